What follows belongs to an exercise in optimizing a design on an open flow for small area and a short achievable clock period; a production flow would make more cautious choices. RTL that was checked went through simulation tests only; none was proved equivalent to the original. Runs are listed by start time; runs that overlapped did not see each other's results, and the first one shown may already differ from the original design. Not every run is shown, and edits may drop behaviour that the tests do not exercise. The RTL of runs 2 to 4 was laid out without a check of its function. Power and IR drop assume default switching activity.

## design.v

```verilog
`timescale 1ns/1ns
package exe_pkg;
    localparam int xlen = 64;
    localparam int ilen = 32;
    localparam int reg_idx_w = 5;
    localparam int shamt_w = 6;
    localparam logic [6:0] opcode_system = 7'b1110011;
    typedef logic [xlen-1:0] data_t;
    typedef logic [ilen-1:0] inst_t;
    typedef logic [reg_idx_w-1:0] reg_idx_t;
    typedef enum logic [3:0] {
        alu_add, alu_sub, alu_and, alu_or, alu_xor,
        alu_slt, alu_sltu, alu_sll, alu_srl, alu_sra
    } alu_op_t;
    typedef enum logic [2:0] {
        cmp_none, cmp_eq, cmp_ne, cmp_lt, cmp_ge, cmp_ltu, cmp_geu
    } cmp_op_t;
    typedef enum logic [1:0] {
        asel_zero, asel_rs1, asel_pc
    } alu_asel_t;
    typedef enum logic [1:0] {
        bsel_zero, bsel_rs2, bsel_imm
    } alu_bsel_t;
    typedef enum logic [1:0] {
        csr_add, csr_or, csr_andnot
    } csr_op_t;
    typedef enum logic {
        csr_asel_zero, csr_asel_csr
    } csr_asel_t;
    typedef enum logic [1:0] {
        csr_bsel_zero, csr_bsel_rs1, csr_bsel_uimm
    } csr_bsel_t;
    typedef struct packed {
        alu_op_t   alu_op;
        cmp_op_t   cmp_op;
        alu_asel_t alu_asel;
        alu_bsel_t alu_bsel;
        csr_op_t   csr_op;
        csr_asel_t csr_asel;
        csr_bsel_t csr_bsel;
        logic      npc_sel;
        reg_idx_t  rd;
        logic      we_reg;
    } exe_ctrl_t;
endpackage
`timescale 1ns/1ns
module int_exec (
    input  exe_pkg::data_t     pc,
    input  exe_pkg::data_t     rs1_data,
    input  exe_pkg::data_t     rs2_data,
    input  exe_pkg::data_t     imm,
    input  exe_pkg::alu_op_t   alu_op,
    input  exe_pkg::alu_asel_t asel,
    input  exe_pkg::alu_bsel_t bsel,
    input  exe_pkg::cmp_op_t   cmp_op,
    output exe_pkg::data_t     alu_res,
    output logic               br_taken
);
    exe_pkg::data_t alu_a;
    exe_pkg::data_t alu_b;
    logic [exe_pkg::shamt_w-1:0] shamt;
    always_comb begin
        case (asel)
            exe_pkg::asel_rs1: alu_a = rs1_data;
            exe_pkg::asel_pc:  alu_a = pc;
            default:           alu_a = '0;
        endcase
    end
    always_comb begin
        case (bsel)
            exe_pkg::bsel_rs2: alu_b = rs2_data;
            exe_pkg::bsel_imm: alu_b = imm;
            default:           alu_b = '0;
        endcase
    end
    assign shamt = alu_b[exe_pkg::shamt_w-1:0];
    always_comb begin
        case (alu_op)
            exe_pkg::alu_add:  alu_res = alu_a + alu_b;
            exe_pkg::alu_sub:  alu_res = alu_a - alu_b;
            exe_pkg::alu_and:  alu_res = alu_a & alu_b;
            exe_pkg::alu_or:   alu_res = alu_a | alu_b;
            exe_pkg::alu_xor:  alu_res = alu_a ^ alu_b;
            exe_pkg::alu_slt: begin
                alu_res = exe_pkg::data_t'($signed(alu_a) < $signed(alu_b));
            end
            exe_pkg::alu_sltu: alu_res = exe_pkg::data_t'(alu_a < alu_b);
            exe_pkg::alu_sll:  alu_res = alu_a << shamt;
            exe_pkg::alu_srl:  alu_res = alu_a >> shamt;
            exe_pkg::alu_sra: begin
                alu_res = exe_pkg::data_t'($signed(alu_a) >>> shamt);
            end
            default:           alu_res = '0;
        endcase
    end
    always_comb begin
        case (cmp_op)
            exe_pkg::cmp_eq:  br_taken = (rs1_data == rs2_data);
            exe_pkg::cmp_ne:  br_taken = (rs1_data != rs2_data);
            exe_pkg::cmp_lt:  br_taken = ($signed(rs1_data) < $signed(rs2_data));
            exe_pkg::cmp_ge:  br_taken = ($signed(rs1_data) >= $signed(rs2_data));
            exe_pkg::cmp_ltu: br_taken = (rs1_data < rs2_data);
            exe_pkg::cmp_geu: br_taken = (rs1_data >= rs2_data);
            default:          br_taken = 1'b0;
        endcase
    end
endmodule
`timescale 1ns/1ns
module csr_exec (
    input  exe_pkg::inst_t     inst,
    input  exe_pkg::data_t     rs1_data,
    input  exe_pkg::data_t     csr_val,
    input  exe_pkg::csr_op_t   csr_op,
    input  exe_pkg::csr_asel_t csr_asel,
    input  exe_pkg::csr_bsel_t csr_bsel,
    output exe_pkg::data_t     csr_res
);
    exe_pkg::reg_idx_t rs1_idx;
    exe_pkg::data_t    csr_a;
    exe_pkg::data_t    csr_b;
    assign rs1_idx = inst[19:15];
    assign csr_a = (csr_asel == exe_pkg::csr_asel_csr) ? csr_val : '0;
    always_comb begin
        case (csr_bsel)
            exe_pkg::csr_bsel_rs1:  csr_b = rs1_data;
            exe_pkg::csr_bsel_uimm: csr_b = exe_pkg::data_t'(rs1_idx);
            default:                csr_b = '0;
        endcase
    end
    always_comb begin
        case (csr_op)
            exe_pkg::csr_add:    csr_res = csr_a + csr_b;
            exe_pkg::csr_or:     csr_res = csr_a | csr_b;
            exe_pkg::csr_andnot: csr_res = csr_a & ~csr_b;
            default:             csr_res = '0;
        endcase
    end
endmodule
`timescale 1ns/1ns
module exe_commit (
    input  logic                clk,
    input  logic                rst,
    input  logic                in_valid,
    input  logic                hold,
    input  logic                flush,
    input  exe_pkg::data_t      pc,
    input  exe_pkg::inst_t      inst,
    input  exe_pkg::exe_ctrl_t  ctrl,
    input  exe_pkg::data_t      alu_res,
    input  exe_pkg::data_t      csr_res,
    input  exe_pkg::data_t      csr_val,
    input  logic                br_taken,
    output logic                out_valid,
    output logic                out_redirect,
    output logic                out_we_reg,
    output exe_pkg::reg_idx_t   out_rd,
    output exe_pkg::data_t      out_pc,
    output exe_pkg::data_t      out_result,
    output exe_pkg::data_t      out_csr_result,
    output exe_pkg::data_t      out_npc
);
    logic           is_csr;
    logic           redirect;
    exe_pkg::data_t result;
    exe_pkg::data_t npc;
    assign is_csr = (inst[6:0] == exe_pkg::opcode_system) && (inst[14:12] != 3'b000);
    assign result   = is_csr ? csr_val : alu_res;
    assign redirect = ctrl.npc_sel | br_taken;
    assign npc      = redirect ? alu_res : pc + exe_pkg::data_t'(4);
    always_ff @(posedge clk) begin
        if (rst || flush || (!hold && !in_valid)) begin
            out_valid      <= 1'b0;
            out_redirect   <= 1'b0;
            out_we_reg     <= 1'b0;
            out_rd         <= '0;
            out_pc         <= '0;
            out_result     <= '0;
            out_csr_result <= '0;
            out_npc        <= '0;
        end else if (!hold) begin
            out_valid      <= 1'b1;
            out_redirect   <= redirect;
            out_we_reg     <= ctrl.we_reg;
            out_rd         <= ctrl.rd;
            out_pc         <= pc;
            out_result     <= result;
            out_csr_result <= csr_res;
            out_npc        <= npc;
        end
    end
endmodule
`timescale 1ns/1ns
module exe_stage (
    input  logic        clk,
    input  logic        rst,
    input  logic        in_valid,
    input  logic        hold,
    input  logic        flush,
    input  logic [63:0] pc,
    input  logic [31:0] inst,
    input  logic [63:0] rs1_data,
    input  logic [63:0] rs2_data,
    input  logic [63:0] imm,
    input  logic [63:0] csr_val,
    input  logic [22:0] ctrl,
    output logic        out_valid,
    output logic        out_redirect,
    output logic        out_we_reg,
    output logic [4:0]  out_rd,
    output logic [63:0] out_pc,
    output logic [63:0] out_result,
    output logic [63:0] out_csr_result,
    output logic [63:0] out_npc
);
    exe_pkg::exe_ctrl_t ctrl_s;
    exe_pkg::data_t     alu_res;
    exe_pkg::data_t     csr_res;
    logic               br_taken;
    assign ctrl_s = exe_pkg::exe_ctrl_t'(ctrl);
    int_exec int_exec_i (
        .pc       (pc),
        .rs1_data (rs1_data),
        .rs2_data (rs2_data),
        .imm      (imm),
        .alu_op   (ctrl_s.alu_op),
        .asel     (ctrl_s.alu_asel),
        .bsel     (ctrl_s.alu_bsel),
        .cmp_op   (ctrl_s.cmp_op),
        .alu_res  (alu_res),
        .br_taken (br_taken)
    );
    csr_exec csr_exec_i (
        .inst     (inst),
        .rs1_data (rs1_data),
        .csr_val  (csr_val),
        .csr_op   (ctrl_s.csr_op),
        .csr_asel (ctrl_s.csr_asel),
        .csr_bsel (ctrl_s.csr_bsel),
        .csr_res  (csr_res)
    );
    exe_commit exe_commit_i (
        .clk            (clk),
        .rst            (rst),
        .in_valid       (in_valid),
        .hold           (hold),
        .flush          (flush),
        .pc             (pc),
        .inst           (inst),
        .ctrl           (ctrl_s),
        .alu_res        (alu_res),
        .csr_res        (csr_res),
        .csr_val        (csr_val),
        .br_taken       (br_taken),
        .out_valid      (out_valid),
        .out_redirect   (out_redirect),
        .out_we_reg     (out_we_reg),
        .out_rd         (out_rd),
        .out_pc         (out_pc),
        .out_result     (out_result),
        .out_csr_result (out_csr_result),
        .out_npc        (out_npc)
    );
endmodule
```

## run.sh

```bash
#!/bin/bash
# synth_recipe.tcl (not shown) runs the flow's synth.tcl, then flattens the netlist and writes it again
# the make line also repeats each setting of config.mk as NAME=value (left out here)
make -C /OpenROAD-flow-scripts/flow DESIGN_CONFIG=/design/flow/config.mk WORK_HOME=/design/flow/orfs CLKGATE_MAP_FILE= SYNTH_SCRIPT=/design/flow/synth_recipe.tcl finish
```

## config.mk

```make
export PLATFORM = sky130hd
export DESIGN_NAME = exe_stage
export DESIGN_NICKNAME = exe_stage
export VERILOG_FILES = /design/flow/design.v
export SDC_FILE = /design/flow/constraint.sdc
export NUM_CORES = 4
export LEC_CHECK = 0
export CAP_MARGIN = 20
export CORE_MARGIN = 2
export CORE_UTILIZATION = 30
export SLEW_MARGIN = 20
```

## constraint.sdc

```tcl
create_clock -name core_clock -period 7.0 [get_ports {clk}]
set_input_delay 1.4000 -clock core_clock [delete_from_list [all_inputs] [get_ports {clk}]]
set_output_delay 1.4000 -clock core_clock [all_outputs]
set_load 0.01 [all_outputs]
```

==> results of run 1 <==
==> worst register-to-register path: stages, from the launching register on <==
cell	delay [ns]
dfxtp_1	0.35
a22oi_1	0.18
o21ai_0	0.12
a31oi_1	0.20
nor3_1	0.06
==> worst paths after layout <==
path / endpoint / depth (start not counted) / startpoint / slack (ns)
max reg2reg: exe_commit_i.out_csr_result[59] / 4 / exe_commit_i.out_csr_result[59] / 5.99
max: exe_commit_i.out_result[60] / 24 / ctrl[14] / 0.14
min reg2reg: exe_commit_i.out_result[8] / 2 / exe_commit_i.out_result[8] / 0.46
min: exe_commit_i.out_result[8] / 2 / exe_commit_i.out_result[8] / 0.46
==> per-layer routing <==
metal | up-vias | GRT usage [%] | share of wire, %
met1 | 26300 | 48.2 | 40
met3 | 653 | 8.35 | 10
li1 | 23800 | - | -
met2 | 3274 | 57.0 | 42
met4 | 12 | 25.3 | 8.2
met5 | - | 0 | 0.032
==> stage by stage <==
stage          total power (uW)  instance area (um2)  util, %
2_1_floorplan              3590                42200        -
3_3_place_gp               5790                56000     40.1
3_5_place_dp               5810                56000     40.1
4_1_cts                    7300                56900     40.8
5_1_grt                    7670                56900     40.8
6_report                   7450                56900     40.8
==> power by group through the flow <==
stage	Combinational (uW)	Clock [uW]	Sequential [uW]
6_report	4360	1510	1580
5_1_grt	4530	1570	1580
4_1_cts	4220	1510	1570
3_5_place_dp	4200	0	1610
3_3_place_gp	4190	0	1610
2_1_floorplan	1970	0	1620
==> cells in the final DEF (no fill, tap or decap), types with 73 or more instances in the layout <==
cell type | netlist | final
buf_4 | 10 | 829
clkdlybuf4s50_1 | 0 | 622
nand2_1 | 602 | 600
nor2_1 | 556 | 550
a21oi_1 | 545 | 545
ha_1 | 458 | 453
inv_1 | 422 | 420
o21ai_0 | 371 | 368
dfxtp_1 | 264 | 264
mux2i_1 | 222 | 221
a22oi_1 | 171 | 171
nand3_1 | 131 | 131
nor3_1 | 114 | 113
xnor2_1 | 109 | 109
a21o_1 | 108 | 108
a211oi_1 | 100 | 99
mux4_2 | 96 | 96
or2_2 | 79 | 76
a31oi_1 | 73 | 73
==> final cells by class <==
cell class | count | area, um2 | area share, %
Multi-Input combinational cell | 4806 | 33600 | 59.0
Timing Repair Buffer | 1492 | 13200 | 23.2
Sequential cell | 264 | 5290 | 9.29
Tap cell | 1876 | 2350 | 4.12
Inverter | 426 | 1610 | 2.83
Clock buffer | 39 | 790 | 1.39
Clock inverter | 9 | 68.8 | 0.121
Antenna cell | 12 | 30.0 | 0.0528
==> cell families after synthesis <==
logic type                 count (synthesis)
and+or+nand+nor                         1852
AOI/OAI and AO/OA                       1992
DFF                                      264
adders and majority gates                461
muxes                                    339
xor gates and xnor gates                 162
buffers and inverters                    873
==> flow_metrics.py, run 1 <==
metrics = {
    "sta": {
        "fin_tns_setup_ns": 0,
        "rsz0062_at_grt": "false",
        "clock_skew_ns": 0,
        "holdWs_ns": 0.458,
        "tightest_slew_ns": 1.10,
        "fmax_ghz": 0.146,
        "slew_viol_final": 0,
        "setup_violations": 0,
        "hold_viol_final": 0,
        "max-slew-margin-rel_pct": 26.6,
        "setup_slack_ns": 0.141,
        "fin_crit_ns": 6.86,
        "fin_crit_sh_pct": 98.0,
    },
    "grt": {
        "grt_overflow_total": 0,
        "grt_pass1_wl_mm": 391,
        "antenna_found_initial": 22,
        "grt_use_total_pct": 37.8,
        "grt_max_degree": 143,
        "grt_pass1_vias": 51100,
    },
    "critical_path": {
        "max_stage_delay_ns": 0.76,
        "critPathTopFamily": "simple AND/OR/NAND/NOR gates",
        "start_kind": "primary input",
        "crit_slowest_cell": "nor2_1",
        "path_common_cell": "buf_4",
        "crit_arrival_ns": 7.35,
        "end_kind": "flip-flop",
        "path_class": "primary input to flip-flop",
        "critPathMaxFanout": 10,
        "cp_num_buf_inv": 8,
        "cp_data_required_time_ns": 7.49,
        "path_cells": "clkdlybuf4s50_1, inv_1, ha_2, a22oi_1, nor2_1, ha_1, nor4_1, buf_4, nor4b_1, buf_4, and4_1, nand3_1, buf_4, a21boi_0, o21bai_1, a21oi_1, buf_4, o2111a_1, a211oi_1, buf_4, xnor2_1, buf_4, o211a_1, nor3_1",
    },
    "logic_synthesis": {
        "yosys.area_share.simple_pct": 20.2,
        "yosysTopAreaCell": "ha_1",
        "avgSynthCellArea_um2": 7.10,
        "synth_cell_types": 98,
        "synthAdderAreaFrac_pct": 13.7,
        "synth_most_common_cell": "nand2_1",
        "yosysSeqAreaShare_pct": 12.5,
        "synth_comb_area_leader": "compound AO/OA/AOI/OAI gates",
        "synth-xor-area-share_pct": 3.36,
        "syn_area_um2": 42200,
        "ys_top_cells_by_count": "nand2_1 (602), nor2_1 (556), a21oi_1 (545), ha_1 (458), inv_1 (422)",
        "yosysWarnings": 3,
        "async_flop_share_pct": 0,
        "syn_inst": 5943,
        "synth_compound_area_share_pct": 31.0,
        "synth_edf_count": 0,
        "synth_top_area_share_pct": 13.6,
        "synth_top_cells_by_area": "ha_1 (14%), dfxtp_1 (13%), a21oi_1 (6.5%), nand2_1 (5.4%), mux2i_1 (5.3%)",
        "syn_nets": 6784,
        "synth_flop_cell": "dfxtp_1",
        "yosys-mux-area-fraction_pct": 10.9,
        "ys_ff_latch": 264,
    },
    "min_path": {
        "hp-class": "flip-flop to flip-flop",
    },
    "power": {
        "switchingPower_uw": 3440,
        "power_frac_seq_pct": 21.2,
        "p_clk_share_pct": 20.2,
        "power_density_nw_per_um2": 131,
        "swShare_pct": 46.2,
        "pwr-share-comb_pct": 58.6,
        "peakVddDrop_v": 0.000156,
        "leakagePower_uw": 0.0251,
        "internal-power_uw": 4010,
    },
    "run_status": {
        "status": "finished clean",
    },
    "floorplanning": {
        "die_height_um": 379,
        "rows": 137,
        "dieWidth_um": 379,
        "ios": 644,
        "dieArea_um2": 144000,
        "core_um2": 140000,
        "start_util_pct": 30.2,
    },
    "routing": {
        "drc": 0,
        "ant_nets": 0,
        "vias": 54000,
        "drt-wirelength-per-cell_um": 31.8,
        "vias_per_cell": 6.05,
        "wl_mm": 284,
        "drt_pre_antenna_iters": 6,
        "drtIter0Drc": 7313,
    },
    "clock_network": {
        "postCtsHoldBufs": 0,
        "cts_tree": "done",
        "clkTransAtPathRegs_ns": 0.07,
        "post_cts_buffers": 0,
        "cts_resized": 0,
        "h-tree-depth": 1,
        "clock_latency_ns": 0.60,
        "cts.sinks": 264,
        "cts_root_buffer": "clkbuf_16",
        "cts_buffer_depth": 3,
        "cts_made_buffers": 26,
    },
    "final_layout": {
        "nFillCells": 14900,
        "drive_gt1_share_pct": 16.7,
        "area_growth_pct": 34.9,
        "instances_no_fill": 8924,
        "fin_nets": 7857,
    },
    "place": {
        "io_buffers": 626,
        "placedCellCount": 8863,
        "dp_slack_ns": -0.205,
        "place.gp.congestion": 1.04,
        "hpwl_mm": 233,
    },
    "job": {
        "max_cap_viol_count": 0,
    },
}
==> inputs of run 2 (changes only) <==
==> design.v (replaced) <==
`timescale 1ns/1ns
package exe_pkg;
    localparam int xlen = 64;
    localparam int ilen = 32;
    localparam int reg_idx_w = 5;
    localparam int shamt_w = 6;
    localparam logic [6:0] opcode_system = 7'b1110011;
    typedef logic [xlen-1:0] data_t;
    typedef logic [ilen-1:0] inst_t;
    typedef logic [reg_idx_w-1:0] reg_idx_t;
    typedef enum logic [3:0] {
        alu_add, alu_sub, alu_and, alu_or, alu_xor,
        alu_slt, alu_sltu, alu_sll, alu_srl, alu_sra
    } alu_op_t;
    typedef enum logic [2:0] {
        cmp_none, cmp_eq, cmp_ne, cmp_lt, cmp_ge, cmp_ltu, cmp_geu
    } cmp_op_t;
    typedef enum logic [1:0] {
        asel_zero, asel_rs1, asel_pc
    } alu_asel_t;
    typedef enum logic [1:0] {
        bsel_zero, bsel_rs2, bsel_imm
    } alu_bsel_t;
    typedef enum logic [1:0] {
        csr_add, csr_or, csr_andnot
    } csr_op_t;
    typedef enum logic {
        csr_asel_zero, csr_asel_csr
    } csr_asel_t;
    typedef enum logic [1:0] {
        csr_bsel_zero, csr_bsel_rs1, csr_bsel_uimm
    } csr_bsel_t;
    typedef struct packed {
        alu_op_t   alu_op;
        cmp_op_t   cmp_op;
        alu_asel_t alu_asel;
        alu_bsel_t alu_bsel;
        csr_op_t   csr_op;
        csr_asel_t csr_asel;
        csr_bsel_t csr_bsel;
        logic      npc_sel;
        reg_idx_t  rd;
        logic      we_reg;
    } exe_ctrl_t;
endpackage
`timescale 1ns/1ns
module pfx_add #(
    parameter int W = 64,
    parameter int KIND = 0
) (
    input  logic [W-1:0] a,
    input  logic [W-1:0] b,
    input  logic         cin,
    output logic [W-1:0] sum,
    output logic [W-1:0] p_o,
    output logic [W-1:0] g_o,
    output logic         cout
);
    localparam int L = $clog2(W);
    logic [W-1:0] p0, g0;
    logic [W-1:0] gg [0:2*L+1];
    logic [W-1:0] pp [0:2*L+1];
    assign p0 = a ^ b;
    assign g0 = a & b;
    assign p_o = p0;
    assign g_o = g0;
    always_comb begin
        gg[0] = g0;
        pp[0] = p0;
        gg[0][0] = g0[0] | (p0[0] & cin);
    end
    genvar l, i;
    generate
        if (KIND == 0) begin : g_sk
            for (l = 0; l < L; l++) begin : lv
                for (i = 0; i < W; i++) begin : bt
                    if ((i >> l) & 1) begin : op
                        localparam int J = ((i >> l) << l) - 1;
                        assign gg[l+1][i] = gg[l][i] | (pp[l][i] & gg[l][J]);
                        assign pp[l+1][i] = pp[l][i] & pp[l][J];
                    end else begin : pass
                        assign gg[l+1][i] = gg[l][i];
                        assign pp[l+1][i] = pp[l][i];
                    end
                end
            end
            for (i = 0; i < W; i++) begin : fin
                assign gg[2*L+1][i] = gg[L][i];
            end
        end else if (KIND == 2) begin : g_ks
            for (l = 0; l < L; l++) begin : lv
                for (i = 0; i < W; i++) begin : bt
                    if (i >= (1 << l)) begin : op
                        assign gg[l+1][i] = gg[l][i] | (pp[l][i] & gg[l][i-(1<<l)]);
                        assign pp[l+1][i] = pp[l][i] & pp[l][i-(1<<l)];
                    end else begin : pass
                        assign gg[l+1][i] = gg[l][i];
                        assign pp[l+1][i] = pp[l][i];
                    end
                end
            end
            for (i = 0; i < W; i++) begin : fin
                assign gg[2*L+1][i] = gg[L][i];
            end
        end else if (KIND == 3) begin : g_hc
            for (i = 0; i < W; i++) begin : l0
                if (i % 2 == 1) begin : op
                    assign gg[1][i] = gg[0][i] | (pp[0][i] & gg[0][i-1]);
                    assign pp[1][i] = pp[0][i] & pp[0][i-1];
                end else begin : pass
                    assign gg[1][i] = gg[0][i];
                    assign pp[1][i] = pp[0][i];
                end
            end
            for (l = 1; l < L; l++) begin : lv
                for (i = 0; i < W; i++) begin : bt
                    if (i % 2 == 1 && i >= (1 << l) + 1) begin : op
                        assign gg[l+1][i] = gg[l][i] | (pp[l][i] & gg[l][i-(1<<l)]);
                        assign pp[l+1][i] = pp[l][i] & pp[l][i-(1<<l)];
                    end else begin : pass
                        assign gg[l+1][i] = gg[l][i];
                        assign pp[l+1][i] = pp[l][i];
                    end
                end
            end
            for (i = 0; i < W; i++) begin : fin
                if (i % 2 == 0 && i > 0) begin : op
                    assign gg[2*L+1][i] = gg[L][i] | (pp[L][i] & gg[L][i-1]);
                end else begin : pass
                    assign gg[2*L+1][i] = gg[L][i];
                end
            end
        end else begin : g_bk
            for (l = 0; l < L; l++) begin : up
                for (i = 0; i < W; i++) begin : bt
                    if ((i + 1) % (2 << l) == 0) begin : op
                        assign gg[l+1][i] = gg[l][i] | (pp[l][i] & gg[l][i-(1<<l)]);
                        assign pp[l+1][i] = pp[l][i] & pp[l][i-(1<<l)];
                    end else begin : pass
                        assign gg[l+1][i] = gg[l][i];
                        assign pp[l+1][i] = pp[l][i];
                    end
                end
            end
            for (l = L - 2; l >= 0; l--) begin : dn
                for (i = 0; i < W; i++) begin : bt
                    if ((i + 1) % (2 << l) == (1 << l) && i >= (2 << l)) begin : op
                        assign gg[2*L-1-l][i] = gg[2*L-2-l][i] | (pp[2*L-2-l][i] & gg[2*L-2-l][i-(1<<l)]);
                        assign pp[2*L-1-l][i] = pp[2*L-2-l][i] & pp[2*L-2-l][i-(1<<l)];
                    end else begin : pass
                        assign gg[2*L-1-l][i] = gg[2*L-2-l][i];
                        assign pp[2*L-1-l][i] = pp[2*L-2-l][i];
                    end
                end
            end
            for (i = 0; i < W; i++) begin : fin
                assign gg[2*L+1][i] = gg[2*L-1][i];
            end
        end
    endgenerate
    assign sum  = p0 ^ {gg[2*L+1][W-2:0], cin};
    assign cout = gg[2*L+1][W-1];
endmodule
module cmp_tree #(
    parameter int W = 64
) (
    input  logic [W-1:0] a,
    input  logic [W-1:0] b,
    output logic         geu,
    output logic         eq
);
    localparam int L = $clog2(W);
    logic [W-1:0] gg [0:L];
    logic [W-1:0] pp [0:L];
    always_comb begin
        gg[0] = a & ~b;
        pp[0] = ~(a ^ b);
        gg[0][0] = a[0] | ~b[0];
    end
    genvar l, i;
    generate
        for (l = 0; l < L; l++) begin : lv
            for (i = 0; i < (W >> (l + 1)); i++) begin : nd
                assign gg[l+1][i] = gg[l][2*i+1] | (pp[l][2*i+1] & gg[l][2*i]);
                assign pp[l+1][i] = pp[l][2*i+1] & pp[l][2*i];
            end
            if (l < L) begin : pad
                assign gg[l+1][W-1:(W >> (l + 1))] = '0;
                assign pp[l+1][W-1:(W >> (l + 1))] = '0;
            end
        end
    endgenerate
    assign geu = gg[L][0];
    assign eq  = pp[L][0];
endmodule
module int_exec #(
    parameter int ADD_KIND = 0
) (
    input  exe_pkg::data_t     pc,
    input  exe_pkg::data_t     rs1_data,
    input  exe_pkg::data_t     rs2_data,
    input  exe_pkg::data_t     imm,
    input  logic [3:0]         alu_op,
    input  logic [1:0]         asel,
    input  logic [1:0]         bsel,
    input  logic [2:0]         cmp_op,
    output exe_pkg::data_t     alu_res,
    output logic               br_taken
);
    exe_pkg::data_t a, b, bx, sum, p, g, shin, shr, shl;
    logic sub, cout, left, fill, lt;
    logic [5:0] sh;
    logic geu, eq, bgeu, blt;
    assign a  = ({64{asel[0]}} & rs1_data) | ({64{asel[1]}} & pc);
    assign b  = ({64{bsel[0]}} & rs2_data) | ({64{bsel[1]}} & imm);
    assign sub = (alu_op == 4'd1) || (alu_op == 4'd5) || (alu_op == 4'd6);
    assign bx = b ^ {64{sub}};
    pfx_add #(.W(64), .KIND(ADD_KIND)) add_i (
        .a(a), .b(bx), .cin(sub), .sum(sum), .p_o(p), .g_o(g), .cout(cout)
    );
    assign lt = (alu_op == 4'd5) ? (~cout ^ a[63] ^ b[63]) : ~cout;
    assign sh   = b[5:0];
    assign left = (alu_op == 4'd7);
    assign fill = (alu_op == 4'd9) & a[63];
    always_comb begin
        for (int k = 0; k < 64; k++) shin[k] = left ? a[63-k] : a[k];
    end
    assign shr = exe_pkg::data_t'($signed({fill, shin}) >>> sh);
    always_comb begin
        for (int k = 0; k < 64; k++) shl[k] = shr[63-k];
    end
    always_comb begin
        casez (alu_op)
            4'b000?: alu_res = sum;
            4'b0010: alu_res = g;
            4'b0011: alu_res = p | g;
            4'b0100: alu_res = p;
            4'b0101,
            4'b0110: alu_res = {63'd0, lt};
            4'b0111: alu_res = shl;
            default: alu_res = shr;
        endcase
    end
    cmp_tree #(.W(64)) cmp_i (.a(rs1_data), .b(rs2_data), .geu(geu), .eq(eq));
    assign bgeu = geu;
    assign blt  = ~geu ^ rs1_data[63] ^ rs2_data[63];
    always_comb begin
        case (cmp_op)
            3'd1:    br_taken = eq;
            3'd2:    br_taken = ~eq;
            3'd3:    br_taken = blt;
            3'd4:    br_taken = ~blt;
            3'd5:    br_taken = ~bgeu;
            3'd0:    br_taken = 1'b0;
            default: br_taken = bgeu;
        endcase
    end
endmodule
`timescale 1ns/1ns
module csr_exec #(
    parameter int ADD_KIND = 1
) (
    input  exe_pkg::inst_t     inst,
    input  exe_pkg::data_t     rs1_data,
    input  exe_pkg::data_t     csr_val,
    input  logic [1:0]         csr_op,
    input  logic               csr_asel,
    input  logic [1:0]         csr_bsel,
    output exe_pkg::data_t     csr_res
);
    exe_pkg::data_t ca, cb, sum, p, g;
    logic cout;
    assign ca = {64{csr_asel}} & csr_val;
    assign cb = ({64{csr_bsel[0]}} & rs1_data) | ({64{csr_bsel[1]}} & {59'd0, inst[19:15]});
    pfx_add #(.W(64), .KIND(ADD_KIND)) add_i (
        .a(ca), .b(cb), .cin(1'b0), .sum(sum), .p_o(p), .g_o(g), .cout(cout)
    );
    always_comb begin
        case (csr_op)
            2'd0:    csr_res = sum;
            2'd1:    csr_res = p | g;
            default: csr_res = ca & ~cb;
        endcase
    end
endmodule
`timescale 1ns/1ns
module exe_commit (
    input  logic                clk,
    input  logic                rst,
    input  logic                in_valid,
    input  logic                hold,
    input  logic                flush,
    input  exe_pkg::data_t      pc,
    input  exe_pkg::inst_t      inst,
    input  logic                npc_sel,
    input  logic [4:0]          rd,
    input  logic                we_reg,
    input  exe_pkg::data_t      alu_res,
    input  exe_pkg::data_t      csr_res,
    input  exe_pkg::data_t      csr_val,
    input  logic                br_taken,
    output logic                out_valid,
    output logic                out_redirect,
    output logic                out_we_reg,
    output exe_pkg::reg_idx_t   out_rd,
    output exe_pkg::data_t      out_pc,
    output exe_pkg::data_t      out_result,
    output exe_pkg::data_t      out_csr_result,
    output exe_pkg::data_t      out_npc
);
    logic           is_csr;
    logic           redirect;
    exe_pkg::data_t result;
    exe_pkg::data_t npc;
    logic [61:0]    pc_inc;
    assign is_csr = (inst[6:0] == exe_pkg::opcode_system) && (inst[14:12] != 3'b000);
    assign result   = is_csr ? csr_val : alu_res;
    assign redirect = npc_sel | br_taken;
    assign pc_inc   = pc[63:2] + 62'd1;
    assign npc      = redirect ? alu_res : {pc_inc, pc[1:0]};
    always_ff @(posedge clk) begin
        if (rst || flush || (!hold && !in_valid)) begin
            out_valid      <= 1'b0;
            out_redirect   <= 1'b0;
            out_we_reg     <= 1'b0;
            out_rd         <= '0;
            out_pc         <= '0;
            out_result     <= '0;
            out_csr_result <= '0;
            out_npc        <= '0;
        end else if (!hold) begin
            out_valid      <= 1'b1;
            out_redirect   <= redirect;
            out_we_reg     <= we_reg;
            out_rd         <= rd;
            out_pc         <= pc;
            out_result     <= result;
            out_csr_result <= csr_res;
            out_npc        <= npc;
        end
    end
endmodule
`timescale 1ns/1ns
module exe_stage (
    input  logic        clk,
    input  logic        rst,
    input  logic        in_valid,
    input  logic        hold,
    input  logic        flush,
    input  logic [63:0] pc,
    input  logic [31:0] inst,
    input  logic [63:0] rs1_data,
    input  logic [63:0] rs2_data,
    input  logic [63:0] imm,
    input  logic [63:0] csr_val,
    input  logic [22:0] ctrl,
    output logic        out_valid,
    output logic        out_redirect,
    output logic        out_we_reg,
    output logic [4:0]  out_rd,
    output logic [63:0] out_pc,
    output logic [63:0] out_result,
    output logic [63:0] out_csr_result,
    output logic [63:0] out_npc
);
    exe_pkg::exe_ctrl_t ctrl_s;
    exe_pkg::data_t     alu_res;
    exe_pkg::data_t     csr_res;
    logic               br_taken;
    assign ctrl_s = exe_pkg::exe_ctrl_t'(ctrl);
    int_exec int_exec_i (
        .pc       (pc),
        .rs1_data (rs1_data),
        .rs2_data (rs2_data),
        .imm      (imm),
        .alu_op   (ctrl[22:19]),
        .asel     (ctrl[15:14]),
        .bsel     (ctrl[13:12]),
        .cmp_op   (ctrl[18:16]),
        .alu_res  (alu_res),
        .br_taken (br_taken)
    );
    csr_exec csr_exec_i (
        .inst     (inst),
        .rs1_data (rs1_data),
        .csr_val  (csr_val),
        .csr_op   (ctrl[11:10]),
        .csr_asel (ctrl[9]),
        .csr_bsel (ctrl[8:7]),
        .csr_res  (csr_res)
    );
    exe_commit exe_commit_i (
        .clk            (clk),
        .rst            (rst),
        .in_valid       (in_valid),
        .hold           (hold),
        .flush          (flush),
        .pc             (pc),
        .inst           (inst),
        .npc_sel        (ctrl_s.npc_sel),
        .rd             (ctrl_s.rd),
        .we_reg         (ctrl_s.we_reg),
        .alu_res        (alu_res),
        .csr_res        (csr_res),
        .csr_val        (csr_val),
        .br_taken       (br_taken),
        .out_valid      (out_valid),
        .out_redirect   (out_redirect),
        .out_we_reg     (out_we_reg),
        .out_rd         (out_rd),
        .out_pc         (out_pc),
        .out_result     (out_result),
        .out_csr_result (out_csr_result),
        .out_npc        (out_npc)
    );
endmodule
==> flow_metrics.py, run 2 <==
metrics = {
    "run_status": {
        "status": "finished clean",
    },
    "min_path": {
        "hold_path_startpoint": "exe_commit_i.out_npc[5]",
        "whs_path_depth": 2,
        "holdPathEnd": "exe_commit_i.out_npc[5]",
        "hp-class": "flip-flop to flip-flop",
    },
    "final_layout": {
        "stdcell_area_um2": 44500,
        "final_cell_mix": "clkdlybuf4s50_1 (616), nor2_1 (413), a21oi_1 (382), ha_1 (382), inv_1 (363)",
        "layout_commonest_cell": "clkdlybuf4s50_1",
        "area_growth_pct": 32.8,
        "drive_gt1_share_pct": 10.7,
        "fin_nets": 5945,
        "instances_no_fill": 6659,
    },
    "logic_synthesis": {
        "synth_top_area_share_pct": 15.8,
        "ys_ff_latch": 264,
        "avgSynthCellArea_um2": 7.56,
        "yosysSeqAreaShare_pct": 15.8,
        "syn_inst": 4437,
        "syn_nets": 5237,
        "syn_area_um2": 33500,
        "ys_top_cells_by_count": "nor2_1 (416), a21oi_1 (383), ha_1 (382), inv_1 (364), nand2_1 (356)",
        "yosysWarnings": 2454,
        "async_flop_share_pct": 0,
        "synth_top_cells_by_area": "dfxtp_1 (16%), ha_1 (14%), mux2i_1 (8.8%), a21oi_1 (5.7%), nor2_1 (4.7%)",
        "synth_cell_types": 94,
        "synth_edf_count": 0,
        "synth_most_common_cell": "nor2_1",
        "yosysTopAreaCell": "dfxtp_1",
        "synth_flop_cell": "dfxtp_1",
    },
    "sta": {
        "max-slew-margin-rel_pct": 24.3,
        "fin_crit_sh_pct": 93.1,
        "hold_viol_final": 0,
        "slew_viol_final": 0,
        "fin_tns_setup_ns": 0,
        "rsz0062_at_grt": "false",
        "setup_violations": 0,
        "tightest_slew_ns": 1.11,
        "fmax_ghz": 0.153,
        "clock_skew_ns": 0,
        "fin_crit_ns": 6.52,
    },
    "power": {
        "peakVddDrop_v": 0.000216,
        "power_density_nw_per_um2": 161,
        "power_frac_seq_pct": 22.2,
        "switchingPower_uw": 3140,
        "leakagePower_uw": 0.0197,
        "pwr-share-comb_pct": 52.8,
        "swShare_pct": 43.9,
        "p_clk_share_pct": 25.1,
        "internal-power_uw": 4030,
    },
    "clock_network": {
        "cts_made_buffers": 30,
        "cts_tree": "done",
        "postCtsHoldBufs": 0,
        "clock_latency_ns": 0.62,
        "cts_buffer_depth": 3,
        "post_cts_buffers": 0,
        "h-tree-depth": 1,
        "clkTransAtPathRegs_ns": 0.07,
        "cts.sinks": 264,
        "cts_root_buffer": "clkbuf_16",
        "cts_resized": 0,
    },
    "critical_path": {
        "ff2ff_path_depth": 3,
        "crit_arrival_ns": 7.03,
        "path_cells": "clkdlybuf4s50_1, nand3b_1, a21oi_4, buf_4, xnor2_1, ha_1, a21oi_1, o21ai_0, a31o_2, a2111oi_1, buf_4, nor2_1, fa_1, nor3b_1, a2111oi_0, buf_4, o21ai_0, o221ai_1, buf_4, nand2_1, a32o_1",
        "critPathMaxFanout": 5,
        "path_class": "primary input to flip-flop",
        "rrSetupSlack_ns": 6.03,
        "cp_data_required_time_ns": 7.51,
        "crit_slowest_cell": "a2111oi_0",
        "path_common_cell": "buf_4",
        "r2r-end": "exe_commit_i.out_result[61]",
        "end_kind": "flip-flop",
        "max_stage_delay_ns": 0.96,
        "r2r-start": "exe_commit_i.out_result[61]",
        "start_kind": "primary input",
    },
    "routing": {
        "drt-wirelength-per-cell_um": 31.2,
        "drt_pre_antenna_iters": 6,
        "wl_mm": 208,
        "drtIter0Drc": 5099,
        "vias_per_cell": 5.91,
        "drc": 0,
        "ant_nets": 0,
        "vias": 39300,
    },
    "place": {
        "place.gp.congestion": 1.06,
        "postPlaceCellArea_um2": 43400,
        "placedCellCount": 6601,
        "hpwl_mm": 170,
        "io_buffers": 626,
    },
    "floorplanning": {
        "core_um2": 111000,
        "start_util_pct": 30.2,
        "die_height_um": 338,
        "dieWidth_um": 338,
        "dieArea_um2": 114000,
        "rows": 122,
        "ios": 644,
    },
    "grt": {
        "grt_use_total_pct": 34.4,
        "grt_max_degree": 147,
        "grt_overflow_total": 0,
        "grt_pass1_vias": 36500,
        "grt_pass1_wl_mm": 285,
        "antenna_found_initial": 18,
    },
    "job": {
        "max_cap_viol_count": 0,
    },
}
## run 2: cell count changes in the layout (fill, tap and decap cells not counted), moves of 73 or more
cell     previous run  this run
o21ai_0           368       242
mux4_2             96        21
a22oi_1           171        93
or2_2              76         3
a21oi_1           545       382
nor2_1            550       413
mux2i_1           221       295
a22o_1             15        88
nor3_1            113        37
nand2_1           600       356
buf_4             829       334
## run 2: per-stage QoR
step / setup WS (ns) / power [uW] / utilization [%] / hold WS (ns)
5_1_grt: 0.461 / 7380 / 40.2 / 0.487
3_5_place_dp: 0.0315 / 5260 / 39.2 / 0.436
6_report: 0.484 / 7170 / 40.2 / 0.454
2_1_floorplan: 1.01 / 3480 / - / 0.467
4_1_cts: 0.646 / 7040 / 40.2 / 0.454
3_3_place_gp: 0.0748 / 5250 / 39.2 / 0.434
## run 2: final cells by class
cell class | count | area, um2
diodes | 5 | 12.5
clock buffers | 40 | 840
clock inverters | 13 | 208
fillers | 11500 | 66300
inverters | 367 | 1380
multi-input cells | 3498 | 25700
flip-flops and latches | 264 | 5290
well taps | 1488 | 1860
repair buffers | 984 | 9240
## run 2: critical path: cells and delay by family
family,cells,cell delay [ns]
compound gates,9,2.60
xor+xnor,1,0.20
fa+ha+maj,2,0.72
buf+inv,5,1.52
simple gates,4,0.57
## run 2: worst max-delay path by stage
stage	from	end	slack [ns]	cells past startpoint
finish	ctrl[21]	exe_commit_i.out_npc[17]	0.48	21
global route	rs1_data[0]	exe_commit_i.out_csr_result[62]	0.46	24
CTS	ctrl[19]	exe_commit_i.out_npc[17]	0.65	21
detailed placement	ctrl[19]	exe_commit_i.out_npc[17]	0.03	21
global placement	ctrl[21]	exe_commit_i.out_result[17]	0.07	22
floorplan	ctrl[7]	exe_commit_i.out_csr_result[51]	1.01	22
## run 2: metal layers
metal | wire, um | global-route usage, % | part of all wire, %
met3 | 22900 | 8.88 | 11
met4 | 12100 | 17.0 | 5.8
met5 | 124 | 0 | 0.060
met2 | 88700 | 52.7 | 43
met1 | 83900 | 44.6 | 40
## run 2: logic make-up after synthesis
kind of cell,share of synthesized area (%)
flops,15.8
mux,12.4
xor+xnor,4.89
fa+ha+maj,16.5
simple gates,16.0
compound gates,26.4
buf+inv,8.03
## run 2: power by group through the flow
stage	Sequential [uW]	Clock (uW)	Combinational [uW]
floorplan	1640	0	1840
CTS	1590	1800	3660
global placement	1620	0	3630
finish	1590	1800	3780
global route	1590	1860	3930
detailed placement	1620	0	3640
==> inputs of run 3 (changes only) <==
--- a/design.v
+++ b/design.v
@@ -310,34 +310,28 @@
 );
     logic           is_csr;
     logic           redirect;
-    exe_pkg::data_t result;
-    exe_pkg::data_t npc;
     logic [61:0]    pc_inc;
     assign is_csr = (inst[6:0] == exe_pkg::opcode_system) && (inst[14:12] != 3'b000);
-    assign result   = is_csr ? csr_val : alu_res;
     assign redirect = npc_sel | br_taken;
     assign pc_inc   = pc[63:2] + 62'd1;
-    assign npc      = redirect ? alu_res : {pc_inc, pc[1:0]};
+    logic keep, load, ld_alu_r, ld_csr_r, ld_red, ld_inc;
+    assign keep = hold & ~rst & ~flush;
+    assign load = ~hold & in_valid & ~rst & ~flush;
+    assign ld_csr_r = load & is_csr;
+    assign ld_alu_r = load & ~is_csr;
+    assign ld_red   = load & redirect;
+    assign ld_inc   = load & ~redirect;
     always_ff @(posedge clk) begin
-        if (rst || flush || (!hold && !in_valid)) begin
-            out_valid      <= 1'b0;
-            out_redirect   <= 1'b0;
-            out_we_reg     <= 1'b0;
-            out_rd         <= '0;
-            out_pc         <= '0;
-            out_result     <= '0;
-            out_csr_result <= '0;
-            out_npc        <= '0;
-        end else if (!hold) begin
-            out_valid      <= 1'b1;
-            out_redirect   <= redirect;
-            out_we_reg     <= we_reg;
-            out_rd         <= rd;
-            out_pc         <= pc;
-            out_result     <= result;
-            out_csr_result <= csr_res;
-            out_npc        <= npc;
-        end
+        out_valid      <= (out_valid & keep) | load;
+        out_redirect   <= (out_redirect & keep) | ld_red;
+        out_we_reg     <= (out_we_reg & keep) | (we_reg & load);
+        out_rd         <= (out_rd & {5{keep}}) | (rd & {5{load}});
+        out_pc         <= (out_pc & {64{keep}}) | (pc & {64{load}});
+        out_result     <= (out_result & {64{keep}}) | (csr_val & {64{ld_csr_r}})
+                          | (alu_res & {64{ld_alu_r}});
+        out_csr_result <= (out_csr_result & {64{keep}}) | (csr_res & {64{load}});
+        out_npc        <= (out_npc & {64{keep}}) | (alu_res & {64{ld_red}})
+                          | ({pc_inc, pc[1:0]} & {64{ld_inc}});
     end
 endmodule
 `timescale 1ns/1ns
==> flow/run.sh (new file) <==
#!/bin/bash
# Standard ORFS layout (standard.sh), with the port buffers made of
# sky130_fd_sc_hd__buf_1 instead of the default delay buffer.
set -euo pipefail
cd "$(dirname "$0")/.."
bash standard.sh "BUFFER_PORTS_ARGS=-buffer_cell sky130_fd_sc_hd__buf_1" finish > make_finish.log 2>&1
==> standard.sh (new file) <==
#!/bin/bash
# synth_recipe.tcl (not shown) runs the flow's synth.tcl, then flattens the netlist and writes it again
# the make line also repeats each setting of config.mk as NAME=value (left out here)
make -C /OpenROAD-flow-scripts/flow DESIGN_CONFIG=/design/flow/config.mk WORK_HOME=/design/flow/orfs CLKGATE_MAP_FILE= SYNTH_SCRIPT=/design/flow/synth_recipe.tcl "${@:-finish}"
--- a/config.mk
+++ b/config.mk
@@ -5,7 +5,8 @@
 export SDC_FILE = /design/flow/constraint.sdc
 export NUM_CORES = 4
 export LEC_CHECK = 0
+export ABC_AREA = 1
 export CAP_MARGIN = 20
 export CORE_MARGIN = 2
-export CORE_UTILIZATION = 30
+export CORE_UTILIZATION = 45
 export SLEW_MARGIN = 20
removed: run.sh
==> flow_metrics.py, run 3 <==
metrics = {
    "clock_network": {
        "cts_made_buffers": 34,
        "h-tree-depth": 2,
        "clock_latency_ns": 0.56,
        "cts_root_buffer": "clkbuf_16",
        "cts_buffer_depth": 3,
        "post_cts_buffers": 0,
        "cts_tree": "done",
        "cts.sinks": 264,
        "cts_resized": 0,
        "clkTransAtPathRegs_ns": 0.06,
        "postCtsHoldBufs": 0,
    },
    "logic_synthesis": {
        "yosysTopAreaCell": "nand2_1",
        "yosysWarnings": 2454,
        "ys_ff_latch": 264,
        "async_flop_share_pct": 0,
        "synth_flop_cell": "dfxtp_1",
        "avgSynthCellArea_um2": 5.96,
        "syn_nets": 6468,
        "synth_edf_count": 0,
        "syn_inst": 5668,
        "synth_cell_types": 64,
        "syn_area_um2": 33800,
        "synth_top_area_share_pct": 21.1,
        "synth_most_common_cell": "nand2_1",
        "synth_top_cells_by_area": "nand2_1 (21%), dfxtp_1 (16%), ha_1 (14%), nand3_1 (13%), inv_1 (7.3%)",
        "yosysSeqAreaShare_pct": 15.6,
        "ys_top_cells_by_count": "nand2_1 (1898), nand3_1 (859), inv_1 (660), ha_1 (382), o21ai_0 (292)",
    },
    "sta": {
        "fin_crit_ns": 5.75,
        "tightest_slew_ns": 1.16,
        "rsz0062_at_grt": "false",
        "setup_violations": 0,
        "max-slew-margin-rel_pct": 22.3,
        "clock_skew_ns": 0,
        "fmax_ghz": 0.174,
        "hold_viol_final": 0,
        "fin_crit_sh_pct": 82.1,
        "slew_viol_final": 0,
        "fin_tns_setup_ns": 0,
    },
    "power": {
        "power_density_nw_per_um2": 167,
        "leakagePower_uw": 0.0195,
        "peakVddDrop_v": 0.000172,
    },
    "critical_path": {
        "r2r-end": "exe_commit_i.out_npc[50]",
        "end_kind": "flip-flop",
        "path_class": "primary input to flip-flop",
        "rrSetupSlack_ns": 6.11,
        "ff2ff_path_depth": 4,
        "max_stage_delay_ns": 0.66,
        "crit_arrival_ns": 6.20,
        "critPathMaxFanout": 13,
        "start_kind": "primary input",
        "worstSetupStartpoint": "ctrl[19]",
        "crit_path_end": "exe_commit_i.out_result[33]",
        "cp_data_required_time_ns": 7.45,
        "crit_slowest_cell": "a2111oi_0",
        "path_common_cell": "nand2_1",
        "r2r-start": "exe_commit_i.out_npc[50]",
    },
    "routing": {
        "drtIter0Drc": 6630,
        "vias": 43600,
        "vias_per_cell": 6.12,
        "drt_pre_antenna_iters": 7,
        "drc": 0,
        "ant_nets": 0,
        "wl_mm": 199,
        "drt-wirelength-per-cell_um": 27.9,
    },
    "place": {
        "place.gp.congestion": 1.14,
        "hpwl_mm": 160,
        "io_buffers": 626,
    },
    "job": {
        "max_cap_viol_count": 0,
    },
    "grt": {
        "grt_max_degree": 170,
        "antenna_found_initial": 26,
        "grt_overflow_total": 0,
        "grt_pass1_wl_mm": 275,
        "grt_pass1_vias": 38600,
        "grt_use_total_pct": 49.1,
    },
    "floorplanning": {
        "dieArea_um2": 77300,
        "start_util_pct": 45.4,
        "die_height_um": 278,
        "core_um2": 74400,
        "dieWidth_um": 278,
        "rows": 100,
        "ios": 644,
    },
    "final_layout": {
        "multi_input_area_um2": 24700,
        "nFillCells": 8117,
        "finish.utilization_pct": 51.1,
        "area_growth_pct": 12.6,
        "layout_commonest_cell": "nand2_1",
        "drive_gt1_share_pct": 3.60,
        "fin_nets": 6916,
        "final_cell_mix": "nand2_1 (1893), nand3_1 (858), inv_1 (657)",
        "area.sequential_um2": 5290,
    },
    "min_path": {
        "hp-class": "flip-flop to flip-flop",
    },
    "run_status": {
        "status": "finished clean",
    },
}
run 3: metal layers:
layer | global-route usage (%) | share of wire, %
met5 | 1.81 | 0.17
met4 | 31.5 | 7.9
met3 | 17.4 | 15
met2 | 67.7 | 39
met1 | 64.0 | 38
run 3: cell families after synthesis:
kind of cell               Yosys count  share of synthesized area, %
adders and majority gates          420                          16.4
AOI/OAI and AO/OA                  708                          12.4
buffers and inverters              982                          11.7
xor gates and xnor gates           153                          3.96
DFF                                264                          15.6
and+or+nand+nor                   3141                          39.9
run 3: worst min path at each step:
stage	start	endpoint	slack, ns	cells past startpoint
2_1_floorplan	exe_commit_i.out_valid	exe_commit_i.out_valid	0.47	2
3_3_place_gp	exe_commit_i.out_redirect	exe_commit_i.out_redirect	0.43	1
3_5_place_dp	exe_commit_i.out_redirect	exe_commit_i.out_redirect	0.44	1
4_1_cts	exe_commit_i.out_redirect	exe_commit_i.out_redirect	0.45	1
5_1_grt	exe_commit_i.out_csr_result[3]	exe_commit_i.out_csr_result[3]	0.47	2
6_report	exe_commit_i.out_redirect	exe_commit_i.out_redirect	0.45	1
run 3: per-stage QoR:
stage          std cells  worst slack [ns]  cell area (um2)  power (uW)  hold WS [ns]
2_1_floorplan       5668              2.11            33800        3300         0.472
3_3_place_gp        7048              1.03            36900        4370         0.433
3_5_place_dp        7048              1.01            36900        4380         0.438
4_1_cts             7108              1.58            38000        6210         0.452
5_1_grt             7114             0.999            38000        6600         0.467
6_report            7127              1.25            38100        6370         0.451
run 3: area by class of cell:
class,count,share of cell area (%)
Multi-Input combinational cell,4422,64.9
Sequential cell,264,13.9
Timing Repair Buffer,715,8.24
Inverter,679,6.73
Tap cell,969,3.19
Clock buffer,49,2.68
Clock inverter,11,0.302
Antenna cell,18,0.118
run 3: critical path: cells and delay by family:
family / cells / cell delay [ns]
adders and majority gates: 2 / 0.65
and+or+nand+nor: 14 / 2.15
AOI/OAI and AO/OA: 4 / 1.10
xor gates and xnor gates: 1 / 0.24
buffers and inverters: 5 / 0.64
run 3: report_power, final:
| group | total (uW) | internal [uW] | switching, uW |
|---|---|---|---|
| clock | 1860 | 1090 | 768 |
| sequential | 1560 | 1540 | 25.2 |
| combinational | 2940 | 790 | 2150 |
| total | 6370 | 3420 | 2950 |
==> inputs of run 4 (changes only) <==
--- a/config.mk
+++ b/config.mk
@@ -9,4 +9,6 @@
 export CAP_MARGIN = 20
 export CORE_MARGIN = 2
 export CORE_UTILIZATION = 45
+export SETUP_SLACK_MARGIN = 2.5
 export SLEW_MARGIN = 20
+export TNS_END_PERCENT = 0
==> flow_metrics.py, run 4 <==
metrics = {
    "place": {
        "hpwl_mm": 163,
        "postPlaceCellArea_um2": 37000,
        "placedCellCount": 7047,
        "io_buffers": 626,
        "place.gp.congestion": 1.14,
    },
    "final_layout": {
        "stdcell_area_um2": 39600,
        "instances_no_fill": 7165,
        "drive_gt1_share_pct": 7.10,
        "area.sequential_um2": 5290,
        "multi_input_area_um2": 25600,
        "final_cell_mix": "nand2_1 (1846), nand3_1 (847), inv_1 (645)",
        "nFillCells": 8142,
        "fin_nets": 6957,
        "layout_commonest_cell": "nand2_1",
        "area_growth_pct": 17.1,
    },
    "logic_synthesis": {
        "synth_most_common_cell": "nand2_1",
        "syn_nets": 6468,
        "yosysSeqAreaShare_pct": 15.6,
        "async_flop_share_pct": 0,
        "synth_top_cells_by_area": "nand2_1 (21%), dfxtp_1 (16%), ha_1 (14%), nand3_1 (13%), inv_1 (7.3%)",
        "yosysTopAreaCell": "nand2_1",
        "synth_edf_count": 0,
        "syn_inst": 5668,
        "syn_area_um2": 33800,
        "avgSynthCellArea_um2": 5.96,
        "synth_cell_types": 64,
        "ys_top_cells_by_count": "nand2_1 (1898), nand3_1 (859), inv_1 (660), ha_1 (382), o21ai_0 (292)",
        "ys_ff_latch": 264,
        "synth_flop_cell": "dfxtp_1",
        "yosysWarnings": 2454,
        "synth_top_area_share_pct": 21.1,
    },
    "power": {
        "power_density_nw_per_um2": 166,
        "leakagePower_uw": 0.0199,
        "peakVddDrop_v": 0.000166,
    },
    "sta": {
        "slew_viol_final": 0,
        "fin_tns_setup_ns": 0,
        "fin_crit_sh_pct": 67.3,
        "clock_skew_ns": 0,
        "fmax_ghz": 0.212,
        "max-slew-margin-rel_pct": 17.0,
        "setup_violations": 0,
        "rsz0062_at_grt": "true",
        "tightest_slew_ns": 1.24,
        "holdWs_ns": 0.455,
        "fin_crit_ns": 4.71,
        "hold_viol_final": 0,
    },
    "grt": {
        "antenna_found_initial": 21,
        "use_met2_pct": 68.3,
        "use_met1_pct": 65.5,
        "grt_util_met3_pct": 15.3,
        "grt_pass1_wl_mm": 280,
        "grt_overflow_total": 0,
        "grt_use_total_pct": 49.9,
        "top_usage_layer": "met2",
        "grt_max_degree": 171,
        "grt_pass1_vias": 39600,
    },
    "floorplanning": {
        "dieWidth_um": 278,
        "dieArea_um2": 77300,
        "ios": 644,
        "start_util_pct": 45.4,
        "core_um2": 74400,
        "die_height_um": 278,
        "rows": 100,
    },
    "critical_path": {
        "cp_data_required_time_ns": 7.51,
        "crit_arrival_ns": 5.23,
        "rrSetupSlack_ns": 6.11,
        "ff2ff_path_depth": 4,
        "path_class": "primary input to flip-flop",
        "critPathMaxFanout": 40,
        "r2r-start": "exe_commit_i.out_npc[51]",
        "end_kind": "flip-flop",
        "worstSetupStartpoint": "ctrl[14]",
        "r2r-end": "exe_commit_i.out_npc[51]",
        "crit_path_end": "exe_commit_i.out_npc[29]",
        "start_kind": "primary input",
    },
    "clock_network": {
        "h-tree-depth": 2,
        "cts_root_buffer": "clkbuf_16",
        "cts_made_buffers": 35,
        "clkTransAtPathRegs_ns": 0.06,
        "cts.sinks": 264,
        "cts_tree": "done",
        "clock_latency_ns": 0.57,
        "postCtsHoldBufs": 0,
        "cts_buffer_depth": 3,
    },
    "run_status": {
        "status": "finished clean",
    },
    "routing": {
        "drtIter0Drc": 7124,
        "vias_per_cell": 6.18,
        "vias": 44300,
        "drt_pre_antenna_iters": 10,
        "wl_mm": 203,
        "drc": 0,
        "ant_nets": 0,
        "drt-wirelength-per-cell_um": 28.4,
    },
    "job": {
        "max_cap_viol_count": 0,
    },
    "min_path": {
        "whs_path_depth": 2,
        "hp-class": "flip-flop to flip-flop",
    },
}
## run 4: cell count changes in the layout (fill, tap and decap cells not counted), sizes merged
| cell | change |
|---|---|
| clkinvlp | +3 |
| clkbuf | +8 |
| buf | +31 |
| clkinv | +3 |
| inv | -3 |
| bufinv | -1 |
| diode | -3 |
## run 4: per-layer routing
layer / share of wire [%] / routed length, um
met3: 15 / 29500
met5: 0.040 / 82
met4: 8.7 / 17700
met1: 38 / 77100
met2: 39 / 79100
## run 4: cell families after synthesis
family,Yosys count,synth area share [%]
AND/OR/NAND/NOR,3141,39.9
buffers and inverters,982,11.7
AO/OA/AOI/OAI,708,12.4
adder cells (fa/ha/maj),420,16.4
flip-flops,264,15.6
XOR/XNOR,153,3.96
## run 4: where the power goes
group          internal, uW  switching, uW  leakage [uW]  total [uW]
combinational           895           2270        0.0172        3160
clock                  1060            790      0.000559        1850
sequential             1540           24.6       0.00214        1560
total                  3490           3080        0.0199        6570
## run 4: worst max-delay path: stages
cell and delay, ns:
clkbuf_2 0.16, buf_6 0.31, nand2_1 0.35, nand2_1 0.39, inv_1 0.21, nand2_1 0.14, nand3_1 0.09, nand3_1 0.19
nand3_1 0.17, nand3_1 0.18, nand3_1 0.20, nand3_1 0.34, nand3_1 0.16, nand3_1 0.22, nand2_1 0.08, inv_1 0.31
nand2_1 0.17, nand3_1 0.10
## run 4: final cells by class
cell class                 instances  share of cell area [%]
multi-input combinational       4422                    64.7
sequential                       264                    13.3
timing repair buffer             754                    9.42
inverter                         679                    6.54
tap                              969                    3.06
clock buffer                      49                    2.58
clock inverter                    12                   0.269
antenna                           15                  0.0948
timing repair inverter             1                  0.0126
## run 4: timing repair
item	4_1_cts	5_1_grt
pin swaps	8	32
gates cloned	0	4
setup endpoints to repair	157	151
setup buffers	12	26
resized for setup	107	191
## run 4: how the worst min path moves through the flow
| stage | from | endpoint | slack, ns |
|---|---|---|---|
| floorplan | exe_commit_i.out_valid | exe_commit_i.out_valid | 0.47 |
| global placement | exe_commit_i.out_valid | exe_commit_i.out_valid | 0.43 |
| detailed placement | exe_commit_i.out_csr_result[49] | exe_commit_i.out_csr_result[49] | 0.44 |
| CTS | exe_commit_i.out_csr_result[29] | exe_commit_i.out_csr_result[29] | 0.45 |
| global route | exe_commit_i.out_pc[31] | exe_commit_i.out_pc[31] | 0.47 |
| finish | exe_commit_i.out_csr_result[15] | exe_commit_i.out_csr_result[15] | 0.45 |
## run 4: per-stage QoR
step           setup WS, ns  utilization (%)  total power [uW]
2_1_floorplan          2.50                -              3320
3_3_place_gp          0.911             49.7              4380
3_5_place_dp          0.837             49.7              4400
4_1_cts                2.35             51.7              6270
5_1_grt                2.26             53.1              6780
6_report               2.29             53.2              6570
==> inputs of run 5 (changes only) <==
--- a/design.v
+++ b/design.v
@@ -56,7 +56,7 @@
     output logic [W-1:0] g_o,
     output logic         cout
 );
-    localparam int L = $clog2(W);
+    localparam int L = 6;
     logic [W-1:0] p0, g0;
     logic [W-1:0] gg [0:2*L+1];
     logic [W-1:0] pp [0:2*L+1];
@@ -169,7 +169,7 @@
     output logic         geu,
     output logic         eq
 );
-    localparam int L = $clog2(W);
+    localparam int L = 6;
     logic [W-1:0] gg [0:L];
     logic [W-1:0] pp [0:L];
     always_comb begin
--- a/config.mk
+++ b/config.mk
@@ -9,6 +9,6 @@
 export CAP_MARGIN = 20
 export CORE_MARGIN = 2
 export CORE_UTILIZATION = 45
-export SETUP_SLACK_MARGIN = 2.5
+export SETUP_SLACK_MARGIN = 3.5
 export SLEW_MARGIN = 20
 export TNS_END_PERCENT = 0
==> flow_metrics.py, run 5 <==
metrics = {
    "run_status": {
        "status": "finished clean",
    },
    "sta": {
        "hold_viol_final": 0,
        "fin_tns_setup_ns": 0,
        "fin_crit_sh_pct": 62.5,
        "slew_viol_final": 0,
        "fmax_ghz": 0.229,
        "clock_skew_ns": 0,
        "fin_crit_ns": 4.37,
        "rsz0062_at_grt": "true",
        "setup_violations": 0,
        "max-slew-margin-rel_pct": 29.2,
        "setup_slack_ns": 2.63,
        "tightest_slew_ns": 1.06,
    },
    "routing": {
        "ant_nets": 0,
        "vias_per_cell": 6.18,
        "drt-wirelength-per-cell_um": 28.5,
        "drc": 0,
        "drt_pre_antenna_iters": 9,
        "drtIter0Drc": 6867,
        "wl_mm": 205,
        "vias": 44400,
    },
    "final_layout": {
        "fin_nets": 6984,
        "drive_gt1_share_pct": 9.07,
        "area_growth_pct": 20.1,
        "final_cell_mix": "nand2_1 (1818), nand3_1 (841), inv_1 (631)",
        "layout_commonest_cell": "nand2_1",
    },
    "job": {
        "max_cap_viol_count": 0,
    },
    "logic_synthesis": {
        "avgSynthCellArea_um2": 5.96,
        "synth_edf_count": 0,
        "synth_most_common_cell": "nand2_1",
        "synth_top_area_share_pct": 21.1,
        "syn_inst": 5668,
        "async_flop_share_pct": 0,
        "yosysSeqAreaShare_pct": 15.6,
        "synth_flop_cell": "dfxtp_1",
        "yosysTopAreaCell": "nand2_1",
        "syn_area_um2": 33800,
        "ys_top_cells_by_count": "nand2_1 (1898), nand3_1 (859), inv_1 (660), ha_1 (382), o21ai_0 (292)",
        "synth_cell_types": 64,
        "synth_top_cells_by_area": "nand2_1 (21%), dfxtp_1 (16%), ha_1 (14%), nand3_1 (13%), inv_1 (7.3%)",
        "ys_ff_latch": 264,
        "yosysWarnings": 2454,
        "syn_nets": 6468,
    },
    "critical_path": {
        "path_class": "primary input to flip-flop",
        "start_kind": "primary input",
        "crit_slowest_cell": "a21oi_4",
        "path_cells": "clkbuf_2, buf_6, nand2_1, nand2_4, ha_1, inv_1, o21ai_1, nand2_1, nand2_2, nand2_2, nand2_4, nand2_4, nand2_8, nand2_8, nand2_4, fa_2, inv_2, nand2_1, a21oi_2, a2111oi_4, a21oi_4, nand2_1, nand3_1",
        "end_kind": "flip-flop",
        "critPathMaxFanout": 30,
        "cp_num_buf_inv": 4,
        "critPathTopFamily": "simple AND/OR/NAND/NOR gates",
        "max_stage_delay_ns": 0.38,
        "cp_data_required_time_ns": 7.50,
        "crit_arrival_ns": 4.88,
    },
    "power": {
        "internal-power_uw": 3550,
        "power.total_uw": 6670,
        "pwr-share-comb_pct": 49.0,
        "power_frac_seq_pct": 23.4,
        "swShare_pct": 46.8,
        "peakVddDrop_v": 0.000154,
        "switchingPower_uw": 3120,
        "p_clk_share_pct": 27.5,
        "power_density_nw_per_um2": 164,
        "leakagePower_uw": 0.0203,
    },
    "grt": {
        "grt_overflow_total": 0,
        "use_met2_pct": 70.1,
        "grt_max_degree": 102,
        "antenna_found_initial": 18,
        "grt_pass1_vias": 40000,
        "grt_util_met3_pct": 18.6,
        "grt_use_total_pct": 50.8,
        "grt_pass1_wl_mm": 284,
        "top_usage_layer": "met2",
        "use_met1_pct": 63.9,
    },
    "clock_network": {
        "clkTransAtPathRegs_ns": 0.06,
        "cts_made_buffers": 34,
        "cts.sinks": 264,
        "postCtsHoldBufs": 0,
        "h-tree-depth": 2,
        "cts_tree": "done",
        "cts_buffer_depth": 3,
        "clock_latency_ns": 0.58,
        "cts_root_buffer": "clkbuf_16",
    },
    "floorplanning": {
        "dieWidth_um": 278,
        "core_um2": 74400,
        "ios": 644,
        "die_height_um": 278,
        "dieArea_um2": 77300,
        "rows": 100,
        "start_util_pct": 45.4,
    },
    "place": {
        "hpwl_mm": 162,
        "dp_slack_ns": 0.987,
        "place.gp.congestion": 1.21,
        "io_buffers": 626,
    },
    "min_path": {
        "hp-class": "flip-flop to flip-flop",
    },
}
## run 5: cell counts after synthesis
Identical to the previous run, type by type.
## run 5: kinds of logic (layout without fill, tap and decap cells)
family                   count (synthesis)  count (layout)  share of synthesized area (%)
AO/OA/AOI/OAI                          708             708                           12.4
XOR/XNOR                               153             153                           3.96
adder cells (fa/ha/maj)                420             420                           16.4
AND/OR/NAND/NOR                       3141            3147                           39.9
other                                    0              12                              0
buffers and inverters                  982            1513                           11.7
flip-flops                             264             264                           15.6
## run 5: timing repair
item / CTS / global route
setup endpoints to repair: 187 / 217
pin swaps: 72 / 30
resized for setup: 365 / 65
cloned: 13 / 0
setup buffers: 60 / 2
## run 5: worst paths after layout
| path | startpoint | end | slack [ns] | depth (start not counted) |
|---|---|---|---|---|
| max | ctrl[14] | exe_commit_i.out_npc[33] | 2.63 | 23 |
| min | exe_commit_i.out_redirect | exe_commit_i.out_redirect | 0.45 | 1 |
| max reg2reg | exe_commit_i.out_npc[43] | exe_commit_i.out_npc[43] | 6.18 | 4 |
| min reg2reg | exe_commit_i.out_redirect | exe_commit_i.out_redirect | 0.45 | 1 |
## run 5: metrics by stage
step                util, %  hold slack, ns  cells  cell area (um2)
floorplan                 -           0.472   5668            34100
finish                 54.5           0.450   7186            40600
global route           54.5           0.464   7176            40600
CTS                    54.1           0.451   7172            40300
global placement       49.6           0.432   7042            37000
detailed placement     49.6           0.435   7042            37000
## run 5: metal layers
metal  wire, um  vias to the layer above  share of wire, %
met2      79200                     3388                39
met5        275                        -              0.13
met4      19300                       22               9.4
met3      29700                      708                14
li1           -                    19600                 -
met1      76500                    20700                37
## run 5: cell type report
class                   count  area [um2]
multi-input cells        4428       26300
inverters                 679        2610
clock buffers              45         962
fillers                  7917       33800
flip-flops and latches    264        5290
well taps                 969        1210
clock inverters            12         135
repair buffers            775        4040
diodes                     12        30.0
repair inverters            2        13.8
## run 5: power groups by stage
stage / clock network, uW / logic [uW] / registers, uW
5_1_grt: 1880 / 3440 / 1570
3_5_place_dp: 0 / 2770 / 1590
6_report: 1840 / 3270 / 1560
3_3_place_gp: 0 / 2760 / 1590
4_1_cts: 1830 / 3060 / 1560
2_1_floorplan: 0 / 1720 / 1610
==> inputs of run 6 (changes only) <==
--- a/config.mk
+++ b/config.mk
@@ -5,10 +5,10 @@
 export SDC_FILE = /design/flow/constraint.sdc
 export NUM_CORES = 4
 export LEC_CHECK = 0
-export ABC_AREA = 1
+export ABC_AREA = 0
 export CAP_MARGIN = 20
 export CORE_MARGIN = 2
 export CORE_UTILIZATION = 45
-export SETUP_SLACK_MARGIN = 3.5
+export SETUP_SLACK_MARGIN = 2.5
 export SLEW_MARGIN = 20
 export TNS_END_PERCENT = 0
==> flow_metrics.py, run 6 <==
metrics = {
    "run_status": {
        "status": "finished clean",
    },
    "grt": {
        "antenna_found_initial": 13,
        "grt_pass1_vias": 31500,
        "grt_use_total_pct": 42.6,
        "grt_overflow_total": 0,
        "grt_max_degree": 181,
        "grt_pass1_wl_mm": 223,
    },
    "sta": {
        "fin_tns_setup_ns": 0,
        "fmax_ghz": 0.180,
        "setup_violations": 0,
        "rsz0062_at_grt": "true",
        "hold_viol_final": 0,
        "max-slew-margin-rel_pct": 24.8,
        "tightest_slew_ns": 1.12,
        "slew_viol_final": 0,
        "fin_crit_sh_pct": 79.5,
        "fin_crit_ns": 5.56,
        "clock_skew_ns": 0,
    },
    "clock_network": {
        "cts_root_buffer": "clkbuf_16",
        "cts.sinks": 264,
        "h-tree-depth": 1,
        "clock_latency_ns": 0.56,
        "postCtsHoldBufs": 0,
        "cts_buffer_depth": 3,
        "clkTransAtPathRegs_ns": 0.06,
        "cts_made_buffers": 27,
        "cts_tree": "done",
    },
    "logic_synthesis": {
        "syn_nets": 4855,
        "synth_flop_cell": "dfxtp_1",
        "syn_inst": 4055,
        "synth_edf_count": 0,
        "yosysSeqAreaShare_pct": 16.9,
        "async_flop_share_pct": 0,
        "ys_top_cells_by_count": "nand2_1 (390), ha_1 (382), inv_1 (371), o21ai_0 (288), a21oi_1 (265)",
        "yosysTopAreaCell": "dfxtp_1",
        "ys_ff_latch": 264,
        "syn_area_um2": 31300,
        "synth_top_cells_by_area": "dfxtp_1 (17%), ha_1 (15%), mux2i_1 (6.6%), nand2_1 (4.7%), o21ai_0 (4.6%)",
        "avgSynthCellArea_um2": 7.71,
        "synth_cell_types": 86,
        "yosysWarnings": 2454,
        "synth_most_common_cell": "nand2_1",
        "synth_top_area_share_pct": 16.9,
    },
    "final_layout": {
        "drive_gt1_share_pct": 8.80,
        "area_growth_pct": 17.3,
        "fin_nets": 5419,
        "layout_commonest_cell": "buf_1",
        "final_cell_mix": "buf_1 (603), nand2_1 (388), ha_1 (377)",
    },
    "floorplanning": {
        "die_height_um": 268,
        "core_um2": 68700,
        "ios": 644,
        "dieArea_um2": 71600,
        "dieWidth_um": 268,
        "start_util_pct": 45.5,
        "rows": 96,
    },
    "routing": {
        "vias": 35200,
        "drt_pre_antenna_iters": 7,
        "ant_nets": 0,
        "drc": 0,
        "drtIter0Drc": 4574,
        "drt-wirelength-per-cell_um": 28.8,
        "vias_per_cell": 6.32,
        "wl_mm": 160,
    },
    "power": {
        "power.total_uw": 5960,
        "leakagePower_uw": 0.0160,
        "p_clk_share_pct": 25.0,
        "pwr-share-comb_pct": 48.8,
        "power_frac_seq_pct": 26.2,
        "power_density_nw_per_um2": 162,
        "peakVddDrop_v": 0.000140,
        "internal-power_uw": 3360,
        "swShare_pct": 43.6,
        "switchingPower_uw": 2600,
    },
    "critical_path": {
        "crit_arrival_ns": 6.07,
        "critPathTopFamily": "compound AO/OA/AOI/OAI gates",
        "crit_slowest_cell": "and4b_4",
        "cp_num_buf_inv": 4,
        "max_stage_delay_ns": 0.60,
        "cp_data_required_time_ns": 7.50,
        "end_kind": "flip-flop",
        "path_class": "primary input to flip-flop",
        "critPathMaxFanout": 24,
        "path_common_cell": "buf_4",
        "r2r-start": "exe_commit_i.out_npc[53]",
        "path_cells": "buf_2, buf_4, and4b_4, buf_4, buf_4, mux2_2, mux2i_1, mux2i_1, mux4_2, a222oi_1, nor2_1, a21oi_1, a221oi_1, a21oi_1, a221o_1",
        "rrSetupSlack_ns": 6.09,
        "r2r-end": "exe_commit_i.out_npc[53]",
        "ff2ff_path_depth": 1,
        "start_kind": "primary input",
    },
    "min_path": {
        "whs_path_depth": 2,
        "hold_path_startpoint": "exe_commit_i.out_npc[1]",
        "holdPathEnd": "exe_commit_i.out_npc[1]",
        "hp-class": "flip-flop to flip-flop",
    },
    "job": {
        "max_cap_viol_count": 0,
    },
    "place": {
        "place.gp.congestion": 1.08,
        "io_buffers": 626,
        "hpwl_mm": 129,
    },
}
## run 6: changes by cell type after synthesis, sizes merged, moves of 79 or more
| cell | previous run | this run |
|---|---|---|
| mux2i | 0 | 206 |
| nand2 | 1905 | 390 |
| nand4 | 116 | 26 |
| a22oi | 0 | 130 |
| nand3 | 861 | 49 |
| inv | 676 | 371 |
| a22o | 14 | 157 |
| a21oi | 186 | 265 |
## run 6: power groups by stage
stage	Clock, uW	Sequential, uW	Combinational [uW]
after CTS	1490	1560	2760
after global placement	0	1590	2700
after detailed placement	0	1590	2710
after floorplan	0	1610	1660
after global routing	1550	1560	3070
final	1490	1560	2910
## run 6: kinds of logic (layout without fill, tap and decap cells)
kind of cell / count (synthesis) / after routing / synth area share, %
and+or+nand+nor: 928 / 928 / 13.5
DFF: 264 / 264 / 16.9
buffers and inverters: 645 / 1226 / 8.14
xor gates and xnor gates: 199 / 199 / 5.57
other: 0 / 9 / 0
muxes: 272 / 272 / 9.37
AOI/OAI and AO/OA: 1327 / 1327 / 28.8
adders and majority gates: 420 / 420 / 17.7
## run 6: per-layer routing
metal  global-route usage, %  vias to the layer above  share of wire, %
met5                       0                        -             0.049
met4                    18.9                       12               5.2
met3                    9.43                      394                12
met2                    64.5                     2131                42
met1                    57.6                    17000                41
li1                        -                    15700                 -
## run 6: layout make-up
cell class	count	area (um2)
inverter	371	1390
antenna	9	22.5
clock buffer	35	746
tap	931	1160
clock inverter	11	120
sequential	264	5290
timing repair buffer	809	4030
fill	6994	32000
multi-input combinational	3146	23900
## run 6: per-stage QoR
stage | hold WS, ns | utilization, % | cell area (um2) | cells | worst slack [ns]
finish | 0.444 | 53.4 | 36700 | 5576 | 1.44
detailed placement | 0.433 | 51.0 | 35000 | 5489 | 0.173
CTS | 0.442 | 53.0 | 36400 | 5549 | 1.60
global placement | 0.425 | 51.0 | 35000 | 5489 | 0.156
global route | 0.455 | 53.4 | 36700 | 5572 | 1.40
floorplan | 0.463 | - | 31400 | 4055 | 1.48
## run 6: worst max path at each step
stage,start,end,slack (ns),depth (start not counted)
final,ctrl[22],exe_commit_i.out_npc[50],1.44,15
after global routing,ctrl[9],exe_commit_i.out_csr_result[62],1.40,22
after CTS,ctrl[9],exe_commit_i.out_csr_result[62],1.60,20
after detailed placement,ctrl[9],exe_commit_i.out_csr_result[62],0.17,21
after global placement,ctrl[9],exe_commit_i.out_csr_result[62],0.16,21
after floorplan,ctrl[9],exe_commit_i.out_csr_result[62],1.48,22
## run 6: what timing repair did
action                                  CTS  global route
setup buffers                            13            18
pin swaps                                20            11
gates cloned                              1             0
endpoints found under the setup margin  176           172
resized for setup                        81            26
==> inputs of run 7 (changes only) <==
--- a/design.v
+++ b/design.v
@@ -161,6 +161,50 @@
     assign sum  = p0 ^ {gg[2*L+1][W-2:0], cin};
     assign cout = gg[2*L+1][W-1];
 endmodule
+module skl_carry #(
+    parameter int W = 64
+) (
+    input  logic [W-1:0] p,
+    input  logic [W-1:0] g,
+    input  logic         cin,
+    output logic [W:0]   c
+);
+    localparam int L = 6;
+    logic [W-1:0] gg [0:L];
+    logic [W-1:0] pp [0:L];
+    logic [W-1:0] g2, p2;
+    always_comb begin
+        for (int i = 0; i < W; i++) begin
+            g2[i] = 1'b0;
+            p2[i] = 1'b0;
+        end
+        gg[0] = g;
+        pp[0] = p;
+        gg[0][0] = g[0] | (p[0] & cin);
+        for (int l = 0; l < L; l++) begin
+            gg[l+1] = gg[l];
+            pp[l+1] = pp[l];
+            for (int i = 0; i < W; i++) begin
+                if ((i >> l) & 1) begin
+                    if (i == 1) begin
+                        gg[l+1][i] = (g[1] | (p[1] & g[0])) | ((p[1] & p[0]) & cin);
+                        pp[l+1][i] = p[1] & p[0];
+                    end else if (i == (1 << l)) begin
+                        g2[i] = g[i] | (p[i] & g[i-1]);
+                        p2[i] = p[i] & p[i-1];
+                        gg[l+1][i] = g2[i] | (p2[i] & gg[l][i-2]);
+                        pp[l+1][i] = p2[i] & pp[l][i-2];
+                    end else begin
+                        gg[l+1][i] = gg[l][i] | (pp[l][i] & gg[l][((i >> l) << l) - 1]);
+                        pp[l+1][i] = pp[l][i] & pp[l][((i >> l) << l) - 1];
+                    end
+                end
+            end
+        end
+        c[0] = cin;
+        for (int i = 0; i < W; i++) c[i+1] = gg[L][i];
+    end
+endmodule
 module cmp_tree #(
     parameter int W = 64
 ) (
@@ -215,11 +259,16 @@
     assign b  = ({64{bsel[0]}} & rs2_data) | ({64{bsel[1]}} & imm);
     assign sub = (alu_op == 4'd1) || (alu_op == 4'd5) || (alu_op == 4'd6);
     assign bx = b ^ {64{sub}};
-    pfx_add #(.W(64), .KIND(ADD_KIND)) add_i (
-        .a(a), .b(bx), .cin(sub), .sum(sum), .p_o(p), .g_o(g), .cout(cout)
-    );
+    logic [64:0] c;
+    exe_pkg::data_t x;
+    assign x = a ^ bx;
+    assign p = a | bx;
+    assign g = a & bx;
+    skl_carry #(.W(64)) carry_i (.p(p), .g(g), .cin(sub), .c(c));
+    assign sum  = {x[63:1] ^ c[63:1], a[0] ^ b[0]};
+    assign cout = c[64];
     assign lt = (alu_op == 4'd5) ? (~cout ^ a[63] ^ b[63]) : ~cout;
-    assign sh   = b[5:0];
+    assign sh   = bsel[1] ? imm[5:0] : (rs2_data[5:0] & {6{bsel[0]}});
     assign left = (alu_op == 4'd7);
     assign fill = (alu_op == 4'd9) & a[63];
     always_comb begin
@@ -233,8 +282,8 @@
         casez (alu_op)
             4'b000?: alu_res = sum;
             4'b0010: alu_res = g;
-            4'b0011: alu_res = p | g;
-            4'b0100: alu_res = p;
+            4'b0011: alu_res = p;
+            4'b0100: alu_res = x;
             4'b0101,
             4'b0110: alu_res = {63'd0, lt};
             4'b0111: alu_res = shl;
@@ -272,13 +321,18 @@
     logic cout;
     assign ca = {64{csr_asel}} & csr_val;
     assign cb = ({64{csr_bsel[0]}} & rs1_data) | ({64{csr_bsel[1]}} & {59'd0, inst[19:15]});
-    pfx_add #(.W(64), .KIND(ADD_KIND)) add_i (
-        .a(ca), .b(cb), .cin(1'b0), .sum(sum), .p_o(p), .g_o(g), .cout(cout)
-    );
+    logic [64:0] c;
+    exe_pkg::data_t x;
+    assign x = ca ^ cb;
+    assign p = ca | cb;
+    assign g = ca & cb;
+    skl_carry #(.W(64)) carry_i (.p(p), .g(g), .cin(1'b0), .c(c));
+    assign sum  = x ^ c[63:0];
+    assign cout = c[64];
     always_comb begin
         case (csr_op)
             2'd0:    csr_res = sum;
-            2'd1:    csr_res = p | g;
+            2'd1:    csr_res = p;
             default: csr_res = ca & ~cb;
         endcase
     end
--- a/config.mk
+++ b/config.mk
@@ -5,10 +5,10 @@
 export SDC_FILE = /design/flow/constraint.sdc
 export NUM_CORES = 4
 export LEC_CHECK = 0
-export ABC_AREA = 0
+export ABC_AREA = 1
 export CAP_MARGIN = 20
 export CORE_MARGIN = 2
 export CORE_UTILIZATION = 45
-export SETUP_SLACK_MARGIN = 2.5
+export SETUP_SLACK_MARGIN = 3.5
 export SLEW_MARGIN = 20
 export TNS_END_PERCENT = 0
==> flow_metrics.py, run 7 <==
metrics = {
    "run_status": {
        "status": "finished clean",
    },
    "place": {
        "postPlaceCellArea_um2": 38300,
        "place.gp.congestion": 1.15,
        "hpwl_mm": 163,
        "placedCellCount": 7515,
        "io_buffers": 626,
    },
    "critical_path": {
        "critPathTopFamily": "simple AND/OR/NAND/NOR gates",
        "cp.depth": 19,
        "r2r-start": "exe_commit_i.out_npc[50]",
        "critPathMaxFanout": 3,
        "r2r-end": "exe_commit_i.out_npc[50]",
        "path_cells": "buf_1, nand2_1, nand2_1, nand2_1, nand2_1, nand2_1, nand2_1, nand2_1, nand3_1, nand3_1, nand3_1, nand2_1, nand2_1, nand3_2, nand3_1, o21ai_2, inv_1, nand2_1, nand3_1",
        "worstSetupStartpoint": "rs1_data[62]",
        "rrSetupSlack_ns": 6.14,
        "path_class": "primary input to flip-flop",
        "crit_arrival_ns": 4.65,
        "path_common_cell": "nand2_1",
        "ff2ff_path_depth": 5,
        "crit_path_end": "exe_commit_i.out_npc[11]",
        "end_kind": "flip-flop",
        "cp_data_required_time_ns": 7.50,
        "start_kind": "primary input",
        "max_stage_delay_ns": 0.43,
        "crit_slowest_cell": "nand2_1",
        "cp_num_buf_inv": 2,
    },
    "sta": {
        "setup_violations": 0,
        "fin_tns_setup_ns": 0,
        "hold_viol_final": 0,
        "tightest_slew_ns": 1.10,
        "fin_crit_sh_pct": 59.2,
        "clock_skew_ns": 0,
        "fin_crit_ns": 4.14,
        "max-slew-margin-rel_pct": 26.5,
        "rsz0062_at_grt": "true",
        "slew_viol_final": 0,
        "fmax_ghz": 0.241,
    },
    "clock_network": {
        "cts_tree": "done",
        "cts_buffer_depth": 3,
        "h-tree-depth": 2,
        "cts_made_buffers": 34,
        "clock_latency_ns": 0.57,
        "postCtsHoldBufs": 0,
        "cts.sinks": 264,
        "cts_root_buffer": "clkbuf_16",
        "clkTransAtPathRegs_ns": 0.06,
    },
    "logic_synthesis": {
        "ys_ff_latch": 264,
        "synth_flop_cell": "dfxtp_1",
        "syn_nets": 6818,
        "syn_inst": 6053,
        "synth_top_area_share_pct": 20.7,
        "synth_edf_count": 0,
        "async_flop_share_pct": 0,
        "synth_cell_types": 58,
        "yosysTopAreaCell": "nand2_1",
        "ys_top_cells_by_count": "nand2_1 (1918), nand3_1 (964), inv_1 (808), ha_1 (384), o21ai_0 (329)",
        "synth_top_cells_by_area": "nand2_1 (21%), dfxtp_1 (15%), nand3_1 (14%), ha_1 (14%), inv_1 (8.7%)",
        "avgSynthCellArea_um2": 5.75,
        "synth_most_common_cell": "nand2_1",
        "syn_area_um2": 34800,
        "yosysSeqAreaShare_pct": 15.2,
        "yosysWarnings": 147,
    },
    "grt": {
        "grt_pass1_wl_mm": 294,
        "grt_max_degree": 167,
        "grt_pass1_vias": 42300,
        "grt_use_total_pct": 51.3,
        "antenna_found_initial": 19,
        "grt_overflow_total": 0,
    },
    "final_layout": {
        "instances_no_fill": 7717,
        "area_growth_pct": 24.5,
        "fin_nets": 7416,
        "layout_commonest_cell": "nand2_1",
        "finish.utilization_pct": 56.8,
        "stdcell_area_um2": 43300,
        "final_cell_mix": "nand2_1 (1809), nand3_1 (885), inv_1 (771)",
        "drive_gt1_share_pct": 12.2,
    },
    "power": {
        "leakagePower_uw": 0.0217,
        "power.total_uw": 7020,
        "power_density_nw_per_um2": 162,
        "peakVddDrop_v": 0.000224,
    },
    "routing": {
        "wl_mm": 214,
        "drtIter0Drc": 7169,
        "drc": 0,
        "vias": 47400,
        "drt_pre_antenna_iters": 12,
        "vias_per_cell": 6.14,
        "ant_nets": 0,
        "drt-wirelength-per-cell_um": 27.7,
    },
    "min_path": {
        "hold_path_startpoint": "exe_commit_i.out_csr_result[9]",
        "hp-class": "flip-flop to flip-flop",
    },
    "floorplanning": {
        "dieWidth_um": 282,
        "dieArea_um2": 79600,
        "core_um2": 76200,
        "die_height_um": 282,
        "ios": 644,
        "rows": 101,
        "start_util_pct": 45.7,
    },
    "job": {
        "max_cap_viol_count": 0,
    },
}
==> run 7: changes by cell type after synthesis, sizes merged, moves of 39 or more <==
cell / before / now
nand2: 390 / 1930
nand3: 49 / 970
inv: 371 / 819
mux2i: 206 / 0
a22o: 157 / 17
a22oi: 130 / 0
a211oi: 96 / 20
xnor2: 132 / 56
o21ai: 300 / 372
and2: 64 / 1
buf: 81 / 140
mux2: 56 / 0
nand4: 26 / 76
clkbuf: 193 / 154
==> run 7: how the worst min path moves through the flow <==
| stage | slack (ns) | end | depth (start not counted) |
|---|---|---|---|
| 2_1_floorplan | 0.47 | exe_commit_i.out_valid | 2 |
| 3_3_place_gp | 0.43 | exe_commit_i.out_valid | 2 |
| 3_5_place_dp | 0.44 | exe_commit_i.out_csr_result[38] | 2 |
| 4_1_cts | 0.45 | exe_commit_i.out_csr_result[50] | 2 |
| 5_1_grt | 0.47 | exe_commit_i.out_csr_result[22] | 2 |
| 6_report | 0.45 | exe_commit_i.out_csr_result[9] | 2 |
==> run 7: worst register-to-register path, cell delays in order (launching register included) <==
cell      delay (ns)
dfxtp_1         0.40
inv_1           0.06
nor2_1          0.11
o21bai_1        0.14
inv_1           0.06
nand2_1         0.05
==> run 7: cell families (layout without fill, tap and decap cells) <==
logic type	Yosys count	after routing	synth area share [%]
and+or+nand+nor	3313	3329	41.0
buffers and inverters	1116	1721	12.6
AOI/OAI and AO/OA	849	851	14.1
adders and majority gates	385	385	13.9
DFF	264	264	15.2
xor gates and xnor gates	126	126	3.17
other	0	11	0
==> run 7: final cells by class <==
| type | count | area (um2) |
|---|---|---|
| clock buffers | 48 | 963 |
| fillers | 7943 | 32900 |
| repair inverters | 2 | 20.0 |
| flip-flops and latches | 264 | 5290 |
| repair buffers | 836 | 4720 |
| inverters | 822 | 3160 |
| clock inverters | 13 | 171 |
| well taps | 1030 | 1290 |
| diodes | 11 | 27.5 |
| multi-input cells | 4691 | 27700 |
==> run 7: through the flow <==
| stage | hold slack, ns | setup slack [ns] |
|---|---|---|
| detailed placement | 0.438 | 1.09 |
| floorplan | 0.472 | 2.97 |
| finish | 0.451 | 2.86 |
| global route | 0.466 | 2.91 |
| CTS | 0.455 | 3.15 |
| global placement | 0.433 | 1.21 |
==> run 7: report_power, final <==
part	switching, uW	internal, uW
logic	2510	1090
registers	28.2	1540
clock network	800	1050
==> run 7: what timing repair did <==
| action | in CTS | in global routing |
|---|---|---|
| resized for setup | 448 | 244 |
| pin swaps | 74 | 101 |
| setup buffers | 78 | 26 |
| endpoints found under the setup margin | 185 | 193 |
| cloned | 22 | 4 |
==> run 7: routing by layer <==
layer / vias up / wire length, um / global-route usage, %
li1: 20900 / - / -
met1: 21900 / 76900 / 63.6
met2: 3636 / 85400 / 73.4
met3: 859 / 30300 / 15.1
met4: 14 / 21400 / 41.2
met5: - / 94 / 0
==> inputs of run 8 (changes only) <==
--- a/design.v
+++ b/design.v
@@ -251,7 +251,7 @@
     output exe_pkg::data_t     alu_res,
     output logic               br_taken
 );
-    exe_pkg::data_t a, b, bx, sum, p, g, shin, shr, shl;
+    exe_pkg::data_t a, b, bx, p, g, shr, shl;
     logic sub, cout, left, fill, lt;
     logic [5:0] sh;
     logic geu, eq, bgeu, blt;
@@ -265,29 +265,49 @@
     assign p = a | bx;
     assign g = a & bx;
     skl_carry #(.W(64)) carry_i (.p(p), .g(g), .cin(sub), .c(c));
-    assign sum  = {x[63:1] ^ c[63:1], a[0] ^ b[0]};
     assign cout = c[64];
     assign lt = (alu_op == 4'd5) ? (~cout ^ a[63] ^ b[63]) : ~cout;
     assign sh   = bsel[1] ? imm[5:0] : (rs2_data[5:0] & {6{bsel[0]}});
-    assign left = (alu_op == 4'd7);
-    assign fill = (alu_op == 4'd9) & a[63];
+    assign left = ~alu_op[3];
+    assign fill = alu_op[3] & alu_op[0] & a[63];
+    exe_pkg::data_t sl [0:6];
     always_comb begin
-        for (int k = 0; k < 64; k++) shin[k] = left ? a[63-k] : a[k];
+        for (int k = 0; k < 64; k++) begin
+            case ({left, sh[0]})
+                2'b00: sl[1][k] = a[k];
+                2'b01: sl[1][k] = (k < 63) ? a[k+1] : fill;
+                2'b10: sl[1][k] = a[63-k];
+                default: sl[1][k] = (k < 63) ? a[62-k] : fill;
+            endcase
+        end
+        for (int l = 1; l < 6; l++) begin
+            for (int k = 0; k < 64; k++) begin
+                if (k + (1 << l) < 64) sl[l+1][k] = sh[l] ? sl[l][k + (1 << l)] : sl[l][k];
+                else                   sl[l+1][k] = sh[l] ? fill : sl[l][k];
+            end
+        end
     end
-    assign shr = exe_pkg::data_t'($signed({fill, shin}) >>> sh);
+    assign shr = sl[6];
     always_comb begin
         for (int k = 0; k < 64; k++) shl[k] = shr[63-k];
     end
+    exe_pkg::data_t xpart, tpart, arith;
+    logic op_add, op_and, op_or, op_xor;
+    assign op_add = (alu_op[3:1] == 3'b000);
+    assign op_and = (alu_op == 4'd2);
+    assign op_or  = (alu_op == 4'd3);
+    assign op_xor = (alu_op == 4'd4);
+    assign xpart = x & {64{op_add | op_or | op_xor}};
+    assign tpart = ({c[63:1], 1'b0} & {64{op_add}}) | (g & {64{op_and | op_or}});
+    assign arith = {xpart[63:1] ^ tpart[63:1],
+                    op_add ? (a[0] ^ b[0]) : (xpart[0] ^ tpart[0])};
     always_comb begin
         casez (alu_op)
-            4'b000?: alu_res = sum;
-            4'b0010: alu_res = g;
-            4'b0011: alu_res = p;
-            4'b0100: alu_res = x;
             4'b0101,
             4'b0110: alu_res = {63'd0, lt};
             4'b0111: alu_res = shl;
-            default: alu_res = shr;
+            4'b1???: alu_res = shr;
+            default: alu_res = arith;
         endcase
     end
     cmp_tree #(.W(64)) cmp_i (.a(rs1_data), .b(rs2_data), .geu(geu), .eq(eq));
@@ -329,13 +349,7 @@
     skl_carry #(.W(64)) carry_i (.p(p), .g(g), .cin(1'b0), .c(c));
     assign sum  = x ^ c[63:0];
     assign cout = c[64];
-    always_comb begin
-        case (csr_op)
-            2'd0:    csr_res = sum;
-            2'd1:    csr_res = p;
-            default: csr_res = ca & ~cb;
-        endcase
-    end
+    assign csr_res = (csr_op[1] ? ca : x) ^ ((csr_op == 2'd0) ? c[63:0] : g);
 endmodule
 `timescale 1ns/1ns
 module exe_commit (
==> flow_metrics.py, run 8 <==
metrics = {
    "critical_path": {
        "end_kind": "flip-flop",
        "r2r-end": "exe_commit_i.out_result[44]",
        "r2r-start": "exe_commit_i.out_result[44]",
        "critPathMaxFanout": 65,
        "rrSetupSlack_ns": 6.18,
        "ff2ff_path_depth": 3,
        "cp_data_required_time_ns": 7.51,
        "worstSetupStartpoint": "rs2_data[31]",
        "crit_path_end": "exe_commit_i.out_npc[23]",
        "start_kind": "primary input",
        "path_class": "primary input to flip-flop",
        "crit_arrival_ns": 4.76,
    },
    "logic_synthesis": {
        "synth_top_cells_by_area": "nand2_1 (23%), dfxtp_1 (16%), nand3_1 (13%), ha_1 (12%), inv_1 (8.1%)",
        "ys_top_cells_by_count": "nand2_1 (2087), nand3_1 (886), inv_1 (717), o21ai_0 (335), ha_1 (323)",
        "synth_flop_cell": "dfxtp_1",
        "synth_most_common_cell": "nand2_1",
        "yosysTopAreaCell": "nand2_1",
        "syn_nets": 6602,
        "async_flop_share_pct": 0,
        "syn_area_um2": 33300,
        "yosysWarnings": 147,
        "yosysSeqAreaShare_pct": 15.9,
        "avgSynthCellArea_um2": 5.65,
        "ys_ff_latch": 264,
        "synth_top_area_share_pct": 23.5,
        "syn_inst": 5899,
        "synth_cell_types": 56,
        "synth_edf_count": 0,
    },
    "clock_network": {
        "h-tree-depth": 1,
        "cts_tree": "done",
        "postCtsHoldBufs": 0,
        "cts_root_buffer": "clkbuf_16",
        "clock_latency_ns": 0.57,
        "cts_made_buffers": 28,
        "cts_buffer_depth": 3,
        "clkTransAtPathRegs_ns": 0.06,
        "cts.sinks": 264,
    },
    "sta": {
        "slew_viol_final": 0,
        "rsz0062_at_grt": "true",
        "fmax_ghz": 0.235,
        "tightest_slew_ns": 1.12,
        "hold_viol_final": 0,
        "fin_crit_sh_pct": 60.7,
        "max-slew-margin-rel_pct": 25.1,
        "setup_violations": 0,
        "fin_crit_ns": 4.25,
        "clock_skew_ns": 0,
        "fin_tns_setup_ns": 0,
    },
    "routing": {
        "vias": 43400,
        "ant_nets": 0,
        "drt-wirelength-per-cell_um": 24.8,
        "drc": 0,
        "drtIter0Drc": 4939,
        "vias_per_cell": 5.85,
        "wl_mm": 184,
        "drt_pre_antenna_iters": 8,
    },
    "floorplanning": {
        "rows": 99,
        "ios": 644,
        "dieWidth_um": 276,
        "start_util_pct": 45.5,
        "die_height_um": 276,
        "core_um2": 73200,
        "dieArea_um2": 76300,
    },
    "min_path": {
        "hp-class": "flip-flop to flip-flop",
        "hold_path_startpoint": "exe_commit_i.out_valid",
    },
    "job": {
        "max_cap_viol_count": 0,
    },
    "final_layout": {
        "final_cell_mix": "nand2_1 (2035), nand3_1 (851), inv_1 (702)",
        "multi_input_area_um2": 25500,
        "fin_nets": 7133,
        "area.sequential_um2": 5290,
        "drive_gt1_share_pct": 8.85,
        "layout_commonest_cell": "nand2_1",
        "nFillCells": 7935,
        "area_growth_pct": 20.1,
    },
    "place": {
        "io_buffers": 626,
        "place.gp.congestion": 1.05,
        "hpwl_mm": 143,
    },
    "grt": {
        "grt_overflow_total": 0,
        "grt_max_degree": 125,
        "grt_use_total_pct": 45.6,
        "antenna_found_initial": 14,
        "grt_pass1_vias": 39300,
        "grt_pass1_wl_mm": 261,
    },
    "power": {
        "power.total_uw": 6440,
        "leakagePower_uw": 0.0201,
        "power_density_nw_per_um2": 161,
        "peakVddDrop_v": 0.000221,
    },
    "run_status": {
        "status": "finished clean",
    },
}
-- run 8: changes by cell type after synthesis, moves of 23 or more --
cell,delta
a221oi_1,-23
ha_1,-61
nand2_1,+169
nand3_1,-78
inv_1,-91
a32o_1,+29
a21oi_1,-55
o21bai_1,-24
-- run 8: worst max-delay path, cell delays in order --
cell	delay (ns)
buf_2	0.18
inv_2	0.11
ha_1	0.30
nand2_1	0.07
inv_1	0.03
nor2_1	0.28
o21a_1	0.18
nand2_1	0.08
a21oi_1	0.19
nand2_2	0.22
nand2_2	0.21
nand2_1	0.09
nand2_1	0.08
nand3_1	0.06
nand3_1	0.10
nand2_2	0.20
a21oi_4	0.20
buf_8	0.41
nand2_1	0.18
nand3_1	0.11
-- run 8: area by class of cell --
type	instances	share of cell area, %
Antenna cell	12	0.0750
Clock buffer	37	2.04
Clock inverter	14	0.460
Inverter	746	7.17
Multi-Input combinational cell	4607	63.8
Sequential cell	264	13.2
Tap cell	959	3.00
Timing Repair Buffer	781	10.3
Timing Repair inverter	2	0.0469
-- run 8: stage by stage --
step / utilization [%] / instance area [um2] / worst slack (ns) / hold WS [ns] / std cells
floorplan: - / 33600 / 3.03 / 0.472 / 5899
global placement: 49.9 / 36500 / 1.10 / 0.426 / 7268
detailed placement: 49.9 / 36500 / 1.04 / 0.433 / 7268
CTS: 53.8 / 39400 / 2.97 / 0.449 / 7385
global route: 54.6 / 40000 / 2.71 / 0.460 / 7413
finish: 54.7 / 40000 / 2.75 / 0.447 / 7422
-- run 8: timing repair --
action | in CTS | in global routing
pin swaps | 42 | 46
setup buffers | 55 | 20
resized for setup | 289 | 100
gates cloned | 11 | 5
endpoints found under the setup margin | 182 | 184
-- run 8: power by group --
part           total (uW)  switching (uW)  internal [uW]
registers            1570            27.5           1540
logic                3210            2240            976
clock network        1660             694            966
-- run 8: how the worst min path moves through the flow --
stage                                   endpoint  slack [ns]  cells after the start
after floorplan           exe_commit_i.out_valid        0.47                      2
after global placement    exe_commit_i.out_valid        0.43                      2
after detailed placement  exe_commit_i.out_valid        0.43                      2
after CTS                 exe_commit_i.out_valid        0.45                      2
after global routing      exe_commit_i.out_valid        0.46                      2
final                     exe_commit_i.out_valid        0.45                      2
-- run 8: metal layers --
metal	part of all wire [%]	track usage, %	up-vias	wire length, um
met5	0.0054	0	-	10
met4	9.1	34.2	2	16700
met3	11	10.6	502	21100
met2	41	69.2	2728	75800
met1	38	56.2	20000	70200
li1	-	-	20200	-
-- run 8: cell families (layout without fill, tap and decap cells) --
group / count (synthesis) / after routing / share of synthesized area, %
other cells: 0 / 12 / 0
fa+ha+maj: 323 / 323 / 12.1
compound gates: 749 / 749 / 12.9
xor+xnor: 118 / 118 / 3.10
buf+inv: 1038 / 1580 / 12.2
flops: 264 / 264 / 15.9
simple gates: 3407 / 3417 / 43.8
==> inputs of run 9 (changes only) <==
--- a/config.mk
+++ b/config.mk
@@ -8,7 +8,7 @@
 export ABC_AREA = 1
 export CAP_MARGIN = 20
 export CORE_MARGIN = 2
-export CORE_UTILIZATION = 45
-export SETUP_SLACK_MARGIN = 3.5
+export CORE_UTILIZATION = 40
+export SETUP_SLACK_MARGIN = 4
 export SLEW_MARGIN = 20
 export TNS_END_PERCENT = 0
==> flow_metrics.py, run 9 <==
metrics = {
    "min_path": {
        "hp-class": "flip-flop to flip-flop",
        "hold_path_startpoint": "exe_commit_i.out_csr_result[54]",
    },
    "floorplanning": {
        "dieWidth_um": 293,
        "ios": 644,
        "start_util_pct": 40.5,
        "dieArea_um2": 85700,
        "die_height_um": 293,
        "rows": 105,
        "core_um2": 82200,
    },
    "power": {
        "power.total_uw": 6780,
        "power_density_nw_per_um2": 166,
        "leakagePower_uw": 0.0204,
        "peakVddDrop_v": 0.000155,
    },
    "clock_network": {
        "cts.sinks": 264,
        "h-tree-depth": 2,
        "cts_tree": "done",
        "cts_buffer_depth": 3,
        "cts_root_buffer": "clkbuf_16",
        "clock_latency_ns": 0.57,
        "cts_made_buffers": 34,
        "clkTransAtPathRegs_ns": 0.06,
        "postCtsHoldBufs": 0,
    },
    "final_layout": {
        "drive_gt1_share_pct": 10.2,
        "final_cell_mix": "nand2_1 (1999), nand3_1 (837), inv_1 (700)",
        "fin_nets": 7140,
        "stdcell_area_um2": 40800,
        "layout_commonest_cell": "nand2_1",
        "area_growth_pct": 22.4,
        "instances_no_fill": 7538,
    },
    "grt": {
        "grt_use_total_pct": 42.1,
        "grt_overflow_total": 0,
        "antenna_found_initial": 18,
        "grt_pass1_vias": 39100,
        "grt_pass1_wl_mm": 265,
        "grt_max_degree": 146,
    },
    "critical_path": {
        "r2r-start": "exe_commit_i.out_result[46]",
        "cp_data_required_time_ns": 7.47,
        "end_kind": "flip-flop",
        "rrSetupSlack_ns": 6.17,
        "crit_arrival_ns": 4.57,
        "path_class": "primary input to flip-flop",
        "critPathMaxFanout": 6,
        "worstSetupStartpoint": "ctrl[22]",
        "start_kind": "primary input",
    },
    "sta": {
        "fin_crit_sh_pct": 58.7,
        "fin_tns_setup_ns": 0,
        "fin_crit_ns": 4.11,
        "setup_violations": 0,
        "hold_viol_final": 0,
        "fmax_ghz": 0.243,
        "max-slew-margin-rel_pct": 21.4,
        "setup_slack_ns": 2.89,
        "tightest_slew_ns": 1.18,
        "clock_skew_ns": 0,
        "rsz0062_at_grt": "true",
        "slew_viol_final": 0,
    },
    "logic_synthesis": {
        "syn_inst": 5899,
        "synth_cell_types": 56,
        "synth_top_area_share_pct": 23.5,
        "async_flop_share_pct": 0,
        "syn_nets": 6602,
        "synth_flop_cell": "dfxtp_1",
        "yosysWarnings": 147,
        "synth_edf_count": 0,
        "synth_top_cells_by_area": "nand2_1 (23%), dfxtp_1 (16%), nand3_1 (13%), ha_1 (12%), inv_1 (8.1%)",
        "yosysSeqAreaShare_pct": 15.9,
        "synth_most_common_cell": "nand2_1",
        "ys_ff_latch": 264,
        "avgSynthCellArea_um2": 5.65,
        "yosysTopAreaCell": "nand2_1",
        "syn_area_um2": 33300,
        "ys_top_cells_by_count": "nand2_1 (2087), nand3_1 (886), inv_1 (717), o21ai_0 (335), ha_1 (323)",
    },
    "job": {
        "max_cap_viol_count": 0,
    },
    "routing": {
        "vias": 43000,
        "drt_pre_antenna_iters": 9,
        "wl_mm": 189,
        "drtIter0Drc": 4793,
        "drt-wirelength-per-cell_um": 25.1,
        "drc": 0,
        "ant_nets": 0,
        "vias_per_cell": 5.70,
    },
    "place": {
        "placedCellCount": 7372,
        "place.gp.congestion": 1.06,
        "io_buffers": 626,
        "postPlaceCellArea_um2": 36600,
        "hpwl_mm": 147,
        "dp_slack_ns": 1.18,
    },
    "run_status": {
        "status": "finished clean",
    },
}
## run 9: cell types whose count changed in the layout (fill, tap and decap cells not counted), moves of 6 or more
cell | previous run | this run
buf_1 | 594 | 586
o21ai_0 | 299 | 289
nand3_1 | 851 | 837
o21ai_1 | 53 | 59
nand2_2 | 49 | 82
buf_12 | 19 | 28
nand2_1 | 2035 | 1999
inv_4 | 8 | 1
nand3_2 | 25 | 43
buf_4 | 113 | 100
## run 9: layer usage
layer	routed length [um]	share of wire (%)	global-route usage (%)	up-vias
li1	-	-	-	20200
met1	73400	39	51.7	19800
met2	77800	41	63.3	2491
met3	20300	11	10.3	555
met4	17600	9.3	32.4	18
met5	116	0.061	0	-
## run 9: worst paths after layout
kind / to / cells after the start
worst max-delay path: exe_commit_i.out_result[51] / 25
worst min-delay path: exe_commit_i.out_csr_result[54] / 2
worst max register to register: exe_commit_i.out_result[46] / 3
worst min register to register: exe_commit_i.out_csr_result[54] / 2
## run 9: repair_timing
action,CTS,global route
gates resized for setup,285,212
setup buffers,49,31
gates cloned,16,2
setup endpoints to repair,236,251
pin swaps,49,61
## run 9: power breakdown
group          internal, uW  leakage (uW)  switching (uW)  total (uW)
clock                  1190      0.000591             781        1970
sequential             1540       0.00214            27.7        1570
combinational           985        0.0176            2250        3230
total                  3720        0.0204            3060        6780
## run 9: stage by stage
stage          hold slack (ns)  utilization [%]
4_1_cts                  0.453             48.2
5_1_grt                  0.465             49.6
2_1_floorplan            0.472                -
6_report                 0.451             49.6
3_5_place_dp             0.438             44.5
3_3_place_gp             0.432             44.5
## run 9: logic make-up (layout without fill, tap and decap cells)
logic type               Yosys count  after routing  share of synthesized area [%]
AND/OR/NAND/NOR                 3407           3416                           43.8
buffers and inverters           1038           1590                           12.2
AO/OA/AOI/OAI                    749            750                           12.9
adder cells (fa/ha/maj)          323            323                           12.1
flip-flops                       264            264                           15.9
XOR/XNOR                         118            118                           3.10
other                              0              7                              0
## run 9: cell type report
type / instances / area (um2)
Clock buffer: 47 / 1000
Timing Repair Buffer: 782 / 4270
Antenna cell: 7 / 17.5
Timing Repair inverter: 2 / 16.3
Tap cell: 1070 / 1340
Sequential cell: 264 / 5290
Inverter: 746 / 2880
Multi-Input combinational cell: 4607 / 25800
Clock inverter: 13 / 228
Fill cell: 8995 / 41400
## run 9: critical path, stage by stage
cell and delay, ns:
clkbuf_8 0.15, nor2_4 0.17, nand2_8 0.15, nand2_8 0.20
buf_12 0.15, xnor2_4 0.11, inv_1 0.06, ha_2 0.17
inv_2 0.07, o21ai_2 0.07, a21oi_2 0.17, o21bai_2 0.12
nand3_1 0.12, nand2_2 0.11, a21oi_4 0.23, nand2_8 0.14
buf_8 0.17, nand3_2 0.06, nand2_2 0.05, nand2_2 0.07
nand2_2 0.05, nand2_1 0.06, nand3b_1 0.23, nand2_2 0.19
nand2_1 0.06
==> inputs of run 10 (changes only) <==
--- a/config.mk
+++ b/config.mk
@@ -8,7 +8,7 @@
 export ABC_AREA = 1
 export CAP_MARGIN = 20
 export CORE_MARGIN = 2
-export CORE_UTILIZATION = 40
-export SETUP_SLACK_MARGIN = 4
+export CORE_UTILIZATION = 45
+export SETUP_SLACK_MARGIN = 3
 export SLEW_MARGIN = 20
 export TNS_END_PERCENT = 0
==> flow_metrics.py, run 10 <==
metrics = {
    "floorplanning": {
        "dieWidth_um": 276,
        "core_um2": 73200,
        "start_util_pct": 45.5,
        "rows": 99,
        "die_height_um": 276,
        "ios": 644,
        "dieArea_um2": 76300,
    },
    "critical_path": {
        "rrSetupSlack_ns": 6.18,
        "ff2ff_path_depth": 3,
        "max_stage_delay_ns": 0.26,
        "cp_data_required_time_ns": 7.48,
        "path_class": "primary input to flip-flop",
        "end_kind": "flip-flop",
        "crit_slowest_cell": "nand4_1",
        "path_cells": "buf_12, buf_12, nand2_2, nand2_4, o21ai_4, inv_2, ha_4, buf_4, inv_1, buf_8, nand4_1, nand3_1, nand3_1, nand3_1, nand2_1, nand2_1, nand3_1, nand3_1, nand2_1, inv_1, nand3_2, nand2_1, nand2_1",
        "critPathMaxFanout": 13,
        "start_kind": "primary input",
        "r2r-end": "exe_commit_i.out_result[39]",
        "crit_arrival_ns": 4.63,
        "r2r-start": "exe_commit_i.out_result[39]",
    },
    "final_layout": {
        "layout_commonest_cell": "nand2_1",
        "drive_gt1_share_pct": 12.2,
        "final_cell_mix": "nand2_1 (1985), nand3_1 (785), inv_1 (693)",
        "nFillCells": 7706,
        "fin_nets": 7172,
        "area_growth_pct": 24.4,
    },
    "sta": {
        "tightest_slew_ns": 1.29,
        "clock_skew_ns": 0,
        "fin_tns_setup_ns": 0,
        "holdWs_ns": 0.450,
        "fmax_ghz": 0.241,
        "max-slew-margin-rel_pct": 14.1,
        "fin_crit_sh_pct": 59.3,
        "slew_viol_final": 0,
        "rsz0062_at_grt": "true",
        "setup_violations": 0,
        "hold_viol_final": 0,
        "fin_crit_ns": 4.15,
    },
    "logic_synthesis": {
        "synthAdderAreaFrac_pct": 12.1,
        "syn_nets": 6602,
        "syn_inst": 5899,
        "yosys-mux-area-fraction_pct": 0,
        "synth_comb_area_leader": "simple AND/OR/NAND/NOR gates",
        "synth_edf_count": 0,
        "synth_top_area_share_pct": 23.5,
        "synth-xor-area-share_pct": 3.10,
        "avgSynthCellArea_um2": 5.65,
        "synth_flop_cell": "dfxtp_1",
        "yosysWarnings": 147,
        "syn_area_um2": 33300,
        "ys_ff_latch": 264,
        "yosysTopAreaCell": "nand2_1",
        "ys_top_cells_by_count": "nand2_1 (2087), nand3_1 (886), inv_1 (717), o21ai_0 (335), ha_1 (323)",
        "yosys.area_share.simple_pct": 43.8,
        "synth_most_common_cell": "nand2_1",
        "async_flop_share_pct": 0,
        "synth_top_cells_by_area": "nand2_1 (23%), dfxtp_1 (16%), nand3_1 (13%), ha_1 (12%), inv_1 (8.1%)",
        "yosysSeqAreaShare_pct": 15.9,
        "synth_compound_area_share_pct": 12.9,
        "synth_cell_types": 56,
    },
    "routing": {
        "drt_pre_antenna_iters": 6,
        "wl_mm": 187,
        "ant_nets": 0,
        "drc": 0,
        "vias": 44000,
        "vias_per_cell": 5.90,
        "drtIter0Drc": 5061,
        "drt-wirelength-per-cell_um": 25.1,
    },
    "min_path": {
        "hold_path_startpoint": "exe_commit_i.out_valid",
        "hp-class": "flip-flop to flip-flop",
        "whs_path_depth": 2,
        "holdPathEnd": "exe_commit_i.out_valid",
    },
    "clock_network": {
        "cts_tree": "done",
        "cts_root_buffer": "clkbuf_16",
        "h-tree-depth": 1,
        "cts_made_buffers": 29,
        "cts.sinks": 264,
        "cts_buffer_depth": 3,
        "clock_latency_ns": 0.58,
        "clkTransAtPathRegs_ns": 0.07,
    },
    "power": {
        "peakVddDrop_v": 0.000185,
        "leakagePower_uw": 0.0207,
        "power_density_nw_per_um2": 162,
    },
    "place": {
        "hpwl_mm": 144,
        "place.gp.congestion": 1.05,
        "io_buffers": 626,
    },
    "grt": {
        "grt_pass1_vias": 39500,
        "grt_use_total_pct": 46.0,
        "antenna_found_initial": 24,
        "grt_max_degree": 182,
        "grt_pass1_wl_mm": 262,
        "grt_overflow_total": 0,
    },
    "job": {
        "max_cap_viol_count": 0,
    },
    "run_status": {
        "status": "finished clean",
    },
}
[run 10: cell counts after synthesis]
No cell type changed its count.
[run 10: final cells by class]
type	count	area, um2	area share, %
Antenna cell	13	32.5	0.0784
Timing Repair inverter	1	8.76	0.0211
Sequential cell	264	5290	12.7
Clock buffer	35	768	1.85
Timing Repair Buffer	828	4730	11.4
Clock inverter	19	318	0.766
Tap cell	959	1200	2.89
Multi-Input combinational cell	4599	26300	63.3
Inverter	746	2870	6.93
[run 10: metrics by stage]
stage | std cells | power (uW) | instance area (um2) | util (%) | setup WS, ns
final | 7464 | 6730 | 41500 | 56.7 | 2.85
after global routing | 7453 | 7010 | 41500 | 56.6 | 2.83
after CTS | 7402 | 6350 | 39400 | 53.8 | 2.94
after detailed placement | 7296 | 4350 | 36600 | 50.0 | 1.27
after global placement | 7296 | 4340 | 36600 | 50.0 | 1.24
after floorplan | 5899 | 3300 | 33400 | - | 2.96
[run 10: power breakdown]
part | total [uW] | internal (uW) | leakage (uW) | switching, uW
registers | 1570 | 1540 | 0.00214 | 27.4
logic | 3350 | 1040 | 0.0180 | 2310
clock network | 1810 | 1080 | 0.000523 | 725
total | 6730 | 3670 | 0.0207 | 3060
[run 10: repair_timing]
item	CTS	global route
endpoints found under the setup margin	151	161
pin swaps	34	119
cloned	11	10
hold buffers	0	0
setup buffers	41	39
gates resized for setup	258	393
[run 10: how the worst max path moves through the flow]
| stage | cells past startpoint | end | slack (ns) | from |
|---|---|---|---|---|
| final | 23 | exe_commit_i.out_result[45] | 2.85 | ctrl[13] |
| after floorplan | 24 | exe_commit_i.out_npc[63] | 2.96 | ctrl[12] |
| after detailed placement | 25 | exe_commit_i.out_result[60] | 1.27 | ctrl[21] |
| after global placement | 19 | exe_commit_i.out_npc[16] | 1.24 | rs2_data[30] |
| after global routing | 24 | exe_commit_i.out_result[56] | 2.83 | ctrl[12] |
| after CTS | 23 | exe_commit_i.out_result[40] | 2.94 | ctrl[13] |
[run 10: kinds of logic (layout without fill, tap and decap cells)]
kind of cell | count (synthesis) | count (layout)
buffers and inverters | 1038 | 1629
and+or+nand+nor | 3407 | 3409
AOI/OAI and AO/OA | 749 | 749
adders and majority gates | 323 | 323
DFF | 264 | 264
other | 0 | 13
xor gates and xnor gates | 118 | 118
[run 10: metal layers]
layer | wire, um | vias to the layer above | global-route usage, %
met5 | 164 | - | 0
met4 | 20400 | 22 | 38.8
met3 | 22400 | 720 | 12.5
met2 | 75500 | 2867 | 68.4
met1 | 68800 | 20100 | 55.0
li1 | - | 20300 | -
[run 10: critical path: cells and delay by family]
kind,cells,cell delay (ns)
buffers and inverters,7,1.05
AOI/OAI and AO/OA,1,0.13
adders and majority gates,1,0.19
and+or+nand+nor,14,1.84
==> inputs of run 11 (changes only) <==
--- a/config.mk
+++ b/config.mk
@@ -8,7 +8,7 @@
 export ABC_AREA = 1
 export CAP_MARGIN = 20
 export CORE_MARGIN = 2
-export CORE_UTILIZATION = 45
-export SETUP_SLACK_MARGIN = 3
+export CORE_UTILIZATION = 35
+export SETUP_SLACK_MARGIN = 4.5
 export SLEW_MARGIN = 20
 export TNS_END_PERCENT = 0
==> flow_metrics.py, run 11 <==
metrics = {
    "floorplanning": {
        "ios": 644,
        "rows": 113,
        "core_um2": 94700,
        "dieArea_um2": 97700,
        "start_util_pct": 35.2,
        "dieWidth_um": 313,
        "die_height_um": 313,
    },
    "sta": {
        "slew_viol_final": 0,
        "fin_crit_ns": 4.24,
        "tightest_slew_ns": 1.18,
        "fin_tns_setup_ns": 0,
        "max-slew-margin-rel_pct": 20.7,
        "setup_violations": 0,
        "fin_crit_sh_pct": 60.6,
        "hold_viol_final": 0,
        "clock_skew_ns": 0,
        "holdWs_ns": 0.446,
        "rsz0062_at_grt": "true",
        "fmax_ghz": 0.236,
    },
    "logic_synthesis": {
        "synth_top_area_share_pct": 23.5,
        "syn_area_um2": 33300,
        "synth_flop_cell": "dfxtp_1",
        "yosysWarnings": 147,
        "ys_top_cells_by_count": "nand2_1 (2087), nand3_1 (886), inv_1 (717), o21ai_0 (335), ha_1 (323)",
        "syn_nets": 6602,
        "synth_cell_types": 56,
        "yosysTopAreaCell": "nand2_1",
        "avgSynthCellArea_um2": 5.65,
        "async_flop_share_pct": 0,
        "synth_edf_count": 0,
        "ys_ff_latch": 264,
        "syn_inst": 5899,
        "synth_most_common_cell": "nand2_1",
        "yosysSeqAreaShare_pct": 15.9,
        "synth_top_cells_by_area": "nand2_1 (23%), dfxtp_1 (16%), nand3_1 (13%), ha_1 (12%), inv_1 (8.1%)",
    },
    "min_path": {
        "hold_path_startpoint": "exe_commit_i.out_valid",
        "whs_path_depth": 2,
        "hp-class": "flip-flop to flip-flop",
        "holdPathEnd": "exe_commit_i.out_valid",
    },
    "routing": {
        "drt-wirelength-per-cell_um": 25.1,
        "vias": 43700,
        "vias_per_cell": 5.62,
        "drt_pre_antenna_iters": 7,
        "drc": 0,
        "ant_nets": 0,
        "drtIter0Drc": 4963,
        "wl_mm": 196,
    },
    "grt": {
        "grt_overflow_total": 0,
        "grt_max_degree": 140,
        "antenna_found_initial": 22,
        "grt_pass1_vias": 40200,
        "grt_pass1_wl_mm": 276,
        "grt_use_total_pct": 38.2,
    },
    "critical_path": {
        "critPathMaxFanout": 5,
        "crit_arrival_ns": 4.78,
        "path_class": "primary input to flip-flop",
        "start_kind": "primary input",
        "cp_data_required_time_ns": 7.54,
        "rrSetupSlack_ns": 6.18,
        "ff2ff_path_depth": 3,
        "end_kind": "flip-flop",
        "r2r-start": "exe_commit_i.out_result[37]",
        "r2r-end": "exe_commit_i.out_result[37]",
    },
    "clock_network": {
        "cts_root_buffer": "clkbuf_16",
        "clkTransAtPathRegs_ns": 0.07,
        "cts_tree": "done",
        "clock_latency_ns": 0.60,
        "cts.sinks": 264,
        "cts_made_buffers": 29,
        "h-tree-depth": 1,
        "cts_buffer_depth": 3,
    },
    "power": {
        "power_frac_seq_pct": 23.8,
        "p_clk_share_pct": 25.0,
        "switchingPower_uw": 3080,
        "leakagePower_uw": 0.0205,
        "pwr-share-comb_pct": 51.2,
        "peakVddDrop_v": 0.000168,
        "swShare_pct": 46.6,
        "power_density_nw_per_um2": 159,
        "internal-power_uw": 3530,
    },
    "final_layout": {
        "multi_input_area_um2": 26000,
        "fin_nets": 7182,
        "area_growth_pct": 24.6,
        "layout_commonest_cell": "nand2_1",
        "final_cell_mix": "nand2_1 (2002), nand3_1 (828), inv_1 (688)",
        "area.sequential_um2": 5290,
        "drive_gt1_share_pct": 11.7,
        "nFillCells": 10500,
    },
    "job": {
        "max_cap_viol_count": 0,
    },
    "run_status": {
        "status": "finished clean",
    },
    "place": {
        "place.gp.congestion": 1.05,
        "io_buffers": 626,
        "hpwl_mm": 154,
    },
}
==> run 11: cell counts after synthesis <==
No cell type changed its count.
==> run 11: how the worst max path moves through the flow <==
stage / startpoint / end / slack, ns / depth (start not counted)
finish: pc[36] / exe_commit_i.out_npc[63] / 2.76 / 10
global route: ctrl[20] / exe_commit_i.out_result[59] / 2.90 / 26
CTS: ctrl[22] / exe_commit_i.out_result[51] / 3.08 / 24
detailed placement: ctrl[20] / exe_commit_i.out_npc[0] / 1.31 / 22
global placement: ctrl[20] / exe_commit_i.out_result[0] / 1.35 / 22
floorplan: ctrl[20] / exe_commit_i.out_result[50] / 3.03 / 25
==> run 11: worst max-delay path, cell delays in order <==
cell and delay (ns):
buf_1 0.38, inv_1 0.28, nor4_1 1.00, nand4_1 0.60, nor2_1 0.36, nand2_1 0.15
nor3_1 0.27, xor2_1 0.17, nand2_1 0.07, nand3_1 0.08
==> run 11: cell families after synthesis <==
| logic type | Yosys count | synth area share, % |
|---|---|---|
| flops | 264 | 15.9 |
| buf+inv | 1038 | 12.2 |
| compound gates | 749 | 12.9 |
| xor+xnor | 118 | 3.10 |
| fa+ha+maj | 323 | 12.1 |
| simple gates | 3407 | 43.8 |
==> run 11: final cells by class <==
cell class / instances / area share (%)
multi-input cells: 4602 / 62.6
flip-flops and latches: 264 / 12.7
repair buffers: 833 / 11.5
inverters: 746 / 6.90
well taps: 1265 / 3.81
clock buffers: 39 / 1.96
clock inverters: 13 / 0.392
diodes: 13 / 0.0783
repair inverters: 3 / 0.0452
==> run 11: layer usage <==
metal	global-route usage, %	part of all wire (%)
met5	0	0.072
met2	57.5	42
met4	26.1	8.3
met1	48.5	39
met3	8.84	11
==> run 11: power by group through the flow <==
stage	sequential, uW	combinational [uW]	clock, uW
floorplan	1620	1700	0
global placement	1600	2800	0
detailed placement	1600	2810	0
global route	1570	3600	1720
finish	1570	3380	1650
CTS	1570	3150	1670
==> run 11: timing repair <==
item / CTS / global route
pin swaps: 69 / 64
endpoints found under the setup margin: 498 / 520
gates cloned: 20 / 0
hold buffers: 0 / 0
resized for setup: 397 / 160
setup buffers: 80 / 26
==> run 11: through the flow <==
stage	instances	utilization [%]	cell area [um2]	worst slack, ns	power, uW
2_1_floorplan	5899	-	33600	3.03	3320
3_3_place_gp	7587	39.1	37000	1.35	4410
3_5_place_dp	7587	39.1	37000	1.31	4420
4_1_cts	7739	42.9	40600	3.08	6390
5_1_grt	7767	43.8	41500	2.90	6900
6_report	7778	43.8	41500	2.76	6610
==> inputs of run 12 (changes only) <==
--- a/config.mk
+++ b/config.mk
@@ -8,7 +8,7 @@
 export ABC_AREA = 1
 export CAP_MARGIN = 20
 export CORE_MARGIN = 2
-export CORE_UTILIZATION = 35
-export SETUP_SLACK_MARGIN = 4.5
+export CORE_UTILIZATION = 40
+export SETUP_SLACK_MARGIN = 4
 export SLEW_MARGIN = 20
-export TNS_END_PERCENT = 0
+export TNS_END_PERCENT = 5
==> flow_metrics.py, run 12 <==
metrics = {
    "grt": {
        "grt_max_degree": 137,
        "grt_pass1_wl_mm": 266,
        "antenna_found_initial": 17,
        "grt_util_met3_pct": 8.76,
        "grt_overflow_total": 0,
        "top_usage_layer": "met2",
        "grt_pass1_vias": 39400,
        "use_met1_pct": 52.9,
        "use_met2_pct": 63.7,
        "grt_use_total_pct": 42.1,
    },
    "power": {
        "power.total_uw": 6790,
        "leakagePower_uw": 0.0205,
        "power_density_nw_per_um2": 164,
        "peakVddDrop_v": 0.000151,
    },
    "sta": {
        "hold_viol_final": 0,
        "fin_crit_sh_pct": 59.5,
        "rsz0062_at_grt": "true",
        "slew_viol_final": 0,
        "fin_crit_ns": 4.17,
        "max-slew-margin-rel_pct": 20.5,
        "clock_skew_ns": 0,
        "fin_tns_setup_ns": 0,
        "fmax_ghz": 0.240,
        "setup_violations": 0,
        "tightest_slew_ns": 1.18,
        "holdWs_ns": 0.444,
    },
    "routing": {
        "drt_pre_antenna_iters": 7,
        "vias_per_cell": 5.75,
        "drtIter0Drc": 5419,
        "drc": 0,
        "vias": 43500,
        "ant_nets": 0,
        "wl_mm": 192,
        "drt-wirelength-per-cell_um": 25.3,
    },
    "critical_path": {
        "start_kind": "primary input",
        "path_class": "primary input to flip-flop",
        "max_stage_delay_ns": 0.33,
        "crit_arrival_ns": 4.67,
        "path_cells": "buf_6, nor2_4, nand2_4, nand2_8, buf_12, xnor2_2, inv_1, ha_1, o21bai_4, a221oi_4, nand2_4, a21oi_4, nand2_8, buf_4, nand3_1, nand2_1, o21ai_1, nand3_2, nand3_4, nand2_1, nand2_1",
        "end_kind": "flip-flop",
        "crit_slowest_cell": "a21oi_4",
        "critPathMaxFanout": 8,
        "path_common_cell": "nand2_1",
        "cp_data_required_time_ns": 7.51,
    },
    "place": {
        "hpwl_mm": 148,
        "place.gp.congestion": 1.04,
        "io_buffers": 626,
        "postPlaceCellArea_um2": 36700,
    },
    "logic_synthesis": {
        "synth_edf_count": 0,
        "synth-xor-area-share_pct": 3.10,
        "yosys.area_share.simple_pct": 43.8,
        "avgSynthCellArea_um2": 5.65,
        "syn_nets": 6602,
        "synthAdderAreaFrac_pct": 12.1,
        "ys_top_cells_by_count": "nand2_1 (2087), nand3_1 (886), inv_1 (717), o21ai_0 (335), ha_1 (323)",
        "syn_inst": 5899,
        "yosysSeqAreaShare_pct": 15.9,
        "yosysTopAreaCell": "nand2_1",
        "synth_flop_cell": "dfxtp_1",
        "synth_compound_area_share_pct": 12.9,
        "yosys-mux-area-fraction_pct": 0,
        "async_flop_share_pct": 0,
        "ys_ff_latch": 264,
        "synth_cell_types": 56,
        "synth_comb_area_leader": "simple AND/OR/NAND/NOR gates",
        "synth_top_area_share_pct": 23.5,
        "synth_most_common_cell": "nand2_1",
        "yosysWarnings": 147,
        "syn_area_um2": 33300,
        "synth_top_cells_by_area": "nand2_1 (23%), dfxtp_1 (16%), nand3_1 (13%), ha_1 (12%), inv_1 (8.1%)",
    },
    "clock_network": {
        "clkTransAtPathRegs_ns": 0.05,
        "h-tree-depth": 2,
        "cts.sinks": 264,
        "cts_buffer_depth": 3,
        "cts_root_buffer": "clkbuf_16",
        "clock_latency_ns": 0.56,
        "cts_tree": "done",
        "cts_made_buffers": 35,
        "postCtsHoldBufs": 0,
    },
    "final_layout": {
        "nFillCells": 8959,
        "final_cell_mix": "nand2_1 (2009), nand3_1 (846), inv_1 (694)",
        "drive_gt1_share_pct": 10.8,
        "finish.utilization_pct": 50.2,
        "stdcell_area_um2": 41300,
        "area_growth_pct": 23.9,
        "fin_nets": 7165,
        "layout_commonest_cell": "nand2_1",
    },
    "floorplanning": {
        "dieWidth_um": 293,
        "rows": 105,
        "ios": 644,
        "start_util_pct": 40.5,
        "dieArea_um2": 85700,
        "core_um2": 82200,
        "die_height_um": 293,
    },
    "min_path": {
        "hp-class": "flip-flop to flip-flop",
    },
    "job": {
        "max_cap_viol_count": 0,
    },
    "run_status": {
        "status": "finished clean",
    },
}
[run 12: cell count changes in the layout (fill, tap and decap cells not counted), sizes merged, moves of 3 or more]
cell / before / now
inv: 741 / 735
clkbuf: 47 / 64
diode: 13 / 9
nand2: 2103 / 2106
clkinv: 9 / 14
buf: 820 / 795
[run 12: timing repair]
action | 4_1_cts | 5_1_grt
gates cloned | 9 | 8
setup buffers | 53 | 51
gates resized for setup | 286 | 250
setup endpoints to repair | 217 | 219
pin swaps | 39 | 65
[run 12: per-layer routing]
metal	up-vias	part of all wire, %
li1	20300	-
met1	20200	39
met2	2562	41
met3	547	11
met4	14	9.4
met5	-	0.043
[run 12: final timing paths]
path / to / slack [ns] / startpoint / cells past startpoint
min reg2reg: exe_commit_i.out_csr_result[57] / 0.44 / exe_commit_i.out_csr_result[57] / 2
max reg2reg: exe_commit_i.out_npc[49] / 6.13 / exe_commit_i.out_npc[49] / 4
max: exe_commit_i.out_result[0] / 2.83 / ctrl[19] / 21
min: exe_commit_i.out_csr_result[57] / 0.44 / exe_commit_i.out_csr_result[57] / 2
[run 12: cell type report]
| cell class | instances | area [um2] | share of cell area [%] |
|---|---|---|---|
| well taps | 1070 | 1340 | 3.24 |
| clock inverters | 12 | 151 | 0.367 |
| diodes | 9 | 22.5 | 0.0545 |
| multi-input cells | 4604 | 25900 | 62.8 |
| clock buffers | 50 | 1030 | 2.50 |
| flip-flops and latches | 264 | 5290 | 12.8 |
| inverters | 746 | 2870 | 6.95 |
| repair buffers | 811 | 4660 | 11.3 |
[run 12: cells by family after synthesis]
family,count (synthesis)
buf+inv,1038
flops,264
simple gates,3407
compound gates,749
xor+xnor,118
fa+ha+maj,323
[run 12: metrics by stage]
| step | instances | setup WS [ns] |
|---|---|---|
| after floorplan | 5899 | 3.03 |
| after CTS | 7497 | 2.94 |
| after global placement | 7373 | 1.05 |
| after detailed placement | 7373 | 0.989 |
| after global routing | 7559 | 2.80 |
| final | 7566 | 2.83 |
[run 12: critical path: cells and delay by family]
kind                       cells  cell delay (ns)
AOI/OAI and AO/OA              4             0.92
xor gates and xnor gates       1             0.13
adders and majority gates      1             0.20
buffers and inverters          4             0.54
and+or+nand+nor               11             1.44
[run 12: power breakdown]
part	total (uW)	internal (uW)	switching, uW
clock	1900	1110	795
sequential	1570	1540	28.0
combinational	3310	1010	2300
==> inputs of run 13 (changes only) <==
--- a/config.mk
+++ b/config.mk
@@ -9,6 +9,7 @@
 export CAP_MARGIN = 20
 export CORE_MARGIN = 2
 export CORE_UTILIZATION = 40
+export PLACE_DENSITY = 0.65
 export SETUP_SLACK_MARGIN = 4
 export SLEW_MARGIN = 20
-export TNS_END_PERCENT = 5
+export TNS_END_PERCENT = 0
==> flow_metrics.py, run 13 <==
metrics = {
    "sta": {
        "hold_viol_final": 0,
        "fin_crit_sh_pct": 58.2,
        "rsz0062_at_grt": "true",
        "holdWs_ns": 0.449,
        "setup_violations": 0,
        "slew_viol_final": 0,
        "tightest_slew_ns": 0.981,
        "clock_skew_ns": 0,
        "fin_crit_ns": 4.07,
        "max-slew-margin-rel_pct": 34.6,
        "fmax_ghz": 0.245,
        "fin_tns_setup_ns": 0,
    },
    "power": {
        "power_density_nw_per_um2": 160,
        "switchingPower_uw": 3050,
        "pwr-share-comb_pct": 50.8,
        "p_clk_share_pct": 25.4,
        "power.total_uw": 6600,
        "internal-power_uw": 3550,
        "leakagePower_uw": 0.0205,
        "power_frac_seq_pct": 23.8,
        "peakVddDrop_v": 0.000218,
        "swShare_pct": 46.2,
    },
    "clock_network": {
        "clkTransAtPathRegs_ns": 0.06,
        "cts_root_buffer": "clkbuf_16",
        "clock_latency_ns": 0.58,
        "h-tree-depth": 1,
        "cts_made_buffers": 29,
        "cts_tree": "done",
        "cts_buffer_depth": 3,
        "postCtsHoldBufs": 0,
        "cts.sinks": 264,
    },
    "logic_synthesis": {
        "avgSynthCellArea_um2": 5.65,
        "yosysSeqAreaShare_pct": 15.9,
        "syn_nets": 6602,
        "yosysWarnings": 147,
        "synth_most_common_cell": "nand2_1",
        "synth_edf_count": 0,
        "synth_cell_types": 56,
        "syn_area_um2": 33300,
        "async_flop_share_pct": 0,
        "synth_top_cells_by_area": "nand2_1 (23%), dfxtp_1 (16%), nand3_1 (13%), ha_1 (12%), inv_1 (8.1%)",
        "synth_top_area_share_pct": 23.5,
        "ys_ff_latch": 264,
        "ys_top_cells_by_count": "nand2_1 (2087), nand3_1 (886), inv_1 (717), o21ai_0 (335), ha_1 (323)",
        "syn_inst": 5899,
        "yosysTopAreaCell": "nand2_1",
        "synth_flop_cell": "dfxtp_1",
    },
    "final_layout": {
        "multi_input_area_um2": 26000,
        "drive_gt1_share_pct": 11.3,
        "fin_nets": 7148,
        "area_growth_pct": 23.4,
        "area.sequential_um2": 5290,
        "nFillCells": 8871,
        "stdcell_area_um2": 41100,
        "final_cell_mix": "nand2_1 (2000), nand3_1 (807), inv_1 (700)",
        "finish.utilization_pct": 50.0,
        "layout_commonest_cell": "nand2_1",
    },
    "place": {
        "hpwl_mm": 149,
        "postPlaceCellArea_um2": 36800,
        "io_buffers": 626,
        "place.gp.congestion": 1.06,
    },
    "critical_path": {
        "crit_arrival_ns": 4.54,
        "r2r-end": "exe_commit_i.out_result[39]",
        "path_class": "primary input to flip-flop",
        "max_stage_delay_ns": 0.23,
        "r2r-start": "exe_commit_i.out_result[39]",
        "critPathMaxFanout": 12,
        "path_common_cell": "nand2_1",
        "start_kind": "primary input",
        "rrSetupSlack_ns": 6.20,
        "end_kind": "flip-flop",
        "ff2ff_path_depth": 3,
        "cp_data_required_time_ns": 7.46,
        "crit_slowest_cell": "ha_4",
        "path_cells": "clkbuf_16, nand2_1, nand2_2, o21ai_2, buf_4, inv_2, ha_4, buf_12, buf_8, a21oi_2, nand3_2, nand3_2, nand3_1, nand3_1, nand2_1, nand2_1, nand3_1, nand3_1, nand2_1, inv_1, nand3_4, nand2_1, nand2_1",
    },
    "routing": {
        "vias_per_cell": 5.78,
        "drt-wirelength-per-cell_um": 25.4,
        "wl_mm": 192,
        "drtIter0Drc": 5236,
        "vias": 43600,
        "drt_pre_antenna_iters": 8,
        "ant_nets": 0,
        "drc": 0,
    },
    "grt": {
        "antenna_found_initial": 20,
        "grt_overflow_total": 0,
        "grt_use_total_pct": 42.7,
        "grt_pass1_vias": 39700,
        "grt_pass1_wl_mm": 269,
        "grt_max_degree": 123,
    },
    "floorplanning": {
        "start_util_pct": 40.5,
        "ios": 644,
        "rows": 105,
        "die_height_um": 293,
        "dieArea_um2": 85700,
        "dieWidth_um": 293,
        "core_um2": 82200,
    },
    "min_path": {
        "hp-class": "flip-flop to flip-flop",
        "holdPathEnd": "exe_commit_i.out_result[4]",
        "hold_path_startpoint": "exe_commit_i.out_result[4]",
        "whs_path_depth": 2,
    },
    "job": {
        "max_cap_viol_count": 0,
    },
    "run_status": {
        "status": "finished clean",
    },
}
==> run 13: changes by cell type in the layout (fill, tap and decap cells not counted), sizes merged, moves of 3 or more <==
cell      delta
buf         -24
clkbuf       -3
clkinv       -6
clkinvlp     -3
diode       +10
inv         +10
==> run 13: final cells by class <==
class / count / area share [%]
antenna: 19 / 0.116
clock buffer: 37 / 1.98
clock inverter: 13 / 0.459
inverter: 746 / 6.95
multi-input combinational: 4603 / 63.2
sequential: 264 / 12.8
tap: 1070 / 3.25
timing repair buffer: 799 / 11.2
timing repair inverter: 2 / 0.0334
==> run 13: kinds of logic (layout without fill, tap and decap cells) <==
logic type / after synthesis / after routing / synth area share [%]
buffers and inverters: 1038 / 1597 / 12.2
AND/OR/NAND/NOR: 3407 / 3412 / 43.8
XOR/XNOR: 118 / 118 / 3.10
AO/OA/AOI/OAI: 749 / 750 / 12.9
adder cells (fa/ha/maj): 323 / 323 / 12.1
flip-flops: 264 / 264 / 15.9
other: 0 / 19 / 0
==> run 13: worst max path at each step <==
stage / startpoint / end / slack [ns]
floorplan: ctrl[20] / exe_commit_i.out_result[50] / 3.03
global placement: ctrl[22] / exe_commit_i.out_result[0] / 1.40
detailed placement: ctrl[20] / exe_commit_i.out_result[0] / 1.32
CTS: ctrl[20] / exe_commit_i.out_npc[51] / 3.03
global route: ctrl[20] / exe_commit_i.out_result[51] / 2.87
finish: ctrl[13] / exe_commit_i.out_result[45] / 2.93
==> run 13: repair_timing <==
item,in CTS,in global routing
cloned,17,4
gates resized for setup,324,209
pin swaps,56,68
setup buffers,54,24
setup endpoints to repair,240,240
==> run 13: per-stage QoR <==
step,setup WS [ns],instances
floorplan,3.03,5899
global placement,1.40,7384
detailed placement,1.32,7384
CTS,3.03,7505
global route,2.87,7535
finish,2.93,7553
==> run 13: layer usage <==
metal	GRT usage [%]	vias to the layer above	wire length, um
met5	0	-	118
met4	31.8	18	18000
met3	9.61	630	21100
met2	64.5	2676	79400
met1	53.0	20100	73500
li1	-	20200	-
==> run 13: critical path: cells and delay by family <==
kind | cells | cell delay, ns
and+or+nand+nor | 14 | 1.77
buffers and inverters | 6 | 0.90
adders and majority gates | 1 | 0.23
AOI/OAI and AO/OA | 2 | 0.21
==> run 13: power groups by stage <==
stage | clock network (uW) | registers [uW] | logic, uW
6_report | 1670 | 1570 | 3350
5_1_grt | 1740 | 1570 | 3560
4_1_cts | 1680 | 1570 | 3090
3_5_place_dp | 0 | 1600 | 2790
3_3_place_gp | 0 | 1600 | 2780
2_1_floorplan | 0 | 1620 | 1700
==> inputs of run 14 (changes only) <==
--- a/config.mk
+++ b/config.mk
@@ -6,10 +6,9 @@
 export NUM_CORES = 4
 export LEC_CHECK = 0
 export ABC_AREA = 1
-export CAP_MARGIN = 20
+export CAP_MARGIN = 10
 export CORE_MARGIN = 2
 export CORE_UTILIZATION = 40
-export PLACE_DENSITY = 0.65
 export SETUP_SLACK_MARGIN = 4
-export SLEW_MARGIN = 20
+export SLEW_MARGIN = 10
 export TNS_END_PERCENT = 0
==> flow_metrics.py, run 14 <==
metrics = {
    "power": {
        "power_frac_seq_pct": 23.2,
        "swShare_pct": 45.1,
        "pwr-share-comb_pct": 47.7,
        "power_density_nw_per_um2": 166,
        "leakagePower_uw": 0.0204,
        "power.total_uw": 6780,
        "peakVddDrop_v": 0.000155,
        "switchingPower_uw": 3060,
        "p_clk_share_pct": 29.1,
        "internal-power_uw": 3720,
    },
    "critical_path": {
        "r2r-end": "exe_commit_i.out_result[46]",
        "r2r-start": "exe_commit_i.out_result[46]",
        "path_class": "primary input to flip-flop",
        "critPathMaxFanout": 6,
        "ff2ff_path_depth": 3,
        "crit_arrival_ns": 4.62,
        "end_kind": "flip-flop",
        "cp_data_required_time_ns": 7.52,
        "start_kind": "primary input",
        "rrSetupSlack_ns": 6.18,
    },
    "logic_synthesis": {
        "yosysWarnings": 147,
        "syn_nets": 6602,
        "syn_inst": 5899,
        "ys_top_cells_by_count": "nand2_1 (2087), nand3_1 (886), inv_1 (717), o21ai_0 (335), ha_1 (323)",
        "synth_cell_types": 56,
        "async_flop_share_pct": 0,
        "synth_flop_cell": "dfxtp_1",
        "synth_top_cells_by_area": "nand2_1 (23%), dfxtp_1 (16%), nand3_1 (13%), ha_1 (12%), inv_1 (8.1%)",
        "synth_top_area_share_pct": 23.5,
        "yosysTopAreaCell": "nand2_1",
        "yosysSeqAreaShare_pct": 15.9,
        "syn_area_um2": 33300,
        "ys_ff_latch": 264,
        "synth_most_common_cell": "nand2_1",
        "avgSynthCellArea_um2": 5.65,
        "synth_edf_count": 0,
    },
    "clock_network": {
        "clkTransAtPathRegs_ns": 0.06,
        "cts_buffer_depth": 3,
        "cts.sinks": 264,
        "postCtsHoldBufs": 0,
        "clock_latency_ns": 0.57,
        "cts_tree": "done",
        "h-tree-depth": 2,
        "cts_root_buffer": "clkbuf_16",
        "cts_made_buffers": 34,
    },
    "min_path": {
        "whs_path_depth": 2,
        "holdPathEnd": "exe_commit_i.out_csr_result[54]",
        "hold_path_startpoint": "exe_commit_i.out_csr_result[54]",
        "hp-class": "flip-flop to flip-flop",
    },
    "sta": {
        "fmax_ghz": 0.244,
        "fin_crit_ns": 4.10,
        "max-slew-margin-rel_pct": 21.4,
        "rsz0062_at_grt": "true",
        "setup_violations": 0,
        "fin_crit_sh_pct": 58.6,
        "hold_viol_final": 0,
        "tightest_slew_ns": 1.18,
        "fin_tns_setup_ns": 0,
        "clock_skew_ns": 0,
        "slew_viol_final": 0,
    },
    "floorplanning": {
        "start_util_pct": 40.5,
        "dieArea_um2": 85700,
        "core_um2": 82200,
        "die_height_um": 293,
        "dieWidth_um": 293,
        "rows": 105,
        "ios": 644,
    },
    "routing": {
        "wl_mm": 189,
        "drt-wirelength-per-cell_um": 25.1,
        "vias_per_cell": 5.70,
        "drc": 0,
        "vias": 43000,
        "drtIter0Drc": 4935,
        "ant_nets": 0,
        "drt_pre_antenna_iters": 9,
    },
    "grt": {
        "grt_pass1_vias": 39100,
        "grt_use_total_pct": 42.1,
        "grt_max_degree": 146,
        "grt_pass1_wl_mm": 265,
        "antenna_found_initial": 18,
        "grt_overflow_total": 0,
    },
    "job": {
        "max_cap_viol_count": 0,
    },
    "final_layout": {
        "layout_commonest_cell": "nand2_1",
        "fin_nets": 7139,
        "finish.utilization_pct": 49.6,
        "area_growth_pct": 22.3,
        "final_cell_mix": "nand2_1 (1999), nand3_1 (837), inv_1 (700)",
        "drive_gt1_share_pct": 10.2,
    },
    "run_status": {
        "status": "finished clean",
    },
    "place": {
        "hpwl_mm": 147,
        "place.gp.congestion": 1.06,
        "io_buffers": 626,
    },
}
-- run 14: logic make-up after synthesis --
group,after synthesis,share of synthesized area [%]
xor gates and xnor gates,118,3.10
buffers and inverters,1038,12.2
adders and majority gates,323,12.1
and+or+nand+nor,3407,43.8
DFF,264,15.9
AOI/OAI and AO/OA,749,12.9
-- run 14: worst max path at each step --
stage	start	endpoint	slack [ns]	cells past startpoint
floorplan	ctrl[20]	exe_commit_i.out_result[50]	3.03	25
global placement	ctrl[20]	exe_commit_i.out_result[0]	1.22	24
detailed placement	ctrl[20]	exe_commit_i.out_result[0]	1.18	24
CTS	ctrl[21]	exe_commit_i.out_result[48]	3.00	26
global route	ctrl[13]	exe_commit_i.out_result[52]	2.83	21
finish	ctrl[22]	exe_commit_i.out_result[0]	2.90	24
-- run 14: worst max-delay path: stages --
cell	delay, ns
clkbuf_8	0.15
nor2_4	0.17
nand2_8	0.14
nand2_8	0.21
buf_12	0.15
xnor2_4	0.11
inv_1	0.06
ha_2	0.17
inv_2	0.07
o21ai_2	0.07
a21oi_2	0.17
o21bai_2	0.12
nand3_1	0.12
nand2_2	0.11
a21oi_4	0.23
nand2_8	0.14
buf_12	0.17
nand3_1	0.08
nand2_1	0.05
o21ai_1	0.11
nand3_2	0.19
nand3_4	0.21
nand2_2	0.10
nand2_1	0.09
-- run 14: area by class of cell --
cell class	instances	area (um2)
clock inverter	13	228
fill	8997	41500
antenna	8	20.0
tap	1070	1340
inverter	746	2880
sequential	264	5290
multi-input combinational	4607	25800
timing repair buffer	781	4240
timing repair inverter	2	16.3
clock buffer	47	1000
-- run 14: per-layer routing --
metal  global-route usage (%)  vias to the layer above  wire (um)
met4                     32.4                       18      17600
met2                     63.3                     2497      77600
li1                         -                    20200          -
met5                        0                        -        119
met1                     51.7                    19700      73300
met3                     10.3                      552      20400
-- run 14: what timing repair did --
item,in CTS,in global routing
setup buffers,49,31
pin swaps,49,61
gates resized for setup,285,212
cloned,16,2
endpoints found under the setup margin,236,251
-- run 14: metrics by stage --
step | hold WS (ns) | setup WS (ns) | std cells | instance area [um2]
3_3_place_gp | 0.432 | 1.22 | 7372 | 36600
3_5_place_dp | 0.438 | 1.18 | 7372 | 36600
2_1_floorplan | 0.472 | 3.03 | 5899 | 33600
4_1_cts | 0.453 | 3.00 | 7497 | 39700
6_report | 0.451 | 2.90 | 7538 | 40800
5_1_grt | 0.465 | 2.83 | 7533 | 40800
-- run 14: power by group through the flow --
| stage | registers [uW] | logic [uW] | clock network, uW |
|---|---|---|---|
| after floorplan | 1620 | 1700 | 0 |
| after detailed placement | 1600 | 2730 | 0 |
| after global placement | 1600 | 2720 | 0 |
| final | 1570 | 3230 | 1970 |
| after CTS | 1570 | 2970 | 1990 |
| after global routing | 1570 | 3450 | 2050 |
==> inputs of run 15 (changes only) <==
--- a/config.mk
+++ b/config.mk
@@ -6,9 +6,9 @@
 export NUM_CORES = 4
 export LEC_CHECK = 0
 export ABC_AREA = 1
-export CAP_MARGIN = 10
+export CAP_MARGIN = 0
 export CORE_MARGIN = 2
 export CORE_UTILIZATION = 40
 export SETUP_SLACK_MARGIN = 4
-export SLEW_MARGIN = 10
+export SLEW_MARGIN = 0
 export TNS_END_PERCENT = 0
==> flow_metrics.py, run 15 <==
metrics = {
    "run_status": {
        "status": "finished clean",
    },
    "floorplanning": {
        "die_height_um": 293,
        "rows": 105,
        "ios": 644,
        "start_util_pct": 40.5,
        "core_um2": 82200,
        "dieArea_um2": 85700,
        "dieWidth_um": 293,
    },
    "logic_synthesis": {
        "ys_top_cells_by_count": "nand2_1 (2087), nand3_1 (886), inv_1 (717), o21ai_0 (335), ha_1 (323)",
        "synth_edf_count": 0,
        "syn_inst": 5899,
        "synth_most_common_cell": "nand2_1",
        "ys_ff_latch": 264,
        "yosysTopAreaCell": "nand2_1",
        "synth_flop_cell": "dfxtp_1",
        "synth_cell_types": 56,
        "synth_top_area_share_pct": 23.5,
        "syn_area_um2": 33300,
        "synth_top_cells_by_area": "nand2_1 (23%), dfxtp_1 (16%), nand3_1 (13%), ha_1 (12%), inv_1 (8.1%)",
        "yosysWarnings": 147,
        "yosysSeqAreaShare_pct": 15.9,
        "syn_nets": 6602,
        "async_flop_share_pct": 0,
        "avgSynthCellArea_um2": 5.65,
    },
    "grt": {
        "grt_use_total_pct": 42.1,
        "antenna_found_initial": 18,
        "grt_pass1_wl_mm": 265,
        "grt_overflow_total": 0,
        "grt_pass1_vias": 39100,
        "grt_max_degree": 146,
    },
    "final_layout": {
        "final_cell_mix": "nand2_1 (1999), nand3_1 (837), inv_1 (700)",
        "fin_nets": 7139,
        "drive_gt1_share_pct": 10.2,
        "area_growth_pct": 22.3,
        "layout_commonest_cell": "nand2_1",
        "finish.utilization_pct": 49.6,
        "stdcell_area_um2": 40800,
        "instances_no_fill": 7538,
    },
    "power": {
        "switchingPower_uw": 3060,
        "power_frac_seq_pct": 23.2,
        "p_clk_share_pct": 29.1,
        "peakVddDrop_v": 0.000155,
        "power_density_nw_per_um2": 166,
        "pwr-share-comb_pct": 47.7,
        "leakagePower_uw": 0.0204,
        "internal-power_uw": 3720,
        "swShare_pct": 45.1,
    },
    "routing": {
        "drt-wirelength-per-cell_um": 25.1,
        "drc": 0,
        "ant_nets": 0,
        "drt_pre_antenna_iters": 9,
        "vias_per_cell": 5.70,
        "wl_mm": 189,
        "drtIter0Drc": 4935,
        "vias": 43000,
    },
    "clock_network": {
        "h-tree-depth": 2,
        "cts_tree": "done",
        "cts_buffer_depth": 3,
        "cts_root_buffer": "clkbuf_16",
        "cts.sinks": 264,
        "clkTransAtPathRegs_ns": 0.06,
        "cts_made_buffers": 34,
        "clock_latency_ns": 0.57,
    },
    "sta": {
        "rsz0062_at_grt": "true",
        "setup_slack_ns": 2.90,
        "fin_tns_setup_ns": 0,
        "tightest_slew_ns": 1.18,
        "slew_viol_final": 0,
        "fin_crit_sh_pct": 58.6,
        "clock_skew_ns": 0,
        "fin_crit_ns": 4.10,
        "hold_viol_final": 0,
        "setup_violations": 0,
        "max-slew-margin-rel_pct": 21.4,
        "fmax_ghz": 0.244,
    },
    "place": {
        "place.gp.congestion": 1.06,
        "postPlaceCellArea_um2": 36600,
        "io_buffers": 626,
        "hpwl_mm": 147,
        "dp_slack_ns": 1.18,
        "placedCellCount": 7372,
    },
    "critical_path": {
        "start_kind": "primary input",
        "cp_data_required_time_ns": 7.52,
        "critPathMaxFanout": 6,
        "r2r-start": "exe_commit_i.out_result[46]",
        "crit_arrival_ns": 4.62,
        "worstSetupStartpoint": "ctrl[22]",
        "end_kind": "flip-flop",
        "path_class": "primary input to flip-flop",
    },
    "min_path": {
        "hp-class": "flip-flop to flip-flop",
        "hold_path_startpoint": "exe_commit_i.out_csr_result[54]",
    },
    "job": {
        "max_cap_viol_count": 0,
    },
}
## run 15: cell counts after synthesis
No cell type changed its count.
## run 15: area by class of cell
| type | count | area, um2 |
|---|---|---|
| Timing Repair inverter | 2 | 16.3 |
| Inverter | 746 | 2880 |
| Clock buffer | 47 | 1000 |
| Sequential cell | 264 | 5290 |
| Fill cell | 8997 | 41500 |
| Clock inverter | 13 | 228 |
| Timing Repair Buffer | 781 | 4240 |
| Tap cell | 1070 | 1340 |
| Antenna cell | 8 | 20.0 |
| Multi-Input combinational cell | 4607 | 25800 |
## run 15: power groups by stage
stage          Combinational (uW)  Sequential (uW)  Clock [uW]
6_report                     3230             1570        1970
5_1_grt                      3450             1570        2050
4_1_cts                      2970             1570        1990
3_5_place_dp                 2730             1600           0
3_3_place_gp                 2720             1600           0
2_1_floorplan                1700             1620           0
## run 15: path summary, 6_finish.rpt
check | endpoint | slack, ns | depth (start not counted)
worst min-delay path | exe_commit_i.out_csr_result[54] | 0.45 | 2
worst min register to register | exe_commit_i.out_csr_result[54] | 0.45 | 2
worst max-delay path | exe_commit_i.out_result[0] | 2.90 | 24
worst max register to register | exe_commit_i.out_result[46] | 6.18 | 3
## run 15: metrics by stage
step,power (uW),hold WS (ns)
after global routing,7070,0.465
after floorplan,3320,0.472
after global placement,4320,0.432
after CTS,6530,0.453
final,6780,0.451
after detailed placement,4340,0.438
## run 15: cells by family after synthesis
family                   synth area share [%]
AO/OA/AOI/OAI                            12.9
XOR/XNOR                                 3.10
adder cells (fa/ha/maj)                  12.1
buffers and inverters                    12.2
flip-flops                               15.9
AND/OR/NAND/NOR                          43.8
## run 15: timing repair
action                                  CTS  global route
hold buffers                              0             0
gates cloned                             16             2
endpoints found under the setup margin  236           251
resized for setup                       285           212
pin swaps                                49            61
setup buffers                            49            31
## run 15: routing by layer
layer | part of all wire, % | up-vias | wire, um | GRT usage [%]
met5 | 0.063 | - | 119 | 0
met4 | 9.3 | 18 | 17600 | 32.4
met3 | 11 | 552 | 20400 | 10.3
met2 | 41 | 2497 | 77600 | 63.3
met1 | 39 | 19700 | 73300 | 51.7
li1 | - | 20200 | - | -
## run 15: worst max-delay path, cell delays in order
cell	delay, ns
clkbuf_8	0.15
nor2_4	0.17
nand2_8	0.14
nand2_8	0.21
buf_12	0.15
xnor2_4	0.11
inv_1	0.06
ha_2	0.17
inv_2	0.07
o21ai_2	0.07
a21oi_2	0.17
o21bai_2	0.12
nand3_1	0.12
nand2_2	0.11
a21oi_4	0.23
nand2_8	0.14
buf_12	0.17
nand3_1	0.08
nand2_1	0.05
o21ai_1	0.11
nand3_2	0.19
nand3_4	0.21
nand2_2	0.10
nand2_1	0.09

-- re-timing with driven ports --
The flow's constraints put no driver on any port. The routed layouts listed below were extracted and timed again, unchanged, in two steps. Step 1 (the two cells are an assumption about what drives the block):
set clk [get_ports {clk}]
set_driving_cell -lib_cell sky130_fd_sc_hd__clkbuf_16 $clk
set_driving_cell -lib_cell sky130_fd_sc_hd__buf_2 [delete_from_list [all_inputs] $clk]
Step 2 moves the port delays by t, midway between the first and last clock arrival at a register: inputs arrive t later, outputs are due t later. That takes back most of the time a late clock gives input paths. Three values: no drivers, after step 1, after step 2; two values: the first two.
run	t (ns)	setup WS [ns]	worst hold slack (ns)	worst setup path after step 2	worst data-port slew with drivers (ns)
run 1	0.657	0.141 / 0.186 / -0.471	0.458 / 0.458 / 0.458	input to register	0.13
run 2	0.697	0.484 / 0.521 / -0.176	0.454 / 0.454 / 0.454	input to register	0.19
run 3	0.627	1.253 / 1.296 / 0.669	0.451 / 0.451 / 0.451	input to register	0.14
run 4	0.633	2.286 / 2.299 / 1.666	0.455 / 0.455 / 0.455	input to register	0.13
run 5	0.645	2.625 / 2.536 / 1.891	0.450 / 0.450 / 0.450	input to register	0.23
run 6	0.621	1.437 / 1.476 / 0.854	0.444 / 0.444 / 0.444	input to register	0.13
run 7	0.647	2.855 / 2.904 / 2.257	0.451 / 0.451 / 0.451	input to register	0.14
run 8	0.636	2.751 / 2.735 / 2.099	0.447 / 0.447 / 0.447	input to register	0.15
run 9	0.629	2.892 / 2.915 / 2.286	0.451 / 0.451 / 0.451	input to register	0.23
run 10	0.649	2.848 / 2.855 / 2.206	0.450 / 0.450 / 0.450	input to register	0.22
run 11	0.671	2.761 / 2.804 / 2.133	0.446 / 0.446 / 0.446	input to register	0.19
run 12	0.628	2.833 / 2.861 / 2.233	0.444 / 0.444 / 0.444	input to register	0.19
run 13	0.642	2.925 / 2.949 / 2.307	0.449 / 0.449 / 0.449	input to register	0.18
run 14	0.627	2.900 / 2.919 / 2.291	0.451 / 0.451 / 0.451	input to register	0.23
run 15	0.627	2.900 / 2.919 / 2.291	0.451 / 0.451 / 0.451	input to register	0.23
Met with ideal ports but missed after step 2: setup timing in run 1 and run 2. For run 5, which loses most, drivers alone change the setup slack by -0.089 ns; drivers and shift together by -0.734 ns.
